Source: an optimization exercise on an open RTL-to-GDS flow (aim: small area, a short achievable clock period and few clock cycles). Production flows keep margins and buffers that such runs may drop.
RTL that was checked went through simulation tests only; none was proved equivalent to the original.
Runs are listed by start time; runs that overlapped did not see each other's results, and the first one shown may already differ from the original design.
The series may have gaps, and a smaller design here may also do less where the tests do not look.
Function not checked in runs 1 to 5: the RTL went through the layout flow alone.

==> design/flow/design.v <==
package mips_pkg;
	typedef enum logic [5:0] {
		OP_RTYPE = 6'b000000,
		OP_J     = 6'b000010,
		OP_BEQ   = 6'b000100,
		OP_ADDI  = 6'b001000,
		OP_SLTI  = 6'b001010,
		OP_ANDI  = 6'b001100,
		OP_ORI   = 6'b001101,
		OP_XORI  = 6'b001110,
		OP_LW    = 6'b100011,
		OP_SW    = 6'b101011
	} opcode_e;
	typedef enum logic [5:0] {
		FN_SLL = 6'b000000,
		FN_SRL = 6'b000010,
		FN_SRA = 6'b000011,
		FN_ADD = 6'b100000,
		FN_SUB = 6'b100010,
		FN_AND = 6'b100100,
		FN_OR  = 6'b100101,
		FN_XOR = 6'b100110,
		FN_NOR = 6'b100111,
		FN_SLT = 6'b101010
	} funct_e;
	typedef enum logic [3:0] {
		ALU_AND = 4'd0,
		ALU_OR  = 4'd1,
		ALU_ADD = 4'd2,
		ALU_SUB = 4'd3,
		ALU_SLT = 4'd4,
		ALU_NOR = 4'd5,
		ALU_XOR = 4'd6,
		ALU_SLL = 4'd7,
		ALU_SRA = 4'd8,
		ALU_SRL = 4'd9
	} alu_op_e;
	typedef struct packed {
		logic reg_dst;
		logic alu_src;
		logic mem_read;
		logic mem_write;
		logic mem_to_reg;
		logic reg_write;
		logic is_branch;
		logic is_jump;
	} ctrl_t;
	typedef struct packed {
		logic [32-1:0] pc4;
		logic [32-1:0] instr;
	} if_id_t;
	typedef struct packed {
		ctrl_t            ctrl;
		alu_op_e          alu_op;
		logic [32-1:0] op_a;
		logic [32-1:0] op_b;
		logic [32-1:0] imm;
		logic [4:0]       shamt;
		logic [4:0]       rt;
		logic [4:0]       rd;
	} id_ex_t;
	typedef struct packed {
		ctrl_t            ctrl;
		logic [32-1:0] alu_res;
		logic [32-1:0] store_data;
		logic [4:0]       dst;
	} ex_mem_t;
endpackage
`timescale 1ns/1ns
module mips_chip (
	input  logic                clk,
	input  logic                rst_n,
	output logic                mem_read_D,
	output logic                mem_write_D,
	output logic [28-1:0] mem_addr_D,
	output logic [128-1:0]  mem_wdata_D,
	input  logic [128-1:0]  mem_rdata_D,
	input  logic                mem_ready_D,
	output logic                mem_read_I,
	output logic [28-1:0] mem_addr_I,
	input  logic [128-1:0]  mem_rdata_I,
	input  logic                mem_ready_I,
	output logic [30-1:0] DCACHE_addr_o,
	output logic [32-1:0]    DCACHE_wdata_o,
	output logic                DCACHE_wen_o
);
	logic [29:0]  pc_q;           
	logic         fd_v;
	logic [29:0]  fd_pc4;
	logic [31:0]  fd_ir;
	logic         de_v, de_wr, de_ld, de_st, de_beq;
	logic [4:0]   de_dst;
	logic [31:0]  de_a, de_b, de_imm;
	logic         de_fam, de_faw, de_fbm, de_fbw;
	logic         de_useimm, de_sub;
	logic [1:0]   de_kind;        
	logic [1:0]   de_lop;         
	logic [1:0]   de_sop;         
	logic [4:0]   de_sh;
	logic [29:0]  de_bt;
	logic         em_v, em_wr, em_ld, em_st;
	logic [4:0]   em_dst;
	logic [31:0]  em_res, em_sd;
	logic         mw_v, mw_wr, mw_st, mw_pend;
	logic [4:0]   mw_dst;
	logic [31:0]  mw_res, mw_sd;
	logic         freeze;
	assign freeze = mw_pend;
	logic [25:0]  it_q [4];
	logic [3:0]   iv_q;
	logic [127:0] il_q [4];
	logic         ireq_q;
	logic [27:0]  iaddr_q;
	logic [1:0]   fidx;
	logic         ihit, ibyp, fok, irdy;
	logic [31:0]  finstr, cinstr, binstr;
	logic [29:0]  pc_inc, pc_pred;
	logic         fj;
	logic [27:0]  pline, nline;
	logic         nhit, nfill;
	assign fidx   = pc_q[3:2];
	assign ihit   = iv_q[fidx] && (it_q[fidx] == pc_q[29:4]);
	assign irdy   = ireq_q && mem_ready_I;
	assign ibyp   = irdy && (iaddr_q == pc_q[29:2]);
	assign cinstr = il_q[fidx][pc_q[1:0]*32 +: 32];
	assign binstr = mem_rdata_I[pc_q[1:0]*32 +: 32];
	assign finstr = ibyp ? binstr : cinstr;
	assign fok    = ihit | ibyp;
	assign pc_inc = pc_q + 30'd1;
	assign fj     = (finstr[31:26] == 6'b000010);
	assign pc_pred = fj ? {pc_inc[29:26], finstr[25:0]} : pc_inc;
	assign pline = pc_q[29:2];
	assign nline = pline + 28'd1;
	assign nhit  = iv_q[nline[1:0]] && (it_q[nline[1:0]] == nline[27:2]);
	assign nfill = irdy && (iaddr_q == nline);
	assign mem_read_I = ireq_q;
	assign mem_addr_I = iaddr_q;
	always_ff @(posedge clk or negedge rst_n) begin
		if (!rst_n) begin
			ireq_q <= 1'b0;
			iv_q   <= '0;
		end else begin
			if (irdy) begin
				iv_q[iaddr_q[1:0]] <= 1'b1;
			end
			if (!ireq_q || irdy) begin
				ireq_q <= !fok || (!nhit && !nfill);
			end
		end
	end
	always_ff @(posedge clk) begin
		if (!ireq_q || irdy) begin
			iaddr_q <= fok ? nline : pline;
		end
		if (irdy) begin
			il_q[iaddr_q[1:0]] <= mem_rdata_I;
			it_q[iaddr_q[1:0]] <= iaddr_q[27:2];
		end
	end
	logic [5:0]  op, fn;
	logic [4:0]  rs, rt, rd;
	logic        r_ok, r_shift, i_alu, i_log, is_lw, is_sw, is_beq;
	logic        d_wr, use_rs, use_rt;
	logic [4:0]  d_dst;
	logic        load_use, ex_redir;
	assign op = fd_ir[31:26];
	assign fn = fd_ir[5:0];
	assign rs = fd_ir[25:21];
	assign rt = fd_ir[20:16];
	assign rd = fd_ir[15:11];
	always_comb begin
		r_ok = 1'b0;
		if (op == 6'h00) begin
			case (fn)
				6'h20, 6'h22, 6'h24, 6'h25, 6'h26, 6'h27, 6'h2A, 6'h00, 6'h02, 6'h03: r_ok = 1'b1;
				default: r_ok = 1'b0;
			endcase
		end
	end
	assign r_shift = (op == 6'h00) && (fn[5:2] == 4'b0000);
	assign i_log   = (op == 6'h0C) || (op == 6'h0D) || (op == 6'h0E);
	assign i_alu   = (op == 6'h08) || (op == 6'h0A) || i_log;
	assign is_lw   = (op == 6'h23);
	assign is_sw   = (op == 6'h2B);
	assign is_beq  = (op == 6'h04);
	assign d_dst   = r_ok ? rd : rt;
	assign d_wr    = (r_ok || i_alu || is_lw) && (d_dst != 5'd0);
	assign use_rs  = (r_ok && !r_shift) || i_alu || is_lw || is_sw || is_beq;
	assign use_rt  = r_ok || is_sw || is_beq;
	assign load_use = de_v && de_ld && de_wr &&
		((use_rs && rs == de_dst) || (use_rt && rt == de_dst));
	logic [31:0] rf [32];
	logic [31:1] rfv_q;
	logic        wb_we;
	logic [31:0] rf_a, rf_b, id_a, id_b;
	assign wb_we = mw_v && mw_wr && !mw_pend;
	always_ff @(posedge clk) begin
		if (wb_we) begin
			rf[mw_dst] <= mw_res;
		end
	end
	always_ff @(posedge clk or negedge rst_n) begin
		if (!rst_n) begin
			rfv_q <= '0;
		end else if (wb_we) begin
			rfv_q[mw_dst] <= 1'b1;
		end
	end
	assign rf_a = (rs != 5'd0 && rfv_q[rs]) ? rf[rs] : 32'd0;
	assign rf_b = (rt != 5'd0 && rfv_q[rt]) ? rf[rt] : 32'd0;
	assign id_a = (wb_we && mw_dst == rs) ? mw_res : rf_a;
	assign id_b = (wb_we && mw_dst == rt) ? mw_res : rf_b;
	logic [31:0] ex_a, ex_b, alu_b, alu_bx, sum, lres, sres, sin, sout, ex_res;
	logic        lt;
	assign ex_a = de_fam ? em_res : (de_faw ? mw_res : de_a);
	assign ex_b = de_fbm ? em_res : (de_fbw ? mw_res : de_b);
	assign alu_b  = de_useimm ? de_imm : ex_b;
	assign alu_bx = de_sub ? ~alu_b : alu_b;
	assign sum    = ex_a + alu_bx + {31'd0, de_sub};
	assign lt     = (ex_a[31] != alu_b[31]) ? ex_a[31] : sum[31];
	always_comb begin
		case (de_lop)
			2'd0:    lres = ex_a & alu_b;
			2'd1:    lres = ex_a | alu_b;
			2'd2:    lres = ex_a ^ alu_b;
			default: lres = ~(ex_a | alu_b);
		endcase
	end
	always_comb begin
		for (int i = 0; i < 32; i++) begin
			sin[i] = (de_sop == 2'd0) ? ex_b[31-i] : ex_b[i];
		end
		sout = $unsigned($signed({(de_sop == 2'd3) && ex_b[31], sin}) >>> de_sh);
		for (int i = 0; i < 32; i++) begin
			sres[i] = (de_sop == 2'd0) ? sout[31-i] : sout[i];
		end
	end
	always_comb begin
		case (de_kind)
			2'd0:    ex_res = sum;
			2'd1:    ex_res = lres;
			2'd2:    ex_res = {31'd0, lt};
			default: ex_res = sres;
		endcase
	end
	assign ex_redir = de_v && de_beq && (ex_a == ex_b);
	always_ff @(posedge clk or negedge rst_n) begin
		if (!rst_n) begin
			pc_q <= '0;
			fd_v <= 1'b0;
			de_v <= 1'b0;
			em_v <= 1'b0;
		end else if (!freeze) begin
			em_v <= de_v;
			if (ex_redir) begin
				pc_q <= de_bt;
				fd_v <= 1'b0;
				de_v <= 1'b0;
			end else if (load_use) begin
				de_v <= 1'b0;
			end else begin
				de_v <= fd_v;
				fd_v <= fok;
				if (fok) begin
					pc_q <= pc_pred;
				end
			end
		end
	end
	always_ff @(posedge clk) begin
		if (!freeze) begin
			em_wr  <= de_wr;
			em_ld  <= de_ld;
			em_st  <= de_st;
			em_dst <= de_dst;
			em_res <= ex_res;
			em_sd  <= ex_b;
			if (!ex_redir && !load_use) begin
				if (fok) begin
					fd_pc4 <= pc_inc;
					fd_ir  <= finstr;
				end
				de_wr     <= d_wr;
				de_ld     <= is_lw;
				de_st     <= is_sw;
				de_beq    <= is_beq;
				de_dst    <= d_dst;
				de_a      <= id_a;
				de_b      <= id_b;
				de_imm    <= i_log ? {16'd0, fd_ir[15:0]} : {{16{fd_ir[15]}}, fd_ir[15:0]};
				de_useimm <= !r_ok;
				de_fam    <= de_v && de_wr && de_dst == rs;
				de_fbm    <= de_v && de_wr && de_dst == rt;
				de_faw    <= em_v && em_wr && em_dst == rs;
				de_fbw    <= em_v && em_wr && em_dst == rt;
				de_sub    <= (r_ok && (fn == 6'h22 || fn == 6'h2A)) || op == 6'h0A;
				de_kind   <= r_ok ? (r_shift ? 2'd3 : (fn == 6'h2A ? 2'd2 :
					(fn[5:2] == 4'b1001 ? 2'd1 : 2'd0))) :
					(op == 6'h0A ? 2'd2 : (i_log ? 2'd1 : 2'd0));
				de_lop    <= r_ok ? fn[1:0] : op[1:0];
				de_sop    <= fn[1:0];
				de_sh     <= fd_ir[10:6];
				de_bt     <= fd_pc4 + {{14{fd_ir[15]}}, fd_ir[15:0]};
			end
		end
	end
	logic [27:0]  dt_q [2];
	logic [1:0]   dv_q, dd_q;
	logic [127:0] dl_q [2];
	logic         lru_q;          
	logic         vw_q;           
	logic         drd_q, dwr_q;
	logic [27:0]  mla;
	logic         dh0, dh1, dhit, macc, miss_ev, st_hit, hway, vsel;
	logic [31:0]  mword;
	logic         drdy_r, drdy_w;
	logic [127:0] fill;
	assign mla   = em_res[31:4];
	assign dh0   = dv_q[0] && (dt_q[0] == mla);
	assign dh1   = dv_q[1] && (dt_q[1] == mla);
	assign dhit  = dh0 || dh1;
	assign hway  = dh1;
	assign mword = dh1 ? dl_q[1][em_res[3:2]*32 +: 32] : dl_q[0][em_res[3:2]*32 +: 32];
	assign macc  = em_v && (em_ld || em_st);
	assign miss_ev = !freeze && macc && !dhit;
	assign st_hit  = !freeze && em_v && em_st && dhit;
	assign vsel  = !dv_q[0] ? 1'b0 : (!dv_q[1] ? 1'b1 : lru_q);
	assign drdy_r = drd_q && mem_ready_D;
	assign drdy_w = dwr_q && mem_ready_D;
	always_comb begin
		fill = mem_rdata_D;
		if (mw_st) begin
			fill[mw_res[3:2]*32 +: 32] = mw_sd;
		end
	end
	assign mem_read_D  = drd_q;
	assign mem_write_D = dwr_q;
	assign mem_addr_D  = dwr_q ? dt_q[vw_q] : mw_res[31:4];
	assign mem_wdata_D = dl_q[vw_q];
	always_ff @(posedge clk or negedge rst_n) begin
		if (!rst_n) begin
			dv_q    <= '0;
			lru_q   <= 1'b0;
			drd_q   <= 1'b0;
			dwr_q   <= 1'b0;
			mw_pend <= 1'b0;
			mw_v    <= 1'b0;
		end else begin
			if (!freeze) begin
				mw_v    <= em_v;
				mw_pend <= miss_ev;
			end
			if (miss_ev) begin
				if (dv_q[vsel] && dd_q[vsel]) begin
					dwr_q <= 1'b1;
				end else begin
					drd_q <= 1'b1;
				end
			end
			if (drdy_w) begin
				dwr_q <= 1'b0;
				drd_q <= 1'b1;
			end
			if (drdy_r) begin
				drd_q     <= 1'b0;
				mw_pend   <= 1'b0;
				dv_q[vw_q] <= 1'b1;
				lru_q     <= !vw_q;
			end else if (!freeze && macc && dhit) begin
				lru_q <= !hway;
			end
		end
	end
	always_ff @(posedge clk) begin
		if (miss_ev) begin
			vw_q <= vsel;
		end
		if (!freeze) begin
			mw_wr  <= em_wr;
			mw_st  <= em_st;
			mw_dst <= em_dst;
			mw_sd  <= em_sd;
			mw_res <= (em_ld && dhit) ? mword : em_res;
		end
		if (st_hit) begin
			dl_q[hway][em_res[3:2]*32 +: 32] <= em_sd;
			dd_q[hway] <= 1'b1;
		end
		if (drdy_r) begin
			dl_q[vw_q] <= fill;
			dt_q[vw_q] <= mw_res[31:4];
			dd_q[vw_q] <= mw_st;
			if (!mw_st) begin
				mw_res <= mem_rdata_D[mw_res[3:2]*32 +: 32];
			end
		end
	end
	assign DCACHE_wen_o   = em_v && em_st && !freeze;
	assign DCACHE_addr_o  = em_res[31:2];
	assign DCACHE_wdata_o = em_sd;
endmodule
==> design/flow/run.sh <==
#!/bin/bash
# synth_recipe.tcl (not shown) runs the flow's synth.tcl, then flattens the netlist and writes it again
# the make line also repeats each setting of config.mk as NAME=value (left out here)
make -C /OpenROAD-flow-scripts/flow DESIGN_CONFIG=/design/flow/config.mk WORK_HOME=/design/flow/orfs CLKGATE_MAP_FILE= SYNTH_SCRIPT=/design/flow/synth_recipe.tcl finish
==> design/flow/config.mk <==
export PLATFORM = sky130hd
export DESIGN_NAME = mips_chip
export DESIGN_NICKNAME = mips_chip
export VERILOG_FILES = /design/flow/design.v
export SDC_FILE = /design/flow/constraint.sdc
export NUM_CORES = 8
export LEC_CHECK = 0
export CAP_MARGIN = 20
export CORE_MARGIN = 2
export CORE_UTILIZATION = 40
export SLEW_MARGIN = 20
==> design/flow/constraint.sdc <==
create_clock -name core_clock -period 10.0 [get_ports {clk}]
set_input_delay 2.0000 -clock core_clock [delete_from_list [all_inputs] [get_ports {clk}]]
set_output_delay 2.0000 -clock core_clock [all_outputs]
set_load 0.01 [all_outputs]
==> results.toml, run 1 <==
[run_status]
status = "complete, no violations"

[grt]
grt_pass1_vias = 77300
grt_pass1_wl_mm = 579
grt_usage_pct = 26.1
grt_overflow = 0
antenna_found_initial = 56
grt_max_degree = 156

[floorplan]
die_y_um = 556
die_w_um = 556
initial_utilization_pct = 40.2
die_area_mm2 = 0.309
core.rowCount = 202
core_mm2 = 0.303
pin_count = 510

[layout]
final_common_cell = "edfxtp_1"
nets = 8487
syn_to_final_growth_pct = 15.4
drive_above_1_share_pct = 23.8
final_cell_mix = "edfxtp_1 (2284), mux4_2 (1025), clkdlybuf4s50_1 (508)"

[cts]
htree_levels = 5
hold_buffers = 0
ctsLongestPathBuffers = 4
cts-root-buf = "clkbuf_16"
clkSinkCount = 2405
cts_resized = 0
cts_tree = "built"
cts_setup_buffers = 0
clk_pin_slew_ns = 0.06
numCtsBuffers = 277
clock_latency_ns = 0.90

[placement]
gp_congestion = 0.955
io_buffers = 509
post-place-ws_ns = 4.10
dp_hpwl_mm = 262

[routing]
viasPerCell = 6.29
vias = 77400
drt-pass1-iter-count = 8
routed_wl_mm = 410
drc = 0
drtIter0Drc = 10700
drtAntennaViolNets = 0
wl_per_cell_um = 33.3

[min_path]
holdCritPathClass = "reg -> reg"

[timing]
fmax_mhz = 149
skew_ns = 0.0829
drv_slew = 0
hold_viol_final = 0
finalSetupViolCount = 0
relSlewSlack_pct = 21.7
worst_pin_slew_ns = 1.14
finalCritPeriodShare_pct = 67.2
final.setup.worst_slack_ns = 3.28
rsz0062_at_grt = "false"
fin_crit_ns = 6.72

[synthesis]
synth_warnings = 1
yosysUniqueCellTypes = 89
synth_edf_count = 2284
syn_inst = 7728
ys_ff_latch = 2405
syn_avg_cell_area_um2 = 15.7
ys_seq_area_share_pct = 58.7
synth-main-ff-cell = "edfxtp_1"
mappedNetlistNets = 8133
synth_top_area_cell = "edfxtp_1"
async_reset_ff_share_pct = 3.16
syn_area_mm2 = 0.122
synthTopCellsByArea = "edfxtp_1 (56%), mux4_2 (19%), mux2i_1 (2.6%)"
synth_top_cell_area_share_pct = 56.4

[job]
cap_violations = 0

[setup_path]
path_max_fanout = 70
cp_data_required_time_ns = 8.00
end_kind = "primary output"
start_kind = "register"
crit_type = "reg -> out"
arrival_ns = 4.72
## synth_stat cells (46+ instances only)
master / count
edfxtp_1: 2284
mux4_2: 1025
o21ai_0: 512
clkbuf_1: 413
nand2_1: 338
mux2i_1: 314
nand3_1: 310
nor2_1: 273
xnor2_1: 264
mux2_2: 228
a21oi_1: 208
inv_1: 186
ha_1: 143
a22oi_1: 137
buf_1: 129
xor2_1: 126
dfrtp_1: 76
nor3_1: 61
o21ai_1: 52
nand4_1: 46
## cell type report
cell class	count	area [um2]
fillers	25900	162000
flip-flops and latches	2405	71400
multi-input cells	4502	47400
clock buffers	363	7660
repair buffers	705	6730
well taps	3978	4980
clock inverters	136	1330
inverters	191	722
diodes	32	80.1
## per-layer routing
layer  global-route usage [%]  up-vias  wire (um)
met3                     5.70      982      41300
met5                        0        -        383
met1                     34.1    40200     155000
met2                     40.7     4482     189000
met4                     13.7       54      24600
li1                         -    31700          -
## flip-flops by register name (all words and copies together) (netlist names), 56 cells and up, named ones only
name and cells:
dl_q 256, dt_q 56, il_q 512, it_q 104, rf 1024
## final timing paths
kind	startpoint	end	slack, ns	cells past startpoint
setup / recovery	register	mem_addr_D[27]	3.28	4
hold / removal	de_st	em_st	0.43	0
setup reg to reg	de_fbm	de_a[5]	4.44	11
hold reg to reg	de_st	em_st	0.43	0
max in group asynchronous	rst_n	pc_q[21]	7.63	2
min in group asynchronous	rst_n	iv_q[0]	1.11	1
## per-stage QoR
stage | std cells | utilization [%] | area (um2) | hold WS [ns] | setup TNS (ns)
2_1_floorplan | 7728 | - | 122000 | 0.400 | -1040.70
3_3_place_gp | 11800 | 43.3 | 131000 | 0.408 | 0
3_5_place_dp | 11800 | 43.3 | 131000 | 0.419 | 0
4_1_cts | 12300 | 46.3 | 140000 | 0.436 | 0
5_1_grt | 12300 | 46.3 | 140000 | 0.442 | 0
6_report | 12300 | 46.4 | 140000 | 0.434 | 0
## cells by family (layout without fill, tap and decap cells)
group           after synthesis  count (layout)  share of synthesized area, %
simple gates               1223            1223                          4.72
other cells                   0              32                             0
mux                        1609            1609                          24.1
compound gates             1134            1134                          5.47
xor+xnor                    390             390                          2.81
fa+ha+maj                   146             146                          1.51
buf+inv                     821            1395                          2.74
flops                      2405            2405                          58.7
## critical path, stage by stage (launching register included)
cell             delay, ns
dfxtp_4               0.94
buf_4                 0.93
mux2i_1               0.20
a21oi_1               0.78
clkdlybuf4s50_1       0.76
Power of run 1 is not shown: the default activity estimate is doubtful for this run.
==> run 2: changes to the inputs <==
--- a/design/flow/design.v
+++ b/design/flow/design.v
@@ -276,9 +276,9 @@
 			em_res <= ex_res;
 			em_sd  <= ex_b;
-			if (!ex_redir && !load_use) begin
-				if (fok) begin
-					fd_pc4 <= pc_inc;
-					fd_ir  <= finstr;
-				end
+			if (!load_use && fok) begin
+				fd_pc4 <= pc_inc;
+				fd_ir  <= finstr;
+			end
+			begin
 				de_wr     <= d_wr;
 				de_ld     <= is_lw;
@@ -311,9 +311,17 @@
 	logic         vw_q;           
 	logic         drd_q, dwr_q;
+	logic         mw_wait;
+	logic [27:0]  fs_la;
+	logic [1:0]   fs_w;
+	logic [31:0]  fs_sd;
+	logic         fs_st;
 	logic [27:0]  mla;
-	logic         dh0, dh1, dhit, macc, miss_ev, st_hit, hway, vsel;
+	logic         dh0, dh1, dhit, macc, st_hit, hway, vsel, busy;
+	logic         start_m, start_w, start, same, em_missw, hitfill, oth_st;
+	logic [31:0]  oth_res, oth_sd;
 	logic [31:0]  mword;
 	logic         drdy_r, drdy_w;
 	logic [127:0] fill;
+	assign busy  = drd_q || dwr_q;
 	assign mla   = em_res[31:4];
 	assign dh0   = dv_q[0] && (dt_q[0] == mla);
@@ -323,18 +331,29 @@
 	assign mword = dh1 ? dl_q[1][em_res[3:2]*32 +: 32] : dl_q[0][em_res[3:2]*32 +: 32];
 	assign macc  = em_v && (em_ld || em_st);
-	assign miss_ev = !freeze && macc && !dhit;
 	assign st_hit  = !freeze && em_v && em_st && dhit;
+	assign start_m = !freeze && macc && !dhit && !busy;
+	assign start_w = mw_pend && mw_wait && !busy;
+	assign start   = start_m || start_w;
 	assign vsel  = !dv_q[0] ? 1'b0 : (!dv_q[1] ? 1'b1 : lru_q);
 	assign drdy_r = drd_q && mem_ready_D;
 	assign drdy_w = dwr_q && mem_ready_D;
+	assign em_missw = !freeze && macc && !dhit && busy;
+	assign oth_res  = mw_pend ? mw_res : em_res;
+	assign oth_sd   = mw_pend ? mw_sd : em_sd;
+	assign oth_st   = mw_pend ? mw_st : em_st;
+	assign same     = (mw_pend || em_missw) && (oth_res[31:4] == fs_la);
+	assign hitfill  = drdy_r && same;
 	always_comb begin
 		fill = mem_rdata_D;
-		if (mw_st) begin
-			fill[mw_res[3:2]*32 +: 32] = mw_sd;
+		if (fs_st) begin
+			fill[fs_w*32 +: 32] = fs_sd;
+		end
+		if (same && oth_st) begin
+			fill[oth_res[3:2]*32 +: 32] = oth_sd;
 		end
 	end
 	assign mem_read_D  = drd_q;
 	assign mem_write_D = dwr_q;
-	assign mem_addr_D  = dwr_q ? dt_q[vw_q] : mw_res[31:4];
+	assign mem_addr_D  = dwr_q ? dt_q[vw_q] : fs_la;
 	assign mem_wdata_D = dl_q[vw_q];
 	always_ff @(posedge clk or negedge rst_n) begin
@@ -345,11 +364,14 @@
 			dwr_q   <= 1'b0;
 			mw_pend <= 1'b0;
+			mw_wait <= 1'b0;
 			mw_v    <= 1'b0;
 		end else begin
 			if (!freeze) begin
 				mw_v    <= em_v;
-				mw_pend <= miss_ev;
+				mw_pend <= macc && !dhit && (busy || em_ld);
+				mw_wait <= macc && !dhit && busy;
 			end
-			if (miss_ev) begin
+			if (start) begin
+				dv_q[vsel] <= 1'b0;
 				if (dv_q[vsel] && dd_q[vsel]) begin
 					dwr_q <= 1'b1;
@@ -358,4 +380,8 @@
 				end
 			end
+			if (start_w) begin
+				mw_wait <= 1'b0;
+				mw_pend <= !mw_st;
+			end
 			if (drdy_w) begin
 				dwr_q <= 1'b0;
@@ -363,8 +389,11 @@
 			end
 			if (drdy_r) begin
-				drd_q     <= 1'b0;
-				mw_pend   <= 1'b0;
+				drd_q      <= 1'b0;
 				dv_q[vw_q] <= 1'b1;
-				lru_q     <= !vw_q;
+				lru_q      <= !vw_q;
+				if (same) begin
+					mw_pend <= 1'b0;
+					mw_wait <= 1'b0;
+				end
 			end else if (!freeze && macc && dhit) begin
 				lru_q <= !hway;
@@ -373,7 +402,18 @@
 	end
 	always_ff @(posedge clk) begin
-		if (miss_ev) begin
+		if (start) begin
 			vw_q <= vsel;
 		end
+		if (start_m) begin
+			fs_la <= mla;
+			fs_w  <= em_res[3:2];
+			fs_sd <= em_sd;
+			fs_st <= em_st;
+		end else if (start_w) begin
+			fs_la <= mw_res[31:4];
+			fs_w  <= mw_res[3:2];
+			fs_sd <= mw_sd;
+			fs_st <= mw_st;
+		end
 		if (!freeze) begin
 			mw_wr  <= em_wr;
@@ -389,8 +429,8 @@
 		if (drdy_r) begin
 			dl_q[vw_q] <= fill;
-			dt_q[vw_q] <= mw_res[31:4];
-			dd_q[vw_q] <= mw_st;
-			if (!mw_st) begin
-				mw_res <= mem_rdata_D[mw_res[3:2]*32 +: 32];
+			dt_q[vw_q] <= fs_la;
+			dd_q[vw_q] <= fs_st || (same && oth_st);
+			if (same && !oth_st) begin
+				mw_res <= fill[oth_res[3:2]*32 +: 32];
 			end
 		end
--- a/design/flow/config.mk
+++ b/design/flow/config.mk
@@ -6,6 +6,8 @@
 export NUM_CORES = 8
 export LEC_CHECK = 0
+export ABC_CLOCK_PERIOD_IN_PS = 4000
 export CAP_MARGIN = 20
 export CORE_MARGIN = 2
 export CORE_UTILIZATION = 40
+export SETUP_SLACK_MARGIN = 5
 export SLEW_MARGIN = 20
==> results.toml, run 2 <==
[run_status]
status = "complete, no violations"

[synthesis]
syn_inst = 8433
synth_edf_count = 2314
yosysUniqueCellTypes = 85
synth_top_cell_area_share_pct = 55.3
mappedNetlistNets = 8844
synth_top_area_cell = "edfxtp_1"
ys_ff_latch = 2469
ys_seq_area_share_pct = 58.0
synth-main-ff-cell = "edfxtp_1"
synthTopCellsByArea = "edfxtp_1 (55%), mux4_2 (18%), mux2i_1 (2.4%)"
synth_warnings = 1
syn_area_mm2 = 0.126
synthTopCellsByCount = "edfxtp_1 (2314), mux4_2 (981), nand2_1 (596)"
async_reset_ff_share_pct = 3.12
yosysMostFrequentCell = "edfxtp_1"
syn_avg_cell_area_um2 = 14.9

[cts]
cts-root-buf = "clkbuf_16"
clock_latency_ns = 0.95
clk_pin_slew_ns = 0.06
numCtsBuffers = 281
clkSinkCount = 2469
cts_tree = "built"
htree_levels = 5
hold_buffers = 0
ctsLongestPathBuffers = 4

[timing]
hold_viol_final = 0
finalSetupViolCount = 0
fin_crit_ns = 4.97
finalCritPeriodShare_pct = 49.7
setup_tns_ns = 0
fmax_mhz = 201
rsz0062_at_grt = "true"
fin_hold_ws_ns = 0.446
drv_slew = 0
relSlewSlack_pct = 16.7
skew_ns = 0.106
worst_pin_slew_ns = 1.25

[grt]
grt_pass1_wl_mm = 620
grt_overflow = 0
grt_pass1_vias = 83000
grt_max_degree = 155
grt_usage_pct = 27.1
antenna_found_initial = 41

[routing]
vias = 84000
wl_per_cell_um = 33.6
drt-pass1-iter-count = 8
viasPerCell = 6.37
drtIter0Drc = 12200
routed_wl_mm = 443
drtAntennaViolNets = 0
drc = 0

[floorplan]
core_mm2 = 0.312
die_w_um = 565
pin_count = 510
initial_utilization_pct = 40.3
die_y_um = 565
core.rowCount = 205
die_area_mm2 = 0.319

[setup_path]
crit_path_top_delay_cell = "clkdlybuf4s50_1"
path_max_fanout = 3
crit_type = "reg -> out"
cp_top_family = "buffers and inverters"
critical_path.cell_chain = "inv_1 > nor2_4 > and2_1 > clkdlybuf4s50_1"
timing.critical_path.buf_inv = 2
end_kind = "primary output"
cpPeakStageDelay_ns = 0.77
start_kind = "register"
arrival_ns = 2.97
cp_data_required_time_ns = 8.00

[layout]
drive_above_1_share_pct = 23.1
regMostFlops = "rf"
nets = 9200
stdcell_area_mm2 = 0.146
syn_to_final_growth_pct = 15.9
final_common_cell = "edfxtp_1"
largest_register_ffs = 1024
final_cell_mix = "edfxtp_1 (2314), mux4_2 (981), nand2_1 (591)"

[job]
cap_violations = 0

[placement]
placed_area_mm2 = 0.136
gp_congestion = 0.973
dp_hpwl_mm = 280
io_buffers = 509

[min_path]
holdCritPathClass = "reg -> reg"
[run 2: final timing paths]
kind                                end       start  slack (ns)  cells past startpoint
hold / removal                    em_st       de_st        0.45                      0
max in group asynchronous       pc_q[3]       rst_n        7.61                      2
hold reg to reg                   em_st       de_st        0.45                      0
setup reg to reg             mw_res[29]  em_res[30]        5.06                     14
min in group asynchronous      pc_q[10]       rst_n        1.03                      1
setup / recovery           DCACHE_wen_o        em_v        5.03                      4
[run 2: kinds of logic after synthesis]
kind of cell	synth area share, %
compound gates	7.00
xor+xnor	2.82
fa+ha+maj	1.52
buf+inv	2.89
flops	58.0
mux	22.5
simple gates	5.23
[run 2: stage by stage]
stage	setup slack (ns)	util (%)	instances
4_1_cts	4.96	46.5	13100
3_5_place_dp	3.23	43.4	12600
2_1_floorplan	3.55	-	8433
6_report	5.03	46.6	13200
3_3_place_gp	3.23	43.4	12600
5_1_grt	4.95	46.6	13200
[run 2: area by class of cell]
cell class | instances | area [um2]
diodes | 23 | 57.6
clock buffers | 371 | 7490
clock inverters | 140 | 1410
fillers | 26800 | 167000
inverters | 220 | 848
multi-input cells | 5048 | 50100
flip-flops and latches | 2469 | 73000
well taps | 4140 | 5180
repair buffers | 769 | 7590
[run 2: per-layer routing]
layer | track usage (%) | up-vias | routed length (um) | part of all wire [%]
met1 | 34.9 | 43100 | 164000 | 37
met4 | 14.2 | 34 | 27200 | 6.2
met5 | 0 | - | 214 | 0.048
met3 | 6.22 | 1193 | 48100 | 11
li1 | - | 34200 | - | -
met2 | 42.8 | 5466 | 204000 | 46
[run 2: what timing repair did]
item / CTS / global route
endpoints found under the setup margin: 527 / 338
pin swaps: 5 / 4
gates cloned: 4 / 5
resized for setup: 97 / 44
setup buffers: 12 / 18
Power of run 2 is not shown: the default activity estimate is doubtful for this run.
==> run 3: changes to the inputs <==
--- a/design/flow/design.v
+++ b/design/flow/design.v
@@ -91,5 +91,8 @@
 	logic         de_v, de_wr, de_ld, de_st, de_beq;
 	logic [4:0]   de_dst;
-	logic [31:0]  de_a, de_b, de_imm;
+	logic [31:0]  de_a, de_b;
+	logic [15:0]  de_imm;
+	logic         de_immz;        
+	logic [29:0]  de_pc4;
 	logic         de_fam, de_faw, de_fbm, de_fbw;
 	logic         de_useimm, de_sub;
@@ -97,6 +100,4 @@
 	logic [1:0]   de_lop;         
 	logic [1:0]   de_sop;         
-	logic [4:0]   de_sh;
-	logic [29:0]  de_bt;
 	logic         em_v, em_wr, em_ld, em_st;
 	logic [4:0]   em_dst;
@@ -113,15 +114,24 @@
 	logic [27:0]  iaddr_q;
 	logic [1:0]   fidx;
-	logic         ihit, ibyp, fok, irdy;
+	logic         imatch, ihit, ibyp, fok, irdy;
 	logic [31:0]  finstr, cinstr, binstr;
 	logic [29:0]  pc_inc, pc_pred;
 	logic         fj;
 	logic [27:0]  pline, nline;
-	logic         nhit, nfill;
+	logic         nhit, nfill, inew;
+	logic [27:0]  inaddr;
 	assign fidx   = pc_q[3:2];
 	assign ihit   = iv_q[fidx] && (it_q[fidx] == pc_q[29:4]);
 	assign irdy   = ireq_q && mem_ready_I;
-	assign ibyp   = irdy && (iaddr_q == pc_q[29:2]);
-	assign cinstr = il_q[fidx][pc_q[1:0]*32 +: 32];
+	assign imatch = ireq_q && (iaddr_q == pc_q[29:2]);
+	assign ibyp   = imatch && mem_ready_I;
+	always_comb begin
+		cinstr = '0;
+		for (int l = 0; l < 4; l++) begin
+			for (int w = 0; w < 4; w++) begin
+				cinstr = cinstr | (il_q[l][w*32 +: 32] & {32{fidx == l && pc_q[1:0] == w}});
+			end
+		end
+	end
 	assign binstr = mem_rdata_I[pc_q[1:0]*32 +: 32];
 	assign finstr = ibyp ? binstr : cinstr;
@@ -134,4 +144,6 @@
 	assign nhit  = iv_q[nline[1:0]] && (it_q[nline[1:0]] == nline[27:2]);
 	assign nfill = irdy && (iaddr_q == nline);
+	assign inew  = !fok || (!nhit && !nfill);
+	assign inaddr = fok ? nline : pline;
 	assign mem_read_I = ireq_q;
 	assign mem_addr_I = iaddr_q;
@@ -145,5 +157,8 @@
 			end
 			if (!ireq_q || irdy) begin
-				ireq_q <= !fok || (!nhit && !nfill);
+				ireq_q <= inew;
+				if (inew) begin
+					iv_q[inaddr[1:0]] <= 1'b0;
+				end
 			end
 		end
@@ -151,9 +166,11 @@
 	always_ff @(posedge clk) begin
 		if (!ireq_q || irdy) begin
-			iaddr_q <= fok ? nline : pline;
+			iaddr_q <= inaddr;
+			if (inew) begin
+				it_q[inaddr[1:0]] <= inaddr[27:2];
+			end
 		end
-		if (irdy) begin
+		if (ireq_q) begin
 			il_q[iaddr_q[1:0]] <= mem_rdata_I;
-			it_q[iaddr_q[1:0]] <= iaddr_q[27:2];
 		end
 	end
@@ -190,12 +207,15 @@
 	assign load_use = de_v && de_ld && de_wr &&
 		((use_rs && rs == de_dst) || (use_rt && rt == de_dst));
-	logic [31:0] rf [32];
+	logic [31:1][31:0] rf;
 	logic [31:1] rfv_q;
+	logic [31:1] rs_sel, rt_sel;
 	logic        wb_we;
 	logic [31:0] rf_a, rf_b, id_a, id_b;
 	assign wb_we = mw_v && mw_wr && !mw_pend;
 	always_ff @(posedge clk) begin
-		if (wb_we) begin
-			rf[mw_dst] <= mw_res;
+		for (int i = 1; i < 32; i++) begin
+			if (wb_we && mw_dst == i) begin
+				rf[i] <= mw_res;
+			end
 		end
 	end
@@ -207,13 +227,24 @@
 		end
 	end
-	assign rf_a = (rs != 5'd0 && rfv_q[rs]) ? rf[rs] : 32'd0;
-	assign rf_b = (rt != 5'd0 && rfv_q[rt]) ? rf[rt] : 32'd0;
+	always_comb begin
+		rf_a = '0;
+		rf_b = '0;
+		for (int i = 1; i < 32; i++) begin
+			rs_sel[i] = (rs == i) && rfv_q[i];
+			rt_sel[i] = (rt == i) && rfv_q[i];
+			rf_a = rf_a | (rf[i] & {32{rs_sel[i]}});
+			rf_b = rf_b | (rf[i] & {32{rt_sel[i]}});
+		end
+	end
 	assign id_a = (wb_we && mw_dst == rs) ? mw_res : rf_a;
 	assign id_b = (wb_we && mw_dst == rt) ? mw_res : rf_b;
-	logic [31:0] ex_a, ex_b, alu_b, alu_bx, sum, lres, sres, sin, sout, ex_res;
+	logic [29:0] ex_bt;
+	logic [31:0] ex_imm, ex_a, ex_b, alu_b, alu_bx, sum, lres, sres, sin, sout, ex_res;
 	logic        lt;
 	assign ex_a = de_fam ? em_res : (de_faw ? mw_res : de_a);
 	assign ex_b = de_fbm ? em_res : (de_fbw ? mw_res : de_b);
-	assign alu_b  = de_useimm ? de_imm : ex_b;
+	assign ex_imm = {{16{de_imm[15] && !de_immz}}, de_imm};
+	assign ex_bt  = de_pc4 + {{14{de_imm[15]}}, de_imm};
+	assign alu_b  = de_useimm ? ex_imm : ex_b;
 	assign alu_bx = de_sub ? ~alu_b : alu_b;
 	assign sum    = ex_a + alu_bx + {31'd0, de_sub};
@@ -231,5 +262,5 @@
 			sin[i] = (de_sop == 2'd0) ? ex_b[31-i] : ex_b[i];
 		end
-		sout = $unsigned($signed({(de_sop == 2'd3) && ex_b[31], sin}) >>> de_sh);
+		sout = $unsigned($signed({(de_sop == 2'd3) && ex_b[31], sin}) >>> de_imm[10:6]);
 		for (int i = 0; i < 32; i++) begin
 			sres[i] = (de_sop == 2'd0) ? sout[31-i] : sout[i];
@@ -254,5 +285,5 @@
 			em_v <= de_v;
 			if (ex_redir) begin
-				pc_q <= de_bt;
+				pc_q <= ex_bt;
 				fd_v <= 1'b0;
 				de_v <= 1'b0;
@@ -288,5 +319,7 @@
 				de_a      <= id_a;
 				de_b      <= id_b;
-				de_imm    <= i_log ? {16'd0, fd_ir[15:0]} : {{16{fd_ir[15]}}, fd_ir[15:0]};
+				de_imm    <= fd_ir[15:0];
+				de_immz   <= i_log;
+				de_pc4    <= fd_pc4;
 				de_useimm <= !r_ok;
 				de_fam    <= de_v && de_wr && de_dst == rs;
@@ -300,6 +333,4 @@
 				de_lop    <= r_ok ? fn[1:0] : op[1:0];
 				de_sop    <= fn[1:0];
-				de_sh     <= fd_ir[10:6];
-				de_bt     <= fd_pc4 + {{14{fd_ir[15]}}, fd_ir[15:0]};
 			end
 		end
@@ -318,4 +349,5 @@
 	logic [27:0]  mla;
 	logic         dh0, dh1, dhit, macc, st_hit, hway, vsel, busy;
+	logic         same_mw, same_em;
 	logic         start_m, start_w, start, same, em_missw, hitfill, oth_st;
 	logic [31:0]  oth_res, oth_sd;
@@ -329,5 +361,11 @@
 	assign dhit  = dh0 || dh1;
 	assign hway  = dh1;
-	assign mword = dh1 ? dl_q[1][em_res[3:2]*32 +: 32] : dl_q[0][em_res[3:2]*32 +: 32];
+	always_comb begin
+		mword = '0;
+		for (int w = 0; w < 4; w++) begin
+			mword = mword | (dl_q[0][w*32 +: 32] & {32{dh0 && em_res[3:2] == w}})
+				| (dl_q[1][w*32 +: 32] & {32{dh1 && em_res[3:2] == w}});
+		end
+	end
 	assign macc  = em_v && (em_ld || em_st);
 	assign st_hit  = !freeze && em_v && em_st && dhit;
@@ -342,5 +380,7 @@
 	assign oth_sd   = mw_pend ? mw_sd : em_sd;
 	assign oth_st   = mw_pend ? mw_st : em_st;
-	assign same     = (mw_pend || em_missw) && (oth_res[31:4] == fs_la);
+	assign same_mw  = (mw_res[31:4] == fs_la);
+	assign same_em  = (mla == fs_la);
+	assign same     = mw_pend ? same_mw : (macc && busy && same_em);
 	assign hitfill  = drdy_r && same;
 	always_comb begin
@@ -427,7 +467,9 @@
 			dd_q[hway] <= 1'b1;
 		end
-		if (drdy_r) begin
+		if (drd_q) begin
 			dl_q[vw_q] <= fill;
 			dt_q[vw_q] <= fs_la;
+		end
+		if (drdy_r) begin
 			dd_q[vw_q] <= fs_st || (same && oth_st);
 			if (same && !oth_st) begin
==> design/flow/flow/run.sh (new file) <==
#!/bin/bash
set -uo pipefail
export SETUP_SLACK_MARGIN=6.5
bash standard.sh > standard.log 2>&1
==> design/flow/standard.sh (new file) <==
#!/bin/bash
# synth_recipe.tcl (not shown) runs the flow's synth.tcl, then flattens the netlist and writes it again
# the make line also repeats each setting of config.mk as NAME=value (left out here)
make -C /OpenROAD-flow-scripts/flow DESIGN_CONFIG=/design/flow/config.mk WORK_HOME=/design/flow/orfs CLKGATE_MAP_FILE= SYNTH_SCRIPT=/design/flow/synth_recipe.tcl "${@:-finish}"
--- a/design/flow/config.mk
+++ b/design/flow/config.mk
@@ -6,8 +6,7 @@
 export NUM_CORES = 8
 export LEC_CHECK = 0
-export ABC_CLOCK_PERIOD_IN_PS = 4000
+export ABC_CLOCK_PERIOD_IN_PS = 3500
 export CAP_MARGIN = 20
 export CORE_MARGIN = 2
 export CORE_UTILIZATION = 40
-export SETUP_SLACK_MARGIN = 5
 export SLEW_MARGIN = 20
removed: design/flow/run.sh
==> results.toml, run 3 <==
[timing]
setup_tns_ns = 0
finalSetupViolCount = 0
hold_viol_final = 0
skew_ns = 0.0636
fmax_mhz = 229
drv_slew = 0
worst_pin_slew_ns = 1.13
fin_hold_ws_ns = 0.417
rsz0062_at_grt = "true"
relSlewSlack_pct = 24.5
fin_crit_ns = 4.37
finalCritPeriodShare_pct = 43.7

[layout]
stdcell_area_mm2 = 0.152
post-route-util_pct = 51.0
drive_above_1_share_pct = 28.3
nets = 10700
regMostFlops = "rf"
largest_register_ffs = 992
final_common_cell = "edfxtp_1"
final_cell_mix = "edfxtp_1 (2282), buf_4 (617), a22oi_1 (507)"
syn_to_final_growth_pct = 27.2

[synthesis]
syn_area_mm2 = 0.120
synth-main-ff-cell = "edfxtp_1"
synthSimpleGateAreaFrac_pct = 7.46
synthTopCellsByCount = "edfxtp_1 (2282), clkbuf_1 (637), a22oi_1 (510)"
async_reset_ff_share_pct = 3.17
ys_ff_latch = 2427
syn_avg_cell_area_um2 = 12.9
synth_edf_count = 2282
mappedNetlistNets = 9682
synth_comb_area_leader = "compound AO/OA/AOI/OAI gates"
syn_inst = 9267
synth_compound_area_share_pct = 16.0
synth_fa_ha_area_share_pct = 1.66
yosysUniqueCellTypes = 96
synth_top_area_cell = "edfxtp_1"
ys_seq_area_share_pct = 59.9
synth_top_cell_area_share_pct = 57.2
synthTopCellsByArea = "edfxtp_1 (57%), mux4_2 (3.3%), a22oi_1 (3.2%)"
synth_warnings = 1
synthMuxAreaShare_pct = 8.52
yosys.area_share.xor_xnor_pct = 3.04
yosysMostFrequentCell = "edfxtp_1"

[setup_path]
end_kind = "primary output"
arrival_ns = 2.37
path_max_fanout = 12
r2r_end = "it_q[2][19]"
timing.rr.start = "pc_q[2]"
cp_data_required_time_ns = 8.00
r2r_slack_ns = 5.65
r2r_cells = 20
start_kind = "register"
crit_type = "reg -> out"

[grt]
grt_max_degree = 96
antenna_found_initial = 80
grt_overflow = 0
grt_pass1_vias = 95900
grt_usage_pct = 35.3
grt_pass1_wl_mm = 757

[job]
cap_violations = 0

[routing]
wl_per_cell_um = 39.0
viasPerCell = 7.03
drtIter0Drc = 20300
vias = 102000
drc = 0
drt-pass1-iter-count = 11
drtAntennaViolNets = 0
routed_wl_mm = 564

[floorplan]
initial_utilization_pct = 40.1
pin_count = 510
die_area_mm2 = 0.304
die_w_um = 551
core_mm2 = 0.299
core.rowCount = 201
die_y_um = 551

[cts]
clock_latency_ns = 0.90
cts-root-buf = "clkbuf_16"
numCtsBuffers = 273
clk_pin_slew_ns = 0.06
hold_buffers = 0
htree_levels = 5
cts_tree = "built"
clkSinkCount = 2427
ctsLongestPathBuffers = 4

[placement]
io_buffers = 509
placed_area_mm2 = 0.130
dp_hpwl_mm = 316
gp_congestion = 0.977

[min_path]
whs_path_depth = 0
min_from = "fd_pc4[28]"
min_to = "de_pc4[28]"
holdCritPathClass = "reg -> reg"

[run_status]
status = "complete, no violations"
[run 3: changes by cell type after synthesis, sizes merged, moves of 65 or more]
cell | previous run | this run
mux4 | 985 | 175
clkbuf | 510 | 637
a22oi | 135 | 510
nand4 | 55 | 173
o21ai | 578 | 460
nand3 | 177 | 360
a22o | 0 | 406
nand2 | 596 | 310
mux2i | 306 | 241
mux2 | 270 | 339
a221oi | 9 | 401
nor3 | 53 | 162
and3 | 12 | 84
nor2 | 381 | 507
[run 3: cells by family after synthesis]
logic type | after synthesis
AOI/OAI and AO/OA | 2634
xor gates and xnor gates | 416
adders and majority gates | 158
buffers and inverters | 1036
DFF | 2427
muxes | 755
and+or+nand+nor | 1841
[run 3: worst max path at each step]
stage                       endpoint  cells past startpoint        start  slack [ns]
CTS                   mem_wdata_D[5]                      4     register        5.65
global route              it_q[0][1]                     20      pc_q[2]        5.54
floorplan                 it_q[1][0]                      8  mem_ready_I        5.65
detailed placement       it_q[3][24]                     12      pc_q[2]        4.03
global placement         it_q[3][24]                     13      pc_q[2]        4.09
finish              mem_wdata_D[117]                      4     register        5.63
[run 3: final cells by class]
cell class / count / area (um2)
Antenna cell: 26 / 65.1
Clock buffer: 335 / 7280
Clock inverter: 144 / 1230
Fill cell: 24900 / 147000
Inverter: 206 / 817
Multi-Input combinational cell: 5813 / 49400
Sequential cell: 2427 / 71900
Tap cell: 3958 / 4950
Timing Repair Buffer: 1544 / 16900
Timing Repair inverter: 2 / 16.3
[run 3: through the flow]
stage	instances	setup WS, ns
final	14500	5.63
after global routing	14400	5.54
after CTS	14200	5.65
after detailed placement	13200	4.03
after global placement	13200	4.09
after floorplan	9267	5.65
[run 3: timing repair]
item / CTS / global route
endpoints found under the setup margin: 2380 / 1812
pin swaps: 179 / 183
resized for setup: 2061 / 616
hold endpoints to repair: 0 / 0
cloned: 66 / 21
setup buffers: 448 / 221
[run 3: worst max-delay path, stage by stage (launching register included)]
cell and delay (ns):
dfxtp_4 0.40, buf_12 0.18, buf_16 0.18, mux2_2 0.40, dlygate4sd2_1 0.30
[run 3: metal layers]
layer | GRT usage, % | wire length (um) | share of wire (%) | up-vias
met5 | 0.156 | 972 | 0.17 | -
met1 | 44.2 | 191000 | 34 | 49600
met4 | 22.8 | 47800 | 8.5 | 118
met2 | 50.2 | 231000 | 41 | 10200
met3 | 14.6 | 92700 | 16 | 2751
li1 | - | - | - | 39000
Power of run 3 is not shown: the default activity estimate is doubtful for this run.
==> run 4: changes to the inputs <==
--- a/design/flow/design.v
+++ b/design/flow/design.v
@@ -92,10 +92,11 @@
 	logic [4:0]   de_dst;
 	logic [31:0]  de_a, de_b;
+	logic [31:0]  de_bi;          
+	logic         de_fbmi, de_fbwi;
 	logic [15:0]  de_imm;
-	logic         de_immz;        
 	logic [29:0]  de_pc4;
 	logic         de_fam, de_faw, de_fbm, de_fbw;
-	logic         de_useimm, de_sub;
-	logic [1:0]   de_kind;        
+	logic         de_sub;
+	logic [3:0]   de_kind;        
 	logic [1:0]   de_lop;         
 	logic [1:0]   de_sop;         
@@ -103,9 +104,10 @@
 	logic [4:0]   em_dst;
 	logic [31:0]  em_res, em_sd;
-	logic         mw_v, mw_wr, mw_st, mw_pend;
+	logic         mw_v, mw_wr, mw_st, mw_pend, mw_new;
 	logic [4:0]   mw_dst;
 	logic [31:0]  mw_res, mw_sd;
-	logic         freeze;
-	assign freeze = mw_pend;
+	logic         freeze;         
+	logic         dstall;         
+	assign freeze = mw_pend || dstall;
 	logic [25:0]  it_q [4];
 	logic [3:0]   iv_q;
@@ -114,16 +116,17 @@
 	logic [27:0]  iaddr_q;
 	logic [1:0]   fidx;
-	logic         imatch, ihit, ibyp, fok, irdy;
+	logic         dem_q, pc_jump, fd_jp;
+	logic         ihit, ibyp, fok, irdy;
 	logic [31:0]  finstr, cinstr, binstr;
 	logic [29:0]  pc_inc, pc_pred;
 	logic         fj;
 	logic [27:0]  pline, nline;
-	logic         nhit, nfill, inew;
+	logic         inew, pf_want;
+	logic [9:0]   nlo;
 	logic [27:0]  inaddr;
 	assign fidx   = pc_q[3:2];
 	assign ihit   = iv_q[fidx] && (it_q[fidx] == pc_q[29:4]);
 	assign irdy   = ireq_q && mem_ready_I;
-	assign imatch = ireq_q && (iaddr_q == pc_q[29:2]);
-	assign ibyp   = imatch && mem_ready_I;
+	assign ibyp   = dem_q && mem_ready_I;
 	always_comb begin
 		cinstr = '0;
@@ -138,11 +141,12 @@
 	assign fok    = ihit | ibyp;
 	assign pc_inc = pc_q + 30'd1;
-	assign fj     = (finstr[31:26] == 6'b000010);
-	assign pc_pred = fj ? {pc_inc[29:26], finstr[25:0]} : pc_inc;
+	assign fj     = !dem_q && (cinstr[31:26] == 6'b000010);
+	assign pc_pred = fj ? {pc_inc[29:26], cinstr[25:0]} : pc_inc;
 	assign pline = pc_q[29:2];
 	assign nline = pline + 28'd1;
-	assign nhit  = iv_q[nline[1:0]] && (it_q[nline[1:0]] == nline[27:2]);
-	assign nfill = irdy && (iaddr_q == nline);
-	assign inew  = !fok || (!nhit && !nfill);
+	assign nlo   = pc_q[11:2] + 10'd1;
+	assign pf_want = !(iv_q[nlo[1:0]] && it_q[nlo[1:0]] == {pc_q[29:12], nlo[9:2]}) &&
+		!(irdy && iaddr_q[9:0] == nlo);
+	assign inew  = !fok || pf_want;
 	assign inaddr = fok ? nline : pline;
 	assign mem_read_I = ireq_q;
@@ -152,5 +156,11 @@
 			ireq_q <= 1'b0;
 			iv_q   <= '0;
+			dem_q  <= 1'b0;
 		end else begin
+			if (!ireq_q || irdy) begin
+				dem_q <= inew && !fok && !pc_jump;
+			end else begin
+				dem_q <= (dem_q || (!fok && iaddr_q == pline)) && !pc_jump;
+			end
 			if (irdy) begin
 				iv_q[iaddr_q[1:0]] <= 1'b1;
@@ -178,7 +188,7 @@
 	logic [4:0]  rs, rt, rd;
 	logic        r_ok, r_shift, i_alu, i_log, is_lw, is_sw, is_beq;
-	logic        d_wr, use_rs, use_rt;
+	logic        d_wr, use_rs, use_rt, d_sub;
 	logic [4:0]  d_dst;
-	logic        load_use, ex_redir;
+	logic        load_use, ex_redir, id_jr;
 	assign op = fd_ir[31:26];
 	assign fn = fd_ir[5:0];
@@ -205,4 +215,7 @@
 	assign use_rs  = (r_ok && !r_shift) || i_alu || is_lw || is_sw || is_beq;
 	assign use_rt  = r_ok || is_sw || is_beq;
+	assign d_sub   = (r_ok && (fn == 6'h22 || fn == 6'h2A)) || op == 6'h0A;
+	assign id_jr    = fd_v && !fd_jp && (op == 6'b000010);
+	assign pc_jump  = !freeze && (ex_redir || id_jr);
 	assign load_use = de_v && de_ld && de_wr &&
 		((use_rs && rs == de_dst) || (use_rt && rt == de_dst));
@@ -240,14 +253,33 @@
 	assign id_b = (wb_we && mw_dst == rt) ? mw_res : rf_b;
 	logic [29:0] ex_bt;
-	logic [31:0] ex_imm, ex_a, ex_b, alu_b, alu_bx, sum, lres, sres, sin, sout, ex_res;
+	logic [31:0] subv;
+	logic [31:0] kg [6];
+	logic [31:0] kp [6];
+	logic [31:0] ex_a, ex_b, alu_b, alu_bx, sum, lres, sres, sin, sout, ex_res;
 	logic        lt;
 	assign ex_a = de_fam ? em_res : (de_faw ? mw_res : de_a);
 	assign ex_b = de_fbm ? em_res : (de_fbw ? mw_res : de_b);
-	assign ex_imm = {{16{de_imm[15] && !de_immz}}, de_imm};
 	assign ex_bt  = de_pc4 + {{14{de_imm[15]}}, de_imm};
-	assign alu_b  = de_useimm ? ex_imm : ex_b;
-	assign alu_bx = de_sub ? ~alu_b : alu_b;
-	assign sum    = ex_a + alu_bx + {31'd0, de_sub};
-	assign lt     = (ex_a[31] != alu_b[31]) ? ex_a[31] : sum[31];
+	assign subv   = {32{de_sub}};
+	assign alu_bx = de_fbmi ? (em_res ^ subv) : (de_fbwi ? (mw_res ^ subv) : de_bi);
+	assign alu_b  = alu_bx;
+	always_comb begin
+		kg[0] = ex_a & alu_bx;
+		kp[0] = ex_a ^ alu_bx;
+		kg[0][0] = kg[0][0] | (kp[0][0] & de_sub);
+		for (int l = 0; l < 5; l++) begin
+			for (int i = 0; i < 32; i++) begin
+				if (i >= (1 << l)) begin
+					kg[l+1][i] = kg[l][i] | (kp[l][i] & kg[l][i - (1 << l)]);
+					kp[l+1][i] = kp[l][i] & kp[l][i - (1 << l)];
+				end else begin
+					kg[l+1][i] = kg[l][i];
+					kp[l+1][i] = kp[l][i];
+				end
+			end
+		end
+		sum = kp[0] ^ {kg[5][30:0], de_sub};
+	end
+	assign lt     = (ex_a[31] == alu_bx[31]) ? ex_a[31] : sum[31];
 	always_comb begin
 		case (de_lop)
@@ -260,19 +292,13 @@
 	always_comb begin
 		for (int i = 0; i < 32; i++) begin
-			sin[i] = (de_sop == 2'd0) ? ex_b[31-i] : ex_b[i];
+			sin[i] = (de_sop == 2'd0) ? alu_b[31-i] : alu_b[i];
 		end
-		sout = $unsigned($signed({(de_sop == 2'd3) && ex_b[31], sin}) >>> de_imm[10:6]);
+		sout = $unsigned($signed({(de_sop == 2'd3) && alu_b[31], sin}) >>> de_imm[10:6]);
 		for (int i = 0; i < 32; i++) begin
 			sres[i] = (de_sop == 2'd0) ? sout[31-i] : sout[i];
 		end
 	end
-	always_comb begin
-		case (de_kind)
-			2'd0:    ex_res = sum;
-			2'd1:    ex_res = lres;
-			2'd2:    ex_res = {31'd0, lt};
-			default: ex_res = sres;
-		endcase
-	end
+	assign ex_res = (sum & {32{de_kind[0]}}) | (lres & {32{de_kind[1]}}) |
+		{31'd0, lt && de_kind[2]} | (sres & {32{de_kind[3]}});
 	assign ex_redir = de_v && de_beq && (ex_a == ex_b);
 	always_ff @(posedge clk or negedge rst_n) begin
@@ -288,4 +314,8 @@
 				fd_v <= 1'b0;
 				de_v <= 1'b0;
+			end else if (id_jr) begin
+				pc_q <= {fd_pc4[29:26], fd_ir[25:0]};
+				fd_v <= 1'b0;
+				de_v <= fd_v;
 			end else if (load_use) begin
 				de_v <= 1'b0;
@@ -307,7 +337,8 @@
 			em_res <= ex_res;
 			em_sd  <= ex_b;
-			if (!load_use && fok) begin
+			if (!load_use) begin
 				fd_pc4 <= pc_inc;
 				fd_ir  <= finstr;
+				fd_jp  <= fj;
 			end
 			begin
@@ -320,15 +351,17 @@
 				de_b      <= id_b;
 				de_imm    <= fd_ir[15:0];
-				de_immz   <= i_log;
 				de_pc4    <= fd_pc4;
-				de_useimm <= !r_ok;
+				de_bi     <= (r_ok ? id_b : (i_log ? {16'd0, fd_ir[15:0]} : {{16{fd_ir[15]}}, fd_ir[15:0]})) ^
+					{32{d_sub}};
+				de_fbmi   <= r_ok && de_v && de_wr && de_dst == rt;
+				de_fbwi   <= r_ok && em_v && em_wr && em_dst == rt;
 				de_fam    <= de_v && de_wr && de_dst == rs;
 				de_fbm    <= de_v && de_wr && de_dst == rt;
 				de_faw    <= em_v && em_wr && em_dst == rs;
 				de_fbw    <= em_v && em_wr && em_dst == rt;
-				de_sub    <= (r_ok && (fn == 6'h22 || fn == 6'h2A)) || op == 6'h0A;
-				de_kind   <= r_ok ? (r_shift ? 2'd3 : (fn == 6'h2A ? 2'd2 :
-					(fn[5:2] == 4'b1001 ? 2'd1 : 2'd0))) :
-					(op == 6'h0A ? 2'd2 : (i_log ? 2'd1 : 2'd0));
+				de_sub    <= d_sub;
+				de_kind   <= r_ok ? (r_shift ? 4'b1000 : (fn == 6'h2A ? 4'b0100 :
+					(fn[5:2] == 4'b1001 ? 4'b0010 : 4'b0001))) :
+					(op == 6'h0A ? 4'b0100 : (i_log ? 4'b0010 : 4'b0001));
 				de_lop    <= r_ok ? fn[1:0] : op[1:0];
 				de_sop    <= fn[1:0];
@@ -342,5 +375,4 @@
 	logic         vw_q;           
 	logic         drd_q, dwr_q;
-	logic         mw_wait;
 	logic [27:0]  fs_la;
 	logic [1:0]   fs_w;
@@ -348,8 +380,5 @@
 	logic         fs_st;
 	logic [27:0]  mla;
-	logic         dh0, dh1, dhit, macc, st_hit, hway, vsel, busy;
-	logic         same_mw, same_em;
-	logic         start_m, start_w, start, same, em_missw, hitfill, oth_st;
-	logic [31:0]  oth_res, oth_sd;
+	logic         dh0, dh1, dhit, macc, st_hit, hway, vsel, busy, start_m;
 	logic [31:0]  mword;
 	logic         drdy_r, drdy_w;
@@ -368,20 +397,11 @@
 		end
 	end
-	assign macc  = em_v && (em_ld || em_st);
-	assign st_hit  = !freeze && em_v && em_st && dhit;
-	assign start_m = !freeze && macc && !dhit && !busy;
-	assign start_w = mw_pend && mw_wait && !busy;
-	assign start   = start_m || start_w;
+	assign macc    = em_v && (em_ld || em_st);
+	assign dstall  = !mw_pend && macc && !dhit && busy;
+	assign start_m = !mw_pend && macc && !dhit && !busy;
+	assign st_hit  = !mw_pend && em_v && em_st && dhit;
 	assign vsel  = !dv_q[0] ? 1'b0 : (!dv_q[1] ? 1'b1 : lru_q);
 	assign drdy_r = drd_q && mem_ready_D;
 	assign drdy_w = dwr_q && mem_ready_D;
-	assign em_missw = !freeze && macc && !dhit && busy;
-	assign oth_res  = mw_pend ? mw_res : em_res;
-	assign oth_sd   = mw_pend ? mw_sd : em_sd;
-	assign oth_st   = mw_pend ? mw_st : em_st;
-	assign same_mw  = (mw_res[31:4] == fs_la);
-	assign same_em  = (mla == fs_la);
-	assign same     = mw_pend ? same_mw : (macc && busy && same_em);
-	assign hitfill  = drdy_r && same;
 	always_comb begin
 		fill = mem_rdata_D;
@@ -389,7 +409,4 @@
 			fill[fs_w*32 +: 32] = fs_sd;
 		end
-		if (same && oth_st) begin
-			fill[oth_res[3:2]*32 +: 32] = oth_sd;
-		end
 	end
 	assign mem_read_D  = drd_q;
@@ -404,13 +421,13 @@
 			dwr_q   <= 1'b0;
 			mw_pend <= 1'b0;
-			mw_wait <= 1'b0;
 			mw_v    <= 1'b0;
+			mw_new  <= 1'b0;
 		end else begin
+			mw_new <= !freeze;
 			if (!freeze) begin
 				mw_v    <= em_v;
-				mw_pend <= macc && !dhit && (busy || em_ld);
-				mw_wait <= macc && !dhit && busy;
+				mw_pend <= start_m && em_ld;
 			end
-			if (start) begin
+			if (start_m) begin
 				dv_q[vsel] <= 1'b0;
 				if (dv_q[vsel] && dd_q[vsel]) begin
@@ -420,8 +437,4 @@
 				end
 			end
-			if (start_w) begin
-				mw_wait <= 1'b0;
-				mw_pend <= !mw_st;
-			end
 			if (drdy_w) begin
 				dwr_q <= 1'b0;
@@ -432,9 +445,6 @@
 				dv_q[vw_q] <= 1'b1;
 				lru_q      <= !vw_q;
-				if (same) begin
-					mw_pend <= 1'b0;
-					mw_wait <= 1'b0;
-				end
-			end else if (!freeze && macc && dhit) begin
+				mw_pend    <= 1'b0;
+			end else if (!mw_pend && macc && dhit) begin
 				lru_q <= !hway;
 			end
@@ -442,17 +452,10 @@
 	end
 	always_ff @(posedge clk) begin
-		if (start) begin
-			vw_q <= vsel;
-		end
 		if (start_m) begin
+			vw_q  <= vsel;
 			fs_la <= mla;
 			fs_w  <= em_res[3:2];
 			fs_sd <= em_sd;
 			fs_st <= em_st;
-		end else if (start_w) begin
-			fs_la <= mw_res[31:4];
-			fs_w  <= mw_res[3:2];
-			fs_sd <= mw_sd;
-			fs_st <= mw_st;
 		end
 		if (!freeze) begin
@@ -472,12 +475,12 @@
 		end
 		if (drdy_r) begin
-			dd_q[vw_q] <= fs_st || (same && oth_st);
-			if (same && !oth_st) begin
-				mw_res <= fill[oth_res[3:2]*32 +: 32];
+			dd_q[vw_q] <= fs_st;
+			if (mw_pend) begin
+				mw_res <= mem_rdata_D[fs_w*32 +: 32];
 			end
 		end
 	end
-	assign DCACHE_wen_o   = em_v && em_st && !freeze;
-	assign DCACHE_addr_o  = em_res[31:2];
-	assign DCACHE_wdata_o = em_sd;
+	assign DCACHE_wen_o   = mw_v && mw_st && mw_new;
+	assign DCACHE_addr_o  = mw_res[31:2];
+	assign DCACHE_wdata_o = mw_sd;
 endmodule
==> design/flow/run.sh (new file) <==
#!/bin/bash
# synth_recipe.tcl (not shown) runs the flow's synth.tcl, then flattens the netlist and writes it again
# the make line also repeats each setting of config.mk as NAME=value (left out here)
make -C /OpenROAD-flow-scripts/flow DESIGN_CONFIG=/design/flow/config.mk WORK_HOME=/design/flow/orfs CLKGATE_MAP_FILE= SYNTH_SCRIPT=/design/flow/synth_recipe.tcl finish
--- a/design/flow/config.mk
+++ b/design/flow/config.mk
@@ -10,3 +10,4 @@
 export CORE_MARGIN = 2
 export CORE_UTILIZATION = 40
+export SETUP_SLACK_MARGIN = 5
 export SLEW_MARGIN = 20
removed: design/flow/flow/run.sh
removed: design/flow/standard.sh
==> results.toml, run 4 <==
[synthesis]
synth_edf_count = 2350
ys_ff_latch = 2463
ys_seq_area_share_pct = 62.1
mappedNetlistNets = 9268
synthTopCellsByArea = "edfxtp_1 (60%), a22oi_1 (4.4%), mux4_2 (3.2%)"
yosysMostFrequentCell = "edfxtp_1"
yosysUniqueCellTypes = 98
synth_warnings = 3
synthTopCellsByCount = "edfxtp_1 (2350), a22oi_1 (698), clkbuf_1 (585)"
synth_top_cell_area_share_pct = 59.9
synth_top_area_cell = "edfxtp_1"
synth-main-ff-cell = "edfxtp_1"
syn_inst = 8888
syn_area_mm2 = 0.118
syn_avg_cell_area_um2 = 13.3
async_reset_ff_share_pct = 3.17

[job]
cap_violations = 0

[cts]
ctsLongestPathBuffers = 4
clock_latency_ns = 0.93
clkSinkCount = 2463
cts-root-buf = "clkbuf_16"
numCtsBuffers = 277
clk_pin_slew_ns = 0.06
hold_buffers = 0
cts_tree = "built"
htree_levels = 5

[routing]
drtAntennaViolNets = 0
drt-pass1-iter-count = 13
routed_wl_mm = 524
wl_per_cell_um = 39.4
vias = 94100
drtIter0Drc = 19700
viasPerCell = 7.07
drc = 0

[placement]
io_buffers = 509
post-place-ws_ns = 4.40
dp_hpwl_mm = 317
gp_congestion = 0.972

[floorplan]
die_area_mm2 = 0.299
core.rowCount = 199
core_mm2 = 0.294
die_w_um = 547
initial_utilization_pct = 40.1
die_y_um = 547
pin_count = 510

[min_path]
min_to = "de_pc4[20]"
min_from = "fd_pc4[20]"
holdCritPathClass = "reg -> reg"
whs_path_depth = 0

[grt]
grt_pass1_vias = 88300
grt_max_degree = 148
antenna_found_initial = 66
grt_usage_pct = 33.6
grt_pass1_wl_mm = 713
grt_overflow = 0

[layout]
final_cell_mix = "edfxtp_1 (2350), a22oi_1 (698), clkdlybuf4s50_1 (508)"
final_common_cell = "edfxtp_1"
largest_register_ffs = 992
drive_above_1_share_pct = 13.6
syn_to_final_growth_pct = 16.1
regMostFlops = "rf"
nets = 9539

[setup_path]
crit_type = "reg -> reg"
cp_data_required_time_ns = 10.60
timing.rr.start = "fd_ir[20]"
r2r_end = "de_bi[4]"
path_max_fanout = 17
r2r_slack_ns = 5.04
r2r_cells = 10
arrival_ns = 5.57
end_kind = "register"
start_kind = "register"

[timing]
relSlewSlack_pct = 5.17
rsz0062_at_grt = "true"
setup_tns_ns = 0
skew_ns = 0.0803
fin_crit_ns = 4.96
finalSetupViolCount = 0
final.setup.worst_slack_ns = 5.04
finalCritPeriodShare_pct = 49.6
hold_viol_final = 0
drv_slew = 0
fmax_mhz = 201
fin_hold_ws_ns = 0.416
worst_pin_slew_ns = 1.41

[run_status]
status = "complete, no violations"
[run 4: kinds of logic (layout without fill, tap and decap cells)]
logic type / Yosys count / after routing / share of synthesized area [%]
AO/OA/AOI/OAI: 2650 / 2650 / 16.2
flip-flops: 2463 / 2463 / 62.1
AND/OR/NAND/NOR: 1702 / 1704 / 7.24
buffers and inverters: 997 / 1470 / 3.41
multiplexers: 601 / 601 / 7.07
XOR/XNOR: 353 / 353 / 2.62
adder cells (fa/ha/maj): 122 / 122 / 1.31
other: 0 / 21 / 0
[run 4: area by class of cell]
cell class / count / area (um2)
tap: 3919 / 4900
multi-input combinational: 5430 / 41600
fill: 25600 / 157000
clock inverter: 139 / 1400
inverter: 185 / 713
antenna: 21 / 52.6
timing repair buffer: 802 / 7560
sequential: 2463 / 73300
clock buffer: 344 / 7350
[run 4: timing repair]
item,in CTS,in global routing
setup buffers,15,9
pin swaps,4,2
gates resized for setup,24,16
gates cloned,3,1
setup endpoints to repair,271,121
[run 4: stage by stage]
stage / cell area [um2] / util (%) / cells
2_1_floorplan: 118000 / - / 8888
3_3_place_gp: 127000 / 43.4 / 12800
3_5_place_dp: 127000 / 43.4 / 12800
4_1_cts: 137000 / 46.5 / 13300
5_1_grt: 137000 / 46.6 / 13300
6_report: 137000 / 46.6 / 13300
[run 4: worst max-delay path by stage]
stage	from	to	slack (ns)	depth (start not counted)
after floorplan	em_res[17]	dl_q[0][0]	4.94	7
after global placement	pc_q[2]	it_q[1][14]	4.42	10
after detailed placement	pc_q[2]	it_q[1][18]	4.40	10
after CTS	de_fbmi	em_res[28]	5.00	16
after global routing	de_fbmi	em_res[30]	4.93	14
final	fd_ir[20]	de_bi[4]	5.04	10
[run 4: critical path: stages, from the launching register on]
cell and delay [ns]:
edfxtp_1 0.74, and3b_1 0.39, and3_2 0.55, buf_4 0.45, a22o_1 0.31, a221oi_1 0.25
nand4_1 0.16, nor4_2 1.12, a21oi_1 0.30, a21oi_1 0.25, xnor2_1 0.09
[run 4: routing by layer]
| layer | vias to the layer above | part of all wire [%] | global-route usage, % | wire, um |
|---|---|---|---|---|
| li1 | 36300 | - | - | - |
| met1 | 46200 | 35 | 43.4 | 183000 |
| met2 | 9326 | 41 | 48.2 | 217000 |
| met3 | 2199 | 16 | 12.8 | 84000 |
| met4 | 84 | 7.5 | 19.2 | 39200 |
| met5 | - | 0.11 | 0 | 559 |
Power of run 4 is not shown: the default activity estimate is doubtful for this run.
==> run 5: changes to the inputs <==
--- a/design/flow/design.v
+++ b/design/flow/design.v
@@ -93,9 +93,9 @@
 	logic [31:0]  de_a, de_b;
 	logic [31:0]  de_bi;          
-	logic         de_fbmi, de_fbwi;
-	logic [15:0]  de_imm;
-	logic [29:0]  de_pc4;
-	logic         de_fam, de_faw, de_fbm, de_fbw;
-	logic         de_sub;
+	logic         de_fbmi, de_fbmin;
+	logic         de_fxa, de_fxb, de_fxbi;  
+	logic [4:0]   de_sh;
+	logic         de_fam, de_famn, de_fbm;
+	logic         de_sub, de_subn;
 	logic [3:0]   de_kind;        
 	logic [1:0]   de_lop;         
@@ -104,7 +104,9 @@
 	logic [4:0]   em_dst;
 	logic [31:0]  em_res, em_sd;
-	logic         mw_v, mw_wr, mw_st, mw_pend, mw_new;
+	logic         mw_v, mw_wr, mw_pend, em_new;
 	logic [4:0]   mw_dst;
-	logic [31:0]  mw_res, mw_sd;
+	logic [31:0]  mw_res;
+	logic         drdy_r;         
+	logic [31:0]  ldw;            
 	logic         freeze;         
 	logic         dstall;         
@@ -113,4 +115,5 @@
 	logic [3:0]   iv_q;
 	logic [127:0] il_q [4];
+	logic [3:0]   ij_q [4];       
 	logic         ireq_q;
 	logic [27:0]  iaddr_q;
@@ -120,5 +123,5 @@
 	logic [31:0]  finstr, cinstr, binstr;
 	logic [29:0]  pc_inc, pc_pred;
-	logic         fj;
+	logic         fj, cj;
 	logic [27:0]  pline, nline;
 	logic         inew, pf_want;
@@ -131,7 +134,9 @@
 	always_comb begin
 		cinstr = '0;
+		cj     = 1'b0;
 		for (int l = 0; l < 4; l++) begin
 			for (int w = 0; w < 4; w++) begin
 				cinstr = cinstr | (il_q[l][w*32 +: 32] & {32{fidx == l && pc_q[1:0] == w}});
+				cj     = cj | (ij_q[l][w] && fidx == l && pc_q[1:0] == w);
 			end
 		end
@@ -141,5 +146,5 @@
 	assign fok    = ihit | ibyp;
 	assign pc_inc = pc_q + 30'd1;
-	assign fj     = !dem_q && (cinstr[31:26] == 6'b000010);
+	assign fj     = !dem_q && cj;
 	assign pc_pred = fj ? {pc_inc[29:26], cinstr[25:0]} : pc_inc;
 	assign pline = pc_q[29:2];
@@ -177,10 +182,11 @@
 		if (!ireq_q || irdy) begin
 			iaddr_q <= inaddr;
-			if (inew) begin
-				it_q[inaddr[1:0]] <= inaddr[27:2];
-			end
 		end
 		if (ireq_q) begin
+			it_q[iaddr_q[1:0]] <= iaddr_q[27:2];
 			il_q[iaddr_q[1:0]] <= mem_rdata_I;
+			for (int w = 0; w < 4; w++) begin
+				ij_q[iaddr_q[1:0]][w] <= (mem_rdata_I[w*32+26 +: 6] == 6'b000010);
+			end
 		end
 	end
@@ -224,5 +230,6 @@
 	logic [31:1] rs_sel, rt_sel;
 	logic        wb_we;
-	logic [31:0] rf_a, rf_b, id_a, id_b;
+	logic [31:0] rf_a, rf_b, id_a, id_b, id_a2, id_b2, m_val;
+	logic        fw_a, fw_b;
 	assign wb_we = mw_v && mw_wr && !mw_pend;
 	always_ff @(posedge clk) begin
@@ -252,15 +259,21 @@
 	assign id_a = (wb_we && mw_dst == rs) ? mw_res : rf_a;
 	assign id_b = (wb_we && mw_dst == rt) ? mw_res : rf_b;
+	assign fw_a = em_v && em_wr && em_dst == rs;
+	assign fw_b = em_v && em_wr && em_dst == rt;
+	assign id_a2 = fw_a ? m_val : id_a;
+	assign id_b2 = fw_b ? m_val : id_b;
 	logic [29:0] ex_bt;
 	logic [31:0] subv;
+	logic        eq_ab, eq_mb, eq_am;
 	logic [31:0] kg [6];
 	logic [31:0] kp [6];
 	logic [31:0] ex_a, ex_b, alu_b, alu_bx, sum, lres, sres, sin, sout, ex_res;
 	logic        lt;
-	assign ex_a = de_fam ? em_res : (de_faw ? mw_res : de_a);
-	assign ex_b = de_fbm ? em_res : (de_fbw ? mw_res : de_b);
-	assign ex_bt  = de_pc4 + {{14{de_imm[15]}}, de_imm};
-	assign subv   = {32{de_sub}};
-	assign alu_bx = de_fbmi ? (em_res ^ subv) : (de_fbwi ? (mw_res ^ subv) : de_bi);
+	assign ex_a = {de_fam ? em_res[31:16] : de_a[31:16], de_famn ? de_a[15:0] : em_res[15:0]};
+	assign ex_b = de_fbm ? em_res : de_b;
+	assign ex_bt  = de_bi[29:0];
+	assign subv   = {{16{de_sub}}, {16{!de_subn}}};
+	assign alu_bx = {de_fbmi ? (em_res[31:16] ^ subv[31:16]) : de_bi[31:16],
+		de_fbmin ? de_bi[15:0] : (em_res[15:0] ^ subv[15:0])};
 	assign alu_b  = alu_bx;
 	always_comb begin
@@ -294,5 +307,5 @@
 			sin[i] = (de_sop == 2'd0) ? alu_b[31-i] : alu_b[i];
 		end
-		sout = $unsigned($signed({(de_sop == 2'd3) && alu_b[31], sin}) >>> de_imm[10:6]);
+		sout = $unsigned($signed({(de_sop == 2'd3) && alu_b[31], sin}) >>> de_sh);
 		for (int i = 0; i < 32; i++) begin
 			sres[i] = (de_sop == 2'd0) ? sout[31-i] : sout[i];
@@ -301,5 +314,9 @@
 	assign ex_res = (sum & {32{de_kind[0]}}) | (lres & {32{de_kind[1]}}) |
 		{31'd0, lt && de_kind[2]} | (sres & {32{de_kind[3]}});
-	assign ex_redir = de_v && de_beq && (ex_a == ex_b);
+	assign eq_ab = (de_a == de_b);
+	assign eq_mb = (em_res == de_b);
+	assign eq_am = (de_a == em_res);
+	assign ex_redir = de_v && de_beq &&
+		(de_fam ? (de_fbm || eq_mb) : (de_fbm ? eq_am : eq_ab));
 	always_ff @(posedge clk or negedge rst_n) begin
 		if (!rst_n) begin
@@ -348,17 +365,20 @@
 				de_beq    <= is_beq;
 				de_dst    <= d_dst;
-				de_a      <= id_a;
-				de_b      <= id_b;
-				de_imm    <= fd_ir[15:0];
-				de_pc4    <= fd_pc4;
-				de_bi     <= (r_ok ? id_b : (i_log ? {16'd0, fd_ir[15:0]} : {{16{fd_ir[15]}}, fd_ir[15:0]})) ^
-					{32{d_sub}};
+				de_a      <= id_a2;
+				de_b      <= id_b2;
+				de_fxa    <= fw_a && em_ld;
+				de_fxb    <= fw_b && em_ld;
+				de_fxbi   <= fw_b && em_ld && r_ok;
+				de_sh     <= fd_ir[10:6];
+				de_bi     <= is_beq ? {2'b00, fd_pc4 + {{14{fd_ir[15]}}, fd_ir[15:0]}} :
+					((r_ok ? id_b2 : (i_log ? {16'd0, fd_ir[15:0]} : {{16{fd_ir[15]}}, fd_ir[15:0]})) ^
+					{32{d_sub}});
 				de_fbmi   <= r_ok && de_v && de_wr && de_dst == rt;
-				de_fbwi   <= r_ok && em_v && em_wr && em_dst == rt;
+				de_fbmin  <= !(r_ok && de_v && de_wr && de_dst == rt);
 				de_fam    <= de_v && de_wr && de_dst == rs;
+				de_famn   <= !(de_v && de_wr && de_dst == rs);
 				de_fbm    <= de_v && de_wr && de_dst == rt;
-				de_faw    <= em_v && em_wr && em_dst == rs;
-				de_fbw    <= em_v && em_wr && em_dst == rt;
 				de_sub    <= d_sub;
+				de_subn   <= !d_sub;
 				de_kind   <= r_ok ? (r_shift ? 4'b1000 : (fn == 6'h2A ? 4'b0100 :
 					(fn[5:2] == 4'b1001 ? 4'b0010 : 4'b0001))) :
@@ -368,4 +388,15 @@
 			end
 		end
+		if (drdy_r && mw_pend) begin
+			if (de_fxa) begin
+				de_a <= ldw;
+			end
+			if (de_fxb) begin
+				de_b <= ldw;
+			end
+			if (de_fxbi) begin
+				de_bi <= ldw ^ subv;
+			end
+		end
 	end
 	logic [27:0]  dt_q [2];
@@ -374,4 +405,5 @@
 	logic         lru_q;          
 	logic         vw_q;           
+	logic         vdirty, wl0_q, wl1_q, wh0_q, wh1_q, ad0_q, ad1_q, af_q;
 	logic         drd_q, dwr_q;
 	logic [27:0]  fs_la;
@@ -382,5 +414,5 @@
 	logic         dh0, dh1, dhit, macc, st_hit, hway, vsel, busy, start_m;
 	logic [31:0]  mword;
-	logic         drdy_r, drdy_w;
+	logic         drdy_w;
 	logic [127:0] fill;
 	assign busy  = drd_q || dwr_q;
@@ -402,5 +434,8 @@
 	assign st_hit  = !mw_pend && em_v && em_st && dhit;
 	assign vsel  = !dv_q[0] ? 1'b0 : (!dv_q[1] ? 1'b1 : lru_q);
+	assign vdirty = dv_q[vsel] && dd_q[vsel];
 	assign drdy_r = drd_q && mem_ready_D;
+	assign ldw    = mem_rdata_D[fs_w*32 +: 32];
+	assign m_val  = em_ld ? mword : em_res;
 	assign drdy_w = dwr_q && mem_ready_D;
 	always_comb begin
@@ -412,6 +447,29 @@
 	assign mem_read_D  = drd_q;
 	assign mem_write_D = dwr_q;
-	assign mem_addr_D  = dwr_q ? dt_q[vw_q] : fs_la;
-	assign mem_wdata_D = dl_q[vw_q];
+	assign mem_addr_D  = ({28{ad0_q}} & dt_q[0]) | ({28{ad1_q}} & dt_q[1]) | ({28{af_q}} & fs_la);
+	assign mem_wdata_D = {({64{wh0_q}} & dl_q[0][127:64]) | ({64{wh1_q}} & dl_q[1][127:64]),
+		({64{wl0_q}} & dl_q[0][63:0]) | ({64{wl1_q}} & dl_q[1][63:0])};
+	always_ff @(posedge clk or negedge rst_n) begin
+		if (!rst_n) begin
+			wl0_q <= 1'b0;
+			wl1_q <= 1'b0;
+		end else if (start_m) begin
+			wl0_q <= !vsel;
+			wl1_q <= vsel;
+		end
+	end
+	always_ff @(posedge clk) begin
+		if (start_m) begin
+			wh0_q <= !vsel;
+			wh1_q <= vsel;
+			ad0_q <= vdirty && !vsel;
+			ad1_q <= vdirty && vsel;
+			af_q  <= !vdirty;
+		end else if (drdy_w) begin
+			ad0_q <= 1'b0;
+			ad1_q <= 1'b0;
+			af_q  <= 1'b1;
+		end
+	end
 	always_ff @(posedge clk or negedge rst_n) begin
 		if (!rst_n) begin
@@ -422,7 +480,7 @@
 			mw_pend <= 1'b0;
 			mw_v    <= 1'b0;
-			mw_new  <= 1'b0;
+			em_new  <= 1'b0;
 		end else begin
-			mw_new <= !freeze;
+			em_new <= !freeze;
 			if (!freeze) begin
 				mw_v    <= em_v;
@@ -431,5 +489,5 @@
 			if (start_m) begin
 				dv_q[vsel] <= 1'b0;
-				if (dv_q[vsel] && dd_q[vsel]) begin
+				if (vdirty) begin
 					dwr_q <= 1'b1;
 				end else begin
@@ -461,7 +519,5 @@
 		if (!freeze) begin
 			mw_wr  <= em_wr;
-			mw_st  <= em_st;
 			mw_dst <= em_dst;
-			mw_sd  <= em_sd;
 			mw_res <= (em_ld && dhit) ? mword : em_res;
 		end
@@ -477,10 +533,10 @@
 			dd_q[vw_q] <= fs_st;
 			if (mw_pend) begin
-				mw_res <= mem_rdata_D[fs_w*32 +: 32];
+				mw_res <= ldw;
 			end
 		end
 	end
-	assign DCACHE_wen_o   = mw_v && mw_st && mw_new;
-	assign DCACHE_addr_o  = mw_res[31:2];
-	assign DCACHE_wdata_o = mw_sd;
+	assign DCACHE_wen_o   = em_v && em_st && em_new;
+	assign DCACHE_addr_o  = em_res[31:2];
+	assign DCACHE_wdata_o = em_sd;
 endmodule
==> design/flow/flow/run.sh (new file) <==
#!/bin/bash
set -uo pipefail
export SETUP_SLACK_MARGIN=6.5
export BUFFER_PORTS_ARGS="-buffer_cell sky130_fd_sc_hd__buf_2"
bash standard.sh > standard.log 2>&1
==> design/flow/standard.sh (new file) <==
#!/bin/bash
# synth_recipe.tcl (not shown) runs the flow's synth.tcl, then flattens the netlist and writes it again
# the make line also repeats each setting of config.mk as NAME=value (left out here)
make -C /OpenROAD-flow-scripts/flow DESIGN_CONFIG=/design/flow/config.mk WORK_HOME=/design/flow/orfs CLKGATE_MAP_FILE= SYNTH_SCRIPT=/design/flow/synth_recipe.tcl "${@:-finish}"
--- a/design/flow/config.mk
+++ b/design/flow/config.mk
@@ -9,5 +9,4 @@
 export CAP_MARGIN = 20
 export CORE_MARGIN = 2
-export CORE_UTILIZATION = 40
-export SETUP_SLACK_MARGIN = 5
+export CORE_UTILIZATION = 55
 export SLEW_MARGIN = 20
removed: design/flow/run.sh
==> results.toml, run 5 <==
[grt]
grt_usage_pct = 52.6
antenna_found_initial = 93
grt_overflow = 0
grt_pass1_wl_mm = 810
grt_pass1_vias = 99600
grt_max_degree = 133

[routing]
vias = 111000
drtIter0Drc = 27300
drc = 0
routed_wl_mm = 619
viasPerCell = 8.03
drt-pass1-iter-count = 19
wl_per_cell_um = 44.6
drtAntennaViolNets = 0

[setup_path]
timing.critical_path.buf_inv = 4
start_kind = "register"
timing.rr.start = "em_res[0]"
crit_type = "reg -> out"
r2r_cells = 15
timing.critical_path.from = "af_q"
cp_num_cells = 5
cp_data_required_time_ns = 8.00
crit_path_top_delay_cell = "a222oi_1"
arrival_ns = 2.40
path_max_fanout = 12
cp-endpoint = "mem_addr_D[0]"
r2r_slack_ns = 5.95
cp_top_family = "buffers and inverters"
end_kind = "primary output"
critical_path.cell_chain = "buf_6 > buf_12 > a222oi_1 > inv_1 > buf_2"
r2r_end = "em_res[30]"
cpPeakStageDelay_ns = 0.48

[synthesis]
yosys.area_share.xor_xnor_pct = 3.16
synthSimpleGateAreaFrac_pct = 11.0
ys_ff_latch = 2415
synthMuxAreaShare_pct = 6.20
async_reset_ff_share_pct = 3.31
ys_seq_area_share_pct = 59.0
yosysMostFrequentCell = "edfxtp_1"
syn_avg_cell_area_um2 = 12.4
yosysUniqueCellTypes = 111
synth_edf_count = 2205
synth_top_cell_area_share_pct = 55.2
synth-main-ff-cell = "edfxtp_1"
synth_comb_area_leader = "compound AO/OA/AOI/OAI gates"
syn_area_mm2 = 0.120
synth_fa_ha_area_share_pct = 1.28
synthTopCellsByCount = "edfxtp_1 (2205), a22oi_1 (809), nand3_1 (802)"
synthTopCellsByArea = "edfxtp_1 (55%), a22oi_1 (5.1%), mux4_2 (4.0%)"
synth_compound_area_share_pct = 15.5
syn_inst = 9710
synth_warnings = 3
synth_top_area_cell = "edfxtp_1"
mappedNetlistNets = 10100

[cts]
clkSinkCount = 2415
clock_latency_ns = 0.98
clk_pin_slew_ns = 0.06
htree_levels = 5
cts-root-buf = "clkbuf_16"
cts_tree = "built"
numCtsBuffers = 277
ctsLongestPathBuffers = 4

[floorplan]
die_w_um = 471
core.rowCount = 171
die_area_mm2 = 0.222
die_y_um = 471
core_mm2 = 0.217
initial_utilization_pct = 55.3
pin_count = 510

[layout]
multi_input_area_mm2 = 0.0499
fill_cells = 15000
largest_register_ffs = 992
regMostFlops = "rf"
seq_area_mm2 = 0.0708
syn_to_final_growth_pct = 26.0
final_cell_mix = "edfxtp_1 (2205), a22oi_1 (785), nand3_1 (784)"
nets = 11100
drive_above_1_share_pct = 29.2
final_common_cell = "edfxtp_1"

[min_path]
holdCritPathClass = "reg -> reg"

[placement]
io_buffers = 509
dp_hpwl_mm = 343
gp_congestion = 1.01

[timing]
fin_crit_ns = 4.40
relSlewSlack_pct = 14.1
fmax_mhz = 227
worst_pin_slew_ns = 1.29
finalSetupViolCount = 0
drv_slew = 0
setup_tns_ns = 0
rsz0062_at_grt = "true"
finalCritPeriodShare_pct = 44.0
hold_viol_final = 0
skew_ns = 0.0866

[job]
cap_violations = 0

[run_status]
status = "complete, no violations"
run 5: cell count changes after synthesis, sizes merged, moves of 88 or more:
| cell | delta |
|---|---|
| xnor2 | +142 |
| nor2 | +89 |
| o21ai | +187 |
| dfxtp | +95 |
| nand2 | +167 |
| edfxtp | -145 |
| a22oi | +113 |
| and3 | +146 |
| nand3 | +374 |
| mux2 | -99 |
| mux2i | -88 |
| a221oi | -212 |
| a21oi | -184 |
run 5: what timing repair did:
item | in CTS | in global routing
hold buffers | 0 | 0
pin swaps | 219 | 328
resized for setup | 971 | 829
setup buffers | 481 | 249
cloned | 66 | 55
setup endpoints to repair | 1093 | 918
run 5: layout make-up:
class	count	area share (%)
Sequential cell	2415	46.9
Multi-Input combinational cell	6221	33.0
Timing Repair Buffer	1660	11.3
Clock buffer	347	4.91
Tap cell	2854	2.36
Clock inverter	135	0.892
Inverter	178	0.478
Antenna cell	76	0.126
Timing Repair inverter	3	0.0331
run 5: cells by family after synthesis:
kind of cell               Yosys count
AOI/OAI and AO/OA                 2611
and+or+nand+nor                   2589
DFF                               2415
buffers and inverters             1081
muxes                              460
xor gates and xnor gates           433
adders and majority gates          121
run 5: metrics by stage:
stage	hold slack (ns)	instances	setup slack (ns)	util, %	cell area, um2
6_report	0.408	13900	5.60	69.7	151000
3_3_place_gp	0.410	12500	4.98	57.9	126000
4_1_cts	0.412	13500	5.62	66.5	144000
2_1_floorplan	0.400	9710	4.93	-	121000
3_5_place_dp	0.408	12500	4.87	57.9	126000
5_1_grt	0.420	13800	5.53	69.6	151000
run 5: layer usage:
| metal | track usage (%) | wire length [um] |
|---|---|---|
| met5 | 1.73 | 2030 |
| met4 | 37.8 | 64800 |
| met3 | 26.5 | 116000 |
| met2 | 70.9 | 240000 |
| met1 | 64.6 | 197000 |
run 5: worst min path at each step:
stage | from | to | slack [ns] | depth (start not counted)
final | de_st | em_st | 0.41 | 0
after global routing | de_st | em_st | 0.42 | 0
after CTS | de_st | em_st | 0.41 | 0
after detailed placement | de_st | em_st | 0.41 | 0
after global placement | de_st | em_st | 0.41 | 0
after floorplan | de_st | em_st | 0.40 | 0
Power of run 5 is not shown: the default activity estimate is doubtful for this run.
==> run 6: changes to the inputs <==
--- a/design/flow/design.v
+++ b/design/flow/design.v
@@ -265,4 +265,5 @@
 	logic [29:0] ex_bt;
 	logic [31:0] subv;
+	logic [32:0] sfull;
 	logic        eq_ab, eq_mb, eq_am;
 	logic [31:0] kg [6];
@@ -307,5 +308,6 @@
 			sin[i] = (de_sop == 2'd0) ? alu_b[31-i] : alu_b[i];
 		end
-		sout = $unsigned($signed({(de_sop == 2'd3) && alu_b[31], sin}) >>> de_sh);
+		sfull = $signed({(de_sop == 2'd3) && alu_b[31], sin}) >>> de_sh;
+		sout  = sfull[31:0];
 		for (int i = 0; i < 32; i++) begin
 			sres[i] = (de_sop == 2'd0) ? sout[31-i] : sout[i];
==> design/flow/run.sh (new file) <==
#!/bin/bash
# synth_recipe.tcl (not shown) runs the flow's synth.tcl, then flattens the netlist and writes it again
# the make line also repeats each setting of config.mk as NAME=value (left out here)
make -C /OpenROAD-flow-scripts/flow DESIGN_CONFIG=/design/flow/config.mk WORK_HOME=/design/flow/orfs CLKGATE_MAP_FILE= SYNTH_SCRIPT=/design/flow/synth_recipe.tcl finish
--- a/design/flow/config.mk
+++ b/design/flow/config.mk
@@ -9,4 +9,5 @@
 export CAP_MARGIN = 20
 export CORE_MARGIN = 2
-export CORE_UTILIZATION = 55
+export CORE_UTILIZATION = 40
+export SETUP_SLACK_MARGIN = 5
 export SLEW_MARGIN = 20
removed: design/flow/flow/run.sh
removed: design/flow/standard.sh
==> results.toml, run 6 <==
[synthesis]
synth_warnings = 3
syn_inst = 9780
synthTopCellsByArea = "edfxtp_1 (55%), a22oi_1 (4.8%), mux4_2 (4.1%)"
synth_top_cell_area_share_pct = 55.2
synth_top_area_cell = "edfxtp_1"
ys_ff_latch = 2415
async_reset_ff_share_pct = 3.31
synth-main-ff-cell = "edfxtp_1"
syn_area_mm2 = 0.120
synth_edf_count = 2205
syn_avg_cell_area_um2 = 12.3
yosysMostFrequentCell = "edfxtp_1"
ys_seq_area_share_pct = 59.0
yosysUniqueCellTypes = 101
synthTopCellsByCount = "edfxtp_1 (2205), nand3_1 (948), a22oi_1 (774)"
mappedNetlistNets = 10200

[routing]
routed_wl_mm = 575
viasPerCell = 7.22
wl_per_cell_um = 40.5
drtAntennaViolNets = 0
drtIter0Drc = 22600
vias = 103000
drt-pass1-iter-count = 17
drc = 0

[layout]
syn_to_final_growth_pct = 15.7
largest_register_ffs = 992
nets = 10400
drive_above_1_share_pct = 12.4
final_common_cell = "edfxtp_1"
final_cell_mix = "edfxtp_1 (2205), nand3_1 (947), a22oi_1 (774)"
regMostFlops = "rf"

[grt]
grt_overflow = 0
antenna_found_initial = 89
grt_max_degree = 136
grt_pass1_wl_mm = 777
grt_pass1_vias = 94900
grt_usage_pct = 36.5

[job]
cap_violations = 0

[floorplan]
die_y_um = 552
initial_utilization_pct = 40.1
pin_count = 510
core_mm2 = 0.299
die_area_mm2 = 0.305
core.rowCount = 201
die_w_um = 552

[setup_path]
arrival_ns = 6.10
crit_type = "reg -> reg"
path_max_fanout = 39
r2r_slack_ns = 4.76
start_kind = "register"
end_kind = "register"
cp_data_required_time_ns = 10.86

[cts]
clkSinkCount = 2415
clock_latency_ns = 0.96
cts-root-buf = "clkbuf_16"
ctsLongestPathBuffers = 4
clk_pin_slew_ns = 0.07
cts_tree = "built"
htree_levels = 5
hold_buffers = 0
numCtsBuffers = 272

[placement]
dp_hpwl_mm = 354
gp_congestion = 1.03
io_buffers = 509

[min_path]
holdCritPathClass = "reg -> reg"

[timing]
relSlewSlack_pct = 9.75
skew_ns = 0.0956
hold_viol_final = 0
fin_crit_ns = 5.24
drv_slew = 0
setup_tns_ns = 0
finalCritPeriodShare_pct = 52.4
worst_pin_slew_ns = 1.34
rsz0062_at_grt = "false"
fmax_mhz = 191
finalSetupViolCount = 0

[run_status]
status = "complete, no violations"
## run 6: cell count changes after synthesis, moves of 35 or more
cell      change
a21oi_1      +41
a22oi_1      -35
and3_1       -59
buf_2        -46
clkbuf_1     +36
mux2i_1      +40
nand3_1     +146
nand4_1      +56
o21ai_0     -128
## run 6: final cells by class
type / instances / area (um2)
multi-input combinational: 6262 / 45600
inverter: 193 / 743
clock buffer: 331 / 7250
sequential: 2415 / 70800
clock inverter: 157 / 1590
timing repair buffer: 845 / 7810
tap: 3958 / 4950
fill: 26600 / 160000
antenna: 54 / 135
## run 6: kinds of logic (layout without fill, tap and decap cells)
family          count (synthesis)  count (layout)  share of synthesized area (%)
fa+ha+maj                     123             123                           1.30
compound gates               2450            2450                           14.6
simple gates                 2789            2789                           11.8
xor+xnor                      423             423                           3.09
mux                           477             477                           6.39
flops                        2415            2415                           59.0
buf+inv                      1103            1526                           3.78
other cells                     0              54                              0
## run 6: metrics by stage
| stage | util, % | setup WS (ns) | cell area, um2 | hold slack (ns) | cells |
|---|---|---|---|---|---|
| 3_3_place_gp | 43.3 | 4.67 | 130000 | 0.411 | 13600 |
| 6_report | 46.4 | 4.76 | 139000 | 0.425 | 14200 |
| 3_5_place_dp | 43.3 | 4.80 | 130000 | 0.414 | 13600 |
| 5_1_grt | 46.4 | 4.99 | 139000 | 0.436 | 14200 |
| 2_1_floorplan | - | 4.92 | 120000 | 0.400 | 9780 |
| 4_1_cts | 46.3 | 4.96 | 139000 | 0.427 | 14100 |
## run 6: routing by layer
metal  track usage [%]  up-vias  share of wire, %
met5             0.422        -              0.13
li1                  -    39200                 -
met2              51.0    10700                40
met1              46.6    49900                35
met4              23.4      100               8.6
met3              14.9     2849                17
## run 6: timing repair
item                                    4_1_cts  5_1_grt
resized for setup                            13        9
pin swaps                                     2        0
setup buffers                                 5       13
endpoints found under the setup margin      135       22
## run 6: final timing paths
check                          start   endpoint  cells after the start
setup / recovery           fd_ir[20]  de_bi[22]                     11
hold / removal                 de_st      em_st                      0
setup reg to reg           fd_ir[20]  de_bi[22]                     11
hold reg to reg                de_st      em_st                      0
max in group asynchronous      rst_n    pc_q[2]                      2
min in group asynchronous      rst_n      wl1_q                      1
## run 6: critical path: stages, from the launching register on
cell       delay, ns
edfxtp_1        0.94
nor3b_2         0.30
buf_4           0.60
and2_1          0.98
buf_4           0.36
a22oi_1         0.11
nand2_1         0.14
or3_1           0.12
o32a_1          0.72
mux2i_1         0.46
and3_1          0.28
a2111oi_2       0.19
Testbench counts for the RTL of run 6, summed over its fixed seeds: cycles 86,553.
Power of run 6 is not shown: the default activity estimate is doubtful for this run.
==> run 7: changes to the inputs <==
--- a/design/flow/design.v
+++ b/design/flow/design.v
@@ -94,5 +94,4 @@
 	logic [31:0]  de_bi;          
 	logic         de_fbmi, de_fbmin;
-	logic         de_fxa, de_fxb, de_fxbi;  
 	logic [4:0]   de_sh;
 	logic         de_fam, de_famn, de_fbm;
@@ -104,12 +103,10 @@
 	logic [4:0]   em_dst;
 	logic [31:0]  em_res, em_sd;
-	logic         mw_v, mw_wr, mw_pend, em_new;
-	logic [4:0]   mw_dst;
-	logic [31:0]  mw_res;
+	logic         em_new, lpend_q;
 	logic         drdy_r;         
 	logic [31:0]  ldw;            
 	logic         freeze;         
 	logic         dstall;         
-	assign freeze = mw_pend || dstall;
+	assign freeze = dstall;
 	logic [25:0]  it_q [4];
 	logic [3:0]   iv_q;
@@ -229,12 +226,12 @@
 	logic [31:1] rfv_q;
 	logic [31:1] rs_sel, rt_sel;
-	logic        wb_we;
+	logic        rf_we;
 	logic [31:0] rf_a, rf_b, id_a, id_b, id_a2, id_b2, m_val;
 	logic        fw_a, fw_b;
-	assign wb_we = mw_v && mw_wr && !mw_pend;
+	assign rf_we = em_v && em_wr;
 	always_ff @(posedge clk) begin
 		for (int i = 1; i < 32; i++) begin
-			if (wb_we && mw_dst == i) begin
-				rf[i] <= mw_res;
+			if (rf_we && em_dst == i) begin
+				rf[i] <= m_val;
 			end
 		end
@@ -243,6 +240,6 @@
 		if (!rst_n) begin
 			rfv_q <= '0;
-		end else if (wb_we) begin
-			rfv_q[mw_dst] <= 1'b1;
+		end else if (rf_we) begin
+			rfv_q[em_dst] <= 1'b1;
 		end
 	end
@@ -257,6 +254,6 @@
 		end
 	end
-	assign id_a = (wb_we && mw_dst == rs) ? mw_res : rf_a;
-	assign id_b = (wb_we && mw_dst == rt) ? mw_res : rf_b;
+	assign id_a = rf_a;
+	assign id_b = rf_b;
 	assign fw_a = em_v && em_wr && em_dst == rs;
 	assign fw_b = em_v && em_wr && em_dst == rt;
@@ -369,7 +366,4 @@
 				de_a      <= id_a2;
 				de_b      <= id_b2;
-				de_fxa    <= fw_a && em_ld;
-				de_fxb    <= fw_b && em_ld;
-				de_fxbi   <= fw_b && em_ld && r_ok;
 				de_sh     <= fd_ir[10:6];
 				de_bi     <= is_beq ? {2'b00, fd_pc4 + {{14{fd_ir[15]}}, fd_ir[15:0]}} :
@@ -390,15 +384,4 @@
 			end
 		end
-		if (drdy_r && mw_pend) begin
-			if (de_fxa) begin
-				de_a <= ldw;
-			end
-			if (de_fxb) begin
-				de_b <= ldw;
-			end
-			if (de_fxbi) begin
-				de_bi <= ldw ^ subv;
-			end
-		end
 	end
 	logic [27:0]  dt_q [2];
@@ -407,5 +390,6 @@
 	logic         lru_q;          
 	logic         vw_q;           
-	logic         vdirty, wl0_q, wl1_q, wh0_q, wh1_q, ad0_q, ad1_q, af_q;
+	logic         vdirty, wl0_q, wl1_q, wh0_q, wh1_q;
+	logic [27:0]  maddr_q;        
 	logic         drd_q, dwr_q;
 	logic [27:0]  fs_la;
@@ -413,4 +397,7 @@
 	logic [31:0]  fs_sd;
 	logic         fs_st;
+	logic [3:0]   fs_mask;        
+	logic         merge, same_em;
+	logic [3:0]   dsel [2];       
 	logic [27:0]  mla;
 	logic         dh0, dh1, dhit, macc, st_hit, hway, vsel, busy, start_m;
@@ -432,12 +419,21 @@
 	end
 	assign macc    = em_v && (em_ld || em_st);
-	assign dstall  = !mw_pend && macc && !dhit && busy;
-	assign start_m = !mw_pend && macc && !dhit && !busy;
-	assign st_hit  = !mw_pend && em_v && em_st && dhit;
+	assign same_em = (mla == fs_la);
+	assign merge   = em_v && em_st && fs_st && drd_q && same_em;
+	always_comb begin
+		for (int w = 0; w < 2; w++) begin
+			for (int k = 0; k < 4; k++) begin
+				dsel[w][k] = ((st_hit && hway == w) || (merge && vw_q == w)) && em_res[3:2] == k;
+			end
+		end
+	end
+	assign dstall  = macc && !dhit && (busy || em_ld) && !(lpend_q && drdy_r) && !merge;
+	assign start_m = macc && !dhit && !busy;
+	assign st_hit  = em_v && em_st && dhit;
 	assign vsel  = !dv_q[0] ? 1'b0 : (!dv_q[1] ? 1'b1 : lru_q);
 	assign vdirty = dv_q[vsel] && dd_q[vsel];
 	assign drdy_r = drd_q && mem_ready_D;
 	assign ldw    = mem_rdata_D[fs_w*32 +: 32];
-	assign m_val  = em_ld ? mword : em_res;
+	assign m_val  = lpend_q ? ldw : (em_ld ? mword : em_res);
 	assign drdy_w = dwr_q && mem_ready_D;
 	always_comb begin
@@ -449,5 +445,5 @@
 	assign mem_read_D  = drd_q;
 	assign mem_write_D = dwr_q;
-	assign mem_addr_D  = ({28{ad0_q}} & dt_q[0]) | ({28{ad1_q}} & dt_q[1]) | ({28{af_q}} & fs_la);
+	assign mem_addr_D  = maddr_q;
 	assign mem_wdata_D = {({64{wh0_q}} & dl_q[0][127:64]) | ({64{wh1_q}} & dl_q[1][127:64]),
 		({64{wl0_q}} & dl_q[0][63:0]) | ({64{wl1_q}} & dl_q[1][63:0])};
@@ -465,11 +461,7 @@
 			wh0_q <= !vsel;
 			wh1_q <= vsel;
-			ad0_q <= vdirty && !vsel;
-			ad1_q <= vdirty && vsel;
-			af_q  <= !vdirty;
+			maddr_q <= vdirty ? dt_q[vsel] : mla;
 		end else if (drdy_w) begin
-			ad0_q <= 1'b0;
-			ad1_q <= 1'b0;
-			af_q  <= 1'b1;
+			maddr_q <= fs_la;
 		end
 	end
@@ -480,12 +472,10 @@
 			drd_q   <= 1'b0;
 			dwr_q   <= 1'b0;
-			mw_pend <= 1'b0;
-			mw_v    <= 1'b0;
+			lpend_q <= 1'b0;
 			em_new  <= 1'b0;
 		end else begin
 			em_new <= !freeze;
-			if (!freeze) begin
-				mw_v    <= em_v;
-				mw_pend <= start_m && em_ld;
+			if (start_m && em_ld) begin
+				lpend_q <= 1'b1;
 			end
 			if (start_m) begin
@@ -505,6 +495,6 @@
 				dv_q[vw_q] <= 1'b1;
 				lru_q      <= !vw_q;
-				mw_pend    <= 1'b0;
-			end else if (!mw_pend && macc && dhit) begin
+				lpend_q    <= 1'b0;
+			end else if (macc && dhit) begin
 				lru_q <= !hway;
 			end
@@ -518,23 +508,23 @@
 			fs_sd <= em_sd;
 			fs_st <= em_st;
+			fs_mask <= 4'b0000;
+		end else if (merge) begin
+			fs_mask[em_res[3:2]] <= 1'b1;
+		end
+		for (int w = 0; w < 2; w++) begin
+			for (int k = 0; k < 4; k++) begin
+				if (dsel[w][k] || (drd_q && vw_q == w && !fs_mask[k])) begin
+					dl_q[w][k*32 +: 32] <= dsel[w][k] ? em_sd : fill[k*32 +: 32];
+				end
+			end
 		end
-		if (!freeze) begin
-			mw_wr  <= em_wr;
-			mw_dst <= em_dst;
-			mw_res <= (em_ld && dhit) ? mword : em_res;
+		if (drd_q) begin
+			dt_q[vw_q] <= fs_la;
 		end
 		if (st_hit) begin
-			dl_q[hway][em_res[3:2]*32 +: 32] <= em_sd;
 			dd_q[hway] <= 1'b1;
 		end
-		if (drd_q) begin
-			dl_q[vw_q] <= fill;
-			dt_q[vw_q] <= fs_la;
-		end
 		if (drdy_r) begin
 			dd_q[vw_q] <= fs_st;
-			if (mw_pend) begin
-				mw_res <= ldw;
-			end
 		end
 	end
==> design/flow/flow/run.sh (new file) <==
#!/bin/bash
set -uo pipefail
export SETUP_SLACK_MARGIN=6.0
export BUFFER_PORTS_ARGS="-buffer_cell sky130_fd_sc_hd__buf_2"
bash standard.sh > standard.log 2>&1
==> design/flow/standard.sh (new file) <==
#!/bin/bash
# synth_recipe.tcl (not shown) runs the flow's synth.tcl, then flattens the netlist and writes it again
# the make line also repeats each setting of config.mk as NAME=value (left out here)
make -C /OpenROAD-flow-scripts/flow DESIGN_CONFIG=/design/flow/config.mk WORK_HOME=/design/flow/orfs CLKGATE_MAP_FILE= SYNTH_SCRIPT=/design/flow/synth_recipe.tcl "${@:-finish}"
--- a/design/flow/config.mk
+++ b/design/flow/config.mk
@@ -9,5 +9,6 @@
 export CAP_MARGIN = 20
 export CORE_MARGIN = 2
-export CORE_UTILIZATION = 40
-export SETUP_SLACK_MARGIN = 5
+export CORE_UTILIZATION = 45
+export CTS_CLUSTER_DIAMETER = 100
+export CTS_CLUSTER_SIZE = 30
 export SLEW_MARGIN = 20
removed: design/flow/run.sh
==> results.toml, run 7 <==
[run_status]
status = "complete, no violations"

[synthesis]
synth-main-ff-cell = "edfxtp_1"
syn_inst = 8861
ys_ff_latch = 2402
yosysUniqueCellTypes = 92
ys_seq_area_share_pct = 62.1
synth_warnings = 5
synth_top_area_cell = "edfxtp_1"
synthTopCellsByArea = "edfxtp_1 (60%), a22oi_1 (4.3%), a22o_1 (3.9%)"
syn_area_mm2 = 0.116
synth_edf_count = 2317
async_reset_ff_share_pct = 3.29
syn_avg_cell_area_um2 = 13.0
synth_top_cell_area_share_pct = 60.2
yosysMostFrequentCell = "edfxtp_1"
synthTopCellsByCount = "edfxtp_1 (2317), a22oi_1 (660), nor2_1 (625)"
mappedNetlistNets = 9242

[layout]
syn_to_final_growth_pct = 12.7
multi_input_area_mm2 = 0.0424
final_cell_mix = "edfxtp_1 (2317), a22oi_1 (660), nor2_1 (583)"
nets = 9483
stdcell_count = 12600
regMostFlops = "rf"
drive_above_1_share_pct = 19.2
fill_cells = 21800
final_common_cell = "edfxtp_1"
largest_register_ffs = 992
seq_area_mm2 = 0.0717

[placement]
dp_hpwl_mm = 309
gp_congestion = 1.02
dp_cells = 12200
io_buffers = 509

[setup_path]
arrival_ns = 2.29
end_kind = "primary output"
timing.critical_path.buf_inv = 3
cpPeakStageDelay_ns = 0.63
start_kind = "register"
cp_top_family = "flip-flops"
critical_path.cell_chain = "buf_12 > buf_16 > a22o_4 > buf_6"
r2r_slack_ns = 5.73
path_max_fanout = 6
crit_path_top_delay_cell = "dfrtp_4"
crit_type = "reg -> out"
cp_data_required_time_ns = 8.00

[min_path]
holdCritPathClass = "reg -> reg"

[floorplan]
pin_count = 510
core_mm2 = 0.256
initial_utilization_pct = 45.1
die_w_um = 511
die_y_um = 511
die_area_mm2 = 0.261
core.rowCount = 186

[timing]
fin_crit_ns = 4.29
relSlewSlack_pct = 17.9
finalCritPeriodShare_pct = 42.9
finalSetupViolCount = 0
drv_slew = 0
setup_tns_ns = 0
fmax_mhz = 233
rsz0062_at_grt = "true"
skew_ns = 0.0756
hold_viol_final = 0
worst_pin_slew_ns = 1.23

[grt]
antenna_found_initial = 71
grt_pass1_wl_mm = 706
grt_max_degree = 137
grt_usage_pct = 38.4
grt_overflow = 0
grt_pass1_vias = 86600

[job]
cap_violations = 0

[cts]
cts_tree = "built"
numCtsBuffers = 105
clk_pin_slew_ns = 0.12
htree_levels = 3
ctsLongestPathBuffers = 3
cts-root-buf = "clkbuf_16"
hold_buffers = 0
clock_latency_ns = 0.87
clkSinkCount = 2402

[routing]
wl_per_cell_um = 41.8
vias = 94100
drt-pass1-iter-count = 13
drtIter0Drc = 20700
drtAntennaViolNets = 0
drc = 0
viasPerCell = 7.47
routed_wl_mm = 527
## run 7: changes by cell type in the layout (fill, tap and decap cells not counted), sizes merged, moves of 275 or more
cell / previous run / this run
clkdlybuf4s50: 508 / 0
buf: 336 / 925
a21oi: 248 / 563
a22o: 236 / 514
nand3: 948 / 179
a221oi: 110 / 385
## run 7: worst paths after layout
| check | from | endpoint | cells past startpoint |
|---|---|---|---|
| setup / recovery | wl1_q | mem_wdata_D[42] | 4 |
| hold / removal | rfv_q[18] | rfv_q[18] | 1 |
| setup reg to reg | fd_ir[17] | de_bi[25] | 10 |
| hold reg to reg | rfv_q[18] | rfv_q[18] | 1 |
| max in group asynchronous | rst_n | pc_q[0] | 2 |
| min in group asynchronous | rst_n | iv_q[1] | 1 |
## run 7: layer usage
layer	vias up	track usage (%)	share of wire, %
met5	-	0	0.11
met4	84	24.5	8.7
met3	2527	14.4	16
met2	9742	55.2	41
met1	46100	48.9	34
li1	35700	-	-
## run 7: repair_timing
action,CTS,global route
setup buffers,119,69
gates cloned,21,15
pin swaps,65,83
gates resized for setup,355,168
setup endpoints to repair,2131,692
## run 7: per-stage QoR
step           worst slack, ns  utilization (%)  instance area (um2)  hold WS [ns]
2_1_floorplan             4.15                -               116000         0.400
3_3_place_gp              4.57             47.4               121000         0.452
3_5_place_dp              4.47             47.4               121000         0.464
4_1_cts                   5.70             50.2               128000         0.502
5_1_grt                   5.72             50.8               130000         0.531
6_report                  5.71             50.9               130000         0.504
## run 7: area by class of cell
cell class | count | area share [%]
tap | 3384 | 3.25
timing repair inverter | 1 | 0.00577
multi-input combinational | 5500 | 32.5
antenna | 37 | 0.0711
inverter | 152 | 0.453
timing repair buffer | 940 | 5.90
clock inverter | 53 | 0.588
clock buffer | 131 | 2.13
sequential | 2402 | 55.1
## run 7: worst reg2reg max path: cells and delay by family, from the launching register on
| family | cells | cell delay [ns] |
|---|---|---|
| simple gates | 4 | 1.24 |
| mux | 1 | 0.29 |
| buf+inv | 1 | 0.70 |
| compound gates | 4 | 1.14 |
| flops | 1 | 0.59 |
## run 7: cell families after synthesis
family | share of synthesized area (%)
simple gates | 7.52
fa+ha+maj | 1.35
xor+xnor | 3.15
compound gates | 17.4
mux | 5.17
flops | 62.1
buf+inv | 3.40
Testbench counts for the RTL of run 7, summed over its fixed seeds: cycles 84,889.
Power of run 7 is not shown: the default activity estimate is doubtful for this run.
==> run 8: changes to the inputs <==
--- a/design/flow/config.mk
+++ b/design/flow/config.mk
@@ -10,5 +10,5 @@
 export CORE_MARGIN = 2
 export CORE_UTILIZATION = 45
-export CTS_CLUSTER_DIAMETER = 100
-export CTS_CLUSTER_SIZE = 30
+export CTS_CLUSTER_DIAMETER = 80
+export CTS_CLUSTER_SIZE = 20
 export SLEW_MARGIN = 20
==> results.toml, run 8 <==
[run_status]
status = "complete, no violations"

[cts]
ctsLongestPathBuffers = 3
clkSinkCount = 2402
cts-root-buf = "clkbuf_16"
clk_pin_slew_ns = 0.08
clock_latency_ns = 0.90
htree_levels = 4
cts_tree = "built"
hold_buffers = 0
numCtsBuffers = 149

[placement]
io_buffers = 509
dp_cells = 12200
gp_congestion = 1.02
dp_hpwl_mm = 309

[timing]
worst_pin_slew_ns = 1.24
relSlewSlack_pct = 16.9
fin_crit_ns = 4.26
fmax_mhz = 235
finalSetupViolCount = 0
rsz0062_at_grt = "true"
hold_viol_final = 0
finalCritPeriodShare_pct = 42.6
skew_ns = 0.0807
drv_slew = 0
setup_tns_ns = 0

[grt]
grt_pass1_vias = 87000
grt_pass1_wl_mm = 708
grt_max_degree = 137
antenna_found_initial = 69
grt_usage_pct = 38.6
grt_overflow = 0

[setup_path]
arrival_ns = 2.26
crit_type = "reg -> out"
cpPeakStageDelay_ns = 0.41
critical_path.cell_chain = "buf_6 > buf_12 > buf_4 > buf_6 > a22o_4 > buf_6"
crit_path_top_delay_cell = "edfxtp_1"
cp_data_required_time_ns = 8.00
start_kind = "register"
cpMostUsedCell = "buf_6"
timing.critical_path.buf_inv = 5
path_max_fanout = 8
cp_top_family = "buffers and inverters"
end_kind = "primary output"

[synthesis]
syn_avg_cell_area_um2 = 13.0
yosysMostFrequentCell = "edfxtp_1"
synth_top_area_cell = "edfxtp_1"
syn_area_mm2 = 0.116
ys_ff_latch = 2402
async_reset_ff_share_pct = 3.29
synth-main-ff-cell = "edfxtp_1"
synth_warnings = 5
synthTopCellsByArea = "edfxtp_1 (60%), a22oi_1 (4.3%), a22o_1 (3.9%)"
synth_edf_count = 2317
syn_inst = 8861
yosysUniqueCellTypes = 92
ys_seq_area_share_pct = 62.1
synthTopCellsByCount = "edfxtp_1 (2317), a22oi_1 (660), nor2_1 (625)"
synth_top_cell_area_share_pct = 60.2
mappedNetlistNets = 9242

[job]
cap_violations = 0

[floorplan]
die_w_um = 511
initial_utilization_pct = 45.1
pin_count = 510
die_area_mm2 = 0.261
core_mm2 = 0.256
core.rowCount = 186
die_y_um = 511

[layout]
syn_to_final_growth_pct = 13.7
final_common_cell = "edfxtp_1"
stdcell_count = 12600
final_cell_mix = "edfxtp_1 (2317), a22oi_1 (660), nor2_1 (582)"
largest_register_ffs = 992
post-route-util_pct = 51.3
fill_cells = 21700
regMostFlops = "rf"
drive_above_1_share_pct = 19.6
nets = 9518

[routing]
drc = 0
routed_wl_mm = 527
drt-pass1-iter-count = 14
viasPerCell = 7.47
wl_per_cell_um = 41.7
drtIter0Drc = 20800
drtAntennaViolNets = 0
vias = 94400

[min_path]
holdCritPathClass = "reg -> reg"
==> run 8: layout make-up <==
type	count	area (um2)	area share, %
diodes	35	87.6	0.0667
clock buffers	187	3960	3.01
clock inverters	45	654	0.498
inverters	152	589	0.449
multi-input cells	5498	42400	32.3
flip-flops and latches	2402	71700	54.6
well taps	3384	4230	3.22
repair buffers	932	7670	5.84
repair inverters	2	15.0	0.0114
==> run 8: path summary, 6_finish.rpt <==
kind / startpoint / end / slack (ns) / cells after the start
max: wh0_q / mem_wdata_D[83] / 5.74 / 6
min: de_ld / em_ld / 0.47 / 0
max reg2reg: fd_ir[18] / de_bi[25] / 5.79 / 10
min reg2reg: de_ld / em_ld / 0.47 / 0
max in group asynchronous: rst_n / pc_q[2] / 7.74 / 2
min in group asynchronous: rst_n / iv_q[0] / 1.11 / 1
==> run 8: logic make-up after synthesis <==
kind of cell / count (synthesis) / share of synthesized area (%)
buffers and inverters: 961 / 3.40
AND/OR/NAND/NOR: 1836 / 7.52
multiplexers: 370 / 5.17
flip-flops: 2402 / 62.1
XOR/XNOR: 415 / 3.15
adder cells (fa/ha/maj): 123 / 1.35
AO/OA/AOI/OAI: 2754 / 17.4
==> run 8: repair_timing <==
| item | CTS | global route |
|---|---|---|
| cloned | 22 | 11 |
| pin swaps | 64 | 86 |
| gates resized for setup | 375 | 172 |
| setup endpoints to repair | 2121 | 918 |
| setup buffers | 110 | 71 |
==> run 8: per-layer routing <==
metal  global-route usage (%)  wire, um  vias up
met5                    0.164       712        -
met4                     25.0     47100       92
met3                     15.2     85400     2497
met2                     55.0    215000     9859
met1                     48.8    179000    46100
li1                         -         -    35800
==> run 8: stage by stage <==
step	area, um2	hold WS (ns)	worst slack (ns)
CTS	129000	0.462	5.70
global placement	121000	0.452	4.57
finish	131000	0.468	5.74
global route	131000	0.480	5.69
detailed placement	121000	0.464	4.47
floorplan	116000	0.400	4.15
Power of run 8 is not shown: the default activity estimate is doubtful for this run.
==> run 9: changes to the inputs <==
--- a/design/flow/design.v
+++ b/design/flow/design.v
@@ -263,5 +263,4 @@
 	logic [31:0] subv;
 	logic [32:0] sfull;
-	logic        eq_ab, eq_mb, eq_am;
 	logic [31:0] kg [6];
 	logic [31:0] kp [6];
@@ -313,9 +312,5 @@
 	assign ex_res = (sum & {32{de_kind[0]}}) | (lres & {32{de_kind[1]}}) |
 		{31'd0, lt && de_kind[2]} | (sres & {32{de_kind[3]}});
-	assign eq_ab = (de_a == de_b);
-	assign eq_mb = (em_res == de_b);
-	assign eq_am = (de_a == em_res);
-	assign ex_redir = de_v && de_beq &&
-		(de_fam ? (de_fbm || eq_mb) : (de_fbm ? eq_am : eq_ab));
+	assign ex_redir = de_v && de_beq && (ex_a == ex_b);
 	always_ff @(posedge clk or negedge rst_n) begin
 		if (!rst_n) begin
--- a/design/flow/config.mk
+++ b/design/flow/config.mk
@@ -10,5 +10,5 @@
 export CORE_MARGIN = 2
 export CORE_UTILIZATION = 45
-export CTS_CLUSTER_DIAMETER = 80
-export CTS_CLUSTER_SIZE = 20
+export CTS_CLUSTER_DIAMETER = 90
+export CTS_CLUSTER_SIZE = 25
 export SLEW_MARGIN = 20
==> results.toml, run 9 <==
[setup_path]
r2r_cells = 10
crit_type = "reg -> reg"
critical_path.cell_chain = "buf_12 > nor2b_2 > and3_2 > a22o_1 > a221oi_1 > nand3_1 > nor4_1 > a21bo_2 > mux2i_1 > o31ai_1"
cp_num_cells = 10
timing.critical_path.buf_inv = 1
r2r_slack_ns = 5.76
arrival_ns = 4.85
crit_path_top_delay_cell = "nor4_1"
timing.rr.start = "fd_ir[18]"
end_kind = "register"
r2r_end = "de_bi[24]"
start_kind = "register"
cp_top_family = "simple AND/OR/NAND/NOR gates"
cpPeakStageDelay_ns = 0.95
cp_data_required_time_ns = 10.61
path_max_fanout = 16

[floorplan]
die_w_um = 516
core_mm2 = 0.262
die_area_mm2 = 0.266
die_y_um = 516
pin_count = 510
core.rowCount = 188
initial_utilization_pct = 45.1

[synthesis]
ys_seq_area_share_pct = 60.7
ys_ff_latch = 2402
synth_top_area_cell = "edfxtp_1"
syn_avg_cell_area_um2 = 12.8
synth_edf_count = 2317
synth_warnings = 5
mappedNetlistNets = 9586
async_reset_ff_share_pct = 3.29
yosysUniqueCellTypes = 113
syn_area_mm2 = 0.118
synthTopCellsByCount = "edfxtp_1 (2317), a22oi_1 (938), nor2_1 (595)"
synth-main-ff-cell = "edfxtp_1"
syn_inst = 9206
synth_top_cell_area_share_pct = 59.0
synthTopCellsByArea = "edfxtp_1 (59%), a22oi_1 (6.0%), mux4_2 (3.0%)"
yosysMostFrequentCell = "edfxtp_1"

[grt]
grt_pass1_wl_mm = 743
antenna_found_initial = 89
grt_max_degree = 133
grt_usage_pct = 40.1
grt_pass1_vias = 90600
grt_overflow = 0

[timing]
finalCritPeriodShare_pct = 42.4
skew_ns = 0.0625
fin_crit_ns = 4.24
relSlewSlack_pct = 21.0
worst_pin_slew_ns = 1.19
finalSetupViolCount = 0
hold_viol_final = 0
rsz0062_at_grt = "true"
fmax_mhz = 236
drv_slew = 0
setup_tns_ns = 0

[run_status]
status = "complete, no violations"

[routing]
drtIter0Drc = 20600
routed_wl_mm = 554
wl_per_cell_um = 42.1
drc = 0
vias = 97500
drt-pass1-iter-count = 14
viasPerCell = 7.40
drtAntennaViolNets = 0

[min_path]
min_to = "em_st"
whs_path_depth = 0
holdCritPathClass = "reg -> reg"
min_from = "de_st"

[placement]
io_buffers = 509
dp_hpwl_mm = 338
gp_congestion = 1.03

[cts]
clock_latency_ns = 0.89
clk_pin_slew_ns = 0.09
ctsLongestPathBuffers = 3
clkSinkCount = 2402
cts_tree = "built"
cts-root-buf = "clkbuf_16"
hold_buffers = 0
numCtsBuffers = 130
htree_levels = 4

[layout]
drive_above_1_share_pct = 20.4
nets = 9917
post-route-util_pct = 51.0
syn_to_final_growth_pct = 13.0
final_common_cell = "edfxtp_1"
largest_register_ffs = 992
regMostFlops = "rf"
final_cell_mix = "edfxtp_1 (2317), a22oi_1 (938), nor2_1 (557)"

[job]
cap_violations = 0
run 9: changes by cell type in the layout (fill, tap and decap cells not counted), moves of 53 or more:
cell | before | now
a22oi_1 | 660 | 938
nand2_1 | 386 | 445
and3_1 | 51 | 111
a21oi_1 | 535 | 437
mux2i_1 | 101 | 154
buf_4 | 281 | 366
a221oi_1 | 385 | 177
a22o_1 | 446 | 276
mux2_2 | 54 | 112
nand3_1 | 175 | 282
run 9: how the worst max path moves through the flow:
stage                           start               to  slack (ns)
after floorplan           mem_ready_D             de_v        4.23
after global placement     em_res[27]          de_b[6]        4.59
after detailed placement   em_res[27]         em_sd[6]        4.53
after CTS                       wl0_q  mem_wdata_D[62]        5.78
after global routing            wl0_q  mem_wdata_D[11]        5.79
final                       fd_ir[18]        de_bi[24]        5.76
run 9: worst register-to-register path, stage by stage (launching register included):
cell and delay (ns):
edfxtp_1 0.58, buf_12 0.22, nor2b_2 0.24, and3_2 0.60, a22o_1 0.39, a221oi_1 0.21
nand3_1 0.14, nor4_1 0.95, a21bo_2 0.36, mux2i_1 0.20, o31ai_1 0.10
run 9: repair_timing:
action                                  4_1_cts  5_1_grt
cloned                                       25        8
resized for setup                           353      175
setup buffers                               145       50
endpoints found under the setup margin     2214      783
pin swaps                                    49       68
run 9: final cells by class:
type	instances	area, um2
antenna	44	110
clock buffer	146	3310
clock inverter	58	840
fill	22400	128000
inverter	186	756
multi-input combinational	5812	44600
sequential	2402	71700
tap	3515	4400
timing repair buffer	995	7550
timing repair inverter	10	75.1
run 9: logic make-up (layout without fill, tap and decap cells):
group                    count (synthesis)  count (layout)  share of synthesized area (%)
AO/OA/AOI/OAI                         2670            2671                           16.5
flip-flops                            2402            2402                           60.7
AND/OR/NAND/NOR                       2162            2169                           9.25
buffers and inverters                 1000            1395                           3.57
multiplexers                           471             471                           5.82
XOR/XNOR                               379             379                           2.81
adder cells (fa/ha/maj)                122             122                           1.31
other                                    0              44                              0
run 9: stage by stage:
stage | hold slack, ns | instance area (um2) | setup slack, ns | instances
4_1_cts | 0.435 | 132000 | 5.78 | 13100
3_3_place_gp | 0.453 | 124000 | 4.59 | 12700
3_5_place_dp | 0.417 | 124000 | 4.53 | 12700
2_1_floorplan | 0.400 | 118000 | 4.23 | 9206
6_report | 0.436 | 133000 | 5.76 | 13200
5_1_grt | 0.438 | 133000 | 5.79 | 13100
run 9: metal layers:
metal	up-vias	track usage, %	part of all wire [%]
li1	37200	-	-
met1	48100	50.2	34
met2	9675	57.0	41
met3	2408	16.5	17
met4	94	26.0	8.6
met5	-	0.144	0.11
Testbench counts for the RTL of run 9, summed over its fixed seeds: cycles 84,889.
Power of run 9 is not shown: the default activity estimate is doubtful for this run.
==> run 10: changes to the inputs <==
--- a/design/flow/design.v
+++ b/design/flow/design.v
@@ -263,4 +263,5 @@
 	logic [31:0] subv;
 	logic [32:0] sfull;
+	logic        eq_ab, eq_mb, eq_am;
 	logic [31:0] kg [6];
 	logic [31:0] kp [6];
@@ -312,5 +313,9 @@
 	assign ex_res = (sum & {32{de_kind[0]}}) | (lres & {32{de_kind[1]}}) |
 		{31'd0, lt && de_kind[2]} | (sres & {32{de_kind[3]}});
-	assign ex_redir = de_v && de_beq && (ex_a == ex_b);
+	assign eq_ab = (de_a == de_b);
+	assign eq_mb = (em_res == de_b);
+	assign eq_am = (de_a == em_res);
+	assign ex_redir = de_v && de_beq &&
+		(de_fam ? (de_fbm || eq_mb) : (de_fbm ? eq_am : eq_ab));
 	always_ff @(posedge clk or negedge rst_n) begin
 		if (!rst_n) begin
==> design/flow/flow/run.sh (replaced) <==
#!/bin/bash
set -uo pipefail
export SETUP_SLACK_MARGIN=6.0
export BUFFER_PORTS_ARGS="-buffer_cell sky130_fd_sc_hd__buf_1"
bash standard.sh > standard.log 2>&1
--- a/design/flow/config.mk
+++ b/design/flow/config.mk
@@ -9,5 +9,5 @@
 export CAP_MARGIN = 20
 export CORE_MARGIN = 2
-export CORE_UTILIZATION = 45
+export CORE_UTILIZATION = 50
 export CTS_CLUSTER_DIAMETER = 90
 export CTS_CLUSTER_SIZE = 25
==> results.toml, run 10 <==
[run_status]
status = "complete, no violations"

[cts]
ctsLongestPathBuffers = 3
htree_levels = 3
clkSinkCount = 2402
clock_latency_ns = 0.88
cts_tree = "built"
clk_pin_slew_ns = 0.10
cts-root-buf = "clkbuf_16"
numCtsBuffers = 116

[grt]
grt_max_degree = 161
grt_pass1_wl_mm = 712
grt_overflow = 0
busiest_layer = "met2"
grt_usage_pct = 43.5
grt_util_met3_pct = 17.8
met1_usage_pct = 55.0
grt_pass1_vias = 86800
antenna_found_initial = 55
use_met2_pct = 62.1

[timing]
hold_viol_final = 0
finalSetupViolCount = 0
drv_slew = 0
fin_crit_ns = 4.22
rsz0062_at_grt = "true"
finalCritPeriodShare_pct = 42.2
worst_pin_slew_ns = 1.26
setup_tns_ns = 0
skew_ns = 0.0664
relSlewSlack_pct = 15.7
fmax_mhz = 237

[layout]
final_cell_mix = "edfxtp_1 (2317), a22oi_1 (660), nor2_1 (583)"
stdcell_count = 12300
nets = 9499
drive_above_1_share_pct = 14.8
final_common_cell = "edfxtp_1"
regMostFlops = "rf"
fill_cells = 18700
largest_register_ffs = 992
syn_to_final_growth_pct = 11.9

[synthesis]
synth_edf_count = 2317
ys_ff_latch = 2402
synth-main-ff-cell = "edfxtp_1"
synth_top_cell_area_share_pct = 60.2
mappedNetlistNets = 9242
synth_warnings = 5
ys_seq_area_share_pct = 62.1
syn_area_mm2 = 0.116
yosysUniqueCellTypes = 92
syn_inst = 8861
synth_top_area_cell = "edfxtp_1"
synthTopCellsByCount = "edfxtp_1 (2317), a22oi_1 (660), nor2_1 (625)"
async_reset_ff_share_pct = 3.29
syn_avg_cell_area_um2 = 13.0
yosysMostFrequentCell = "edfxtp_1"
synthTopCellsByArea = "edfxtp_1 (60%), a22oi_1 (4.3%), a22o_1 (3.9%)"

[placement]
io_buffers = 509
dp_hpwl_mm = 311
gp_congestion = 0.984
dp_cells = 11800

[setup_path]
arrival_ns = 2.22
crit_type = "reg -> out"
start_kind = "register"
end_kind = "primary output"
cp_data_required_time_ns = 8.00
path_max_fanout = 8

[routing]
viasPerCell = 7.65
drc = 0
wl_per_cell_um = 43.3
drt-pass1-iter-count = 14
drtIter0Drc = 20100
routed_wl_mm = 531
vias = 93800
drtAntennaViolNets = 0

[floorplan]
die_w_um = 485
die_y_um = 485
pin_count = 510
die_area_mm2 = 0.235
core.rowCount = 176
core_mm2 = 0.230
initial_utilization_pct = 50.2

[min_path]
holdCritPathClass = "reg -> reg"

[job]
cap_violations = 0
[run 10: cell types whose count changed in the layout (fill, tap and decap cells not counted), moves of 97 or more]
cell,before,now
a21oi_1,437,534
a221oi_1,177,384
a22o_1,276,467
a22oi_1,938,660
buf_1,0,391
buf_2,466,35
nand3_1,282,175
[run 10: final timing paths]
| path | from | to | slack, ns | cells after the start |
|---|---|---|---|---|
| setup / recovery | wl1_q | mem_wdata_D[34] | 5.78 | 4 |
| hold / removal | de_ld | em_ld | 0.48 | 0 |
| setup reg to reg | em_res[23] | de_bi[30] | 5.89 | 14 |
| hold reg to reg | de_ld | em_ld | 0.48 | 0 |
| max in group asynchronous | rst_n | pc_q[0] | 7.67 | 2 |
| min in group asynchronous | rst_n | ireq_q | 1.18 | 1 |
[run 10: worst max-delay path, stage by stage (launching register included)]
cell     delay (ns)
dfrtp_4        0.63
buf_12         0.18
buf_16         0.14
a22o_4         0.25
buf_6          0.13
[run 10: cell type report]
type / instances / area (um2) / share of cell area [%]
sequential: 2402 / 71700 / 55.5
multi-input combinational: 5499 / 42100 / 32.6
timing repair buffer: 942 / 7240 / 5.60
tap: 3026 / 3790 / 2.93
clock buffer: 164 / 3140 / 2.43
inverter: 152 / 594 / 0.460
clock inverter: 36 / 536 / 0.414
antenna: 29 / 72.6 / 0.0562
timing repair inverter: 5 / 32.5 / 0.0252
[run 10: what timing repair did]
item / CTS / global route
endpoints found under the setup margin: 2019 / 968
gates cloned: 31 / 13
pin swaps: 78 / 74
hold buffers: 0 / 0
setup buffers: 111 / 58
gates resized for setup: 409 / 251
[run 10: routing by layer]
layer | vias to the layer above | wire [um] | part of all wire, %
met2 | 9488 | 218000 | 41
li1 | 35700 | - | -
met1 | 46100 | 180000 | 34
met3 | 2374 | 86500 | 16
met4 | 86 | 45100 | 8.5
met5 | - | 841 | 0.16
[run 10: metrics by stage]
step / utilization [%] / hold slack, ns / instance area, um2 / setup slack (ns)
2_1_floorplan: - / 0.400 / 116000 / 4.15
3_3_place_gp: 52.4 / 0.453 / 120000 / 4.50
3_5_place_dp: 52.4 / 0.460 / 120000 / 4.36
4_1_cts: 55.4 / 0.484 / 127000 / 5.71
5_1_grt: 56.2 / 0.500 / 129000 / 5.80
6_report: 56.2 / 0.483 / 129000 / 5.78
[run 10: logic make-up (layout without fill, tap and decap cells)]
logic type	count (synthesis)	in the layout	synth area share, %
multiplexers	370	370	5.17
XOR/XNOR	415	415	3.15
AND/OR/NAND/NOR	1836	1837	7.52
adder cells (fa/ha/maj)	123	123	1.35
AO/OA/AOI/OAI	2754	2754	17.4
other	0	29	0
flip-flops	2402	2402	62.1
buffers and inverters	961	1299	3.40
Testbench counts for the RTL of run 10, summed over its fixed seeds: cycles 84,889.
Power of run 10 is not shown: the default activity estimate is doubtful for this run.
==> run 11: changes to the inputs <==
--- a/design/flow/config.mk
+++ b/design/flow/config.mk
@@ -9,6 +9,6 @@
 export CAP_MARGIN = 20
 export CORE_MARGIN = 2
-export CORE_UTILIZATION = 50
-export CTS_CLUSTER_DIAMETER = 90
-export CTS_CLUSTER_SIZE = 25
+export CORE_UTILIZATION = 45
+export CTS_CLUSTER_DIAMETER = 80
+export CTS_CLUSTER_SIZE = 20
 export SLEW_MARGIN = 20
==> results.toml, run 11 <==
[floorplan]
die_y_um = 511
die_w_um = 511
pin_count = 510
core.rowCount = 186
initial_utilization_pct = 45.1
core_mm2 = 0.256
die_area_mm2 = 0.261

[grt]
grt_max_degree = 137
antenna_found_initial = 50
grt_pass1_vias = 86600
grt_pass1_wl_mm = 706
grt_usage_pct = 38.5
grt_overflow = 0

[synthesis]
yosysMostFrequentCell = "edfxtp_1"
ys_seq_area_share_pct = 62.1
synth_top_area_cell = "edfxtp_1"
synthTopCellsByArea = "edfxtp_1 (60%), a22oi_1 (4.3%), a22o_1 (3.9%)"
synth-main-ff-cell = "edfxtp_1"
synth_top_cell_area_share_pct = 60.2
syn_inst = 8861
syn_area_mm2 = 0.116
ys_ff_latch = 2402
synth_edf_count = 2317
yosysUniqueCellTypes = 92
synthTopCellsByCount = "edfxtp_1 (2317), a22oi_1 (660), nor2_1 (625)"
async_reset_ff_share_pct = 3.29
mappedNetlistNets = 9242
syn_avg_cell_area_um2 = 13.0
synth_warnings = 5

[min_path]
min_to = "em_st"
whs_path_depth = 0
holdCritPathClass = "reg -> reg"
min_from = "de_st"

[setup_path]
crit_type = "reg -> out"
r2r_end = "de_bi[0]"
r2r_slack_ns = 5.84
cp_data_required_time_ns = 8.00
arrival_ns = 2.27
r2r_cells = 15
start_kind = "register"
end_kind = "primary output"
timing.critical_path.from = "wh0_q"
timing.rr.start = "em_res[20]"
path_max_fanout = 8

[job]
cap_violations = 0

[timing]
finalSetupViolCount = 0
fmax_mhz = 234
finalCritPeriodShare_pct = 42.7
skew_ns = 0.0640
fin_crit_ns = 4.27
rsz0062_at_grt = "true"
drv_slew = 0
relSlewSlack_pct = 10.0
setup_tns_ns = 0
hold_viol_final = 0
worst_pin_slew_ns = 1.34

[layout]
final_common_cell = "edfxtp_1"
syn_to_final_growth_pct = 13.4
drive_above_1_share_pct = 15.5
largest_register_ffs = 992
regMostFlops = "rf"
nets = 9541
final_cell_mix = "edfxtp_1 (2317), a22oi_1 (660), nor2_1 (581)"

[routing]
vias = 94500
drt-pass1-iter-count = 17
drc = 0
drtIter0Drc = 21700
drtAntennaViolNets = 0
routed_wl_mm = 532
wl_per_cell_um = 42.1
viasPerCell = 7.47

[placement]
gp_congestion = 1.01
dp_hpwl_mm = 313
io_buffers = 509

[cts]
clock_latency_ns = 0.90
clkSinkCount = 2402
numCtsBuffers = 151
htree_levels = 4
ctsLongestPathBuffers = 3
cts-root-buf = "clkbuf_16"
cts_tree = "built"
clk_pin_slew_ns = 0.09
hold_buffers = 0

[run_status]
status = "complete, no violations"
## run 11: per-layer routing
| metal | track usage, % | vias to the layer above | routed length, um |
|---|---|---|---|
| li1 | - | 35800 | - |
| met3 | 14.7 | 2543 | 85700 |
| met4 | 25.3 | 64 | 49300 |
| met5 | 0.530 | - | 614 |
| met1 | 49.2 | 46400 | 180000 |
| met2 | 54.4 | 9753 | 216000 |
## run 11: critical path: stages, from the launching register on
cell,delay [ns]
edfxtp_1,0.50
buf_12,0.21
buf_16,0.19
a22o_4,0.29
buf_2,0.16
## run 11: worst max-delay path by stage
stage	endpoint	slack, ns	depth (start not counted)
finish	mem_wdata_D[75]	5.73	4
global route	mem_wdata_D[75]	5.74	4
CTS	mem_wdata_D[80]	5.71	4
detailed placement	de_a[0]	4.34	11
global placement	de_a[0]	4.43	11
floorplan	de_a[0]	4.15	4
## run 11: cells by family after synthesis
group           share of synthesized area [%]
xor+xnor                                 3.15
buf+inv                                  3.40
fa+ha+maj                                1.35
flops                                    62.1
mux                                      5.17
compound gates                           17.4
simple gates                             7.52
## run 11: area by class of cell
class	instances	area (um2)
Fill cell	21700	125000
Sequential cell	2402	71700
Multi-Input combinational cell	5499	42400
Timing Repair Buffer	953	7350
Tap cell	3384	4230
Clock buffer	185	4030
Clock inverter	44	638
Inverter	152	602
Antenna cell	29	72.6
Timing Repair inverter	1	5.00
## run 11: metrics by stage
| stage | hold slack [ns] | area [um2] | util [%] | setup WS, ns | cells |
|---|---|---|---|---|---|
| after floorplan | 0.400 | 116000 | - | 4.15 | 8861 |
| after global placement | 0.412 | 121000 | 47.2 | 4.43 | 12200 |
| after detailed placement | 0.408 | 121000 | 47.2 | 4.34 | 12200 |
| after CTS | 0.425 | 129000 | 50.2 | 5.71 | 12500 |
| after global routing | 0.450 | 131000 | 51.2 | 5.74 | 12600 |
| final | 0.420 | 131000 | 51.2 | 5.73 | 12600 |
## run 11: repair_timing
| item | CTS | global route |
|---|---|---|
| endpoints found under the setup margin | 2186 | 764 |
| resized for setup | 388 | 334 |
| setup buffers | 110 | 79 |
| cloned | 15 | 27 |
| hold endpoints to repair | 0 | 0 |
| pin swaps | 51 | 74 |
Power of run 11 is not shown: the default activity estimate is doubtful for this run.
==> run 12: changes to the inputs <==
--- a/design/flow/config.mk
+++ b/design/flow/config.mk
@@ -9,5 +9,5 @@
 export CAP_MARGIN = 20
 export CORE_MARGIN = 2
-export CORE_UTILIZATION = 45
+export CORE_UTILIZATION = 50
 export CTS_CLUSTER_DIAMETER = 80
 export CTS_CLUSTER_SIZE = 20
==> results.toml, run 12 <==
[setup_path]
timing.rr.start = "em_res[31]"
arrival_ns = 2.27
timing.critical_path.from = "wl1_q"
r2r_end = "de_bi[30]"
crit_type = "reg -> out"
path_max_fanout = 8
end_kind = "primary output"
cp_data_required_time_ns = 8.00
start_kind = "register"
cp-endpoint = "mem_wdata_D[62]"
r2r_slack_ns = 5.87
r2r_cells = 14

[synthesis]
synth_warnings = 5
ys_ff_latch = 2402
synth_top_cell_area_share_pct = 60.2
yosysUniqueCellTypes = 92
yosysMostFrequentCell = "edfxtp_1"
synth_edf_count = 2317
synth_top_area_cell = "edfxtp_1"
synth-main-ff-cell = "edfxtp_1"
synthTopCellsByArea = "edfxtp_1 (60%), a22oi_1 (4.3%), a22o_1 (3.9%)"
synthTopCellsByCount = "edfxtp_1 (2317), a22oi_1 (660), nor2_1 (625)"
ys_seq_area_share_pct = 62.1
syn_avg_cell_area_um2 = 13.0
syn_area_mm2 = 0.116
mappedNetlistNets = 9242
async_reset_ff_share_pct = 3.29
syn_inst = 8861

[timing]
fmax_mhz = 234
worst_pin_slew_ns = 1.23
drv_slew = 0
final.setup.worst_slack_ns = 5.73
finalCritPeriodShare_pct = 42.7
fin_crit_ns = 4.27
skew_ns = 0.0446
finalSetupViolCount = 0
hold_viol_final = 0
setup_tns_ns = 0
relSlewSlack_pct = 18.1
rsz0062_at_grt = "true"

[cts]
clk_pin_slew_ns = 0.08
cts_tree = "built"
ctsLongestPathBuffers = 3
clkSinkCount = 2402
htree_levels = 4
clock_latency_ns = 0.91
numCtsBuffers = 149
hold_buffers = 0
cts-root-buf = "clkbuf_16"

[layout]
nets = 9559
largest_register_ffs = 992
final_cell_mix = "edfxtp_1 (2317), a22oi_1 (659), nor2_1 (584)"
final_common_cell = "edfxtp_1"
syn_to_final_growth_pct = 12.9
regMostFlops = "rf"
drive_above_1_share_pct = 15.6

[floorplan]
die_y_um = 485
core_mm2 = 0.230
initial_utilization_pct = 50.2
core.rowCount = 176
die_area_mm2 = 0.235
die_w_um = 485
pin_count = 510

[grt]
grt_max_degree = 161
grt_overflow = 0
grt_usage_pct = 43.4
antenna_found_initial = 56
grt_pass1_wl_mm = 710
grt_pass1_vias = 86700

[placement]
io_buffers = 509
post-place-ws_ns = 4.36
gp_congestion = 0.984
dp_hpwl_mm = 311

[run_status]
status = "complete, no violations"

[min_path]
holdCritPathClass = "reg -> reg"
min_from = "de_ld"

[routing]
drc = 0
drtAntennaViolNets = 0
routed_wl_mm = 530
wl_per_cell_um = 43.1
viasPerCell = 7.65
drt-pass1-iter-count = 13
drtIter0Drc = 19700
vias = 94200

[job]
cap_violations = 0
run 12: layout make-up:
type | instances | area (um2)
diodes | 27 | 67.6
clock buffers | 189 | 3890
clock inverters | 46 | 706
fillers | 18600 | 99500
inverters | 152 | 593
multi-input cells | 5499 | 42200
flip-flops and latches | 2402 | 71700
well taps | 3026 | 3790
repair buffers | 969 | 7420
repair inverters | 5 | 30.0
run 12: metrics by stage:
stage                     hold slack [ns]  util [%]  std cells  cell area [um2]
final                               0.477      56.7      12300           130000
after global routing                0.496      56.7      12300           130000
after CTS                           0.480      55.8      12200           128000
after detailed placement            0.460      52.4      11800           120000
after global placement              0.453      52.4      11800           120000
after floorplan                     0.400         -       8861           116000
run 12: cell families (layout without fill, tap and decap cells):
group,Yosys count,in the layout,synth area share (%)
fa+ha+maj,123,123,1.35
simple gates,1836,1837,7.52
compound gates,2754,2754,17.4
buf+inv,961,1361,3.40
other cells,0,27,0
xor+xnor,415,415,3.15
mux,370,370,5.17
flops,2402,2402,62.1
run 12: worst min path at each step:
| stage | endpoint | depth (start not counted) |
|---|---|---|
| final | em_ld | 0 |
| after detailed placement | em_ld | 0 |
| after floorplan | em_st | 0 |
| after global routing | em_ld | 0 |
| after CTS | em_ld | 0 |
| after global placement | em_ld | 0 |
run 12: worst max-delay path: stages, from the launching register on:
cell     delay [ns]
dfrtp_4        0.62
buf_12         0.19
buf_16         0.15
a22o_4         0.26
buf_6          0.13
run 12: layer usage:
| layer | routed length (um) | vias to the layer above | global-route usage, % |
|---|---|---|---|
| met4 | 47800 | 76 | 27.2 |
| met5 | 652 | - | 0 |
| met1 | 178000 | 46200 | 55.0 |
| li1 | - | 35800 | - |
| met2 | 216000 | 9556 | 61.7 |
| met3 | 87500 | 2500 | 17.8 |
run 12: repair_timing:
item | 4_1_cts | 5_1_grt
cloned | 25 | 21
resized for setup | 390 | 292
setup endpoints to repair | 2027 | 941
pin swaps | 73 | 95
setup buffers | 123 | 71
hold endpoints to repair | 0 | 0
Power of run 12 is not shown: the default activity estimate is doubtful for this run.
==> run 13: changes to the inputs <==
--- a/design/flow/config.mk
+++ b/design/flow/config.mk
@@ -9,5 +9,5 @@
 export CAP_MARGIN = 20
 export CORE_MARGIN = 2
-export CORE_UTILIZATION = 50
+export CORE_UTILIZATION = 55
 export CTS_CLUSTER_DIAMETER = 80
 export CTS_CLUSTER_SIZE = 20
==> results.toml, run 13 <==
[routing]
routed_wl_mm = 520
drtIter0Drc = 20100
drt-pass1-iter-count = 12
wl_per_cell_um = 43.1
vias = 94100
drc = 0
viasPerCell = 7.80
drtAntennaViolNets = 0

[timing]
relSlewSlack_pct = 12.0
fmax_mhz = 237
hold_viol_final = 0
finalCritPeriodShare_pct = 42.2
rsz0062_at_grt = "true"
worst_pin_slew_ns = 1.32
setup_tns_ns = 0
skew_ns = 0.0447
finalSetupViolCount = 0
fin_crit_ns = 4.22
drv_slew = 0

[synthesis]
synth_warnings = 5
synthTopCellsByCount = "edfxtp_1 (2317), a22oi_1 (660), nor2_1 (625)"
syn_avg_cell_area_um2 = 13.0
ys_ff_latch = 2402
async_reset_ff_share_pct = 3.29
syn_area_mm2 = 0.116
yosysMostFrequentCell = "edfxtp_1"
ys_seq_area_share_pct = 62.1
synthTopCellsByArea = "edfxtp_1 (60%), a22oi_1 (4.3%), a22o_1 (3.9%)"
yosysUniqueCellTypes = 92
synth_top_area_cell = "edfxtp_1"
syn_inst = 8861
synth-main-ff-cell = "edfxtp_1"
mappedNetlistNets = 9242
synth_top_cell_area_share_pct = 60.2
synth_edf_count = 2317

[cts]
ctsLongestPathBuffers = 3
numCtsBuffers = 148
clk_pin_slew_ns = 0.08
cts-root-buf = "clkbuf_16"
clkSinkCount = 2402
htree_levels = 4
clock_latency_ns = 0.90
cts_tree = "built"

[job]
cap_violations = 0

[floorplan]
pin_count = 510
core_mm2 = 0.209
initial_utilization_pct = 55.2
die_area_mm2 = 0.214
die_y_um = 462
die_w_um = 462
core.rowCount = 168

[min_path]
min_from = "de_ld"
min_to = "em_ld"
whs_path_depth = 0
holdCritPathClass = "reg -> reg"

[grt]
grt_max_degree = 159
grt_overflow = 0
antenna_found_initial = 65
grt_pass1_vias = 85300
grt_pass1_wl_mm = 691
grt_usage_pct = 46.8

[setup_path]
end_kind = "primary output"
cp_data_required_time_ns = 8.00
cp_top_family = "flip-flops"
timing.critical_path.buf_inv = 3
r2r_slack_ns = 5.83
cpPeakStageDelay_ns = 0.58
path_max_fanout = 8
crit_path_top_delay_cell = "dfrtp_4"
critical_path.cell_chain = "buf_4 > buf_16 > a22o_4 > buf_6"
start_kind = "register"
r2r_end = "de_bi[12]"
arrival_ns = 2.22
r2r_cells = 14
timing.rr.start = "em_res[29]"
crit_type = "reg -> out"

[layout]
final_cell_mix = "edfxtp_1 (2317), a22oi_1 (660), nor2_1 (575)"
multi_input_area_mm2 = 0.0426
fill_cells = 16000
largest_register_ffs = 992
syn_to_final_growth_pct = 12.9
final_common_cell = "edfxtp_1"
seq_area_mm2 = 0.0717
regMostFlops = "rf"
nets = 9545
stdcell_count = 12100
drive_above_1_share_pct = 16.1

[placement]
io_buffers = 509
dp_hpwl_mm = 306
gp_congestion = 0.997
dp_cells = 11600

[run_status]
status = "complete, no violations"
run 13: cell counts after synthesis:
No cell type changed its count.
run 13: worst reg2reg max path: stages, from the launching register on:
cell	delay (ns)
edfxtp_1	0.49
buf_4	0.18
buf_6	0.11
buf_4	0.14
xnor2_2	0.14
nand4_1	0.16
or2_4	0.37
nor4_4	0.45
buf_4	0.25
buf_6	0.24
a22oi_1	0.09
and3_1	0.38
a21oi_1	0.59
xnor2_1	0.21
o21ai_0	0.09
run 13: final cells by class:
cell class | count | share of cell area, %
Timing Repair inverter | 3 | 0.0153
Clock buffer | 162 | 2.91
Antenna cell | 32 | 0.0614
Tap cell | 2805 | 2.69
Multi-Input combinational cell | 5498 | 32.7
Timing Repair Buffer | 959 | 5.67
Clock inverter | 51 | 0.550
Inverter | 152 | 0.461
Sequential cell | 2402 | 55.0
run 13: how the worst max path moves through the flow:
| stage | from | end | slack (ns) | cells past startpoint |
|---|---|---|---|---|
| 6_report | wl1_q | mem_wdata_D[33] | 5.78 | 4 |
| 5_1_grt | wh1_q | mem_wdata_D[89] | 5.78 | 5 |
| 4_1_cts | wl1_q | mem_wdata_D[6] | 5.75 | 4 |
| 3_5_place_dp | de_subn | em_res[30] | 4.78 | 16 |
| 3_3_place_gp | de_subn | em_res[30] | 4.85 | 16 |
| 2_1_floorplan | mem_ready_D | de_a[0] | 4.15 | 4 |
run 13: repair_timing:
item                                     CTS  global route
hold endpoints to repair                   0             0
hold buffers                               0             0
gates resized for setup                  479           302
setup buffers                             88            85
pin swaps                                 91            92
cloned                                    21            15
endpoints found under the setup margin  1854           872
run 13: kinds of logic after synthesis:
group / synth area share (%)
compound gates: 17.4
xor+xnor: 3.15
fa+ha+maj: 1.35
buf+inv: 3.40
flops: 62.1
mux: 5.17
simple gates: 7.52
run 13: layer usage:
metal | track usage [%] | routed length (um) | share of wire [%] | vias up
li1 | - | - | - | 35800
met1 | 60.3 | 175000 | 34 | 45800
met2 | 65.0 | 211000 | 41 | 9897
met3 | 20.9 | 91200 | 18 | 2562
met4 | 27.9 | 41800 | 8.0 | 64
met5 | 0.633 | 632 | 0.12 | -
run 13: through the flow:
| stage | setup WS (ns) | utilization [%] | area, um2 | hold slack, ns |
|---|---|---|---|---|
| 6_report | 5.78 | 62.4 | 130000 | 0.462 |
| 4_1_cts | 5.75 | 61.3 | 128000 | 0.460 |
| 3_5_place_dp | 4.78 | 57.5 | 120000 | 0.441 |
| 2_1_floorplan | 4.15 | - | 116000 | 0.400 |
| 5_1_grt | 5.78 | 62.3 | 130000 | 0.481 |
| 3_3_place_gp | 4.85 | 57.5 | 120000 | 0.438 |
Power of run 13 is not shown: the default activity estimate is doubtful for this run.

[afterwards: timing with drivers on the ports]
The flow's constraints put no driver on any port. The routed layouts listed below were extracted and timed again, unchanged, in two steps. Step 1, drivers: a clkbuf_16 drives clk and a buf_2 each remaining input, both assumed. Step 2 moves the port delays by t, midway between the first and last clock arrival at a register: inputs arrive t later, outputs are due t later. That takes back most of the time a late clock gives input paths. Slacks: ideal ports / drivers / drivers and shift; pairs: ideal ports / drivers.
| run | t (ns) | slack for setup (ns) | worst slew at a driven data input, ns |
|---|---|---|---|
| run 1 | 0.950 | 3.282 / 3.184 / 4.122 | 0.20 |
| run 2 | 0.988 | 5.029 / 4.931 / 4.288 | 0.19 |
| run 3 | 0.966 | 5.631 / 5.531 / 5.308 | 0.19 |
| run 4 | 0.992 | 5.036 / 5.036 / 5.036 | 0.22 |
| run 5 | 1.052 | 5.600 / 5.489 / 5.412 | 0.50 |
| run 6 | 1.020 | 4.764 / 4.764 / 4.630 | 0.29 |
| run 7 | 0.928 | 5.713 / 5.614 / 5.305 | 0.14 |
| run 8 | 0.966 | 5.739 / 5.634 / 5.468 | 0.15 |
| run 9 | 0.961 | 5.756 / 5.669 / 5.200 | 0.27 |
| run 10 | 0.949 | 5.778 / 5.679 / 5.262 | 0.28 |
| run 11 | 0.960 | 5.735 / 5.639 / 5.296 | 0.18 |
| run 12 | 0.972 | 5.729 / 5.636 / 5.200 | 0.30 |
| run 13 | 0.978 | 5.776 / 5.668 / 5.160 | 0.23 |
After both steps setup and hold are still met in every run listed. For run 2, which loses most, drivers alone change the setup slack by -0.098 ns; drivers and shift together by -0.741 ns.
